What follows belongs to an exercise in optimizing a design on an open flow for small area, a short achievable clock period and few clock cycles per item; a production flow would make more cautious choices.
RTL that was checked went through simulation tests only; none was proved equivalent to the original.
Runs are listed by start time; runs that overlapped did not see each other's results, and the first one shown may already differ from the original design.
Not every run is shown, and edits may drop behaviour that the tests do not exercise.
Only the layout flow was run in runs 2, 4, 5 and 10 to 12; the RTL was not checked for function there.

## design/flow/design.v

```verilog
package lfps_pkg;
  localparam int NUM_SENSORS = 16;
  localparam int SAMPLE_BITS = 12;
  localparam int THRESH_W    = 12;
  localparam int SUM_W       = 7;
  localparam int CNT_W       = 5;
  localparam int SUM_MAX     = 127;
  localparam int COUNT_MAX   = 31;
  localparam int POS_W       = 13;
  localparam int MIDDLE_Q8   = 1920;
  localparam int POS_MAX     = (NUM_SENSORS - 1) * 256;
  localparam int POS_NONE    = -256;
  localparam int DVD_W       = 21;
  localparam int DVS_W       = 32;
  localparam int INTEG_W     = 48;
  localparam int ACC_W       = 88;
  localparam int MUL_W       = 33;
  localparam int CORR_W      = 22;
  localparam int CORR_LIMIT  = 1048576;
  localparam int PWM_W       = 16;
  typedef enum logic [2:0] {
    REG_KP     = 3'd0,
    REG_KI     = 3'd1,
    REG_KD     = 3'd2,
    REG_CRUISE = 3'd3,
    REG_THRESH = 3'd4
  } reg_idx_t;
  typedef struct packed {
    logic signed [31:0]   kp;
    logic signed [31:0]   ki;
    logic signed [31:0]   kd;
    logic [PWM_W-1:0]     cruise;
    logic [THRESH_W-1:0]  thresh;
  } cfg_t;
  typedef struct packed {
    logic [SUM_W-1:0] index_sum;
    logic [CNT_W-1:0] hit_count;
    logic [31:0]      time_ms;
  } scan_t;
  typedef struct packed {
    logic signed [POS_W-1:0] position_q8;
    logic [PWM_W-1:0]        right_pwm;
    logic                    right_reverse;
    logic [PWM_W-1:0]        left_pwm;
    logic                    left_reverse;
  } result_t;
endpackage
module line_follow_pid_steering_core (
  input  logic        clk,
  input  logic        rst_n,
  input  logic        in_tvalid,
  output logic        in_tready,
  input  logic [47:0] in_tdata,    
  input  logic        in_tlast,    
  output logic        out_tvalid,
  input  logic        out_tready,
  output logic [47:0] out_tdata,
  input  logic        cfg_valid,
  output logic        cfg_ready,
  input  logic [2:0]  cfg_index,
  input  logic [31:0] cfg_data
);
  logic signed [31:0] kp_r, ki_r, kd_r;
  logic [15:0]        cruise_r;
  logic [11:0]        thresh_r;
  assign cfg_ready = 1'b1;
  always_ff @(posedge clk) begin
    if (!rst_n) begin
      kp_r     <= 32'sd131072000;
      ki_r     <= '0;
      kd_r     <= '0;
      cruise_r <= 16'd40000;
      thresh_r <= 12'd1000;
    end else if (cfg_valid) begin
      case (cfg_index)
        3'd0: kp_r     <= cfg_data;
        3'd1: ki_r     <= cfg_data;
        3'd2: kd_r     <= cfg_data;
        3'd3: cruise_r <= cfg_data[15:0];
        3'd4: thresh_r <= cfg_data[11:0];
        default: ;
      endcase
    end
  end
  localparam logic [2:0] AB_IDLE = 3'd0, AB_PDIV = 3'd1, AB_ERR = 3'd2,
                         AB_DDIV = 3'd3, AB_DONE = 3'd4;
  localparam logic [1:0] C_IDLE = 2'd0, C_RUN = 2'd1, C_RES = 2'd2;
  logic [2:0]  ab_st;
  logic [3:0]  ab_cnt;
  logic [1:0]  c_st;
  logic [3:0]  c_cnt;
  logic        c_ovl;
  logic        d_full;
  logic        out_valid_r;
  logic        ab_idle_next, handoff, xfer;
  logic        in_rdy_r;
  logic        v_r, last_r, hit_r;
  logic [3:0]  idx_r;
  logic [31:0] ts_r;
  logic [6:0]  sum_r;
  logic [4:0]  cnt_r;
  logic [6:0]  sum_fin;
  logic [4:0]  cnt_fin;
  logic [7:0]  sum_add;
  logic        hold, v_next, last_next;
  assign in_tready = in_rdy_r;
  always_comb begin
    sum_add = {1'b0, sum_r} + {4'd0, idx_r};
    sum_fin = sum_r;
    cnt_fin = cnt_r;
    if (hit_r) begin
      sum_fin = sum_add[7] ? 7'd127 : sum_add[6:0];
      cnt_fin = (cnt_r == 5'd31) ? 5'd31 : cnt_r + 5'd1;
    end
  end
  assign handoff   = v_r && last_r && (ab_st == AB_IDLE);
  assign hold      = v_r && last_r && (ab_st != AB_IDLE);
  assign v_next    = in_rdy_r ? in_tvalid : hold;
  assign last_next = in_rdy_r ? in_tlast : last_r;
  always_ff @(posedge clk) begin
    if (in_rdy_r) begin
      last_r <= in_tlast;
      hit_r  <= in_tdata[11:0] > thresh_r;
      idx_r  <= in_tdata[15:12];
      ts_r   <= in_tdata[47:16];
    end
  end
  always_ff @(posedge clk) begin
    if (!rst_n) begin
      in_rdy_r <= 1'b0;
      v_r      <= 1'b0;
      sum_r    <= '0;
      cnt_r    <= '0;
    end else begin
      v_r      <= v_next;
      in_rdy_r <= !(v_next && last_next && !ab_idle_next);
      if (v_r && !hold) begin
        if (last_r) begin
          sum_r <= '0;
          cnt_r <= '0;
        end else begin
          sum_r <= sum_fin;
          cnt_r <= cnt_fin;
        end
      end
    end
  end
  logic [31:0]        dt_r, prev_ts_r;
  logic signed [12:0] prev_err_r;
  logic [21:0]        rem_r;        
  logic [21:0]        q_r;          
  logic [4:0]         pdvs_r;       
  logic               pzero_r;      
  logic               dsgn_r;       
  logic [13:0]        mreg_r;       
  logic               mprev_r;
  logic signed [35:0] accp_r;       
  logic [2:0]         mcnt_r;
  logic [5:0] pr [0:4];
  logic [11:0] pq [0:4];
  always_comb begin
    pr[0] = {1'b0, rem_r[4:0]};
    pq[0] = q_r[11:0];
    for (int i = 0; i < 4; i++) begin
      logic [5:0] r2;
      r2 = {pr[i][4:0], pq[i][11]};
      if (r2 >= {1'b0, pdvs_r}) begin
        pr[i+1] = r2 - {1'b0, pdvs_r};
        pq[i+1] = {pq[i][10:0], 1'b1};
      end else begin
        pr[i+1] = r2;
        pq[i+1] = {pq[i][10:0], 1'b0};
      end
    end
  end
  logic signed [12:0] pos_v, err_v;
  logic signed [13:0] diff_v;
  logic [12:0]        dmag_v;
  always_comb begin
    pos_v  = pzero_r ? -13'sd256 : $signed({1'b0, q_r[11:0]});
    err_v  = pos_v - 13'sd1920;
    diff_v = {err_v[12], err_v} - {prev_err_r[12], prev_err_r};
    dmag_v = diff_v[13] ? 13'(-diff_v) : diff_v[12:0];
  end
  logic        dt_big, dt_zero;
  logic [21:0] dr [0:2];
  logic [21:0] dq [0:2];
  assign dt_big  = |dt_r[31:22];
  assign dt_zero = (dt_r == 32'd0);
  always_comb begin
    dr[0] = rem_r;
    dq[0] = q_r;
    for (int i = 0; i < 2; i++) begin
      logic [21:0] r2;
      r2 = {dr[i][20:0], dq[i][21]};
      if (!dt_big && r2 >= dt_r[21:0]) begin
        dr[i+1] = r2 - dt_r[21:0];
        dq[i+1] = {dq[i][20:0], 1'b1};
      end else begin
        dr[i+1] = r2;
        dq[i+1] = {dq[i][20:0], 1'b0};
      end
    end
  end
  logic [2:0]         mb;
  logic signed [35:0] mpp, msum;
  always_comb begin
    mb = {mreg_r[1:0], mprev_r};
    case (mb)
      3'b001, 3'b010: mpp = $signed({4'd0, dt_r});
      3'b011:         mpp = $signed({3'd0, dt_r, 1'b0});
      3'b100:         mpp = -$signed({3'd0, dt_r, 1'b0});
      3'b101, 3'b110: mpp = -$signed({4'd0, dt_r});
      default:        mpp = '0;
    endcase
    msum = accp_r + mpp;
  end
  logic ab_final;
  assign ab_final = (ab_st == AB_DONE) || (ab_st == AB_DDIV && ab_cnt == 4'd10);
  always_ff @(posedge clk) begin
    if (!rst_n) begin
      ab_st      <= AB_IDLE;
      ab_cnt     <= '0;
      prev_ts_r  <= '0;
      prev_err_r <= '0;
    end else begin
      case (ab_st)
        AB_IDLE: begin
          if (handoff) begin
            prev_ts_r <= ts_r;
            dt_r      <= ts_r - prev_ts_r;
            rem_r     <= {19'd0, sum_fin[6:4]};
            q_r       <= {10'd0, sum_fin[3:0], 8'd0};
            pdvs_r    <= cnt_fin;
            pzero_r   <= (cnt_fin == 5'd0);
            ab_cnt    <= '0;
            ab_st     <= AB_PDIV;
          end
        end
        AB_PDIV: begin
          rem_r  <= {16'd0, pr[4]};
          q_r    <= {10'd0, pq[4]};
          ab_cnt <= ab_cnt + 4'd1;
          if (ab_cnt == 4'd2) ab_st <= AB_ERR;
        end
        AB_ERR: begin
          prev_err_r <= err_v;
          dsgn_r     <= diff_v[13];
          rem_r      <= '0;
          q_r        <= {1'b0, dmag_v, 8'd0};
          mreg_r     <= {err_v[12], err_v};
          mprev_r    <= 1'b0;
          accp_r     <= '0;
          mcnt_r     <= '0;
          ab_cnt     <= '0;
          ab_st      <= AB_DDIV;
        end
        AB_DDIV: begin
          rem_r  <= dr[2];
          q_r    <= dq[2];
          ab_cnt <= ab_cnt + 4'd1;
          if (mcnt_r != 3'd7) begin
            accp_r  <= msum >>> 2;
            mreg_r  <= {msum[1:0], mreg_r[13:2]};
            mprev_r <= mreg_r[1];
            mcnt_r  <= mcnt_r + 3'd1;
          end
          if (ab_cnt == 4'd10) ab_st <= xfer ? AB_IDLE : AB_DONE;
        end
        AB_DONE: begin
          if (xfer) ab_st <= AB_IDLE;
        end
        default: ab_st <= AB_IDLE;
      endcase
    end
  end
  logic signed [47:0] integ_r;
  logic signed [12:0] e_r;
  logic [21:0]        dd_r;         
  logic               ds_r;         
  logic signed [57:0] acc_r;
  logic               sticky_r;
  logic [2:0]         bp_r, bd_r, bi_r;    
  logic d_can_write, d_free_next, c_take, c_last, out_load;
  assign out_load    = d_full && !out_valid_r;
  assign d_can_write = !d_full || out_load;
  assign d_free_next = !d_full || out_load;
  assign c_last      = (c_st == C_RUN) && (c_cnt == 4'd15);
  assign c_take      = (c_st == C_IDLE) || (c_st == C_RES && d_can_write) ||
                       (c_last && d_free_next);
  assign xfer        = ab_final && c_take;
  assign ab_idle_next = ((ab_st == AB_IDLE) && !handoff) || xfer;
  logic signed [47:0] prod_v;
  logic signed [48:0] isum_v;
  logic signed [47:0] integ_v;
  always_comb begin
    prod_v = {accp_r[33:0], mreg_r};
    isum_v = {integ_r[47], integ_r} + {prod_v[47], prod_v};
    if (isum_v[48] != isum_v[47])
      integ_v = isum_v[48] ? {1'b1, 47'd0} : {1'b0, {47{1'b1}}};
    else
      integ_v = isum_v[47:0];
  end
  function automatic logic [2:0] booth_dig(input logic [2:0] b);
    booth_dig = {b[2], b[1] ^ b[0], (b[2] & ~b[1] & ~b[0]) | (~b[2] & b[1] & b[0])};
  endfunction
  logic [3:0]  bidx;
  logic [32:0] kp_x, kd_x, ki_x;
  logic [2:0]  tp, td, ti;
  always_comb begin
    bidx = xfer ? 4'd0 : c_cnt + 4'd1;
    kp_x = {kp_r, 1'b0};
    kd_x = {kd_r, 1'b0};
    ki_x = {ki_r, 1'b0};
    tp = kp_x[{bidx, 1'b0} +: 3];
    td = kd_x[{bidx, 1'b0} +: 3];
    ti = ki_x[{bidx, 1'b0} +: 3];
  end
  logic signed [57:0] mE, mD, mI, rE, rD, rI, acc_in, csum;
  logic               nD;
  always_comb begin
    mE = bp_r[1] ? 58'(e_r) : bp_r[0] ? (58'(e_r) <<< 1) : 58'sd0;
    mD = bd_r[1] ? $signed({36'd0, dd_r}) : bd_r[0] ? $signed({35'd0, dd_r, 1'b0}) : 58'sd0;
    mI = bi_r[1] ? 58'(integ_r) : bi_r[0] ? (58'(integ_r) <<< 1) : 58'sd0;
    nD = bd_r[2] ^ ds_r;
    rE = (bp_r[2] ? ~mE : mE) <<< 8;
    rD = nD ? ~mD : mD;
    rI = (bi_r[2] ? ~mI : mI) <<< 8;
    acc_in = (c_cnt == 4'd0) ? 58'sd0 : acc_r;
    csum = acc_in + rE + rD + rI + 58'(nD) + (58'(bp_r[2]) <<< 8) + (58'(bi_r[2]) <<< 8);
  end
  always_ff @(posedge clk) begin
    if (!rst_n) begin
      c_st    <= C_IDLE;
      c_cnt   <= '0;
      c_ovl   <= 1'b0;
      integ_r <= '0;
    end else begin
      c_ovl <= 1'b0;
      if (c_st == C_RUN) begin
        acc_r    <= csum >>> 2;
        sticky_r <= ((c_cnt == 4'd0) ? 1'b0 : sticky_r) | (|csum[1:0]);
        c_cnt    <= c_cnt + 4'd1;
        bp_r     <= booth_dig(tp);
        bd_r     <= booth_dig(td);
        bi_r     <= booth_dig(ti);
        if (c_last) begin
          if (d_free_next) begin
            c_ovl <= 1'b1;
            c_st  <= C_IDLE;
          end else begin
            c_st  <= C_RES;
          end
        end
      end else if (c_st == C_RES && d_can_write) begin
        c_st <= C_IDLE;
      end
      if (xfer) begin
        e_r     <= prev_err_r;
        dd_r    <= dt_zero ? 22'd0 : ((ab_st == AB_DONE) ? q_r : dq[2]);
        ds_r    <= dsgn_r;
        integ_r <= integ_v;
        c_cnt   <= '0;
        c_st    <= C_RUN;
        bp_r    <= booth_dig(tp);
        bd_r    <= booth_dig(td);
        bi_r    <= booth_dig(ti);
      end
    end
  end
  logic [20:0]        x_r;          
  logic               cpos_r;       
  logic signed [12:0] dpos_r;
  logic               d_cap, dpos_cap;
  logic [57:0]        nacc;
  logic [21:0]        nlow;
  logic [20:0]        x_v;
  logic               cpos_v;
  assign d_cap    = c_ovl || (c_st == C_RES && d_can_write);
  assign dpos_cap = (c_last && d_free_next) || (c_st == C_RES && d_can_write);
  always_comb begin
    nacc = ~acc_r;
    nlow = {1'b0, nacc[20:0]} + {21'd0, ~sticky_r};
    if (!acc_r[57]) begin
      cpos_v = |acc_r;
      x_v = (|acc_r[57:21] || (acc_r[20] && |acc_r[19:0])) ? 21'h100000 : acc_r[20:0];
    end else begin
      cpos_v = 1'b0;
      x_v = (|nacc[57:21] || nlow > 22'h100000) ? 21'h100000 : nlow[20:0];
    end
  end
  logic signed [21:0] v_v;
  logic [20:0]        w_v;
  logic               rev_v;
  logic [15:0]        pwm_v;
  logic [16:0]        slow_v, fast_v;
  always_comb begin
    v_v = $signed({6'd0, cruise_r}) - $signed({1'b0, x_r});
    w_v = x_r - {5'd0, cruise_r};
    rev_v = v_v[21];
    pwm_v = !rev_v ? v_v[15:0] : (|w_v[20:16] ? 16'hFFFF : w_v[15:0]);
    slow_v = {pwm_v, rev_v};
    fast_v = {cruise_r, 1'b0};
  end
  logic [46:0] out_r;
  assign out_tvalid = out_valid_r;
  assign out_tdata  = {1'b0, out_r};
  always_ff @(posedge clk) begin
    if (!rst_n) begin
      d_full      <= 1'b0;
      out_valid_r <= 1'b0;
    end else begin
      if (out_load) begin
        out_valid_r <= 1'b1;
        d_full      <= 1'b0;
      end else if (out_tready) begin
        out_valid_r <= 1'b0;
      end
      if (d_cap) begin
        d_full <= 1'b1;
      end
    end
  end
  always_ff @(posedge clk) begin
    if (dpos_cap) dpos_r <= e_r + 13'sd1920;
    if (d_cap) begin
      x_r    <= x_v;
      cpos_r <= cpos_v;
    end
    if (out_load) begin
      out_r[46:34] <= dpos_r;
      out_r[33:0]  <= cpos_r ? {slow_v, fast_v} : {fast_v, slow_v};
    end
  end
endmodule
```

## design/flow/run.sh

```bash
#!/bin/bash
# synth_recipe.tcl (not shown) runs the flow's synth.tcl, then flattens the netlist and writes it again
# the make line also repeats each setting of config.mk as NAME=value (left out here)
make -C /OpenROAD-flow-scripts/flow DESIGN_CONFIG=/design/flow/config.mk WORK_HOME=/design/flow/orfs CLKGATE_MAP_FILE= SYNTH_SCRIPT=/design/flow/synth_recipe.tcl finish
```

## design/flow/config.mk

```make
export PLATFORM = sky130hd
export DESIGN_NAME = line_follow_pid_steering_core
export DESIGN_NICKNAME = line_follow_pid_steering_core
export VERILOG_FILES = /design/flow/design.v
export SDC_FILE = /design/flow/constraint.sdc
export NUM_CORES = 4
export LEC_CHECK = 0
export CAP_MARGIN = 20
export CORE_MARGIN = 2
export CORE_UTILIZATION = 40
export SLEW_MARGIN = 20
```

## design/flow/constraint.sdc

```tcl
create_clock -name core_clock -period 11.0 [get_ports {clk}]
set_input_delay 2.2000 -clock core_clock [delete_from_list [all_inputs] [get_ports {clk}]]
set_output_delay 2.2000 -clock core_clock [all_outputs]
set_load 0.01 [all_outputs]
```

==> results.sh, run 1 <==
export IMPL_status="complete, no violations"
export IMPL_startpoint="q_r[11]"
export IMPL_ff2ff_path_depth=32
export IMPL_drt_wirelength_per_cell_um=18.0
export IMPL_max_stage_delay_ns=0.51
export IMPL_die_y_um=344
export IMPL_rows=124
export IMPL_yosysTopAreaCellShare=0.230
export IMPL_drtPass1Iterations=6
export IMPL_synth_adder_area_share=0.150
export IMPL_slew_limit_headroom=0.319
export IMPL_portBuffers=137
export IMPL_slew_violations=0
export IMPL_track_usage=0.207
export IMPL_fin_skew_ns=0.0320
export IMPL_seqCellArea_mm2=0.0156
export IMPL_fmax_ghz=0.128
export IMPL_path_clk_slew_ns=0.06
export IMPL_synth_compound_area_frac=0.205
export IMPL_drt_wl_total_um=124000
export IMPL_grt_pass1_wl_um=199000
export IMPL_period_needed_ns=7.82
export IMPL_clockRootBuffer="clkbuf_16"
export IMPL_tns_ns=0
export IMPL_drive_gt1_frac=0.0486
export IMPL_clk_latency_ns=0.65
export IMPL_cts_buffers=75
export IMPL_antenna_cells=0
export IMPL_die_w_um=344
export IMPL_num_fill_cells=11071
export IMPL_ys_seq_elements=603
export IMPL_critPathMaxFanout=8
export IMPL_r2r_start="q_r[11]"
export IMPL_syn2layout_area_growth_pct=10.9
export IMPL_via_per_inst=5.53
export IMPL_cts_setup_buffers=0
export IMPL_startpoint_type="register"
export IMPL_final_hold_viol_count=0
export IMPL_fin_crit_sh=0.711
export IMPL_cp_slowest_cell="a2111o_1"
export IMPL_remaining_drc_errors=0
export IMPL_clockBufferDepth=3
export IMPL_rsz0062_at_grt="no"
export IMPL_grt_pass1_vias=36104
export IMPL_synth_cell_type_count=99
export IMPL_cts_tree="built"
export IMPL_cts_resized=0
export IMPL_setup_viol=0
export IMPL_hp_start="dpos_r[12]"
export IMPL_grt_max_degree=97
export IMPL_syn_area_per_cell_um2=8.69
export IMPL_syn_inst=5331
export IMPL_worstSetupPathType="register to register"
export IMPL_yosys_mux_area_fraction=0.0183
export IMPL_hpwl_um=93400
export IMPL_cap_viol_max_count=0
export IMPL_r2r_end="dr[0][2]"
export IMPL_drt_iter0_drc=3447
export IMPL_place_congestion=0.903
export IMPL_die_area_mm2=0.119
export IMPL_ctsHoldBuffers=0
export IMPL_reg2reg_slack_ns=3.18
export IMPL_grt_overflow=0
export IMPL_syn_num_nets=5907
export IMPL_crit_end="dr[0][2]"
export IMPL_core_area_mm2=0.115
export IMPL_synth_comb_area_leader="compound AO/OA/AOI/OAI gates"
export IMPL_ys_async_sr_fraction=0
export IMPL_arrival_ns=8.21
export IMPL_ant_nets=0
export IMPL_final_nets=5904
export IMPL_endpoint_kind="register"
export IMPL_synthXorXnorAreaFrac=0.0692
export IMPL_multi_input_area_mm2=0.0286
export IMPL_clkSinkCount=603
export IMPL_io_pin_count=140
export IMPL_vias=38134
export IMPL_h_tree_depth=3
export IMPL_yosys_warnings=5
export IMPL_min_path_type="register to register"
export IMPL_synth_simple_area_share=0.173
export IMPL_synth_edff_count=355
export IMPL_syn_area_mm2=0.0463
export IMPL_synth_top_area_cell="edfxtp_1"
export IMPL_ys_seq_area_frac=0.337
export IMPL_antenna_found_initial=1
export IMPL_max_slew_worst_pin_slew_ns=1.02
export IMPL_required_ns=11.39
export IMPL_synthTopCellsByArea="edfxtp_1, dfxtp_1, ha_1, nand2_1, a21oi_1"
export IMPL_ys_flop_type="edfxtp_1"
export IMPL_floorplan_initialDensity=0.404
[cells in the final DEF, fill, tap and decap left out, types with 24 or more instances in the layout]
cell	Yosys	final
o21a_1	46	46
o221ai_1	27	27
and3_1	39	39
a21oi_1	477	477
and2_1	77	76
mux2i_1	47	47
nor2_1	317	309
o21ai_0	250	250
a221o_1	65	65
o21bai_1	31	30
a311oi_1	33	33
a21o_1	145	145
edfxtp_1	355	355
nand3_1	94	94
clkdlybuf4s50_1	0	137
o211ai_1	32	32
nand2_1	862	859
nand4_1	47	47
inv_1	296	294
mux2_2	30	30
dfxtp_1	248	247
clkbuf_16	0	76
nor3_1	86	84
xor2_1	120	119
o22ai_1	27	27
or3_1	31	31
a31oi_1	47	47
clkbuf_1	244	24
xnor2_1	246	246
nand2b_1	48	48
fa_1	113	113
ha_1	374	374
buf_4	4	52
nor2b_1	83	81
a22oi_1	53	53
a211oi_1	54	54
[layout make-up]
type / count / area share
well taps: 1512 / 0.0368
flip-flops and latches: 603 / 0.304
repair buffers: 189 / 0.0343
inverters: 299 / 0.0219
clock buffers: 104 / 0.0398
clock inverters: 32 / 0.00648
multi-input cells: 4160 / 0.557
[cell families (layout without fill, tap and decap cells)]
family                   count (synthesis)  in the layout
AND/OR/NAND/NOR                       1768           1768
AO/OA/AOI/OAI                         1458           1458
flip-flops                             603            603
buffers and inverters                  568            624
adder cells (fa/ha/maj)                487            487
XOR/XNOR                               366            366
multiplexers                            79             79
other                                    2              2
[Yosys cell counts (11+ instances only)]
library cell  number
nor2b_1           83
nor4_1            21
nand2b_1          48
or3_1             31
fa_1             113
xor2_1           120
o21a_1            46
o22ai_1           27
mux2i_1           47
ha_1             374
a21oi_1          477
nand3_1           94
and3_1            39
a311oi_1          33
o211ai_1          32
o221ai_1          27
nand4_1           47
or2_2             18
dfxtp_1          248
clkbuf_1         244
inv_1            296
a21o_1           145
nor3_1            86
and2_1            77
a221oi_1          23
edfxtp_1         355
a211oi_1          54
a22oi_1           53
o31ai_1           14
a211o_1           11
a21boi_0          13
a221o_1           65
a31oi_1           47
xnor2_1          246
o21ai_0          250
mux2_2            30
nand2_1          862
nor2_1           317
o21bai_1          31
[critical path: cells and delay by family (launching register included)]
| family | cells | cell delay [ns] |
|---|---|---|
| compound gates | 14 | 3.28 |
| fa+ha+maj | 5 | 1.51 |
| buf+inv | 3 | 0.26 |
| flops | 1 | 0.48 |
| mux | 2 | 0.72 |
| simple gates | 8 | 1.32 |
[state kept, by name, summed over array words and instances (netlist names), 12 cells and up]
signal and cells:
cruise_r 16, dpos_r 13, kp_r 32, dt_r 32
dd_r 22, accp_r 34, prev_err_r 13, out_r 47
ki_r 32, x_r 21, q_r 22, mreg_r 14
dr 21, acc_r 56, integ_r 48, e_r 13
ts_r 32, kd_r 32, thresh_r 12, prev_ts_r 32
[routing by layer]
| layer | track usage | wire [um] |
|---|---|---|
| met5 | 0 | 0 |
| met4 | 0.0580 | 2990 |
| met3 | 0.0239 | 6320 |
| met2 | 0.336 | 56400 |
| met1 | 0.291 | 58400 |
[metrics by stage]
| stage | cells | util | instance area, um^2 | hold WS (ns) | setup WS (ns) |
|---|---|---|---|---|---|
| after global placement | 6763 | 0.427 | 49000 | 0.402 | 3.28 |
| after CTS | 6899 | 0.448 | 51400 | 0.425 | 3.17 |
| after detailed placement | 6763 | 0.427 | 49000 | 0.411 | 3.18 |
| after floorplan | 5331 | - | 46300 | 0.400 | 2.38 |
| final | 6899 | 0.448 | 51400 | 0.425 | 3.18 |
| after global routing | 6899 | 0.448 | 51400 | 0.435 | 2.36 |
[worst min path at each step]
stage | to | cells after the start
2_1_floorplan | ds_r | 0
3_3_place_gp | out_r[44] | 0
3_5_place_dp | out_r[46] | 0
4_1_cts | out_r[46] | 0
5_1_grt | out_r[39] | 0
6_report | out_r[46] | 0
Testbench counts, summed over its fixed seeds: cycles 5,400, scans 320.
Power of run 1 is not shown: the default activity estimate is doubtful for this run.
==> inputs of run 2 (changes only) <==
==> design/flow/design.v (replaced) <==
package lfps_pkg;
  localparam int NUM_SENSORS = 16;
  localparam int SAMPLE_BITS = 12;
  localparam int THRESH_W    = 12;
  localparam int SUM_W       = 7;
  localparam int CNT_W       = 5;
  localparam int SUM_MAX     = 127;
  localparam int COUNT_MAX   = 31;
  localparam int POS_W       = 13;
  localparam int MIDDLE_Q8   = 1920;
  localparam int POS_MAX     = (NUM_SENSORS - 1) * 256;
  localparam int POS_NONE    = -256;
  localparam int DVD_W       = 21;
  localparam int DVS_W       = 32;
  localparam int INTEG_W     = 48;
  localparam int ACC_W       = 88;
  localparam int MUL_W       = 33;
  localparam int CORR_W      = 22;
  localparam int CORR_LIMIT  = 1048576;
  localparam int PWM_W       = 16;
  typedef enum logic [2:0] {
    REG_KP     = 3'd0,
    REG_KI     = 3'd1,
    REG_KD     = 3'd2,
    REG_CRUISE = 3'd3,
    REG_THRESH = 3'd4
  } reg_idx_t;
  typedef struct packed {
    logic signed [31:0]   kp;
    logic signed [31:0]   ki;
    logic signed [31:0]   kd;
    logic [PWM_W-1:0]     cruise;
    logic [THRESH_W-1:0]  thresh;
  } cfg_t;
  typedef struct packed {
    logic [SUM_W-1:0] index_sum;
    logic [CNT_W-1:0] hit_count;
    logic [31:0]      time_ms;
  } scan_t;
  typedef struct packed {
    logic signed [POS_W-1:0] position_q8;
    logic [PWM_W-1:0]        right_pwm;
    logic                    right_reverse;
    logic [PWM_W-1:0]        left_pwm;
    logic                    left_reverse;
  } result_t;
endpackage
module line_follow_pid_steering_core (
  input  logic        clk,
  input  logic        rst_n,
  input  logic        in_tvalid,
  output logic        in_tready,
  input  logic [47:0] in_tdata,    
  input  logic        in_tlast,    
  output logic        out_tvalid,
  input  logic        out_tready,
  output logic [47:0] out_tdata,
  input  logic        cfg_valid,
  output logic        cfg_ready,
  input  logic [2:0]  cfg_index,
  input  logic [31:0] cfg_data
);
  localparam logic [1:0] P_IDLE = 2'd0, P_DIV = 2'd1, P_ERR = 2'd2, P_DONE = 2'd3;
  localparam logic [1:0] B_IDLE = 2'd0, B_ABS = 2'd1, B_DIV = 2'd2, B_DONE = 2'd3;
  localparam logic [1:0] C_IDLE = 2'd0, C_RUN = 2'd1, C_RES = 2'd2;
  logic [1:0] p_st, b_st, c_st;
  logic [3:0] p_cnt, b_cnt, c_cnt;
  logic       c_ovl, d_full, out_valid_r;
  logic       handoff, p_idle_next, pb_xfer, bc_xfer, c_rot;
  logic [31:0] kp_r, ki_r, kd_r;
  logic [15:0] cruise_r;
  logic [11:0] thresh_r;
  assign cfg_ready = 1'b1;
  always_ff @(posedge clk) begin
    if (!rst_n) begin
      kp_r     <= 32'd131072000;
      ki_r     <= '0;
      kd_r     <= '0;
      cruise_r <= 16'd40000;
      thresh_r <= 12'd1000;
    end else begin
      if (c_rot) begin
        kp_r <= {kp_r[1:0], kp_r[31:2]};
        ki_r <= {ki_r[1:0], ki_r[31:2]};
        kd_r <= {kd_r[1:0], kd_r[31:2]};
      end
      if (cfg_valid) begin
        case (cfg_index)
          3'd0: kp_r     <= cfg_data;
          3'd1: ki_r     <= cfg_data;
          3'd2: kd_r     <= cfg_data;
          3'd3: cruise_r <= cfg_data[15:0];
          3'd4: thresh_r <= cfg_data[11:0];
          default: ;
        endcase
      end
    end
  end
  logic        in_rdy_r;
  logic        v_r, last_r, hit_r;
  logic [3:0]  idx_r;
  logic [31:0] ts_r;
  logic [6:0]  sum_r, sum_fin;
  logic [4:0]  cnt_r, cnt_fin;
  logic [7:0]  sum_add;
  logic        hold, v_next, last_next;
  assign in_tready = in_rdy_r;
  always_comb begin
    sum_add = {1'b0, sum_r} + {4'd0, idx_r};
    sum_fin = sum_r;
    cnt_fin = cnt_r;
    if (hit_r) begin
      sum_fin = sum_add[7] ? 7'd127 : sum_add[6:0];
      cnt_fin = (cnt_r == 5'd31) ? 5'd31 : cnt_r + 5'd1;
    end
  end
  assign handoff   = v_r && last_r && (p_st == P_IDLE);
  assign hold      = v_r && last_r && (p_st != P_IDLE);
  assign v_next    = in_rdy_r ? in_tvalid : hold;
  assign last_next = in_rdy_r ? in_tlast : last_r;
  always_ff @(posedge clk) begin
    if (in_rdy_r) begin
      last_r <= in_tlast;
      hit_r  <= in_tdata[11:0] > thresh_r;
      idx_r  <= in_tdata[15:12];
      ts_r   <= in_tdata[47:16];
    end
  end
  always_ff @(posedge clk) begin
    if (!rst_n) begin
      in_rdy_r <= 1'b0;
      v_r      <= 1'b0;
      sum_r    <= '0;
      cnt_r    <= '0;
    end else begin
      v_r      <= v_next;
      in_rdy_r <= !(v_next && last_next && !p_idle_next);
      if (v_r && !hold) begin
        if (last_r) begin
          sum_r <= '0;
          cnt_r <= '0;
        end else begin
          sum_r <= sum_fin;
          cnt_r <= cnt_fin;
        end
      end
    end
  end
  logic [31:0]        prev_ts_r, pdt_r;
  logic signed [12:0] prev_err_r;
  logic [4:0]         prem_r, pdvs_r;
  logic [12:0]        pq_r;         
  logic               pzero_r;
  logic [4:0]  pr [0:2];
  logic [11:0] pq [0:2];
  always_comb begin
    pr[0] = prem_r;
    pq[0] = pq_r[11:0];
    for (int i = 0; i < 2; i++) begin
      logic [5:0] r2;
      logic [6:0] d7;
      r2 = {pr[i], pq[i][11]};
      d7 = {1'b0, r2} - {2'b0, pdvs_r};
      if (!d7[6]) begin
        pr[i+1] = d7[4:0];
        pq[i+1] = {pq[i][10:0], 1'b1};
      end else begin
        pr[i+1] = r2[4:0];
        pq[i+1] = {pq[i][10:0], 1'b0};
      end
    end
  end
  logic signed [12:0] pos_v;
  assign pos_v = pzero_r ? -13'sd256 : $signed({1'b0, pq_r[11:0]});
  logic p_final;
  assign p_final = (p_st == P_DONE);
  always_ff @(posedge clk) begin
    if (!rst_n) begin
      p_st       <= P_IDLE;
      p_cnt      <= '0;
      prev_ts_r  <= '0;
    end else begin
      case (p_st)
        P_IDLE: begin
          if (handoff) begin
            prev_ts_r <= ts_r;
            pdt_r     <= ts_r - prev_ts_r;
            prem_r    <= {2'd0, sum_fin[6:4]};
            pq_r      <= {1'b0, sum_fin[3:0], 8'd0};
            pdvs_r    <= cnt_fin;
            pzero_r   <= (cnt_fin == 5'd0);
            p_cnt     <= '0;
            p_st      <= P_DIV;
          end
        end
        P_DIV: begin
          prem_r <= pr[2];
          pq_r   <= {1'b0, pq[2]};
          p_cnt  <= p_cnt + 4'd1;
          if (p_cnt == 4'd5) p_st <= P_ERR;
        end
        P_ERR: begin
          pq_r <= pos_v - 13'sd1920;
          p_st <= P_DONE;
        end
        default: begin
          if (pb_xfer) p_st <= P_IDLE;
        end
      endcase
    end
  end
  logic [31:0]        dt_r;
  logic [21:0]        rem_r, q_r;
  logic               dsgn_r;
  logic [13:0]        mreg_r;       
  logic               mprev_r;
  logic signed [35:0] accp_r;
  logic [2:0]         mcnt_r;
  logic signed [13:0] diff_v;
  assign diff_v = {pq_r[12], pq_r} - {prev_err_r[12], prev_err_r};
  logic        dt_big, dt_zero;
  logic [21:0] dr [0:2];
  logic [21:0] dq [0:2];
  assign dt_big  = |dt_r[31:22];
  assign dt_zero = (dt_r == 32'd0);
  always_comb begin
    dr[0] = rem_r;
    dq[0] = q_r;
    for (int i = 0; i < 2; i++) begin
      logic [21:0] r2;
      logic [22:0] d23;
      r2  = {dr[i][20:0], dq[i][21]};
      d23 = {1'b0, r2} - {1'b0, dt_r[21:0]};
      if (!dt_big && !d23[22]) begin
        dr[i+1] = d23[21:0];
        dq[i+1] = {dq[i][20:0], 1'b1};
      end else begin
        dr[i+1] = r2;
        dq[i+1] = {dq[i][20:0], 1'b0};
      end
    end
  end
  logic [2:0]         mb;
  logic signed [35:0] mpp, msum;
  always_comb begin
    mb = {mreg_r[1:0], mprev_r};
    case (mb)
      3'b001, 3'b010: mpp = $signed({4'd0, dt_r});
      3'b011:         mpp = $signed({3'd0, dt_r, 1'b0});
      3'b100:         mpp = ~$signed({3'd0, dt_r, 1'b0});
      3'b101, 3'b110: mpp = ~$signed({4'd0, dt_r});
      default:        mpp = '0;
    endcase
    msum = accp_r + mpp + 36'(mb[2] & ~(mb[1] & mb[0]));
  end
  logic b_final;
  assign b_final = (b_st == B_DONE) || (b_st == B_DIV && b_cnt == 4'd10);
  always_ff @(posedge clk) begin
    if (!rst_n) begin
      b_st       <= B_IDLE;
      b_cnt      <= '0;
      prev_err_r <= '0;
    end else begin
      if (pb_xfer) begin
        prev_err_r <= pq_r;
        dt_r       <= pdt_r;
        q_r        <= 22'(diff_v);
        dsgn_r     <= diff_v[13];
        mreg_r     <= {pq_r[12], pq_r};
        mprev_r    <= 1'b0;
        accp_r     <= '0;
        mcnt_r     <= '0;
        b_st       <= B_ABS;
      end else begin
        case (b_st)
          B_ABS: begin
            rem_r <= '0;
            q_r   <= {1'b0, dsgn_r ? 13'(-q_r[13:0]) : q_r[12:0], 8'd0};
            b_cnt <= '0;
            b_st  <= B_DIV;
          end
          B_DIV: begin
            rem_r <= dr[2];
            q_r   <= dq[2];
            b_cnt <= b_cnt + 4'd1;
            if (b_cnt == 4'd10) b_st <= bc_xfer ? B_IDLE : B_DONE;
          end
          B_DONE: begin
            if (bc_xfer) b_st <= B_IDLE;
          end
          default: ;
        endcase
        if (b_st != B_IDLE && mcnt_r != 3'd7) begin
          accp_r  <= msum >>> 2;
          mreg_r  <= {msum[1:0], mreg_r[13:2]};
          mprev_r <= mreg_r[1];
          mcnt_r  <= mcnt_r + 3'd1;
        end
      end
    end
  end
  logic signed [47:0] integ_r;
  logic signed [12:0] e_r;
  logic [21:0]        dd_r;         
  logic               ds_r;         
  logic [57:0]        acc_r;
  logic               sticky_r;
  logic [2:0]         bp_r, bd_r, bi_r;    
  logic d_can_write, c_take, c_last, out_load;
  assign out_load    = d_full && !out_valid_r;
  assign d_can_write = !d_full || out_load;
  assign c_last      = (c_st == C_RUN) && (c_cnt == 4'd15);
  assign c_take      = (c_st == C_IDLE) || (c_st == C_RES && d_can_write) ||
                       (c_last && d_can_write);
  assign bc_xfer     = b_final && c_take;
  assign pb_xfer     = p_final && ((b_st == B_IDLE) || bc_xfer);
  assign p_idle_next = ((p_st == P_IDLE) && !handoff) || pb_xfer;
  assign c_rot       = (c_st == C_RUN);
  logic signed [47:0] prod_v;
  logic signed [48:0] isum_v;
  logic signed [47:0] integ_v;
  always_comb begin
    prod_v = {accp_r[33:0], mreg_r};
    isum_v = {integ_r[47], integ_r} + {prod_v[47], prod_v};
    if (isum_v[48] != isum_v[47])
      integ_v = isum_v[48] ? {1'b1, 47'd0} : {1'b0, {47{1'b1}}};
    else
      integ_v = isum_v[47:0];
  end
  function automatic logic [2:0] booth_dig(input logic [2:0] b);
    booth_dig = {b[2], b[1] ^ b[0], (b[2] & ~b[1] & ~b[0]) | (~b[2] & b[1] & b[0])};
  endfunction
  logic [57:0] mE, mD, mI, rE, rD, rI, acc_in, s1, c1, s2, c2, csum;
  logic [58:0] fsum;
  logic        nD, nP, nI;
  always_comb begin
    nP = bp_r[2];
    nI = bi_r[2];
    nD = bd_r[2] ^ ds_r;
    mE = bp_r[1] ? 58'($signed(e_r)) : bp_r[0] ? 58'($signed({e_r, 1'b0})) : 58'd0;
    mD = bd_r[1] ? 58'(dd_r) : bd_r[0] ? 58'({dd_r, 1'b0}) : 58'd0;
    mI = bi_r[1] ? 58'($signed(integ_r)) : bi_r[0] ? 58'($signed({integ_r, 1'b0})) : 58'd0;
    rE = (mE << 8) ^ {58{nP}};
    rI = (mI << 8) ^ {58{nI}};
    rD = mD ^ {58{nD}};
    acc_in = (c_cnt == 4'd0) ? 58'd0 : acc_r;
    s1 = acc_in ^ rE ^ rI;
    c1 = {(acc_in[56:0] & rE[56:0]) | (acc_in[56:0] & rI[56:0]) | (rE[56:0] & rI[56:0]), nD};
    s2 = s1 ^ c1 ^ rD;
    c2 = {(s1[56:0] & c1[56:0]) | (s1[56:0] & rD[56:0]) | (c1[56:0] & rD[56:0]), nP};
    fsum = {s2, 1'b1} + {c2, nI};
    csum = fsum[58:1];
  end
  always_ff @(posedge clk) begin
    if (!rst_n) begin
      c_st    <= C_IDLE;
      c_cnt   <= '0;
      c_ovl   <= 1'b0;
      integ_r <= '0;
    end else begin
      c_ovl <= 1'b0;
      if (c_st == C_RUN) begin
        acc_r    <= {{2{csum[57]}}, csum[57:2]};
        sticky_r <= ((c_cnt == 4'd0) ? 1'b0 : sticky_r) | (|csum[1:0]);
        c_cnt    <= c_cnt + 4'd1;
        bp_r     <= booth_dig(kp_r[3:1]);
        bd_r     <= booth_dig(kd_r[3:1]);
        bi_r     <= booth_dig(ki_r[3:1]);
        if (c_last) begin
          if (d_can_write) begin
            c_ovl <= 1'b1;
            c_st  <= C_IDLE;
          end else begin
            c_st  <= C_RES;
          end
        end
      end else if (c_st == C_RES && d_can_write) begin
        c_st <= C_IDLE;
      end
      if (bc_xfer) begin
        e_r     <= prev_err_r;
        dd_r    <= dt_zero ? 22'd0 : ((b_st == B_DONE) ? q_r : dq[2]);
        ds_r    <= dsgn_r;
        integ_r <= integ_v;
        c_cnt   <= '0;
        c_st    <= C_RUN;
        bp_r    <= booth_dig({c_rot ? kp_r[3:2] : kp_r[1:0], 1'b0});
        bd_r    <= booth_dig({c_rot ? kd_r[3:2] : kd_r[1:0], 1'b0});
        bi_r    <= booth_dig({c_rot ? ki_r[3:2] : ki_r[1:0], 1'b0});
      end
    end
  end
  logic [20:0]        x_r;          
  logic               cpos_r;       
  logic signed [12:0] dpos_r;
  logic               d_cap, dpos_cap;
  logic [57:0]        nacc;
  logic [21:0]        nlow;
  logic [20:0]        x_v;
  logic               cpos_v;
  assign d_cap    = c_ovl || (c_st == C_RES && d_can_write);
  assign dpos_cap = (c_last && d_can_write) || (c_st == C_RES && d_can_write);
  always_comb begin
    nacc = ~acc_r;
    nlow = {1'b0, nacc[20:0]} + {21'd0, ~sticky_r};
    if (!acc_r[57]) begin
      cpos_v = |acc_r;
      x_v = (|acc_r[57:21] || (acc_r[20] && |acc_r[19:0])) ? 21'h100000 : acc_r[20:0];
    end else begin
      cpos_v = 1'b0;
      x_v = (|nacc[57:21] || nlow > 22'h100000) ? 21'h100000 : nlow[20:0];
    end
  end
  logic [21:0] v_v;
  logic [21:0] w_v;
  logic        rev_v;
  logic [15:0] pwm_v;
  logic [16:0] slow_v, fast_v;
  always_comb begin
    v_v    = {6'd0, cruise_r} - {1'b0, x_r};
    w_v    = {1'b0, x_r} - {6'd0, cruise_r};
    rev_v  = v_v[21];
    pwm_v  = !rev_v ? v_v[15:0] : (|w_v[20:16] ? 16'hFFFF : w_v[15:0]);
    slow_v = {pwm_v, rev_v};
    fast_v = {cruise_r, 1'b0};
  end
  logic [46:0] out_r;
  assign out_tvalid = out_valid_r;
  assign out_tdata  = {1'b0, out_r};
  always_ff @(posedge clk) begin
    if (!rst_n) begin
      d_full      <= 1'b0;
      out_valid_r <= 1'b0;
    end else begin
      if (out_load) begin
        out_valid_r <= 1'b1;
        d_full      <= 1'b0;
      end else if (out_tready) begin
        out_valid_r <= 1'b0;
      end
      if (d_cap) d_full <= 1'b1;
    end
  end
  always_ff @(posedge clk) begin
    if (dpos_cap) dpos_r <= e_r + 13'sd1920;
    if (d_cap) begin
      x_r    <= x_v;
      cpos_r <= cpos_v;
    end
    if (out_load) begin
      out_r[46:34] <= dpos_r;
      out_r[33:0]  <= cpos_r ? {slow_v, fast_v} : {fast_v, slow_v};
    end
  end
endmodule
==> results.sh, run 2 <==
export IMPL_final_util=0.451
export IMPL_arrival_ns=7.41
export IMPL_io_pin_count=140
export IMPL_setup_slack_ns=3.98
export IMPL_max_stage_delay_ns=0.52
export IMPL_mostFrequentLayoutCell="nand2_1"
export IMPL_multi_input_area_mm2=0.0267
export IMPL_tns_ns=0
export IMPL_post_place_ws_ns=3.92
export IMPL_grt_pass1_wl_um=188000
export IMPL_rows=124
export IMPL_synth_edff_count=405
export IMPL_ys_seq_elements=658
export IMPL_hpwl_um=87000
export IMPL_cp_slowest_cell="a2111o_1"
export IMPL_core_area_mm2=0.114
export IMPL_grt_max_degree=105
export IMPL_ys_flop_type="edfxtp_1"
export IMPL_stdcell_count=6617
export IMPL_reg_top3="acc_r x56, integ_r x48, out_r x47"
export IMPL_h_tree_depth=3
export IMPL_worstSetupPathType="register to register"
export IMPL_fin_crit_sh=0.638
export IMPL_period_needed_ns=7.02
export IMPL_vias=36101
export IMPL_remaining_drc_errors=0
export IMPL_slew_violations=0
export IMPL_final_nets=5561
export IMPL_status="complete, no violations"
export IMPL_ctsHoldBuffers=0
export IMPL_antenna_found_initial=0
export IMPL_drt_wl_total_um=118000
export IMPL_cts_resized=0
export IMPL_clkSinkCount=658
export IMPL_startpoint_type="register"
export IMPL_syn_area_per_cell_um2=9.14
export IMPL_grt_pass1_vias=34630
export IMPL_clockRootBuffer="clkbuf_16"
export IMPL_antenna_cells=0
export IMPL_slew_limit_headroom=0.249
export IMPL_fin_skew_ns=0.0240
export IMPL_cts_buffers=79
export IMPL_syn_num_nets=5536
export IMPL_rsz0062_at_grt="no"
export IMPL_portBuffers=137
export IMPL_ant_nets=0
export IMPL_place_inst=6470
export IMPL_die_y_um=342
export IMPL_max_slew_worst_pin_slew_ns=1.12
export IMPL_crit_family="compound AO/OA/AOI/OAI gates"
export IMPL_drive_gt1_frac=0.0476
export IMPL_min_path_type="register to register"
export IMPL_endpoint_kind="register"
export IMPL_yosysTopAreaCellShare=0.265
export IMPL_die_w_um=342
export IMPL_cts_tree="built"
export IMPL_critPathMaxFanout=38
export IMPL_via_per_inst=5.46
export IMPL_place_congestion=0.927
export IMPL_final_hold_viol_count=0
export IMPL_setup_viol=0
export IMPL_syn_inst=5014
export IMPL_track_usage=0.198
export IMPL_drt_wirelength_per_cell_um=17.8
export IMPL_drt_iter0_drc=2242
export IMPL_cap_viol_max_count=0
export IMPL_synthTopCellsByCount="nand2_1, edfxtp_1, o21ai_0"
export IMPL_synth_cell_type_count=83
export IMPL_num_fill_cells=11030
export IMPL_yosys_warnings=5
export IMPL_ys_async_sr_fraction=0
export IMPL_layout_common_cells="nand2_1, edfxtp_1, o21ai_0, ha_1"
export IMPL_die_area_mm2=0.117
export IMPL_largest_reg_flops=56
export IMPL_clk_latency_ns=0.66
export IMPL_seqCellArea_mm2=0.0172
export IMPL_path_buf_inv=4
export IMPL_synthTopCellsByArea="edfxtp_1, dfxtp_1, ha_1, nand2_1, fa_1"
export IMPL_grt_overflow=0
export IMPL_path_clk_slew_ns=0.06
export IMPL_ys_seq_area_frac=0.376
export IMPL_syn2layout_area_growth_pct=12.2
export IMPL_largest_register="acc_r"
export IMPL_synth_top_area_cell="edfxtp_1"
export IMPL_required_ns=11.39
export IMPL_syn_area_mm2=0.0458
export IMPL_clockBufferDepth=3
export IMPL_floorplan_initialDensity=0.402
export IMPL_fmax_ghz=0.142
export IMPL_yosysMostFrequentCell="nand2_1"
export IMPL_cts_setup_buffers=0
export IMPL_drtPass1Iterations=6
[run 2: changes by cell type in the layout (fill, tap and decap cells not counted), moves of 71 or more]
cell      previous run  this run
a21oi_1            477       261
nand3_1             94       170
o21ai_0            250       324
o211a_1              4        96
a22oi_1             53       125
nand2_1            859       776
a21boi_0            13        84
[run 2: per-stage QoR]
| step | area [um^2] | hold WS, ns |
|---|---|---|
| after global routing | 51400 | 0.419 |
| final | 51400 | 0.416 |
| after detailed placement | 48600 | 0.405 |
| after CTS | 51400 | 0.417 |
| after floorplan | 45800 | 0.400 |
| after global placement | 48600 | 0.401 |
[run 2: final timing paths]
check	slack, ns	cells after the start	start	to
hold reg to reg	0.42	0	pdt_r[17]	dt_r[17]
setup / recovery	3.98	26	q_r[21]	dr[0][18]
setup reg to reg	3.98	26	q_r[21]	dr[0][18]
hold / removal	0.42	0	pdt_r[17]	dt_r[17]
[run 2: routing by layer]
layer  global-route usage  vias to the layer above  share of wire  routed length, um
met2                0.319                      796           0.45              53400
met1                0.275                    17141           0.47              55300
met3               0.0280                      193          0.047               5470
met5                    0                        -              0                  0
met4               0.0606                        0          0.029               3390
li1                     -                    17971              -                  -
[run 2: cells by family (layout without fill, tap and decap cells)]
family / count (synthesis) / after routing / share of synthesized area
compound gates: 1347 / 1347 / 0.199
xor+xnor: 345 / 345 / 0.0660
fa+ha+maj: 433 / 433 / 0.139
buf+inv: 514 / 605 / 0.0426
flops: 658 / 658 / 0.376
mux: 54 / 54 / 0.0122
other cells: 2 / 2 / 0.000164
simple gates: 1661 / 1661 / 0.165
[run 2: cell type report]
| cell class | count | share of cell area |
|---|---|---|
| multi-input combinational | 3842 | 0.520 |
| sequential | 658 | 0.335 |
| clock buffer | 110 | 0.0458 |
| tap | 1512 | 0.0368 |
| timing repair buffer | 181 | 0.0331 |
| inverter | 277 | 0.0202 |
| clock inverter | 37 | 0.00886 |
[run 2: worst register-to-register path, delay by kind of cell, from the launching register on]
family,cells,cell delay [ns]
AOI/OAI and AO/OA,17,4.09
DFF,1,0.42
and+or+nand+nor,2,0.46
adders and majority gates,3,1.03
buffers and inverters,4,0.75
Power of run 2 is not shown: the default activity estimate is doubtful for this run.
==> inputs of run 3 (changes only) <==
--- a/design/flow/design.v
+++ b/design/flow/design.v
@@ -63,16 +63,19 @@
   localparam logic [1:0] P_IDLE = 2'd0, P_DIV = 2'd1, P_ERR = 2'd2, P_DONE = 2'd3;
   localparam logic [1:0] B_IDLE = 2'd0, B_ABS = 2'd1, B_DIV = 2'd2, B_DONE = 2'd3;
   localparam logic [1:0] C_IDLE = 2'd0, C_RUN = 2'd1, C_RES = 2'd2;
-  logic [1:0] p_st, b_st, c_st;
+  localparam logic [1:0] D_EMPTY = 2'd0, D_ACC = 2'd1, D_FULL = 2'd2;
+  logic       rst_q;
+  logic [1:0] p_st, b_st, c_st, d_st;
   logic [3:0] p_cnt, b_cnt, c_cnt;
-  logic       c_ovl, d_full, out_valid_r;
+  logic       c_ovl, out_valid_r;
   logic       handoff, p_idle_next, pb_xfer, bc_xfer, c_rot;
+  always_ff @(posedge clk) rst_q <= rst_n;
   logic [31:0] kp_r, ki_r, kd_r;
   logic [15:0] cruise_r;
   logic [11:0] thresh_r;
   assign cfg_ready = 1'b1;
   always_ff @(posedge clk) begin
-    if (!rst_n) begin
+    if (!rst_q) begin
       kp_r     <= 32'd131072000;
       ki_r     <= '0;
       kd_r     <= '0;
@@ -127,7 +130,7 @@
     end
   end
   always_ff @(posedge clk) begin
-    if (!rst_n) begin
+    if (!rst_q) begin
       in_rdy_r <= 1'b0;
       v_r      <= 1'b0;
       sum_r    <= '0;
@@ -147,6 +150,7 @@
     end
   end
   logic [31:0]        prev_ts_r, pdt_r;
+  logic               pbor_r;
   logic signed [12:0] prev_err_r;
   logic [4:0]         prem_r, pdvs_r;
   logic [12:0]        pq_r;         
@@ -170,33 +174,44 @@
       end
     end
   end
+  logic [16:0] dlo_v, dhi_v;
+  assign dlo_v = {1'b0, pdt_r[15:0]} - {1'b0, prev_ts_r[15:0]};
+  assign dhi_v = {1'b0, pdt_r[31:16]} - {1'b0, prev_ts_r[31:16]} - {16'd0, pbor_r};
   logic signed [12:0] pos_v;
   assign pos_v = pzero_r ? -13'sd256 : $signed({1'b0, pq_r[11:0]});
   logic p_final;
   assign p_final = (p_st == P_DONE);
   always_ff @(posedge clk) begin
-    if (!rst_n) begin
-      p_st       <= P_IDLE;
-      p_cnt      <= '0;
-      prev_ts_r  <= '0;
+    if (!rst_q) begin
+      p_st      <= P_IDLE;
+      p_cnt     <= '0;
+      prev_ts_r <= '0;
     end else begin
       case (p_st)
         P_IDLE: begin
           if (handoff) begin
-            prev_ts_r <= ts_r;
-            pdt_r     <= ts_r - prev_ts_r;
-            prem_r    <= {2'd0, sum_fin[6:4]};
-            pq_r      <= {1'b0, sum_fin[3:0], 8'd0};
-            pdvs_r    <= cnt_fin;
-            pzero_r   <= (cnt_fin == 5'd0);
-            p_cnt     <= '0;
-            p_st      <= P_DIV;
+            pdt_r   <= ts_r;
+            prem_r  <= {2'd0, sum_fin[6:4]};
+            pq_r    <= {1'b0, sum_fin[3:0], 8'd0};
+            pdvs_r  <= cnt_fin;
+            pzero_r <= (cnt_fin == 5'd0);
+            p_cnt   <= '0;
+            p_st    <= P_DIV;
           end
         end
         P_DIV: begin
           prem_r <= pr[2];
           pq_r   <= {1'b0, pq[2]};
           p_cnt  <= p_cnt + 4'd1;
+          if (p_cnt == 4'd0) begin
+            pdt_r[15:0]     <= dlo_v[15:0];
+            pbor_r          <= dlo_v[16];
+            prev_ts_r[15:0] <= pdt_r[15:0];
+          end
+          if (p_cnt == 4'd1) begin
+            pdt_r[31:16]     <= dhi_v[15:0];
+            prev_ts_r[31:16] <= pdt_r[31:16];
+          end
           if (p_cnt == 4'd5) p_st <= P_ERR;
         end
         P_ERR: begin
@@ -210,34 +225,39 @@
     end
   end
   logic [31:0]        dt_r;
+  logic [22:0]        d3_r;         
+  logic               dbig_r, dzero_r;
   logic [21:0]        rem_r, q_r;
   logic               dsgn_r;
   logic [13:0]        mreg_r;       
   logic               mprev_r;
-  logic signed [35:0] accp_r;
-  logic [2:0]         mcnt_r;
+  logic signed [35:0] accp_r;       
+  logic [3:0]         mcnt_r;
+  logic               icy_r, iovf_r;
   logic signed [13:0] diff_v;
   assign diff_v = {pq_r[12], pq_r} - {prev_err_r[12], prev_err_r};
-  logic        dt_big, dt_zero;
-  logic [21:0] dr [0:2];
-  logic [21:0] dq [0:2];
-  assign dt_big  = |dt_r[31:22];
-  assign dt_zero = (dt_r == 32'd0);
+  logic [23:0] r4, s1v, s2v, s3v;
+  logic [21:0] rem_n, q_n;
   always_comb begin
-    dr[0] = rem_r;
-    dq[0] = q_r;
-    for (int i = 0; i < 2; i++) begin
-      logic [21:0] r2;
-      logic [22:0] d23;
-      r2  = {dr[i][20:0], dq[i][21]};
-      d23 = {1'b0, r2} - {1'b0, dt_r[21:0]};
-      if (!dt_big && !d23[22]) begin
-        dr[i+1] = d23[21:0];
-        dq[i+1] = {dq[i][20:0], 1'b1};
-      end else begin
-        dr[i+1] = r2;
-        dq[i+1] = {dq[i][20:0], 1'b0};
-      end
+    r4  = {rem_r, q_r[21:20]};
+    s1v = r4 - {2'd0, dt_r[21:0]};
+    s2v = r4 - {1'd0, dt_r[21:0], 1'b0};
+    s3v = r4 - {1'd0, d3_r};
+    if (dbig_r) begin
+      rem_n = r4[21:0];
+      q_n   = {q_r[19:0], 2'd0};
+    end else if (!s3v[23]) begin
+      rem_n = s3v[21:0];
+      q_n   = {q_r[19:0], 2'd3};
+    end else if (!s2v[23]) begin
+      rem_n = s2v[21:0];
+      q_n   = {q_r[19:0], 2'd2};
+    end else if (!s1v[23]) begin
+      rem_n = s1v[21:0];
+      q_n   = {q_r[19:0], 2'd1};
+    end else begin
+      rem_n = r4[21:0];
+      q_n   = {q_r[19:0], 2'd0};
     end
   end
   logic [2:0]         mb;
@@ -253,10 +273,14 @@
     endcase
     msum = accp_r + mpp + 36'(mb[2] & ~(mb[1] & mb[0]));
   end
-  logic b_final;
-  assign b_final = (b_st == B_DONE) || (b_st == B_DIV && b_cnt == 4'd10);
+  logic signed [47:0] integ_r;
+  logic [24:0]        ilo_v;
+  logic [24:0]        ihi_v;
+  assign ilo_v = {1'b0, integ_r[23:0]} + {1'b0, accp_r[9:0], mreg_r};
+  assign ihi_v = {integ_r[47], integ_r[47:24]} + {accp_r[33], accp_r[33:10]} +
+                 {24'd0, icy_r};
   always_ff @(posedge clk) begin
-    if (!rst_n) begin
+    if (!rst_q) begin
       b_st       <= B_IDLE;
       b_cnt      <= '0;
       prev_err_r <= '0;
@@ -274,85 +298,98 @@
       end else begin
         case (b_st)
           B_ABS: begin
-            rem_r <= '0;
-            q_r   <= {1'b0, dsgn_r ? 13'(-q_r[13:0]) : q_r[12:0], 8'd0};
-            b_cnt <= '0;
-            b_st  <= B_DIV;
+            rem_r   <= '0;
+            q_r     <= {1'b0, dsgn_r ? 13'(-q_r[13:0]) : q_r[12:0], 8'd0};
+            d3_r    <= {1'b0, dt_r[21:0]} + {dt_r[21:0], 1'b0};
+            dbig_r  <= |dt_r[31:21];
+            dzero_r <= (dt_r == 32'd0);
+            b_cnt   <= '0;
+            b_st    <= B_DIV;
           end
           B_DIV: begin
-            rem_r <= dr[2];
-            q_r   <= dq[2];
+            rem_r <= rem_n;
+            q_r   <= q_n;
             b_cnt <= b_cnt + 4'd1;
-            if (b_cnt == 4'd10) b_st <= bc_xfer ? B_IDLE : B_DONE;
+            if (b_cnt == 4'd10) b_st <= B_DONE;
           end
           B_DONE: begin
             if (bc_xfer) b_st <= B_IDLE;
           end
           default: ;
         endcase
-        if (b_st != B_IDLE && mcnt_r != 3'd7) begin
-          accp_r  <= msum >>> 2;
-          mreg_r  <= {msum[1:0], mreg_r[13:2]};
-          mprev_r <= mreg_r[1];
-          mcnt_r  <= mcnt_r + 3'd1;
+        if (b_st != B_IDLE) begin
+          if (mcnt_r < 4'd7) begin
+            accp_r  <= msum >>> 2;
+            mreg_r  <= {msum[1:0], mreg_r[13:2]};
+            mprev_r <= mreg_r[1];
+          end else if (mcnt_r == 4'd7) begin
+            {accp_r[9:0], mreg_r} <= ilo_v[23:0];
+            icy_r <= ilo_v[24];
+          end else if (mcnt_r == 4'd8) begin
+            accp_r[33:10] <= ihi_v[23:0];
+            iovf_r        <= ihi_v[24] ^ ihi_v[23];
+            accp_r[34]    <= ihi_v[24];
+          end
+          if (mcnt_r != 4'd9) mcnt_r <= mcnt_r + 4'd1;
         end
       end
     end
   end
-  logic signed [47:0] integ_r;
+  localparam logic [57:0] ACC_BIAS = 58'h0080000000200000;   
+  localparam logic [57:0] ROW_G    = 58'h0080000000000000;   
+  localparam logic [57:0] NEG_BIAS = 58'h037FFFFFFFE00000;   
   logic signed [12:0] e_r;
   logic [21:0]        dd_r;         
   logic               ds_r;         
-  logic [57:0]        acc_r;
-  logic               sticky_r;
+  logic [55:0]        s_r, c_r;
+  logic               cin_r, sticky_r;
   logic [2:0]         bp_r, bd_r, bi_r;    
   logic d_can_write, c_take, c_last, out_load;
-  assign out_load    = d_full && !out_valid_r;
-  assign d_can_write = !d_full || out_load;
+  assign out_load    = (d_st == D_FULL) && !out_valid_r;
+  assign d_can_write = (d_st == D_EMPTY) || out_load;
   assign c_last      = (c_st == C_RUN) && (c_cnt == 4'd15);
   assign c_take      = (c_st == C_IDLE) || (c_st == C_RES && d_can_write) ||
                        (c_last && d_can_write);
-  assign bc_xfer     = b_final && c_take;
+  assign bc_xfer     = (b_st == B_DONE) && c_take;
   assign pb_xfer     = p_final && ((b_st == B_IDLE) || bc_xfer);
   assign p_idle_next = ((p_st == P_IDLE) && !handoff) || pb_xfer;
   assign c_rot       = (c_st == C_RUN);
-  logic signed [47:0] prod_v;
-  logic signed [48:0] isum_v;
-  logic signed [47:0] integ_v;
-  always_comb begin
-    prod_v = {accp_r[33:0], mreg_r};
-    isum_v = {integ_r[47], integ_r} + {prod_v[47], prod_v};
-    if (isum_v[48] != isum_v[47])
-      integ_v = isum_v[48] ? {1'b1, 47'd0} : {1'b0, {47{1'b1}}};
-    else
-      integ_v = isum_v[47:0];
-  end
   function automatic logic [2:0] booth_dig(input logic [2:0] b);
     booth_dig = {b[2], b[1] ^ b[0], (b[2] & ~b[1] & ~b[0]) | (~b[2] & b[1] & b[0])};
   endfunction
-  logic [57:0] mE, mD, mI, rE, rD, rI, acc_in, s1, c1, s2, c2, csum;
-  logic [58:0] fsum;
-  logic        nD, nP, nI;
+  logic [13:0] mE;
+  logic [21:0] mD;
+  logic [48:0] mI;
+  logic [21:0] rowE;
+  logic [22:0] rowD;
+  logic [56:0] rowI;
+  logic [57:0] sin, cinp, rdg, s1, c1, s2, c2, s3, c3;
+  logic [2:0]  lowsum;
+  logic        nD, nP, nI, first;
   always_comb begin
+    first = (c_cnt == 4'd0);
     nP = bp_r[2];
     nI = bi_r[2];
     nD = bd_r[2] ^ ds_r;
-    mE = bp_r[1] ? 58'($signed(e_r)) : bp_r[0] ? 58'($signed({e_r, 1'b0})) : 58'd0;
-    mD = bd_r[1] ? 58'(dd_r) : bd_r[0] ? 58'({dd_r, 1'b0}) : 58'd0;
-    mI = bi_r[1] ? 58'($signed(integ_r)) : bi_r[0] ? 58'($signed({integ_r, 1'b0})) : 58'd0;
-    rE = (mE << 8) ^ {58{nP}};
-    rI = (mI << 8) ^ {58{nI}};
-    rD = mD ^ {58{nD}};
-    acc_in = (c_cnt == 4'd0) ? 58'd0 : acc_r;
-    s1 = acc_in ^ rE ^ rI;
-    c1 = {(acc_in[56:0] & rE[56:0]) | (acc_in[56:0] & rI[56:0]) | (rE[56:0] & rI[56:0]), nD};
-    s2 = s1 ^ c1 ^ rD;
-    c2 = {(s1[56:0] & c1[56:0]) | (s1[56:0] & rD[56:0]) | (c1[56:0] & rD[56:0]), nP};
-    fsum = {s2, 1'b1} + {c2, nI};
-    csum = fsum[58:1];
+    mE = bp_r[1] ? {e_r[12], e_r} : bp_r[0] ? {e_r, 1'b0} : 14'd0;
+    mD = bd_r[1] ? dd_r : bd_r[0] ? {dd_r[20:0], 1'b0} : 22'd0;
+    mI = bi_r[1] ? {integ_r[47], integ_r} : bi_r[0] ? {integ_r, 1'b0} : 49'd0;
+    rowE = ({mE, 8'd0} ^ {22{nP}}) ^ 22'h200000;
+    rowD = ({1'b0, mD} ^ {23{nD}}) ^ 23'h400000;
+    rowI = ({mI, 8'd0} ^ {57{nI}}) ^ 57'h100000000000000;
+    rdg  = {35'd0, rowD} | ROW_G;
+    sin  = first ? ACC_BIAS : {2'd0, s_r};
+    cinp = first ? 58'd0 : {2'd0, c_r};
+    s1 = sin ^ cinp ^ {1'b0, rowI};
+    c1 = {(sin[56:0] & cinp[56:0]) | (sin[56:0] & rowI) | (cinp[56:0] & rowI), nD};
+    s2 = s1 ^ c1 ^ rdg;
+    c2 = {(s1[56:0] & c1[56:0]) | (s1[56:0] & rdg[56:0]) | (c1[56:0] & rdg[56:0]), nP};
+    s3 = s2 ^ c2 ^ {36'd0, rowE};
+    c3 = {(s2[56:0] & c2[56:0]) | (s2[56:0] & {35'd0, rowE}) | (c2[56:0] & {35'd0, rowE}), nI};
+    lowsum = {1'b0, s3[1:0]} + {1'b0, c3[1:0]} + {2'd0, (first ? 1'b0 : cin_r)};
   end
   always_ff @(posedge clk) begin
-    if (!rst_n) begin
+    if (!rst_q) begin
       c_st    <= C_IDLE;
       c_cnt   <= '0;
       c_ovl   <= 1'b0;
@@ -360,8 +397,10 @@
     end else begin
       c_ovl <= 1'b0;
       if (c_st == C_RUN) begin
-        acc_r    <= {{2{csum[57]}}, csum[57:2]};
-        sticky_r <= ((c_cnt == 4'd0) ? 1'b0 : sticky_r) | (|csum[1:0]);
+        s_r      <= s3[57:2];
+        c_r      <= c3[57:2];
+        cin_r    <= lowsum[2];
+        sticky_r <= (first ? 1'b0 : sticky_r) | (|lowsum[1:0]);
         c_cnt    <= c_cnt + 4'd1;
         bp_r     <= booth_dig(kp_r[3:1]);
         bd_r     <= booth_dig(kd_r[3:1]);
@@ -379,9 +418,12 @@
       end
       if (bc_xfer) begin
         e_r     <= prev_err_r;
-        dd_r    <= dt_zero ? 22'd0 : ((b_st == B_DONE) ? q_r : dq[2]);
+        dd_r    <= dzero_r ? 22'd0 : q_r;
         ds_r    <= dsgn_r;
-        integ_r <= integ_v;
+        if (iovf_r)
+          integ_r <= accp_r[34] ? {1'b1, 47'd0} : {1'b0, {47{1'b1}}};
+        else
+          integ_r <= {accp_r[33:0], mreg_r};
         c_cnt   <= '0;
         c_st    <= C_RUN;
         bp_r    <= booth_dig({c_rot ? kp_r[3:2] : kp_r[1:0], 1'b0});
@@ -391,25 +433,35 @@
     end
   end
   logic [20:0]        x_r;          
+  logic               inc_r;        
+  logic               big_r;        
   logic               cpos_r;       
   logic signed [12:0] dpos_r;
   logic               d_cap, dpos_cap;
-  logic [57:0]        nacc;
-  logic [21:0]        nlow;
-  logic [20:0]        x_v;
-  logic               cpos_v;
+  logic [57:0]        ys, yk;
+  logic [21:0]        alo;
+  logic [57:0]        afull;
+  logic [57:21]       kz, ko;
+  logic               hzero, hones, asign;
+  logic [21:0]        xt;
   assign d_cap    = c_ovl || (c_st == C_RES && d_can_write);
   assign dpos_cap = (c_last && d_can_write) || (c_st == C_RES && d_can_write);
   always_comb begin
-    nacc = ~acc_r;
-    nlow = {1'b0, nacc[20:0]} + {21'd0, ~sticky_r};
-    if (!acc_r[57]) begin
-      cpos_v = |acc_r;
-      x_v = (|acc_r[57:21] || (acc_r[20] && |acc_r[19:0])) ? 21'h100000 : acc_r[20:0];
-    end else begin
-      cpos_v = 1'b0;
-      x_v = (|nacc[57:21] || nlow > 22'h100000) ? 21'h100000 : nlow[20:0];
-    end
+    ys = {2'd0, s_r} ^ {2'd0, c_r} ^ NEG_BIAS;
+    yk = {({1'b0, s_r} & {1'b0, c_r}) | ({1'b0, s_r} & NEG_BIAS[56:0]) |
+          ({1'b0, c_r} & NEG_BIAS[56:0]), cin_r};
+    alo   = {1'b0, ys[20:0]} + {1'b0, yk[20:0]};
+    afull = ys + yk;
+    asign = afull[57];
+    kz[21] = alo[21];
+    ko[21] = alo[21];
+    for (int i = 22; i <= 57; i++) begin
+      kz[i] = ys[i-1] | yk[i-1];
+      ko[i] = ys[i-1] & yk[i-1];
+    end
+    hzero = ((ys[57:21] ^ yk[57:21] ^ kz) == '0);
+    hones = ((ys[57:21] ^ yk[57:21] ^ ko) == '1);
+    xt = {1'b0, x_r} + {21'd0, inc_r};
   end
   logic [21:0] v_v;
   logic [21:0] w_v;
@@ -428,24 +480,36 @@
   assign out_tvalid = out_valid_r;
   assign out_tdata  = {1'b0, out_r};
   always_ff @(posedge clk) begin
-    if (!rst_n) begin
-      d_full      <= 1'b0;
+    if (!rst_q) begin
+      d_st        <= D_EMPTY;
       out_valid_r <= 1'b0;
     end else begin
       if (out_load) begin
         out_valid_r <= 1'b1;
-        d_full      <= 1'b0;
+        d_st        <= D_EMPTY;
       end else if (out_tready) begin
         out_valid_r <= 1'b0;
       end
-      if (d_cap) d_full <= 1'b1;
+      if (d_st == D_ACC) d_st <= D_FULL;
+      if (d_cap) d_st <= D_ACC;
     end
   end
   always_ff @(posedge clk) begin
     if (dpos_cap) dpos_r <= e_r + 13'sd1920;
     if (d_cap) begin
-      x_r    <= x_v;
-      cpos_r <= cpos_v;
+      big_r <= !(hzero || hones);
+      if (!asign) begin
+        x_r    <= alo[20:0];
+        inc_r  <= 1'b0;
+        cpos_r <= !hzero || (alo[20:0] != 21'd0);
+      end else begin
+        x_r    <= ~alo[20:0];
+        inc_r  <= ~sticky_r;
+        cpos_r <= 1'b0;
+      end
+    end
+    if (d_st == D_ACC) begin
+      x_r <= (big_r || xt > 22'h100000) ? 21'h100000 : xt[20:0];
     end
     if (out_load) begin
       out_r[46:34] <= dpos_r;
--- a/design/flow/config.mk
+++ b/design/flow/config.mk
@@ -8,4 +8,5 @@
 export CAP_MARGIN = 20
 export CORE_MARGIN = 2
 export CORE_UTILIZATION = 40
+export SETUP_SLACK_MARGIN = 5
 export SLEW_MARGIN = 20
==> results.sh, run 3 <==
export IMPL_arrival_ns=5.55
export IMPL_syn2layout_area_growth_pct=11.0
export IMPL_place_congestion=0.911
export IMPL_syn_num_nets=6714
export IMPL_ant_nets=0
export IMPL_yosysMostFrequentCell="nand2_1"
export IMPL_yosys_warnings=3
export IMPL_cp_slowest_cell="or3_1"
export IMPL_drt_wl_total_um=145000
export IMPL_die_area_mm2=0.140
export IMPL_tns_ns=0
export IMPL_critPathMaxFanout=37
export IMPL_syn_inst=5949
export IMPL_grt_pass1_wl_um=232000
export IMPL_num_fill_cells=13169
export IMPL_via_per_inst=5.44
export IMPL_worst_path_stages=17
export IMPL_clk_latency_ns=0.73
export IMPL_h_tree_depth=3
export IMPL_syn_area_per_cell_um2=9.24
export IMPL_setup_viol=0
export IMPL_antenna_cells=0
export IMPL_rsz0062_at_grt="no"
export IMPL_crit_end="accp_r[31]"
export IMPL_ctsHoldBuffers=0
export IMPL_grt_pass1_vias=41605
export IMPL_remaining_drc_errors=0
export IMPL_drt_wirelength_per_cell_um=18.5
export IMPL_max_slew_worst_pin_slew_ns=1.10
export IMPL_cap_viol_max_count=0
export IMPL_syn_area_mm2=0.0550
export IMPL_floorplan_initialDensity=0.401
export IMPL_synthTopCellsByCount="nand2_1, inv_1, ha_1"
export IMPL_drive_gt1_frac=0.0491
export IMPL_final_nets=6722
export IMPL_min_path_type="register to register"
export IMPL_crit_family="compound AO/OA/AOI/OAI gates"
export IMPL_slew_violations=0
export IMPL_max_stage_delay_ns=0.70
export IMPL_clkSinkCount=751
export IMPL_fin_crit_sh=0.462
export IMPL_io_pin_count=140
export IMPL_ys_seq_area_frac=0.364
export IMPL_core_area_mm2=0.137
export IMPL_drt_iter0_drc=3066
export IMPL_cts_resized=0
export IMPL_drtPass1Iterations=5
export IMPL_ys_flop_type="edfxtp_1"
export IMPL_path_clk_slew_ns=0.06
export IMPL_portBuffers=137
export IMPL_final_hold_viol_count=0
export IMPL_antenna_found_initial=3
export IMPL_grt_max_degree=168
export IMPL_endpoint_kind="register"
export IMPL_reg2reg_slack_ns=5.92
export IMPL_ys_async_sr_fraction=0
export IMPL_track_usage=0.205
export IMPL_seqCellArea_mm2=0.0200
export IMPL_path_cells="buf_4 -> inv_1 -> or3_1 -> nor2_1 -> a221oi_1 -> inv_1 -> ha_1 -> nor2b_1 -> o2111ai_1 -> nand3_1 -> a211o_1 -> a21oi_1 -> o211ai_1 -> nand2_1 -> o21ai_0 -> a2111o_1 -> o211a_1"
export IMPL_synthTopCellsByArea="edfxtp_1, ha_1, dfxtp_1, nand2_1, fa_1"
export IMPL_path_buf_inv=3
export IMPL_startpoint="mreg_r[1]"
export IMPL_clockRootBuffer="clkbuf_16"
export IMPL_mostFrequentLayoutCell="nand2_1"
export IMPL_die_y_um=375
export IMPL_ff2ff_path_depth=17
export IMPL_fmax_ghz=0.197
export IMPL_cts_tree="built"
export IMPL_r2r_end="accp_r[31]"
export IMPL_r2r_start="mreg_r[1]"
export IMPL_cts_buffers=91
export IMPL_hpwl_um=107000
export IMPL_period_needed_ns=5.08
export IMPL_status="complete, no violations"
export IMPL_worstSetupPathType="register to register"
export IMPL_die_w_um=375
export IMPL_grt_overflow=0
export IMPL_path_common_cell="inv_1"
export IMPL_yosysTopAreaCellShare=0.271
export IMPL_reg_top3="c_r x56, s_r x56, integ_r x48"
export IMPL_synth_edff_count=496
export IMPL_fin_hold_ws_ns=0.420
export IMPL_multi_input_area_mm2=0.0319
export IMPL_rows=136
export IMPL_whs_path_depth=1
export IMPL_synth_top_area_cell="edfxtp_1"
export IMPL_ys_seq_elements=751
export IMPL_required_ns=11.46
export IMPL_synth_cell_type_count=107
export IMPL_slew_limit_headroom=0.264
export IMPL_clockBufferDepth=3
export IMPL_layout_common_cells="nand2_1, inv_1, ha_1, edfxtp_1, o21ai_0"
export IMPL_vias=42589
export IMPL_cts_setup_buffers=0
export IMPL_fin_skew_ns=0.0362
export IMPL_startpoint_type="register"
run 3: changes by cell type in the layout (fill, tap and decap cells not counted), moves of 45 or more:
cell / before / now
o211ai_1: 24 / 69
inv_1: 273 / 564
nand2_1: 776 / 855
edfxtp_1: 405 / 496
ha_1: 307 / 537
xnor2_1: 218 / 288
a22oi_1: 125 / 70
run 3: layer usage:
metal	wire length (um)	global-route usage	vias to the layer above
li1	-	-	20983
met1	66500	0.275	20464
met4	4050	0.0596	0
met5	0	0	-
met3	6060	0.0261	237
met2	68300	0.344	905
run 3: logic make-up (layout without fill, tap and decap cells):
kind of cell | count (synthesis) | count (layout) | share of synthesized area
flops | 751 | 751 | 0.364
other cells | 2 | 2 | 0.000137
mux | 38 | 38 | 0.00744
fa+ha+maj | 676 | 676 | 0.173
buf+inv | 837 | 921 | 0.0585
simple gates | 1774 | 1774 | 0.148
xor+xnor | 419 | 419 | 0.0669
compound gates | 1452 | 1452 | 0.182
run 3: worst min path at each step:
stage | startpoint | endpoint | slack (ns)
after CTS | dpos_r[12] | out_r[46] | 0.42
after detailed placement | dpos_r[3] | out_r[37] | 0.41
after global routing | dpos_r[12] | out_r[46] | 0.43
after floorplan | c_ovl | d_st[1] | 0.40
final | c_ovl | d_st[1] | 0.42
after global placement | dpos_r[4] | out_r[38] | 0.41
run 3: stage by stage:
stage | cell area, um^2 | utilization | worst slack [ns] | std cells
floorplan | 55000 | - | 6.53 | 5949
finish | 61000 | 0.445 | 5.92 | 7827
detailed placement | 58000 | 0.423 | 5.93 | 7658
global placement | 58000 | 0.423 | 5.95 | 7657
global route | 61000 | 0.445 | 5.42 | 7827
CTS | 61000 | 0.445 | 5.90 | 7827
run 3: layout make-up:
type / instances / area share
Clock buffer: 128 / 0.0416
Clock inverter: 41 / 0.00742
Inverter: 569 / 0.0350
Multi-Input combinational cell: 4361 / 0.523
Sequential cell: 751 / 0.328
Tap cell: 1794 / 0.0368
Timing Repair Buffer: 183 / 0.0286
Testbench counts for the RTL of run 3, summed over its fixed seeds: cycles 5,456, scans 320.
Power of run 3 is not shown: the default activity estimate is doubtful for this run.
==> inputs of run 4 (changes only) <==
--- a/design/flow/design.v
+++ b/design/flow/design.v
@@ -63,7 +63,7 @@
   localparam logic [1:0] P_IDLE = 2'd0, P_DIV = 2'd1, P_ERR = 2'd2, P_DONE = 2'd3;
   localparam logic [1:0] B_IDLE = 2'd0, B_ABS = 2'd1, B_DIV = 2'd2, B_DONE = 2'd3;
   localparam logic [1:0] C_IDLE = 2'd0, C_RUN = 2'd1, C_RES = 2'd2;
-  localparam logic [1:0] D_EMPTY = 2'd0, D_ACC = 2'd1, D_FULL = 2'd2;
+  localparam logic [1:0] D_EMPTY = 2'd0, D_ACC = 2'd1, D_WHL = 2'd2, D_FULL = 2'd3;
   logic       rst_q;
   logic [1:0] p_st, b_st, c_st, d_st;
   logic [3:0] p_cnt, b_cnt, c_cnt;
@@ -100,6 +100,7 @@
     end
   end
   logic        in_rdy_r;
+  logic        cap_en_r;     
   logic        v_r, last_r, hit_r;
   logic [3:0]  idx_r;
   logic [31:0] ts_r;
@@ -122,7 +123,7 @@
   assign v_next    = in_rdy_r ? in_tvalid : hold;
   assign last_next = in_rdy_r ? in_tlast : last_r;
   always_ff @(posedge clk) begin
-    if (in_rdy_r) begin
+    if (cap_en_r) begin
       last_r <= in_tlast;
       hit_r  <= in_tdata[11:0] > thresh_r;
       idx_r  <= in_tdata[15:12];
@@ -132,12 +133,14 @@
   always_ff @(posedge clk) begin
     if (!rst_q) begin
       in_rdy_r <= 1'b0;
+      cap_en_r <= 1'b1;
       v_r      <= 1'b0;
       sum_r    <= '0;
       cnt_r    <= '0;
     end else begin
       v_r      <= v_next;
       in_rdy_r <= !(v_next && last_next && !p_idle_next);
+      cap_en_r <= !(v_next && last_next && !p_idle_next);
       if (v_r && !hold) begin
         if (last_r) begin
           sum_r <= '0;
@@ -231,6 +234,7 @@
   logic               dsgn_r;
   logic [13:0]        mreg_r;       
   logic               mprev_r;
+  logic [2:0]         mdig_r;       
   logic signed [35:0] accp_r;       
   logic [3:0]         mcnt_r;
   logic               icy_r, iovf_r;
@@ -260,18 +264,14 @@
       q_n   = {q_r[19:0], 2'd0};
     end
   end
-  logic [2:0]         mb;
-  logic signed [35:0] mpp, msum;
+  function automatic logic [2:0] booth_dig(input logic [2:0] b);
+    booth_dig = {b[2], b[1] ^ b[0], (b[2] & ~b[1] & ~b[0]) | (~b[2] & b[1] & b[0])};
+  endfunction
+  logic [35:0] mmag;
+  logic signed [35:0] msum;
   always_comb begin
-    mb = {mreg_r[1:0], mprev_r};
-    case (mb)
-      3'b001, 3'b010: mpp = $signed({4'd0, dt_r});
-      3'b011:         mpp = $signed({3'd0, dt_r, 1'b0});
-      3'b100:         mpp = ~$signed({3'd0, dt_r, 1'b0});
-      3'b101, 3'b110: mpp = ~$signed({4'd0, dt_r});
-      default:        mpp = '0;
-    endcase
-    msum = accp_r + mpp + 36'(mb[2] & ~(mb[1] & mb[0]));
+    mmag = mdig_r[1] ? {4'd0, dt_r} : mdig_r[0] ? {3'd0, dt_r, 1'b0} : 36'd0;
+    msum = accp_r + $signed(mmag ^ {36{mdig_r[2]}}) + 36'(mdig_r[2]);
   end
   logic signed [47:0] integ_r;
   logic [24:0]        ilo_v;
@@ -292,6 +292,7 @@
         dsgn_r     <= diff_v[13];
         mreg_r     <= {pq_r[12], pq_r};
         mprev_r    <= 1'b0;
+        mdig_r     <= booth_dig({pq_r[1:0], 1'b0});
         accp_r     <= '0;
         mcnt_r     <= '0;
         b_st       <= B_ABS;
@@ -322,6 +323,7 @@
             accp_r  <= msum >>> 2;
             mreg_r  <= {msum[1:0], mreg_r[13:2]};
             mprev_r <= mreg_r[1];
+            mdig_r  <= booth_dig(mreg_r[3:1]);
           end else if (mcnt_r == 4'd7) begin
             {accp_r[9:0], mreg_r} <= ilo_v[23:0];
             icy_r <= ilo_v[24];
@@ -354,9 +356,6 @@
   assign pb_xfer     = p_final && ((b_st == B_IDLE) || bc_xfer);
   assign p_idle_next = ((p_st == P_IDLE) && !handoff) || pb_xfer;
   assign c_rot       = (c_st == C_RUN);
-  function automatic logic [2:0] booth_dig(input logic [2:0] b);
-    booth_dig = {b[2], b[1] ^ b[0], (b[2] & ~b[1] & ~b[0]) | (~b[2] & b[1] & b[0])};
-  endfunction
   logic [13:0] mE;
   logic [21:0] mD;
   logic [48:0] mI;
@@ -440,7 +439,22 @@
   logic               d_cap, dpos_cap;
   logic [57:0]        ys, yk;
   logic [21:0]        alo;
-  logic [57:0]        afull;
+  function automatic logic carry_tree(input logic [35:0] g, input logic [35:0] p, input logic ci);
+    logic [35:0] gg, pp;
+    gg = g;
+    pp = p;
+    for (int w = 1; w < 64; w = w * 2) begin
+      for (int i = 0; i < 36; i = i + 2 * w) begin
+        if (i + w < 36) begin
+          int hi;
+          hi = (i + 2 * w - 1 < 36) ? i + 2 * w - 1 : 35;
+          gg[hi] = gg[hi] | (pp[hi] & gg[i + w - 1]);
+          pp[hi] = pp[hi] & pp[i + w - 1];
+        end
+      end
+    end
+    carry_tree = gg[35] | (pp[35] & ci);
+  endfunction
   logic [57:21]       kz, ko;
   logic               hzero, hones, asign;
   logic [21:0]        xt;
@@ -451,8 +465,7 @@
     yk = {({1'b0, s_r} & {1'b0, c_r}) | ({1'b0, s_r} & NEG_BIAS[56:0]) |
           ({1'b0, c_r} & NEG_BIAS[56:0]), cin_r};
     alo   = {1'b0, ys[20:0]} + {1'b0, yk[20:0]};
-    afull = ys + yk;
-    asign = afull[57];
+    asign = ys[57] ^ yk[57] ^ carry_tree(ys[56:21] & yk[56:21], ys[56:21] | yk[56:21], alo[21]);
     kz[21] = alo[21];
     ko[21] = alo[21];
     for (int i = 22; i <= 57; i++) begin
@@ -490,7 +503,8 @@
       end else if (out_tready) begin
         out_valid_r <= 1'b0;
       end
-      if (d_st == D_ACC) d_st <= D_FULL;
+      if (d_st == D_ACC) d_st <= D_WHL;
+      if (d_st == D_WHL) d_st <= D_FULL;
       if (d_cap) d_st <= D_ACC;
     end
   end
@@ -511,9 +525,12 @@
     if (d_st == D_ACC) begin
       x_r <= (big_r || xt > 22'h100000) ? 21'h100000 : xt[20:0];
     end
+    if (d_st == D_WHL) begin
+      x_r[16:0] <= slow_v;
+    end
     if (out_load) begin
       out_r[46:34] <= dpos_r;
-      out_r[33:0]  <= cpos_r ? {slow_v, fast_v} : {fast_v, slow_v};
+      out_r[33:0]  <= cpos_r ? {x_r[16:0], fast_v} : {fast_v, x_r[16:0]};
     end
   end
 endmodule
==> results.sh, run 4 <==
export IMPL_grt_pass1_wl_um=232000
export IMPL_clk_latency_ns=0.73
export IMPL_place_congestion=0.907
export IMPL_track_usage=0.205
export IMPL_rsz0062_at_grt="no"
export IMPL_mostFrequentLayoutCell="nand2_1"
export IMPL_hpwl_um=109000
export IMPL_fin_skew_ns=0.0630
export IMPL_seqCellArea_mm2=0.0201
export IMPL_grt_overflow=0
export IMPL_cts_buffers=91
export IMPL_path_cells="inv_1 -> ha_1 -> inv_1 -> fa_1 -> a21oi_1 -> nor2b_1 -> o21ai_0 -> nand2_1 -> mux2_2 -> ha_1 -> nor2b_1 -> o21ai_0 -> nand2b_1 -> a221oi_1 -> clkbuf_2 -> nor3_1 -> a211oi_1 -> a21oi_1"
export IMPL_ctsHoldBuffers=0
export IMPL_post_place_ws_ns=5.93
export IMPL_synth_cell_type_count=116
export IMPL_final_nets=6733
export IMPL_portBuffers=137
export IMPL_clkSinkCount=754
export IMPL_critPathMaxFanout=6
export IMPL_yosys_warnings=3
export IMPL_yosysMostFrequentCell="nand2_1"
export IMPL_floorplan_initialDensity=0.402
export IMPL_syn_inst=5941
export IMPL_rows=136
export IMPL_io_pin_count=140
export IMPL_drt_wl_total_um=146000
export IMPL_cap_viol_max_count=0
export IMPL_synth_top_area_cell="edfxtp_1"
export IMPL_slew_limit_headroom=0.302
export IMPL_endpoint_kind="register"
export IMPL_min_path_type="register to register"
export IMPL_grt_pass1_vias=41435
export IMPL_max_slew_worst_pin_slew_ns=1.05
export IMPL_startpoint_type="register"
export IMPL_num_fill_cells=13101
export IMPL_cts_tree="built"
export IMPL_final_util=0.448
export IMPL_cp_slowest_cell="a221oi_1"
export IMPL_slew_violations=0
export IMPL_remaining_drc_errors=0
export IMPL_path_clk_slew_ns=0.06
export IMPL_drtPass1Iterations=5
export IMPL_ys_seq_elements=754
export IMPL_cts_resized=0
export IMPL_synthTopCellsByArea="edfxtp_1, ha_1, dfxtp_1, nand2_1, xnor2_1"
export IMPL_ant_nets=0
export IMPL_status="complete, no violations"
export IMPL_required_ns=11.39
export IMPL_synthTopCellsByCount="nand2_1, ha_1, inv_1"
export IMPL_core_area_mm2=0.137
export IMPL_drt_iter0_drc=2990
export IMPL_ys_flop_type="edfxtp_1"
export IMPL_h_tree_depth=3
export IMPL_ys_seq_area_frac=0.365
export IMPL_multi_input_area_mm2=0.0320
export IMPL_setup_viol=0
export IMPL_worstSetupPathType="register to register"
export IMPL_arrival_ns=4.95
export IMPL_m1WireLength_um=68800
export IMPL_fmax_ghz=0.219
export IMPL_max_stage_delay_ns=0.62
export IMPL_die_w_um=375
export IMPL_antenna_cells=0
export IMPL_syn2layout_area_growth_pct=11.5
export IMPL_period_needed_ns=4.56
export IMPL_die_area_mm2=0.141
export IMPL_drt_wirelength_per_cell_um=18.6
export IMPL_antenna_found_initial=1
export IMPL_clockRootBuffer="clkbuf_16"
export IMPL_place_area_mm2=0.0581
export IMPL_syn_area_per_cell_um2=9.26
export IMPL_clockBufferDepth=3
export IMPL_top_layer_used="met5"
export IMPL_fin_crit_sh=0.415
export IMPL_routed_wl_met3_um=6360
export IMPL_grt_max_degree=98
export IMPL_setup_slack_ns=6.44
export IMPL_layout_common_cells="nand2_1, inv_1, ha_1, edfxtp_1, xnor2_1"
export IMPL_tns_ns=0
export IMPL_drive_gt1_frac=0.0526
export IMPL_ys_async_sr_fraction=0
export IMPL_reg_top3="c_r x56, s_r x56, integ_r x48"
export IMPL_route_met2_wl_um=66300
export IMPL_finalInstanceArea_mm2=0.0614
export IMPL_die_y_um=375
export IMPL_via_per_inst=5.41
export IMPL_syn_area_mm2=0.0550
export IMPL_synth_edff_count=499
export IMPL_vias=42420
export IMPL_final_hold_viol_count=0
export IMPL_yosysTopAreaCellShare=0.272
export IMPL_syn_num_nets=6708
export IMPL_cts_setup_buffers=0
[run 4: changes by cell type in the layout (fill, tap and decap cells not counted), moves of 15 or more]
cell / delta
o22ai_1: -21
xnor2_1: +26
nand2_1: -24
o21a_1: -25
a211oi_1: +24
a21oi_1: +15
xor2_1: -28
nor2_1: +59
inv_1: -24
o211ai_1: -18
[run 4: area by class of cell]
type / instances / area share
multi-input combinational: 4388 / 0.522
sequential: 754 / 0.328
clock buffer: 114 / 0.0407
tap: 1794 / 0.0366
inverter: 545 / 0.0333
timing repair buffer: 186 / 0.0290
clock inverter: 55 / 0.0107
[run 4: routing by layer]
metal  up-vias  global-route usage
met2       929               0.334
met1     20318               0.285
met5         -                   0
met3       186              0.0263
met4         2              0.0587
li1      20985                   -
[run 4: through the flow]
stage | hold WS [ns] | instances
detailed placement | 0.406 | 7664
global route | 0.427 | 7836
finish | 0.418 | 7836
CTS | 0.420 | 7833
global placement | 0.403 | 7663
floorplan | 0.400 | 5941
[run 4: worst max-delay path: cells and delay by family, from the launching register on]
kind	cells	cell delay [ns]
AOI/OAI and AO/OA	6	1.47
adders and majority gates	3	0.86
and+or+nand+nor	5	0.61
buffers and inverters	3	0.51
DFF	1	0.49
muxes	1	0.34
[run 4: final timing paths]
| path | startpoint | end | slack, ns | depth (start not counted) |
|---|---|---|---|---|
| worst max register to register | pq_r[11] | prem_r[2] | 6.44 | 18 |
| worst min-delay path | dpos_r[1] | out_r[35] | 0.42 | 0 |
| worst max-delay path | pq_r[11] | prem_r[2] | 6.44 | 18 |
| worst min register to register | dpos_r[1] | out_r[35] | 0.42 | 0 |
[run 4: cell families after synthesis]
family / after synthesis / share of synthesized area
AOI/OAI and AO/OA: 1409 / 0.176
xor gates and xnor gates: 421 / 0.0681
adders and majority gates: 678 / 0.173
buffers and inverters: 799 / 0.0554
DFF: 754 / 0.365
muxes: 38 / 0.00748
other: 2 / 0.000136
and+or+nand+nor: 1840 / 0.155
Power of run 4 is not shown: the default activity estimate is doubtful for this run.
==> inputs of run 5 (changes only) <==
--- a/design/flow/design.v
+++ b/design/flow/design.v
@@ -68,7 +68,7 @@
   logic [1:0] p_st, b_st, c_st, d_st;
   logic [3:0] p_cnt, b_cnt, c_cnt;
   logic       c_ovl, out_valid_r;
-  logic       handoff, p_idle_next, pb_xfer, bc_xfer, c_rot;
+  logic       handoff, p_idle_next, pb_xfer, bc_xfer;
   always_ff @(posedge clk) rst_q <= rst_n;
   logic [31:0] kp_r, ki_r, kd_r;
   logic [15:0] cruise_r;
@@ -81,22 +81,15 @@
       kd_r     <= '0;
       cruise_r <= 16'd40000;
       thresh_r <= 12'd1000;
-    end else begin
-      if (c_rot) begin
-        kp_r <= {kp_r[1:0], kp_r[31:2]};
-        ki_r <= {ki_r[1:0], ki_r[31:2]};
-        kd_r <= {kd_r[1:0], kd_r[31:2]};
-      end
-      if (cfg_valid) begin
-        case (cfg_index)
-          3'd0: kp_r     <= cfg_data;
-          3'd1: ki_r     <= cfg_data;
-          3'd2: kd_r     <= cfg_data;
-          3'd3: cruise_r <= cfg_data[15:0];
-          3'd4: thresh_r <= cfg_data[11:0];
-          default: ;
-        endcase
-      end
+    end else if (cfg_valid) begin
+      case (cfg_index)
+        3'd0: kp_r     <= cfg_data;
+        3'd1: ki_r     <= cfg_data;
+        3'd2: kd_r     <= cfg_data;
+        3'd3: cruise_r <= cfg_data[15:0];
+        3'd4: thresh_r <= cfg_data[11:0];
+        default: ;
+      endcase
     end
   end
   logic        in_rdy_r;
@@ -355,7 +348,25 @@
   assign bc_xfer     = (b_st == B_DONE) && c_take;
   assign pb_xfer     = p_final && ((b_st == B_IDLE) || bc_xfer);
   assign p_idle_next = ((p_st == P_IDLE) && !handoff) || pb_xfer;
-  assign c_rot       = (c_st == C_RUN);
+  logic [3:0]  bj;
+  logic [32:0] kpx, kdx, kix;
+  logic [2:0]  tp, td, ti;
+  always_comb begin
+    bj  = bc_xfer ? 4'd0 : c_cnt + 4'd1;
+    kpx = {kp_r, 1'b0};
+    kdx = {kd_r, 1'b0};
+    kix = {ki_r, 1'b0};
+    tp = '0;
+    td = '0;
+    ti = '0;
+    for (int j = 0; j < 16; j++) begin
+      if (bj == 4'(j)) begin
+        tp = tp | kpx[2*j +: 3];
+        td = td | kdx[2*j +: 3];
+        ti = ti | kix[2*j +: 3];
+      end
+    end
+  end
   logic [13:0] mE;
   logic [21:0] mD;
   logic [48:0] mI;
@@ -401,9 +412,9 @@
         cin_r    <= lowsum[2];
         sticky_r <= (first ? 1'b0 : sticky_r) | (|lowsum[1:0]);
         c_cnt    <= c_cnt + 4'd1;
-        bp_r     <= booth_dig(kp_r[3:1]);
-        bd_r     <= booth_dig(kd_r[3:1]);
-        bi_r     <= booth_dig(ki_r[3:1]);
+        bp_r     <= booth_dig(tp);
+        bd_r     <= booth_dig(td);
+        bi_r     <= booth_dig(ti);
         if (c_last) begin
           if (d_can_write) begin
             c_ovl <= 1'b1;
@@ -425,9 +436,9 @@
           integ_r <= {accp_r[33:0], mreg_r};
         c_cnt   <= '0;
         c_st    <= C_RUN;
-        bp_r    <= booth_dig({c_rot ? kp_r[3:2] : kp_r[1:0], 1'b0});
-        bd_r    <= booth_dig({c_rot ? kd_r[3:2] : kd_r[1:0], 1'b0});
-        bi_r    <= booth_dig({c_rot ? ki_r[3:2] : ki_r[1:0], 1'b0});
+        bp_r    <= booth_dig(tp);
+        bd_r    <= booth_dig(td);
+        bi_r    <= booth_dig(ti);
       end
     end
   end
==> design/flow/flow/run.sh (new file) <==
#!/bin/bash
set -euo pipefail
bash standard.sh SETUP_SLACK_MARGIN=7 finish > standard.log 2>&1
==> design/flow/standard.sh (new file) <==
#!/bin/bash
# synth_recipe.tcl (not shown) runs the flow's synth.tcl, then flattens the netlist and writes it again
# the make line also repeats each setting of config.mk as NAME=value (left out here)
make -C /OpenROAD-flow-scripts/flow DESIGN_CONFIG=/design/flow/config.mk WORK_HOME=/design/flow/orfs CLKGATE_MAP_FILE= SYNTH_SCRIPT=/design/flow/synth_recipe.tcl "${@:-finish}"
--- a/design/flow/config.mk
+++ b/design/flow/config.mk
@@ -8,5 +8,4 @@
 export CAP_MARGIN = 20
 export CORE_MARGIN = 2
 export CORE_UTILIZATION = 40
-export SETUP_SLACK_MARGIN = 5
 export SLEW_MARGIN = 20
removed: design/flow/run.sh
==> results.sh, run 5 <==
export IMPL_cts_tree="built"
export IMPL_startpoint_type="register"
export IMPL_ys_seq_elements=754
export IMPL_path_cells="nor2b_4 -> buf_12 -> a22oi_1 -> xnor2_1 -> ha_1 -> and4_1 -> nor2b_1 -> a221o_1 -> a21oi_2 -> a31oi_4 -> a221oi_2 -> o21ai_2 -> and3_1 -> o21a_1 -> a2111oi_2"
export IMPL_synthXorXnorAreaFrac=0.0690
export IMPL_min_path_type="register to register"
export IMPL_reg_top3="c_r x56, s_r x56, integ_r x48"
export IMPL_io_pin_count=140
export IMPL_r2r_start="mdig_r[1]"
export IMPL_remaining_drc_errors=0
export IMPL_slew_limit_headroom=0.307
export IMPL_synth_cell_type_count=104
export IMPL_place_congestion=0.920
export IMPL_drt_iter0_drc=3403
export IMPL_drive_gt1_frac=0.0595
export IMPL_grt_pass1_vias=40538
export IMPL_fin_skew_ns=0.0525
export IMPL_cp_slowest_cell="edfxtp_1"
export IMPL_track_usage=0.215
export IMPL_final_nets=6769
export IMPL_ys_seq_area_frac=0.370
export IMPL_arrival_ns=4.40
export IMPL_min_to="out_r[42]"
export IMPL_die_y_um=372
export IMPL_status="complete, no violations"
export IMPL_max_stage_delay_ns=0.45
export IMPL_synth_comb_area_leader="adder cells"
export IMPL_fin_hold_ws_ns=0.411
export IMPL_antenna_found_initial=4
export IMPL_reg2reg_slack_ns=7.09
export IMPL_synth_adder_area_share=0.175
export IMPL_core_area_mm2=0.135
export IMPL_die_w_um=372
export IMPL_h_tree_depth=3
export IMPL_clockRootBuffer="clkbuf_16"
export IMPL_clkSinkCount=754
export IMPL_synth_edff_count=499
export IMPL_cts_buffers=92
export IMPL_slew_violations=0
export IMPL_drt_wl_total_um=152000
export IMPL_syn2layout_area_growth_pct=12.9
export IMPL_yosysTopAreaCellShare=0.276
export IMPL_whs_path_depth=0
export IMPL_hp_start="dpos_r[8]"
export IMPL_mostFrequentLayoutCell="nand2_1"
export IMPL_tns_ns=0
export IMPL_place_area_mm2=0.0574
export IMPL_synth_top_area_cell="edfxtp_1"
export IMPL_crit_family="compound AO/OA/AOI/OAI gates"
export IMPL_drtPass1Iterations=9
export IMPL_synthTopCellsByCount="nand2_1, inv_1, ha_1"
export IMPL_synth_compound_area_frac=0.172
export IMPL_grt_pass1_wl_um=236000
export IMPL_finalInstanceArea_mm2=0.0613
export IMPL_grt_overflow=0
export IMPL_rows=135
export IMPL_hpwl_um=114000
export IMPL_vias=42860
export IMPL_ff2ff_path_depth=15
export IMPL_clk_latency_ns=0.72
export IMPL_grt_max_degree=113
export IMPL_path_clk_slew_ns=0.06
export IMPL_syn_area_mm2=0.0543
export IMPL_clockBufferDepth=3
export IMPL_required_ns=11.49
export IMPL_path_buf_inv=1
export IMPL_cap_viol_max_count=0
export IMPL_syn_num_nets=6703
export IMPL_via_per_inst=5.45
export IMPL_synth_simple_area_share=0.145
export IMPL_yosys_warnings=3
export IMPL_die_area_mm2=0.139
export IMPL_ys_async_sr_fraction=0
export IMPL_portBuffers=137
export IMPL_yosysMostFrequentCell="nand2_1"
export IMPL_fin_crit_sh=0.355
export IMPL_ant_nets=0
export IMPL_syn_inst=5936
export IMPL_worst_path_stages=15
export IMPL_drt_wirelength_per_cell_um=19.4
export IMPL_synthTopCellsByArea="edfxtp_1, ha_1, dfxtp_1, nand2_1, fa_1"
export IMPL_period_needed_ns=3.91
export IMPL_endpoint_kind="register"
export IMPL_max_slew_worst_pin_slew_ns=1.04
export IMPL_r2r_end="accp_r[34]"
export IMPL_ys_flop_type="edfxtp_1"
export IMPL_critPathMaxFanout=7
export IMPL_floorplan_initialDensity=0.402
export IMPL_syn_area_per_cell_um2=9.15
export IMPL_setup_viol=0
export IMPL_ctsHoldBuffers=0
export IMPL_final_hold_viol_count=0
export IMPL_layout_common_cells="nand2_1, inv_1, ha_1, edfxtp_1, a21oi_1"
export IMPL_yosys_mux_area_fraction=0.0117
export IMPL_worstSetupPathType="register to register"
export IMPL_fmax_ghz=0.256
export IMPL_rsz0062_at_grt="yes"
[run 5: changes by cell type after synthesis, sizes merged, moves of 30 or more]
cell and delta:
nor2 +58, nand3 -104, o211a -124, xor2 +34, a21boi -78, a21oi +185
nand2 -36, a211oi +30
[run 5: what timing repair did]
action,4_1_cts,5_1_grt
setup endpoints to repair,90,84
cloned,1,2
gates resized for setup,22,72
pin swaps,7,17
setup buffers,15,20
[run 5: kinds of logic after synthesis]
| kind of cell | after synthesis |
|---|---|
| buffers and inverters | 813 |
| XOR/XNOR | 426 |
| adder cells (fa/ha/maj) | 678 |
| other | 2 |
| AO/OA/AOI/OAI | 1462 |
| multiplexers | 60 |
| flip-flops | 754 |
| AND/OR/NAND/NOR | 1741 |
[run 5: metal layers]
| layer | part of all wire | vias up | GRT usage |
|---|---|---|---|
| li1 | - | 21032 | - |
| met1 | 0.46 | 20485 | 0.306 |
| met2 | 0.46 | 1139 | 0.343 |
| met3 | 0.055 | 198 | 0.0294 |
| met4 | 0.024 | 6 | 0.0534 |
| met5 | 0.00017 | - | 0 |
[run 5: worst max path at each step]
stage	startpoint	end	slack, ns
5_1_grt	mdig_r[1]	accp_r[34]	6.89
3_3_place_gp	mdig_r[1]	accp_r[34]	6.34
6_report	mdig_r[1]	accp_r[34]	7.09
3_5_place_dp	mdig_r[1]	accp_r[34]	6.21
2_1_floorplan	bi_r[2]	sticky_r	7.04
4_1_cts	mdig_r[1]	accp_r[34]	6.86
[run 5: cell type report]
type	count	area (um^2)
antenna	1	2.50
clock buffer	128	2570
clock inverter	43	549
fill	12907	73800
inverter	565	2130
multi-input combinational	4370	31600
sequential	754	20100
tap	1781	2230
timing repair buffer	219	2130
[run 5: stage by stage]
stage          setup WS, ns  cells   util
2_1_floorplan          7.04   5936      -
3_3_place_gp           6.34   7650  0.425
3_5_place_dp           6.21   7650  0.425
4_1_cts                6.86   7837  0.450
5_1_grt                6.89   7861  0.454
6_report               7.09   7861  0.454
Power of run 5 is not shown: the default activity estimate is doubtful for this run.
==> inputs of run 6 (changes only) <==
--- a/design/flow/design.v
+++ b/design/flow/design.v
@@ -63,9 +63,11 @@
   localparam logic [1:0] P_IDLE = 2'd0, P_DIV = 2'd1, P_ERR = 2'd2, P_DONE = 2'd3;
   localparam logic [1:0] B_IDLE = 2'd0, B_ABS = 2'd1, B_DIV = 2'd2, B_DONE = 2'd3;
   localparam logic [1:0] C_IDLE = 2'd0, C_RUN = 2'd1, C_RES = 2'd2;
-  localparam logic [1:0] D_EMPTY = 2'd0, D_ACC = 2'd1, D_WHL = 2'd2, D_FULL = 2'd3;
+  localparam logic [2:0] D_EMPTY = 3'd0, D_ACC = 3'd1, D_WHL = 3'd2, D_NEG = 3'd3,
+                         D_OUT = 3'd4;
   logic       rst_q;
-  logic [1:0] p_st, b_st, c_st, d_st;
+  logic [1:0] p_st, b_st, c_st;
+  logic [2:0] d_st;
   logic [3:0] p_cnt, b_cnt, c_cnt;
   logic       c_ovl, out_valid_r;
   logic       handoff, p_idle_next, pb_xfer, bc_xfer;
@@ -149,25 +151,30 @@
   logic               pbor_r;
   logic signed [12:0] prev_err_r;
   logic [4:0]         prem_r, pdvs_r;
+  logic [6:0]         pd3_r;        
   logic [12:0]        pq_r;         
   logic               pzero_r;
-  logic [4:0]  pr [0:2];
-  logic [11:0] pq [0:2];
+  logic [6:0]  pr4;
+  logic [7:0]  pt1, pt2, pt3;
+  logic [4:0]  prem_n;
+  logic [11:0] pq_n;
   always_comb begin
-    pr[0] = prem_r;
-    pq[0] = pq_r[11:0];
-    for (int i = 0; i < 2; i++) begin
-      logic [5:0] r2;
-      logic [6:0] d7;
-      r2 = {pr[i], pq[i][11]};
-      d7 = {1'b0, r2} - {2'b0, pdvs_r};
-      if (!d7[6]) begin
-        pr[i+1] = d7[4:0];
-        pq[i+1] = {pq[i][10:0], 1'b1};
-      end else begin
-        pr[i+1] = r2[4:0];
-        pq[i+1] = {pq[i][10:0], 1'b0};
-      end
+    pr4 = {prem_r, pq_r[11:10]};
+    pt1 = {1'b0, pr4} - {3'd0, pdvs_r};
+    pt2 = {1'b0, pr4} - {2'd0, pdvs_r, 1'b0};
+    pt3 = {1'b0, pr4} - {1'd0, pd3_r};
+    if (!pt3[7]) begin
+      prem_n = pt3[4:0];
+      pq_n   = {pq_r[9:0], 2'd3};
+    end else if (!pt2[7]) begin
+      prem_n = pt2[4:0];
+      pq_n   = {pq_r[9:0], 2'd2};
+    end else if (!pt1[7]) begin
+      prem_n = pt1[4:0];
+      pq_n   = {pq_r[9:0], 2'd1};
+    end else begin
+      prem_n = pr4[4:0];
+      pq_n   = {pq_r[9:0], 2'd0};
     end
   end
   logic [16:0] dlo_v, dhi_v;
@@ -190,14 +197,15 @@
             prem_r  <= {2'd0, sum_fin[6:4]};
             pq_r    <= {1'b0, sum_fin[3:0], 8'd0};
             pdvs_r  <= cnt_fin;
+            pd3_r   <= {2'd0, cnt_fin} + {1'd0, cnt_fin, 1'b0};
             pzero_r <= (cnt_fin == 5'd0);
             p_cnt   <= '0;
             p_st    <= P_DIV;
           end
         end
         P_DIV: begin
-          prem_r <= pr[2];
-          pq_r   <= {1'b0, pq[2]};
+          prem_r <= prem_n;
+          pq_r   <= {1'b0, pq_n};
           p_cnt  <= p_cnt + 4'd1;
           if (p_cnt == 4'd0) begin
             pdt_r[15:0]     <= dlo_v[15:0];
@@ -230,7 +238,7 @@
   logic [2:0]         mdig_r;       
   logic signed [35:0] accp_r;       
   logic [3:0]         mcnt_r;
-  logic               icy_r, iovf_r;
+  logic               icy_r, iovf_r, isgn_r;
   logic signed [13:0] diff_v;
   assign diff_v = {pq_r[12], pq_r} - {prev_err_r[12], prev_err_r};
   logic [23:0] r4, s1v, s2v, s3v;
@@ -267,11 +275,17 @@
     msum = accp_r + $signed(mmag ^ {36{mdig_r[2]}}) + 36'(mdig_r[2]);
   end
   logic signed [47:0] integ_r;
-  logic [24:0]        ilo_v;
-  logic [24:0]        ihi_v;
-  assign ilo_v = {1'b0, integ_r[23:0]} + {1'b0, accp_r[9:0], mreg_r};
-  assign ihi_v = {integ_r[47], integ_r[47:24]} + {accp_r[33], accp_r[33:10]} +
-                 {24'd0, icy_r};
+  logic [11:0] ich_v;
+  logic [12:0] isum_v;
+  always_comb begin
+    case (mcnt_r[1:0])
+      2'd3:    ich_v = integ_r[11:0];
+      2'd0:    ich_v = integ_r[23:12];
+      2'd1:    ich_v = integ_r[35:24];
+      default: ich_v = integ_r[47:36];
+    endcase
+    isum_v = {1'b0, mreg_r[11:0]} + {1'b0, ich_v} + {12'd0, icy_r & (mcnt_r != 4'd7)};
+  end
   always_ff @(posedge clk) begin
     if (!rst_q) begin
       b_st       <= B_IDLE;
@@ -317,15 +331,13 @@
             mreg_r  <= {msum[1:0], mreg_r[13:2]};
             mprev_r <= mreg_r[1];
             mdig_r  <= booth_dig(mreg_r[3:1]);
-          end else if (mcnt_r == 4'd7) begin
-            {accp_r[9:0], mreg_r} <= ilo_v[23:0];
-            icy_r <= ilo_v[24];
-          end else if (mcnt_r == 4'd8) begin
-            accp_r[33:10] <= ihi_v[23:0];
-            iovf_r        <= ihi_v[24] ^ ihi_v[23];
-            accp_r[34]    <= ihi_v[24];
+          end else if (mcnt_r < 4'd11) begin
+            {accp_r[33:0], mreg_r} <= {isum_v[11:0], accp_r[33:0], mreg_r[13:12]};
+            icy_r  <= isum_v[12];
+            iovf_r <= (integ_r[47] == mreg_r[11]) && (isum_v[11] != integ_r[47]);
+            isgn_r <= integ_r[47];
           end
-          if (mcnt_r != 4'd9) mcnt_r <= mcnt_r + 4'd1;
+          if (mcnt_r != 4'd11) mcnt_r <= mcnt_r + 4'd1;
         end
       end
     end
@@ -340,8 +352,8 @@
   logic               cin_r, sticky_r;
   logic [2:0]         bp_r, bd_r, bi_r;    
   logic d_can_write, c_take, c_last, out_load;
-  assign out_load    = (d_st == D_FULL) && !out_valid_r;
-  assign d_can_write = (d_st == D_EMPTY) || out_load;
+  assign out_load    = (d_st == D_OUT);
+  assign d_can_write = (d_st == D_EMPTY) && !out_valid_r;
   assign c_last      = (c_st == C_RUN) && (c_cnt == 4'd15);
   assign c_take      = (c_st == C_IDLE) || (c_st == C_RES && d_can_write) ||
                        (c_last && d_can_write);
@@ -431,7 +443,7 @@
         dd_r    <= dzero_r ? 22'd0 : q_r;
         ds_r    <= dsgn_r;
         if (iovf_r)
-          integ_r <= accp_r[34] ? {1'b1, 47'd0} : {1'b0, {47{1'b1}}};
+          integ_r <= isgn_r ? {1'b1, 47'd0} : {1'b0, {47{1'b1}}};
         else
           integ_r <= {accp_r[33:0], mreg_r};
         c_cnt   <= '0;
@@ -442,11 +454,11 @@
       end
     end
   end
+  logic [46:0]        out_r;
   logic [20:0]        x_r;          
   logic               inc_r;        
   logic               big_r;        
   logic               cpos_r;       
-  logic signed [12:0] dpos_r;
   logic               d_cap, dpos_cap;
   logic [57:0]        ys, yk;
   logic [21:0]        alo;
@@ -488,19 +500,12 @@
     xt = {1'b0, x_r} + {21'd0, inc_r};
   end
   logic [21:0] v_v;
-  logic [21:0] w_v;
-  logic        rev_v;
-  logic [15:0] pwm_v;
-  logic [16:0] slow_v, fast_v;
+  logic [16:0] fast_v;
   always_comb begin
     v_v    = {6'd0, cruise_r} - {1'b0, x_r};
-    w_v    = {1'b0, x_r} - {6'd0, cruise_r};
-    rev_v  = v_v[21];
-    pwm_v  = !rev_v ? v_v[15:0] : (|w_v[20:16] ? 16'hFFFF : w_v[15:0]);
-    slow_v = {pwm_v, rev_v};
     fast_v = {cruise_r, 1'b0};
   end
-  logic [46:0] out_r;
+  assign x_r        = out_r[20:0];
   assign out_tvalid = out_valid_r;
   assign out_tdata  = {1'b0, out_r};
   always_ff @(posedge clk) begin
@@ -515,33 +520,38 @@
         out_valid_r <= 1'b0;
       end
       if (d_st == D_ACC) d_st <= D_WHL;
-      if (d_st == D_WHL) d_st <= D_FULL;
+      if (d_st == D_WHL) d_st <= D_NEG;
+      if (d_st == D_NEG) d_st <= D_OUT;
       if (d_cap) d_st <= D_ACC;
     end
   end
   always_ff @(posedge clk) begin
-    if (dpos_cap) dpos_r <= e_r + 13'sd1920;
+    if (dpos_cap) out_r[46:34] <= e_r + 13'sd1920;
     if (d_cap) begin
       big_r <= !(hzero || hones);
       if (!asign) begin
-        x_r    <= alo[20:0];
-        inc_r  <= 1'b0;
-        cpos_r <= !hzero || (alo[20:0] != 21'd0);
+        out_r[20:0] <= alo[20:0];
+        inc_r       <= 1'b0;
+        cpos_r      <= !hzero || (alo[20:0] != 21'd0);
       end else begin
-        x_r    <= ~alo[20:0];
-        inc_r  <= ~sticky_r;
-        cpos_r <= 1'b0;
+        out_r[20:0] <= ~alo[20:0];
+        inc_r       <= ~sticky_r;
+        cpos_r      <= 1'b0;
       end
     end
     if (d_st == D_ACC) begin
-      x_r <= (big_r || xt > 22'h100000) ? 21'h100000 : xt[20:0];
+      out_r[20:0] <= (big_r || xt > 22'h100000) ? 21'h100000 : xt[20:0];
     end
     if (d_st == D_WHL) begin
-      x_r[16:0] <= slow_v;
+      out_r[20:0] <= v_v[21] ? ~v_v[20:0] : v_v[20:0];
+      inc_r       <= v_v[21];
+      big_r       <= v_v[21];
+    end
+    if (d_st == D_NEG) begin
+      out_r[16:0] <= {(xt > 22'h00FFFF) ? 16'hFFFF : xt[15:0], big_r};
     end
     if (out_load) begin
-      out_r[46:34] <= dpos_r;
-      out_r[33:0]  <= cpos_r ? {x_r[16:0], fast_v} : {fast_v, x_r[16:0]};
+      out_r[33:0] <= cpos_r ? {out_r[16:0], fast_v} : {fast_v, out_r[16:0]};
     end
   end
 endmodule
==> design/flow/flow/run.sh (replaced) <==
#!/bin/bash
set -euo pipefail
bash standard.sh SETUP_SLACK_MARGIN=8 finish > standard.log 2>&1
==> results.sh, run 6 <==
export IMPL_status="complete, no violations"
export IMPL_yosysMostFrequentCell="nand2_1"
export IMPL_synth_edff_count=471
export IMPL_cap_viol_max_count=0
export IMPL_h_tree_depth=3
export IMPL_syn_area_per_cell_um2=9.22
export IMPL_worstSetupPathType="register to register"
export IMPL_hpwl_um=110000
export IMPL_min_path_type="register to register"
export IMPL_via_per_inst=5.57
export IMPL_grt_max_degree=185
export IMPL_cp_slowest_cell="a222oi_1"
export IMPL_setup_viol=0
export IMPL_drt_wl_total_um=167000
export IMPL_io_pin_count=140
export IMPL_arrival_ns=4.25
export IMPL_path_clk_slew_ns=0.06
export IMPL_reg_top3="c_r x56, s_r x56, integ_r x48"
export IMPL_slew_violations=0
export IMPL_path_cells="buf_6 -> ha_4 -> buf_6 -> a222oi_1 -> mux2i_1 -> ha_1 -> buf_4 -> a21oi_4 -> o21ai_2 -> a21oi_2 -> nor2b_1 -> o21ai_2 -> a21oi_2 -> o41ai_2 -> xnor2_2 -> a22o_1"
export IMPL_drt_iter0_drc=4090
export IMPL_track_usage=0.231
export IMPL_cts_buffers=88
export IMPL_mostFrequentLayoutCell="nand2_1"
export IMPL_grt_overflow=0
export IMPL_grt_pass1_vias=42614
export IMPL_r2r_end="accp_r[33]"
export IMPL_endpoint_kind="register"
export IMPL_grt_pass1_wl_um=249000
export IMPL_syn2layout_area_growth_pct=28.8
export IMPL_clkSinkCount=727
export IMPL_vias=45099
export IMPL_rsz0062_at_grt="yes"
export IMPL_die_y_um=368
export IMPL_die_w_um=368
export IMPL_syn_inst=5756
export IMPL_drt_wirelength_per_cell_um=20.6
export IMPL_slew_limit_headroom=0.251
export IMPL_min_to="kp_r[2]"
export IMPL_max_stage_delay_ns=0.55
export IMPL_core_area_mm2=0.132
export IMPL_synthTopCellsByCount="nand2_1, inv_1, ha_1"
export IMPL_reg2reg_slack_ns=7.21
export IMPL_rows=133
export IMPL_cts_tree="built"
export IMPL_startpoint_type="register"
export IMPL_ctsHoldBuffers=0
export IMPL_fmax_ghz=0.264
export IMPL_place_congestion=0.943
export IMPL_portBuffers=137
export IMPL_tns_ns=0
export IMPL_max_slew_worst_pin_slew_ns=1.12
export IMPL_syn_num_nets=6481
export IMPL_ys_async_sr_fraction=0
export IMPL_num_fill_cells=11673
export IMPL_hp_start="kp_r[2]"
export IMPL_clockRootBuffer="clkbuf_16"
export IMPL_drtPass1Iterations=8
export IMPL_fin_crit_sh=0.344
export IMPL_final_nets=6996
export IMPL_required_ns=11.46
export IMPL_antenna_found_initial=3
export IMPL_critPathMaxFanout=5
export IMPL_clk_latency_ns=0.71
export IMPL_remaining_drc_errors=0
export IMPL_yosysTopAreaCellShare=0.267
export IMPL_yosys_warnings=1
export IMPL_drive_gt1_frac=0.238
export IMPL_ys_seq_area_frac=0.363
export IMPL_floorplan_initialDensity=0.403
export IMPL_synth_top_area_cell="edfxtp_1"
export IMPL_syn_area_mm2=0.0531
export IMPL_ys_flop_type="edfxtp_1"
export IMPL_ff2ff_path_depth=16
export IMPL_period_needed_ns=3.79
export IMPL_fin_skew_ns=0.0286
export IMPL_r2r_start="mcnt_r[1]"
export IMPL_die_area_mm2=0.136
export IMPL_synth_cell_type_count=101
export IMPL_ant_nets=0
export IMPL_final_hold_viol_count=0
export IMPL_layout_common_cells="nand2_1, inv_1, edfxtp_1, ha_1, buf_4"
export IMPL_ys_seq_elements=727
export IMPL_clockBufferDepth=3
export IMPL_synthTopCellsByArea="edfxtp_1, ha_1, dfxtp_1, nand2_1, fa_1"
export IMPL_whs_path_depth=2
[run 6: cell types whose count changed after synthesis, moves of 31 or more]
| cell | before | now |
|---|---|---|
| a21boi_0 | 20 | 226 |
| a21oi_1 | 492 | 215 |
| ha_1 | 541 | 499 |
| mux2i_1 | 33 | 64 |
| nand2_1 | 799 | 842 |
| nor2_1 | 358 | 267 |
[run 6: cell families (layout without fill, tap and decap cells)]
kind of cell,count (synthesis),in the layout,share of synthesized area
buffers and inverters,806,1383,0.0582
multiplexers,99,99,0.0195
adder cells (fa/ha/maj),636,636,0.169
XOR/XNOR,411,411,0.0678
flip-flops,727,727,0.363
AND/OR/NAND/NOR,1723,1734,0.150
AO/OA/AOI/OAI,1352,1353,0.172
other,2,3,0.000142
[run 6: layout make-up]
type / instances / area (um^2) / share of cell area
diodes: 1 / 2.50 / 0.0000366
clock buffers: 114 / 2430 / 0.0356
clock inverters: 50 / 594 / 0.00870
inverters: 564 / 2160 / 0.0315
multi-input cells: 4235 / 35200 / 0.515
flip-flops and latches: 727 / 19300 / 0.283
well taps: 1755 / 2200 / 0.0321
repair buffers: 655 / 6450 / 0.0944
[run 6: repair_timing]
item                                    CTS  global route
pin swaps                               311           336
setup buffers                           291           141
endpoints found under the setup margin  619           531
resized for setup                       751           443
gates cloned                             30            18
[run 6: metrics by stage]
stage               area [um^2]  utilization  hold slack, ns  cells  setup WS (ns)
CTS                       64900        0.493           0.453   7939           7.27
global placement          56700        0.431           0.440   7454           6.65
floorplan                 54000            -           0.430   5756           7.48
finish                    68300        0.519           0.454   8101           7.21
detailed placement        56700        0.431           0.445   7454           6.54
global route              68300        0.519           0.472   8100           7.14
[run 6: worst max-delay path by stage]
stage | depth (start not counted) | endpoint | slack, ns | start
final | 16 | accp_r[33] | 7.21 | mcnt_r[1]
after global routing | 16 | accp_r[32] | 7.14 | mcnt_r[1]
after CTS | 17 | accp_r[32] | 7.27 | mcnt_r[1]
after detailed placement | 8 | q_r[6] | 6.54 | c_cnt[0]
after global placement | 8 | q_r[4] | 6.65 | c_cnt[0]
after floorplan | 7 | hit_r | 7.48 | in_tdata[5]
[run 6: routing by layer]
layer / track usage / vias to the layer above / wire length (um) / part of all wire
met5: 0 / - / 0 / 0
met1: 0.330 / 21791 / 74900 / 0.45
met4: 0.0715 / 0 / 5540 / 0.033
met2: 0.358 / 1702 / 74400 / 0.45
met3: 0.0374 / 318 / 11900 / 0.071
li1: - / 21288 / - / -
[run 6: critical path, delay by kind of cell, from the launching register on]
kind / cells / cell delay, ns
XOR/XNOR: 1 / 0.19
flip-flops: 1 / 0.42
buffers and inverters: 3 / 0.43
adder cells (fa/ha/maj): 2 / 0.52
AND/OR/NAND/NOR: 1 / 0.07
AO/OA/AOI/OAI: 8 / 1.75
multiplexers: 1 / 0.17
Testbench counts for the RTL of run 6, summed over its fixed seeds: cycles 5,472, scans 320.
Power of run 6 is not shown: the default activity estimate is doubtful for this run.
==> inputs of run 7 (changes only) <==
==> design/flow/flow/run.sh (replaced) <==
#!/bin/bash
set -euo pipefail
bash standard.sh SETUP_SLACK_MARGIN=7 finish > standard.log 2>&1
==> results.sh, run 7 <==
export IMPL_required_ns=8.80
export IMPL_critPathMaxFanout=4
export IMPL_ff2ff_path_depth=10
export IMPL_clockBufferDepth=3
export IMPL_via_per_inst=5.45
export IMPL_ys_flop_type="edfxtp_1"
export IMPL_max_slew_worst_pin_slew_ns=1.09
export IMPL_die_area_mm2=0.136
export IMPL_hpwl_um=110000
export IMPL_io_pin_count=140
export IMPL_vias=41907
export IMPL_clkSinkCount=727
export IMPL_core_area_mm2=0.132
export IMPL_path_clk_slew_ns=0.06
export IMPL_fmax_ghz=0.254
export IMPL_ant_nets=0
export IMPL_arrival_ns=1.73
export IMPL_setup_viol=0
export IMPL_cts_buffers=85
export IMPL_r2r_start="d_st[0]"
export IMPL_syn_inst=5756
export IMPL_synth_edff_count=471
export IMPL_fin_crit_sh=0.358
export IMPL_antenna_cells=0
export IMPL_portBuffers=137
export IMPL_worstSetupPathType="register to output port"
export IMPL_cp_slowest_cell="clkdlybuf4s50_1"
export IMPL_drt_wl_total_um=149000
export IMPL_layout_common_cells="nand2_1, inv_1, ha_1, edfxtp_1, xnor2_1"
export IMPL_synthTopCellsByArea="edfxtp_1, ha_1, dfxtp_1, nand2_1, fa_1"
export IMPL_synth_cell_type_count=101
export IMPL_whs_path_depth=2
export IMPL_slew_violations=0
export IMPL_antenna_found_initial=0
export IMPL_floorplan_initialDensity=0.403
export IMPL_die_y_um=368
export IMPL_reg2reg_slack_ns=7.11
export IMPL_ctsHoldBuffers=0
export IMPL_mostFrequentLayoutCell="nand2_1"
export IMPL_final_nets=6580
export IMPL_rsz0062_at_grt="yes"
export IMPL_path_buf_inv=1
export IMPL_remaining_drc_errors=0
export IMPL_cts_tree="built"
export IMPL_synthTopCellsByCount="nand2_1, inv_1, ha_1"
export IMPL_r2r_end="bi_r[0]"
export IMPL_tns_ns=0
export IMPL_grt_pass1_vias=39985
export IMPL_syn_area_per_cell_um2=9.22
export IMPL_drive_gt1_frac=0.0673
export IMPL_ys_async_sr_fraction=0
export IMPL_max_stage_delay_ns=0.58
export IMPL_clk_latency_ns=0.71
export IMPL_period_needed_ns=3.93
export IMPL_final_hold_viol_count=0
export IMPL_syn_area_mm2=0.0531
export IMPL_ys_seq_area_frac=0.363
export IMPL_startpoint_type="register"
export IMPL_drt_wirelength_per_cell_um=19.4
export IMPL_track_usage=0.214
export IMPL_syn2layout_area_growth_pct=13.3
export IMPL_yosysTopAreaCellShare=0.267
export IMPL_grt_overflow=0
export IMPL_min_to="prev_ts_r[9]"
export IMPL_synth_top_area_cell="edfxtp_1"
export IMPL_h_tree_depth=3
export IMPL_drtPass1Iterations=6
export IMPL_ys_seq_elements=727
export IMPL_reg_top3="c_r x56, s_r x56, integ_r x48"
export IMPL_grt_max_degree=113
export IMPL_yosys_warnings=1
export IMPL_crit_family="buffers and inverters"
export IMPL_fin_skew_ns=0.0468
export IMPL_clockRootBuffer="clkbuf_16"
export IMPL_grt_pass1_wl_um=231000
export IMPL_drt_iter0_drc=3345
export IMPL_slew_limit_headroom=0.272
export IMPL_cap_viol_max_count=0
export IMPL_endpoint_kind="output port"
export IMPL_syn_num_nets=6481
export IMPL_min_path_type="register to register"
export IMPL_place_congestion=0.907
export IMPL_path_cells="clkdlybuf4s50_1"
export IMPL_yosysMostFrequentCell="nand2_1"
export IMPL_die_w_um=368
export IMPL_hp_start="prev_ts_r[9]"
export IMPL_status="complete, no violations"
export IMPL_worst_path_stages=1
export IMPL_rows=133
## run 7: changes by cell type in the layout (fill, tap and decap cells not counted), sizes merged, moves of 7 or more
cell / before / now
bufbuf: 8 / 0
clkbuf: 130 / 111
buf: 544 / 111
dlymetal6s2s: 8 / 0
inv: 562 / 569
clkdlybuf4s50: 72 / 136
## run 7: area by class of cell
type	instances	area, um^2
clock buffer	108	2360
clock inverter	52	677
fill	12548	71500
inverter	564	2120
multi-input combinational	4226	31100
sequential	727	19300
tap	1755	2200
timing repair buffer	251	2380
## run 7: how the worst max path moves through the flow
| stage | startpoint | endpoint | slack (ns) |
|---|---|---|---|
| final | out_r[13] | out_tdata[13] | 7.07 |
| after global routing | d_st[0] | bp_r[0] | 6.98 |
| after CTS | c_cnt[0] | sticky_r | 6.92 |
| after detailed placement | c_cnt[0] | sticky_r | 6.15 |
| after global placement | mdig_r[1] | accp_r[33] | 5.73 |
| after floorplan | bi_r[2] | sticky_r | 7.02 |
## run 7: routing by layer
metal | GRT usage | vias to the layer above | routed length, um
li1 | - | 20403 | -
met1 | 0.310 | 20123 | 70700
met2 | 0.329 | 1140 | 65600
met3 | 0.0295 | 241 | 8110
met4 | 0.0681 | 0 | 4760
met5 | 0 | - | 0
## run 7: through the flow
stage | instance area, um^2 | worst slack (ns) | hold slack [ns] | utilization | instances
after floorplan | 53100 | 7.02 | 0.430 | - | 5756
after global placement | 56200 | 5.73 | 0.443 | 0.427 | 7463
after detailed placement | 56200 | 6.15 | 0.453 | 0.427 | 7464
after CTS | 59500 | 6.92 | 0.467 | 0.452 | 7646
after global routing | 60100 | 6.98 | 0.480 | 0.457 | 7683
final | 60100 | 7.07 | 0.465 | 0.457 | 7683
## run 7: logic make-up after synthesis
logic type | Yosys count | synth area share
and+or+nand+nor | 1723 | 0.150
AOI/OAI and AO/OA | 1352 | 0.172
DFF | 727 | 0.363
muxes | 99 | 0.0195
other | 2 | 0.000142
buffers and inverters | 806 | 0.0582
xor gates and xnor gates | 411 | 0.0678
adders and majority gates | 636 | 0.169
## run 7: timing repair
item | 4_1_cts | 5_1_grt
gates cloned | 1 | 4
resized for setup | 37 | 54
setup buffers | 21 | 30
setup endpoints to repair | 189 | 152
pin swaps | 1 | 20
## run 7: worst register-to-register path: stages, from the launching register on
cell and delay [ns]:
dfxtp_1 0.46, or4_4 0.66, nor3_4 0.30, o21a_2 0.19, clkbuf_8 0.36, or4_1 0.36
o21ai_0 0.14, a31oi_1 0.36, nand4_1 0.19, a211oi_2 0.42, mux2i_1 0.15
Power of run 7 is not shown: the default activity estimate is doubtful for this run.
==> inputs of run 8 (changes only) <==
--- a/design/flow/config.mk
+++ b/design/flow/config.mk
@@ -7,5 +7,5 @@
 export LEC_CHECK = 0
 export CAP_MARGIN = 20
 export CORE_MARGIN = 2
-export CORE_UTILIZATION = 40
+export CORE_UTILIZATION = 55
 export SLEW_MARGIN = 20
==> results.sh, run 8 <==
export IMPL_vias=41860
export IMPL_layout_common_cells="nand2_1, inv_1, ha_1, edfxtp_1, xnor2_1"
export IMPL_final_hold_viol_count=0
export IMPL_worstSetupPathType="register to output port"
export IMPL_ctsHoldBuffers=0
export IMPL_fin_skew_ns=0.0271
export IMPL_path_clk_slew_ns=0.06
export IMPL_core_area_mm2=0.0953
export IMPL_grt_overflow=0
export IMPL_syn_num_nets=6481
export IMPL_place_congestion=0.938
export IMPL_synth_cell_type_count=101
export IMPL_grt_pass1_vias=40002
export IMPL_die_y_um=315
export IMPL_die_area_mm2=0.0990
export IMPL_arrival_ns=1.73
export IMPL_min_path_type="register to register"
export IMPL_reg_top3="c_r x56, s_r x56, integ_r x48"
export IMPL_antenna_cells=0
export IMPL_fin_crit_sh=0.357
export IMPL_die_w_um=315
export IMPL_cap_viol_max_count=0
export IMPL_cts_buffers=85
export IMPL_clkSinkCount=727
export IMPL_syn2layout_area_growth_pct=11.5
export IMPL_ys_async_sr_fraction=0
export IMPL_tns_ns=0
export IMPL_yosysTopAreaCellShare=0.267
export IMPL_rsz0062_at_grt="yes"
export IMPL_drt_iter0_drc=3495
export IMPL_ant_nets=0
export IMPL_remaining_drc_errors=0
export IMPL_crit_family="buffers and inverters"
export IMPL_max_stage_delay_ns=0.58
export IMPL_cts_tree="built"
export IMPL_ys_seq_elements=727
export IMPL_num_fill_cells=8353
export IMPL_synth_edff_count=471
export IMPL_clk_latency_ns=0.67
export IMPL_slew_limit_headroom=0.235
export IMPL_floorplan_initialDensity=0.557
export IMPL_cp_slowest_cell="clkdlybuf4s50_1"
export IMPL_startpoint_type="register"
export IMPL_track_usage=0.293
export IMPL_grt_max_degree=106
export IMPL_grt_pass1_wl_um=229000
export IMPL_syn_area_per_cell_um2=9.22
export IMPL_required_ns=8.80
export IMPL_io_pin_count=140
export IMPL_max_slew_worst_pin_slew_ns=1.15
export IMPL_endpoint_kind="output port"
export IMPL_yosys_mux_area_fraction=0.0195
export IMPL_synth_adder_area_share=0.169
export IMPL_ys_seq_area_frac=0.363
export IMPL_drt_wl_total_um=147000
export IMPL_slew_violations=0
export IMPL_drtPass1Iterations=7
export IMPL_yosys_warnings=1
export IMPL_ys_flop_type="edfxtp_1"
export IMPL_h_tree_depth=3
export IMPL_place_inst=6971
export IMPL_rows=113
export IMPL_yosysMostFrequentCell="nand2_1"
export IMPL_clockBufferDepth=3
export IMPL_syn_area_mm2=0.0531
export IMPL_fmax_ghz=0.255
export IMPL_critPathMaxFanout=5
export IMPL_via_per_inst=5.84
export IMPL_synthTopCellsByCount="nand2_1, inv_1, ha_1"
export IMPL_synthXorXnorAreaFrac=0.0678
export IMPL_path_cells="clkdlybuf4s50_1"
export IMPL_status="complete, no violations"
export IMPL_clockRootBuffer="clkbuf_16"
export IMPL_synth_compound_area_frac=0.172
export IMPL_synth_simple_area_share=0.150
export IMPL_setup_viol=0
export IMPL_final_nets=6559
export IMPL_antenna_found_initial=0
export IMPL_path_buf_inv=1
export IMPL_hpwl_um=109000
export IMPL_portBuffers=137
export IMPL_synthTopCellsByArea="edfxtp_1, ha_1, dfxtp_1, nand2_1, fa_1"
export IMPL_period_needed_ns=3.93
export IMPL_syn_inst=5756
export IMPL_drive_gt1_frac=0.0633
export IMPL_synth_comb_area_leader="compound AO/OA/AOI/OAI gates"
export IMPL_drt_wirelength_per_cell_um=20.5
export IMPL_final_util=0.621
export IMPL_synth_top_area_cell="edfxtp_1"
export IMPL_stdcell_count=7172
export IMPL_mostFrequentLayoutCell="nand2_1"
## run 8: path summary, 6_finish.rpt
path | start | endpoint | slack (ns) | cells past startpoint
setup / recovery | out_r[5] | out_tdata[5] | 7.07 | 1
setup reg to reg | mcnt_r[0] | accp_r[32] | 7.10 | 17
hold reg to reg | ki_r[17] | ki_r[17] | 0.46 | 2
hold / removal | ki_r[17] | ki_r[17] | 0.46 | 2
## run 8: layout make-up
cell class | count | area (um^2) | area share
clock buffers | 117 | 2500 | 0.0422
clock inverters | 43 | 490 | 0.00829
inverters | 564 | 2120 | 0.0358
multi-input cells | 4225 | 31100 | 0.525
flip-flops and latches | 727 | 19300 | 0.326
well taps | 1265 | 1580 | 0.0267
repair buffers | 231 | 2120 | 0.0359
## run 8: what timing repair did
action | 4_1_cts | 5_1_grt
gates cloned | 1 | 1
setup buffers | 17 | 22
resized for setup | 30 | 57
pin swaps | 1 | 11
endpoints found under the setup margin | 188 | 66
## run 8: logic make-up after synthesis
logic type               count (synthesis)
XOR/XNOR                               411
flip-flops                             727
adder cells (fa/ha/maj)                636
AO/OA/AOI/OAI                         1352
AND/OR/NAND/NOR                       1723
buffers and inverters                  806
multiplexers                            99
other                                    2
## run 8: metrics by stage
step | setup WS [ns] | hold slack [ns] | area, um^2
6_report | 7.07 | 0.464 | 59200
3_3_place_gp | 6.00 | 0.443 | 55600
2_1_floorplan | 7.02 | 0.430 | 53100
4_1_cts | 6.89 | 0.467 | 58800
5_1_grt | 6.87 | 0.479 | 59200
3_5_place_dp | 6.05 | 0.453 | 55600
## run 8: per-layer routing
metal  track usage  part of all wire
met1         0.416              0.46
met4        0.0859             0.027
met2         0.470              0.46
met5             0                 0
met3        0.0363             0.056
Power of run 8 is not shown: the default activity estimate is doubtful for this run.
==> inputs of run 9 (changes only) <==
--- a/design/flow/config.mk
+++ b/design/flow/config.mk
@@ -7,5 +7,6 @@
 export LEC_CHECK = 0
 export CAP_MARGIN = 20
 export CORE_MARGIN = 2
-export CORE_UTILIZATION = 55
+export CORE_UTILIZATION = 40
+export CTS_BUF_LIST = sky130_fd_sc_hd__clkbuf_4 sky130_fd_sc_hd__clkbuf_8
 export SLEW_MARGIN = 20
==> results.sh, run 9 <==
export IMPL_min_path_type="register to register"
export IMPL_synth_compound_area_frac=0.172
export IMPL_cap_viol_max_count=0
export IMPL_place_congestion=0.907
export IMPL_via_per_inst=5.41
export IMPL_syn_num_nets=6481
export IMPL_fin_crit_sh=0.356
export IMPL_ant_nets=0
export IMPL_h_tree_depth=4
export IMPL_status="complete, no violations"
export IMPL_synthTopCellsByCount="nand2_1, inv_1, ha_1"
export IMPL_antenna_found_initial=2
export IMPL_yosys_warnings=1
export IMPL_r2r_start="dt_r[1]"
export IMPL_fmax_ghz=0.256
export IMPL_reg_top3="c_r x56, s_r x56, integ_r x48"
export IMPL_io_pin_count=140
export IMPL_path_cells="clkdlybuf4s50_1"
export IMPL_core_area_mm2=0.132
export IMPL_yosys_mux_area_fraction=0.0195
export IMPL_path_clk_slew_ns=0.06
export IMPL_hp_start="prev_err_r[6]"
export IMPL_endpoint_kind="output port"
export IMPL_synth_simple_area_share=0.150
export IMPL_yosysMostFrequentCell="nand2_1"
export IMPL_max_stage_delay_ns=0.53
export IMPL_synth_top_area_cell="edfxtp_1"
export IMPL_syn_area_per_cell_um2=9.22
export IMPL_worstSetupPathType="register to output port"
export IMPL_hpwl_um=110000
export IMPL_die_area_mm2=0.136
export IMPL_die_w_um=368
export IMPL_yosysTopAreaCellShare=0.267
export IMPL_cts_tree="built"
export IMPL_tns_ns=0
export IMPL_grt_overflow=0
export IMPL_vias=42121
export IMPL_floorplan_initialDensity=0.403
export IMPL_drtPass1Iterations=12
export IMPL_ys_async_sr_fraction=0
export IMPL_num_fill_cells=12622
export IMPL_track_usage=0.216
export IMPL_grt_pass1_wl_um=232000
export IMPL_ys_seq_area_frac=0.363
export IMPL_drt_wl_total_um=150000
export IMPL_synth_adder_area_share=0.169
export IMPL_syn2layout_area_growth_pct=13.2
export IMPL_clockBufferDepth=3
export IMPL_drt_wirelength_per_cell_um=19.3
export IMPL_startpoint_type="register"
export IMPL_fin_skew_ns=0.0348
export IMPL_setup_viol=0
export IMPL_clk_latency_ns=0.86
export IMPL_grt_max_degree=113
export IMPL_synth_cell_type_count=101
export IMPL_synthXorXnorAreaFrac=0.0678
export IMPL_die_y_um=368
export IMPL_startpoint="out_r[3]"
export IMPL_cts_buffers=135
export IMPL_clkSinkCount=727
export IMPL_crit_family="buffers and inverters"
export IMPL_mostFrequentLayoutCell="nand2_1"
export IMPL_remaining_drc_errors=0
export IMPL_required_ns=8.80
export IMPL_max_slew_worst_pin_slew_ns=1.16
export IMPL_ys_seq_elements=727
export IMPL_syn_area_mm2=0.0531
export IMPL_clockRootBuffer="clkbuf_8"
export IMPL_layout_common_cells="nand2_1, inv_1, ha_1, edfxtp_1, xnor2_1"
export IMPL_grt_pass1_vias=40382
export IMPL_synthTopCellsByArea="edfxtp_1, ha_1, dfxtp_1, nand2_1, fa_1"
export IMPL_drive_gt1_frac=0.0841
export IMPL_synth_comb_area_leader="compound AO/OA/AOI/OAI gates"
export IMPL_ys_flop_type="edfxtp_1"
export IMPL_portBuffers=137
export IMPL_slew_limit_headroom=0.224
export IMPL_slew_violations=0
export IMPL_drt_iter0_drc=3209
export IMPL_critPathMaxFanout=2
export IMPL_cp_slowest_cell="clkdlybuf4s50_1"
export IMPL_final_hold_viol_count=0
export IMPL_syn_inst=5756
export IMPL_final_nets=6637
export IMPL_path_buf_inv=1
export IMPL_arrival_ns=1.71
export IMPL_rsz0062_at_grt="yes"
export IMPL_period_needed_ns=3.91
export IMPL_rows=133
export IMPL_synth_edff_count=471
[run 9: cell counts after synthesis]
Identical to the previous run, type by type.
[run 9: metal layers]
metal	wire (um)	global-route usage
met1	70500	0.309
met2	66400	0.333
met3	8970	0.0324
met4	4080	0.0682
met5	0	0
[run 9: timing repair]
| item | 4_1_cts | 5_1_grt |
|---|---|---|
| cloned | 1 | 5 |
| hold buffers | 0 | 0 |
| endpoints found under the setup margin | 214 | 116 |
| pin swaps | 2 | 20 |
| resized for setup | 76 | 58 |
| setup buffers | 29 | 29 |
[run 9: kinds of logic (layout without fill, tap and decap cells)]
kind of cell | count (synthesis) | in the layout
AOI/OAI and AO/OA | 1352 | 1352
xor gates and xnor gates | 411 | 411
adders and majority gates | 636 | 636
buffers and inverters | 806 | 1072
DFF | 727 | 727
muxes | 99 | 99
other | 2 | 5
and+or+nand+nor | 1723 | 1726
[run 9: cell type report]
type	count	area [um^2]	share of cell area
flip-flops and latches	727	19300	0.321
clock inverters	43	382	0.00635
multi-input cells	4226	31100	0.518
inverters	564	2120	0.0352
diodes	3	7.51	0.000125
repair buffers	258	2400	0.0400
well taps	1755	2200	0.0365
clock buffers	207	2570	0.0427
[run 9: worst paths after layout]
check | cells past startpoint | endpoint | slack (ns)
hold reg to reg | 0 | e_r[6] | 0.46
setup / recovery | 1 | out_tdata[3] | 7.09
setup reg to reg | 14 | accp_r[31] | 7.11
hold / removal | 0 | e_r[6] | 0.46
[run 9: metrics by stage]
stage	setup slack [ns]	instances	area, um^2	hold slack (ns)	utilization
after floorplan	7.02	5756	53100	0.430	-
after global placement	5.73	7463	56200	0.443	0.427
after CTS	6.77	7744	59500	0.459	0.452
after global routing	6.93	7783	60100	0.479	0.456
final	7.09	7783	60100	0.462	0.456
after detailed placement	6.15	7464	56200	0.453	0.427
Power of run 9 is not shown: the default activity estimate is doubtful for this run.
==> inputs of run 10 (changes only) <==
--- a/design/flow/design.v
+++ b/design/flow/design.v
@@ -60,14 +60,12 @@
   input  logic [2:0]  cfg_index,
   input  logic [31:0] cfg_data
 );
-  localparam logic [1:0] P_IDLE = 2'd0, P_DIV = 2'd1, P_ERR = 2'd2, P_DONE = 2'd3;
+  localparam logic [1:0] P_IDLE = 2'd0, P_DIV = 2'd1, P_DONE = 2'd3;
   localparam logic [1:0] B_IDLE = 2'd0, B_ABS = 2'd1, B_DIV = 2'd2, B_DONE = 2'd3;
   localparam logic [1:0] C_IDLE = 2'd0, C_RUN = 2'd1, C_RES = 2'd2;
-  localparam logic [2:0] D_EMPTY = 3'd0, D_ACC = 3'd1, D_WHL = 3'd2, D_NEG = 3'd3,
-                         D_OUT = 3'd4;
+  localparam logic [1:0] D_EMPTY = 2'd0, D_ACC = 2'd1, D_WHL = 2'd2, D_OUT = 2'd3;
   logic       rst_q;
-  logic [1:0] p_st, b_st, c_st;
-  logic [2:0] d_st;
+  logic [1:0] p_st, b_st, c_st, d_st;
   logic [3:0] p_cnt, b_cnt, c_cnt;
   logic       c_ovl, out_valid_r;
   logic       handoff, p_idle_next, pb_xfer, bc_xfer;
@@ -149,7 +147,7 @@
   end
   logic [31:0]        prev_ts_r, pdt_r;
   logic               pbor_r;
-  logic signed [12:0] prev_err_r;
+  logic signed [12:0] prev_pos_r;   
   logic [4:0]         prem_r, pdvs_r;
   logic [6:0]         pd3_r;        
   logic [12:0]        pq_r;         
@@ -216,11 +214,7 @@
             pdt_r[31:16]     <= dhi_v[15:0];
             prev_ts_r[31:16] <= pdt_r[31:16];
           end
-          if (p_cnt == 4'd5) p_st <= P_ERR;
-        end
-        P_ERR: begin
-          pq_r <= pos_v - 13'sd1920;
-          p_st <= P_DONE;
+          if (p_cnt == 4'd5) p_st <= P_DONE;
         end
         default: begin
           if (pb_xfer) p_st <= P_IDLE;
@@ -240,7 +234,9 @@
   logic [3:0]         mcnt_r;
   logic               icy_r, iovf_r, isgn_r;
   logic signed [13:0] diff_v;
-  assign diff_v = {pq_r[12], pq_r} - {prev_err_r[12], prev_err_r};
+  logic signed [12:0] err_v;
+  assign diff_v = {pos_v[12], pos_v} - {prev_pos_r[12], prev_pos_r};
+  assign err_v  = pos_v - 13'sd1920;
   logic [23:0] r4, s1v, s2v, s3v;
   logic [21:0] rem_n, q_n;
   always_comb begin
@@ -290,16 +286,16 @@
     if (!rst_q) begin
       b_st       <= B_IDLE;
       b_cnt      <= '0;
-      prev_err_r <= '0;
+      prev_pos_r <= 13'sd1920;
     end else begin
       if (pb_xfer) begin
-        prev_err_r <= pq_r;
+        prev_pos_r <= pos_v;
         dt_r       <= pdt_r;
         q_r        <= 22'(diff_v);
         dsgn_r     <= diff_v[13];
-        mreg_r     <= {pq_r[12], pq_r};
+        mreg_r     <= {err_v[12], err_v};
         mprev_r    <= 1'b0;
-        mdig_r     <= booth_dig({pq_r[1:0], 1'b0});
+        mdig_r     <= booth_dig({pos_v[1:0], 1'b0});
         accp_r     <= '0;
         mcnt_r     <= '0;
         b_st       <= B_ABS;
@@ -439,7 +435,7 @@
         c_st <= C_IDLE;
       end
       if (bc_xfer) begin
-        e_r     <= prev_err_r;
+        e_r     <= prev_pos_r - 13'sd1920;
         dd_r    <= dzero_r ? 22'd0 : q_r;
         ds_r    <= dsgn_r;
         if (iovf_r)
@@ -500,10 +496,11 @@
     xt = {1'b0, x_r} + {21'd0, inc_r};
   end
   logic [21:0] v_v;
-  logic [16:0] fast_v;
+  logic [16:0] fast_v, slow_v;
   always_comb begin
     v_v    = {6'd0, cruise_r} - {1'b0, x_r};
     fast_v = {cruise_r, 1'b0};
+    slow_v = {(xt > 22'h00FFFF) ? 16'hFFFF : xt[15:0], big_r};
   end
   assign x_r        = out_r[20:0];
   assign out_tvalid = out_valid_r;
@@ -520,8 +517,7 @@
         out_valid_r <= 1'b0;
       end
       if (d_st == D_ACC) d_st <= D_WHL;
-      if (d_st == D_WHL) d_st <= D_NEG;
-      if (d_st == D_NEG) d_st <= D_OUT;
+      if (d_st == D_WHL) d_st <= D_OUT;
       if (d_cap) d_st <= D_ACC;
     end
   end
@@ -547,11 +543,8 @@
       inc_r       <= v_v[21];
       big_r       <= v_v[21];
     end
-    if (d_st == D_NEG) begin
-      out_r[16:0] <= {(xt > 22'h00FFFF) ? 16'hFFFF : xt[15:0], big_r};
-    end
     if (out_load) begin
-      out_r[33:0] <= cpos_r ? {out_r[16:0], fast_v} : {fast_v, out_r[16:0]};
+      out_r[33:0] <= cpos_r ? {slow_v, fast_v} : {fast_v, slow_v};
     end
   end
 endmodule
--- a/design/flow/config.mk
+++ b/design/flow/config.mk
@@ -8,5 +8,4 @@
 export CAP_MARGIN = 20
 export CORE_MARGIN = 2
 export CORE_UTILIZATION = 40
-export CTS_BUF_LIST = sky130_fd_sc_hd__clkbuf_4 sky130_fd_sc_hd__clkbuf_8
 export SLEW_MARGIN = 20
==> results.sh, run 10 <==
export IMPL_reg2reg_slack_ns=6.98
export IMPL_ys_flop_type="edfxtp_1"
export IMPL_status="complete, no violations"
export IMPL_syn_inst=5684
export IMPL_mostFrequentLayoutCell="nand2_1"
export IMPL_max_slew_worst_pin_slew_ns=1.12
export IMPL_remaining_drc_errors=0
export IMPL_cp_slowest_cell="or4_4"
export IMPL_place_congestion=0.899
export IMPL_fmax_ghz=0.249
export IMPL_min_path_type="register to register"
export IMPL_startpoint="mdig_r[1]"
export IMPL_core_area_mm2=0.131
export IMPL_grt_pass1_wl_um=229000
export IMPL_grt_max_degree=97
export IMPL_rsz0062_at_grt="yes"
export IMPL_setup_slack_ns=6.98
export IMPL_hpwl_um=108000
export IMPL_synthTopCellsByArea="edfxtp_1, ha_1, dfxtp_1, nand2_1, fa_1"
export IMPL_final_util=0.459
export IMPL_cts_tree="built"
export IMPL_die_y_um=367
export IMPL_track_usage=0.214
export IMPL_gr_usage_met3=0.0328
export IMPL_use_met1=0.314
export IMPL_drt_wirelength_per_cell_um=19.4
export IMPL_synth_edff_count=470
export IMPL_syn_area_mm2=0.0526
export IMPL_arrival_ns=4.58
export IMPL_antenna_found_initial=1
export IMPL_required_ns=11.56
export IMPL_startpoint_type="register"
export IMPL_synthTopCellsByCount="nand2_1, inv_1, ha_1"
export IMPL_grt_overflow=0
export IMPL_crit_end="accp_r[30]"
export IMPL_r2r_start="mdig_r[1]"
export IMPL_syn_num_nets=6410
export IMPL_clockBufferDepth=3
export IMPL_floorplan_initialDensity=0.402
export IMPL_cap_viol_max_count=0
export IMPL_syn_area_per_cell_um2=9.25
export IMPL_ys_async_sr_fraction=0
export IMPL_h_tree_depth=3
export IMPL_synth_cell_type_count=106
export IMPL_die_w_um=367
export IMPL_ys_seq_area_frac=0.365
export IMPL_synth_top_area_cell="edfxtp_1"
export IMPL_ant_nets=0
export IMPL_vias=41418
export IMPL_endpoint_kind="register"
export IMPL_setup_viol=0
export IMPL_grt_pass1_vias=39478
export IMPL_final_hold_viol_count=0
export IMPL_worstSetupPathType="register to register"
export IMPL_critPathMaxFanout=6
export IMPL_r2r_end="accp_r[30]"
export IMPL_rows=133
export IMPL_busiest_layer="met2"
export IMPL_ys_seq_elements=725
export IMPL_ff2ff_path_depth=15
export IMPL_place_inst=7382
export IMPL_io_pin_count=140
export IMPL_fin_skew_ns=0.0315
export IMPL_slew_limit_headroom=0.247
export IMPL_tns_ns=0
export IMPL_num_fill_cells=12486
export IMPL_hp_start="kp_r[16]"
export IMPL_drtPass1Iterations=6
export IMPL_yosysTopAreaCellShare=0.268
export IMPL_drt_iter0_drc=3582
export IMPL_yosys_warnings=1
export IMPL_grtUsageMet2=0.326
export IMPL_syn2layout_area_growth_pct=14.2
export IMPL_clkSinkCount=725
export IMPL_die_area_mm2=0.134
export IMPL_max_stage_delay_ns=0.53
export IMPL_final_nets=6532
export IMPL_layout_common_cells="nand2_1, inv_1, ha_1, edfxtp_1, xnor2_1"
export IMPL_stdcell_count=7634
export IMPL_slew_violations=0
export IMPL_path_clk_slew_ns=0.06
export IMPL_portBuffers=137
export IMPL_period_needed_ns=4.02
export IMPL_cts_buffers=86
export IMPL_drive_gt1_frac=0.0771
export IMPL_reg_top3="c_r x56, s_r x56, integ_r x48"
export IMPL_via_per_inst=5.43
export IMPL_clockRootBuffer="clkbuf_16"
export IMPL_yosysMostFrequentCell="nand2_1"
export IMPL_path_cells="buf_12 -> nor2b_4 -> clkbuf_16 -> a22oi_2 -> xnor2_1 -> ha_1 -> nand2_1 -> or4_4 -> o41ai_4 -> o41ai_2 -> o21a_2 -> a21oi_4 -> a21oi_2 -> or4b_1 -> a31oi_1"
export IMPL_post_place_ws_ns=6.20
export IMPL_fin_crit_sh=0.366
export IMPL_drt_wl_total_um=148000
export IMPL_antenna_cells=0
export IMPL_clk_latency_ns=0.71
==> run 10: per-layer routing <==
metal	up-vias	wire length (um)	share of wire
met5	-	0	0
met2	1226	64600	0.44
li1	20133	-	-
met4	0	4030	0.027
met1	19850	70200	0.47
met3	209	9460	0.064
==> run 10: layout make-up <==
cell class              count  area, um^2  area share
inverters                 551        2070      0.0344
multi-input cells        4157       30900       0.515
well taps                1755        2200      0.0366
clock inverters            45         432     0.00719
clock buffers             116        2530      0.0421
repair buffers            285        2660      0.0443
flip-flops and latches    725       19200       0.320
==> run 10: worst max-delay path: cells and delay by family, from the launching register on <==
family / cells / cell delay (ns)
flip-flops: 1 / 0.44
AND/OR/NAND/NOR: 4 / 1.27
AO/OA/AOI/OAI: 7 / 1.27
adder cells (fa/ha/maj): 1 / 0.37
buffers and inverters: 2 / 0.35
XOR/XNOR: 1 / 0.16
==> run 10: worst min-delay path by stage <==
stage / cells past startpoint / endpoint / slack (ns)
after global placement: 2 / kd_r[28] / 0.45
after CTS: 2 / ki_r[4] / 0.47
after detailed placement: 2 / kp_r[22] / 0.46
after floorplan: 0 / e_r[2] / 0.43
after global routing: 2 / ki_r[18] / 0.48
final: 2 / kp_r[16] / 0.46
==> run 10: cell families after synthesis <==
| group | after synthesis | share of synthesized area |
|---|---|---|
| flops | 725 | 0.365 |
| fa+ha+maj | 637 | 0.171 |
| compound gates | 1302 | 0.168 |
| mux | 87 | 0.0176 |
| simple gates | 1696 | 0.148 |
| xor+xnor | 431 | 0.0719 |
| buf+inv | 804 | 0.0587 |
| other cells | 2 | 0.000143 |
==> run 10: per-stage QoR <==
stage | hold slack, ns | instance area [um^2]
finish | 0.460 | 60100
global route | 0.478 | 60100
CTS | 0.467 | 59200
detailed placement | 0.456 | 55700
global placement | 0.448 | 55700
floorplan | 0.430 | 52600
==> run 10: repair_timing <==
action                                  in CTS  in global routing
endpoints found under the setup margin     169                108
setup buffers                               39                 45
pin swaps                                   17                 45
gates resized for setup                     43                 86
hold buffers                                 0                  0
gates cloned                                 3                  3
Power of run 10 is not shown: the default activity estimate is doubtful for this run.
==> inputs of run 11 (changes only) <==
--- a/design/flow/design.v
+++ b/design/flow/design.v
@@ -149,31 +149,30 @@
   logic               pbor_r;
   logic signed [12:0] prev_pos_r;   
   logic [4:0]         prem_r, pdvs_r;
-  logic [6:0]         pd3_r;        
   logic [12:0]        pq_r;         
   logic               pzero_r;
-  logic [6:0]  pr4;
-  logic [7:0]  pt1, pt2, pt3;
+  logic [4:0]  pr [0:2];
+  logic [11:0] pq [0:2];
   logic [4:0]  prem_n;
   logic [11:0] pq_n;
   always_comb begin
-    pr4 = {prem_r, pq_r[11:10]};
-    pt1 = {1'b0, pr4} - {3'd0, pdvs_r};
-    pt2 = {1'b0, pr4} - {2'd0, pdvs_r, 1'b0};
-    pt3 = {1'b0, pr4} - {1'd0, pd3_r};
-    if (!pt3[7]) begin
-      prem_n = pt3[4:0];
-      pq_n   = {pq_r[9:0], 2'd3};
-    end else if (!pt2[7]) begin
-      prem_n = pt2[4:0];
-      pq_n   = {pq_r[9:0], 2'd2};
-    end else if (!pt1[7]) begin
-      prem_n = pt1[4:0];
-      pq_n   = {pq_r[9:0], 2'd1};
-    end else begin
-      prem_n = pr4[4:0];
-      pq_n   = {pq_r[9:0], 2'd0};
+    pr[0] = prem_r;
+    pq[0] = pq_r[11:0];
+    for (int i = 0; i < 2; i++) begin
+      logic [5:0] r2;
+      logic [6:0] d7;
+      r2 = {pr[i], pq[i][11]};
+      d7 = {1'b0, r2} - {2'b0, pdvs_r};
+      if (!d7[6]) begin
+        pr[i+1] = d7[4:0];
+        pq[i+1] = {pq[i][10:0], 1'b1};
+      end else begin
+        pr[i+1] = r2[4:0];
+        pq[i+1] = {pq[i][10:0], 1'b0};
+      end
     end
+    prem_n = pr[2];
+    pq_n   = pq[2];
   end
   logic [16:0] dlo_v, dhi_v;
   assign dlo_v = {1'b0, pdt_r[15:0]} - {1'b0, prev_ts_r[15:0]};
@@ -195,7 +194,6 @@
             prem_r  <= {2'd0, sum_fin[6:4]};
             pq_r    <= {1'b0, sum_fin[3:0], 8'd0};
             pdvs_r  <= cnt_fin;
-            pd3_r   <= {2'd0, cnt_fin} + {1'd0, cnt_fin, 1'b0};
             pzero_r <= (cnt_fin == 5'd0);
             p_cnt   <= '0;
             p_st    <= P_DIV;
@@ -356,24 +354,24 @@
   assign bc_xfer     = (b_st == B_DONE) && c_take;
   assign pb_xfer     = p_final && ((b_st == B_IDLE) || bc_xfer);
   assign p_idle_next = ((p_st == P_IDLE) && !handoff) || pb_xfer;
+  function automatic logic [2:0] trip_sel(input logic [31:0] k, input logic [3:0] j);
+    logic [32:0] kx;
+    logic [2:0]  m1 [0:7];
+    logic [2:0]  m2 [0:3];
+    logic [2:0]  m3 [0:1];
+    kx = {k, 1'b0};
+    for (int i = 0; i < 8; i++) m1[i] = j[0] ? kx[4*i+2 +: 3] : kx[4*i +: 3];
+    for (int i = 0; i < 4; i++) m2[i] = j[1] ? m1[2*i+1] : m1[2*i];
+    for (int i = 0; i < 2; i++) m3[i] = j[2] ? m2[2*i+1] : m2[2*i];
+    trip_sel = j[3] ? m3[1] : m3[0];
+  endfunction
   logic [3:0]  bj;
-  logic [32:0] kpx, kdx, kix;
   logic [2:0]  tp, td, ti;
   always_comb begin
-    bj  = bc_xfer ? 4'd0 : c_cnt + 4'd1;
-    kpx = {kp_r, 1'b0};
-    kdx = {kd_r, 1'b0};
-    kix = {ki_r, 1'b0};
-    tp = '0;
-    td = '0;
-    ti = '0;
-    for (int j = 0; j < 16; j++) begin
-      if (bj == 4'(j)) begin
-        tp = tp | kpx[2*j +: 3];
-        td = td | kdx[2*j +: 3];
-        ti = ti | kix[2*j +: 3];
-      end
-    end
+    bj = c_cnt + 4'd1;
+    tp = trip_sel(kp_r, bj);
+    td = trip_sel(kd_r, bj);
+    ti = trip_sel(ki_r, bj);
   end
   logic [13:0] mE;
   logic [21:0] mD;
@@ -409,7 +407,7 @@
   always_ff @(posedge clk) begin
     if (!rst_q) begin
       c_st    <= C_IDLE;
-      c_cnt   <= '0;
+      c_cnt   <= 4'd15;
       c_ovl   <= 1'b0;
       integ_r <= '0;
     end else begin
@@ -419,7 +417,7 @@
         c_r      <= c3[57:2];
         cin_r    <= lowsum[2];
         sticky_r <= (first ? 1'b0 : sticky_r) | (|lowsum[1:0]);
-        c_cnt    <= c_cnt + 4'd1;
+        if (!c_last) c_cnt <= c_cnt + 4'd1;
         bp_r     <= booth_dig(tp);
         bd_r     <= booth_dig(td);
         bi_r     <= booth_dig(ti);
==> results.sh, run 11 <==
export IMPL_status="complete, no violations"
export IMPL_clkSinkCount=719
export IMPL_die_w_um=363
export IMPL_core_area_mm2=0.128
export IMPL_fin_crit_sh=0.372
export IMPL_cp_slowest_cell="edfxtp_1"
export IMPL_path_cells="buf_6 -> nor2b_4 -> buf_12 -> a22oi_1 -> xnor2_1 -> ha_1 -> a211oi_2 -> o211ai_2 -> a22oi_2 -> o21ai_2 -> a2111o_1 -> a311o_1 -> a31o_1 -> a2111o_1 -> a31oi_1"
export IMPL_syn_num_nets=6285
export IMPL_yosys_warnings=12
export IMPL_grt_pass1_wl_um=219000
export IMPL_slew_violations=0
export IMPL_track_usage=0.209
export IMPL_synth_compound_area_frac=0.158
export IMPL_grt_pass1_vias=38401
export IMPL_max_stage_delay_ns=0.48
export IMPL_synth_edff_count=464
export IMPL_ant_nets=0
export IMPL_slew_limit_headroom=0.338
export IMPL_arrival_ns=4.61
export IMPL_fmax_ghz=0.245
export IMPL_synth_top_area_cell="edfxtp_1"
export IMPL_rsz0062_at_grt="yes"
export IMPL_yosysMostFrequentCell="nand2_1"
export IMPL_path_common_cell="a2111o_1"
export IMPL_endpoint_kind="register"
export IMPL_drtPass1Iterations=7
export IMPL_yosysTopAreaCellShare=0.270
export IMPL_crit_family="compound AO/OA/AOI/OAI gates"
export IMPL_path_buf_inv=2
export IMPL_synth_cell_type_count=99
export IMPL_mostFrequentLayoutCell="nand2_1"
export IMPL_syn2layout_area_growth_pct=12.9
export IMPL_min_path_type="register to register"
export IMPL_portBuffers=137
export IMPL_grt_max_degree=116
export IMPL_syn_area_mm2=0.0516
export IMPL_place_congestion=0.923
export IMPL_worstSetupPathType="register to register"
export IMPL_layout_common_cells="nand2_1, inv_1, ha_1, edfxtp_1, a21oi_1"
export IMPL_vias=40254
export IMPL_clk_latency_ns=0.69
export IMPL_floorplan_initialDensity=0.404
export IMPL_synth_simple_area_share=0.145
export IMPL_yosys_mux_area_fraction=0.0294
export IMPL_io_pin_count=140
export IMPL_ys_flop_type="edfxtp_1"
export IMPL_setup_viol=0
export IMPL_drt_wirelength_per_cell_um=18.8
export IMPL_syn_inst=5575
export IMPL_clockBufferDepth=3
export IMPL_critPathMaxFanout=9
export IMPL_drt_iter0_drc=3314
export IMPL_cts_buffers=83
export IMPL_ys_seq_elements=719
export IMPL_syn_area_per_cell_um2=9.26
export IMPL_h_tree_depth=3
export IMPL_hpwl_um=103000
export IMPL_required_ns=11.53
export IMPL_path_clk_slew_ns=0.06
export IMPL_ctsHoldBuffers=0
export IMPL_synth_comb_area_leader="adder cells"
export IMPL_fin_skew_ns=0.0324
export IMPL_synthTopCellsByCount="nand2_1, inv_1, ha_1"
export IMPL_die_area_mm2=0.132
export IMPL_final_nets=6372
export IMPL_die_y_um=363
export IMPL_antenna_cells=0
export IMPL_reg_top3="c_r x56, s_r x56, integ_r x48"
export IMPL_clockRootBuffer="clkbuf_16"
export IMPL_ys_async_sr_fraction=0
export IMPL_rows=131
export IMPL_grt_overflow=0
export IMPL_synthXorXnorAreaFrac=0.0709
export IMPL_via_per_inst=5.44
export IMPL_drt_wl_total_um=139000
export IMPL_synth_adder_area_share=0.170
export IMPL_remaining_drc_errors=0
export IMPL_final_hold_viol_count=0
export IMPL_ys_seq_area_frac=0.369
export IMPL_drive_gt1_frac=0.0736
export IMPL_period_needed_ns=4.09
export IMPL_cts_tree="built"
export IMPL_synthTopCellsByArea="edfxtp_1, ha_1, dfxtp_1, nand2_1, xnor2_1"
export IMPL_cap_viol_max_count=0
export IMPL_max_slew_worst_pin_slew_ns=0.989
export IMPL_startpoint_type="register"
export IMPL_antenna_found_initial=1
export IMPL_tns_ns=0
run 11: changes by cell type in the layout (fill, tap and decap cells not counted), moves of 36 or more:
cell      previous run  this run
xnor2_1            271       312
a21boi_0           205        18
mux4_2               3        39
xor2_1             156       102
nor2_1             220       276
nand2_1            865       819
a21oi_1            214       440
run 11: worst register-to-register path, cell delays in order (launching register included):
cell,delay (ns)
edfxtp_1,0.48
buf_6,0.17
nor2b_4,0.15
buf_12,0.14
a22oi_1,0.08
xnor2_1,0.15
ha_1,0.36
a211oi_2,0.28
o211ai_2,0.16
a22oi_2,0.27
o21ai_2,0.12
a2111o_1,0.41
a311o_1,0.42
a31o_1,0.22
a2111o_1,0.41
a31oi_1,0.14
run 11: metrics by stage:
stage / instances / utilization / area [um^2] / setup slack (ns) / hold slack [ns]
6_report: 7394 / 0.456 / 58200 / 6.91 / 0.452
5_1_grt: 7394 / 0.456 / 58200 / 6.75 / 0.471
4_1_cts: 7352 / 0.451 / 57600 / 6.82 / 0.454
3_5_place_dp: 7180 / 0.427 / 54600 / 5.88 / 0.446
3_3_place_gp: 7179 / 0.427 / 54600 / 5.90 / 0.439
2_1_floorplan: 5575 / - / 51600 / 7.03 / 0.430
run 11: logic make-up (layout without fill, tap and decap cells):
| family | count (synthesis) | after routing |
|---|---|---|
| AO/OA/AOI/OAI | 1290 | 1290 |
| XOR/XNOR | 417 | 417 |
| adder cells (fa/ha/maj) | 621 | 621 |
| buffers and inverters | 782 | 937 |
| flip-flops | 719 | 719 |
| multiplexers | 102 | 102 |
| other | 2 | 2 |
| AND/OR/NAND/NOR | 1642 | 1644 |
run 11: layer usage:
| layer | track usage | share of wire |
|---|---|---|
| met1 | 0.306 | 0.48 |
| met2 | 0.315 | 0.43 |
| met3 | 0.0348 | 0.060 |
| met4 | 0.0580 | 0.027 |
| met5 | 0 | 0 |
run 11: path summary, 6_finish.rpt:
kind | startpoint | endpoint | slack (ns) | cells after the start
worst max-delay path | mdig_r[1] | accp_r[32] | 6.91 | 15
worst min-delay path | kp_r[30] | kp_r[30] | 0.45 | 2
worst max register to register | mdig_r[1] | accp_r[32] | 6.91 | 15
worst min register to register | kp_r[30] | kp_r[30] | 0.45 | 2
run 11: final cells by class:
| type | count | area (um^2) |
|---|---|---|
| Fill cell | 12208 | 69600 |
| Multi-Input combinational cell | 4076 | 30000 |
| Sequential cell | 719 | 19000 |
| Clock buffer | 119 | 2380 |
| Timing Repair Buffer | 248 | 2290 |
| Tap cell | 1662 | 2080 |
| Inverter | 534 | 2020 |
| Clock inverter | 36 | 428 |
run 11: timing repair:
| action | in CTS | in global routing |
|---|---|---|
| setup buffers | 15 | 42 |
| gates cloned | 2 | 0 |
| gates resized for setup | 28 | 75 |
| endpoints found under the hold margin | 0 | 0 |
| endpoints found under the setup margin | 239 | 164 |
| pin swaps | 0 | 19 |
Power of run 11 is not shown: the default activity estimate is doubtful for this run.
==> inputs of run 12 (changes only) <==
--- a/design/flow/design.v
+++ b/design/flow/design.v
@@ -149,30 +149,31 @@
   logic               pbor_r;
   logic signed [12:0] prev_pos_r;   
   logic [4:0]         prem_r, pdvs_r;
+  logic [6:0]         pd3_r;        
   logic [12:0]        pq_r;         
   logic               pzero_r;
-  logic [4:0]  pr [0:2];
-  logic [11:0] pq [0:2];
+  logic [6:0]  pr4;
+  logic [7:0]  pt1, pt2, pt3;
   logic [4:0]  prem_n;
   logic [11:0] pq_n;
   always_comb begin
-    pr[0] = prem_r;
-    pq[0] = pq_r[11:0];
-    for (int i = 0; i < 2; i++) begin
-      logic [5:0] r2;
-      logic [6:0] d7;
-      r2 = {pr[i], pq[i][11]};
-      d7 = {1'b0, r2} - {2'b0, pdvs_r};
-      if (!d7[6]) begin
-        pr[i+1] = d7[4:0];
-        pq[i+1] = {pq[i][10:0], 1'b1};
-      end else begin
-        pr[i+1] = r2[4:0];
-        pq[i+1] = {pq[i][10:0], 1'b0};
-      end
+    pr4 = {prem_r, pq_r[11:10]};
+    pt1 = {1'b0, pr4} - {3'd0, pdvs_r};
+    pt2 = {1'b0, pr4} - {2'd0, pdvs_r, 1'b0};
+    pt3 = {1'b0, pr4} - {1'd0, pd3_r};
+    if (!pt3[7]) begin
+      prem_n = pt3[4:0];
+      pq_n   = {pq_r[9:0], 2'd3};
+    end else if (!pt2[7]) begin
+      prem_n = pt2[4:0];
+      pq_n   = {pq_r[9:0], 2'd2};
+    end else if (!pt1[7]) begin
+      prem_n = pt1[4:0];
+      pq_n   = {pq_r[9:0], 2'd1};
+    end else begin
+      prem_n = pr4[4:0];
+      pq_n   = {pq_r[9:0], 2'd0};
     end
-    prem_n = pr[2];
-    pq_n   = pq[2];
   end
   logic [16:0] dlo_v, dhi_v;
   assign dlo_v = {1'b0, pdt_r[15:0]} - {1'b0, prev_ts_r[15:0]};
@@ -194,6 +195,7 @@
             prem_r  <= {2'd0, sum_fin[6:4]};
             pq_r    <= {1'b0, sum_fin[3:0], 8'd0};
             pdvs_r  <= cnt_fin;
+            pd3_r   <= {2'd0, cnt_fin} + {1'd0, cnt_fin, 1'b0};
             pzero_r <= (cnt_fin == 5'd0);
             p_cnt   <= '0;
             p_st    <= P_DIV;
==> results.sh, run 12 <==
export IMPL_reg_top3="c_r x56, s_r x56, integ_r x48"
export IMPL_slew_limit_headroom=0.284
export IMPL_synth_cell_type_count=93
export IMPL_ant_nets=0
export IMPL_path_cells="clkdlybuf4s50_1"
export IMPL_critPathMaxFanout=5
export IMPL_clkSinkCount=725
export IMPL_period_needed_ns=3.94
export IMPL_ys_seq_area_frac=0.366
export IMPL_yosysMostFrequentCell="nand2_1"
export IMPL_remaining_drc_errors=0
export IMPL_max_slew_worst_pin_slew_ns=1.07
export IMPL_cts_buffers=88
export IMPL_setup_viol=0
export IMPL_rows=132
export IMPL_yosysTopAreaCellShare=0.269
export IMPL_min_path_type="register to register"
export IMPL_clockRootBuffer="clkbuf_16"
export IMPL_die_w_um=366
export IMPL_layout_common_cells="nand2_1, inv_1, ha_1, edfxtp_1, a21oi_1"
export IMPL_hpwl_um=107000
export IMPL_cts_tree="built"
export IMPL_status="complete, no violations"
export IMPL_busiest_layer="met2"
export IMPL_grt_pass1_wl_um=229000
export IMPL_ctsHoldBuffers=0
export IMPL_rsz0062_at_grt="yes"
export IMPL_grt_overflow=0
export IMPL_syn_inst=5742
export IMPL_drtPass1Iterations=9
export IMPL_clockBufferDepth=3
export IMPL_syn_area_per_cell_um2=9.15
export IMPL_synthTopCellsByArea="edfxtp_1, ha_1, dfxtp_1, nand2_1, fa_1"
export IMPL_grt_max_degree=109
export IMPL_h_tree_depth=3
export IMPL_ys_async_sr_fraction=0
export IMPL_vias=41426
export IMPL_max_stage_delay_ns=0.58
export IMPL_synth_edff_count=470
export IMPL_path_buf_inv=1
export IMPL_via_per_inst=5.42
export IMPL_syn_num_nets=6468
export IMPL_io_pin_count=140
export IMPL_die_y_um=366
export IMPL_die_area_mm2=0.134
export IMPL_slew_violations=0
export IMPL_portBuffers=137
export IMPL_drt_iter0_drc=3428
export IMPL_clk_latency_ns=0.68
export IMPL_cap_viol_max_count=0
export IMPL_ys_seq_elements=725
export IMPL_drt_wl_total_um=146000
export IMPL_grtUsageMet2=0.350
export IMPL_path_clk_slew_ns=0.06
export IMPL_fin_skew_ns=0.0178
export IMPL_syn2layout_area_growth_pct=13.2
export IMPL_synth_top_area_cell="edfxtp_1"
export IMPL_floorplan_initialDensity=0.404
export IMPL_tns_ns=0
export IMPL_track_usage=0.213
export IMPL_fin_crit_sh=0.358
export IMPL_yosys_warnings=10
export IMPL_mostFrequentLayoutCell="nand2_1"
export IMPL_core_area_mm2=0.130
export IMPL_place_congestion=0.916
export IMPL_final_nets=6545
export IMPL_drive_gt1_frac=0.0753
export IMPL_fmax_ghz=0.254
export IMPL_antenna_found_initial=1
export IMPL_drt_wirelength_per_cell_um=19.1
export IMPL_ys_flop_type="edfxtp_1"
export IMPL_worstSetupPathType="register to output port"
export IMPL_use_met1=0.291
export IMPL_startpoint_type="register"
export IMPL_synthTopCellsByCount="nand2_1, inv_1, ha_1"
export IMPL_required_ns=8.80
export IMPL_cp_slowest_cell="clkdlybuf4s50_1"
export IMPL_crit_family="buffers and inverters"
export IMPL_gr_usage_met3=0.0250
export IMPL_final_hold_viol_count=0
export IMPL_arrival_ns=1.74
export IMPL_endpoint_kind="output port"
export IMPL_grt_pass1_vias=39756
export IMPL_syn_area_mm2=0.0525
run 12: changes by cell type in the layout (fill, tap and decap cells not counted), moves of 12 or more:
cell       before  now
o21ai_0       257  292
xnor2_1       312  272
nor2_1        276  308
nor3_1         61   79
inv_1         526  547
xor2_1        102  115
ha_1          479  494
a211oi_1       28   45
clkbuf_16      86   98
o21a_1         35   55
or3_1          21   39
run 12: routing by layer:
metal  wire length [um]  vias to the layer above  part of all wire
met5                  0                        -                 0
met4               5480                        0             0.038
met3               7030                      241             0.048
met2              68300                     1110              0.47
met1              65300                    19810              0.45
li1                   -                    20265                 -
run 12: layout make-up:
class                      count  area [um^2]
fill                       12507        70500
tap                         1742         2180
clock inverter                38          278
multi-input combinational   4203        30800
inverter                     554         2090
timing repair buffer         247         2230
antenna                        2         5.00
clock buffer                 127         2700
sequential                   725        19200
run 12: stage by stage:
step / cell area (um^2) / hold WS (ns) / util / setup WS, ns / instances
2_1_floorplan: 52600 / 0.430 / - / 7.04 / 5742
6_report: 59500 / 0.453 / 0.457 / 7.06 / 7638
3_3_place_gp: 55600 / 0.439 / 0.428 / 5.54 / 7409
3_5_place_dp: 55600 / 0.447 / 0.428 / 5.48 / 7409
4_1_cts: 59000 / 0.455 / 0.454 / 7.00 / 7611
5_1_grt: 59500 / 0.470 / 0.457 / 6.89 / 7637
run 12: final timing paths:
check                           startpoint      endpoint  slack (ns)  cells past startpoint
worst min register to register    ki_r[31]      ki_r[31]        0.45                      2
worst max register to register     dt_r[6]     rem_r[18]        7.16                     11
worst min-delay path              ki_r[31]      ki_r[31]        0.45                      2
worst max-delay path              out_r[4]  out_tdata[4]        7.06                      1
run 12: repair_timing:
item                                    CTS  global route
endpoints found under the setup margin  207           195
setup buffers                            34            24
pin swaps                                 7            17
gates resized for setup                  29            69
gates cloned                              3             1
run 12: kinds of logic (layout without fill, tap and decap cells):
logic type	after synthesis	count (layout)	synth area share
simple gates	1717	1720	0.149
compound gates	1358	1359	0.162
buf+inv	818	966	0.0592
flops	725	725	0.366
fa+ha+maj	637	637	0.171
xor+xnor	390	390	0.0650
mux	95	95	0.0276
other cells	2	4	0.000143
Power of run 12 is not shown: the default activity estimate is doubtful for this run.
==> inputs of run 13 (changes only) <==
--- a/design/flow/design.v
+++ b/design/flow/design.v
@@ -223,7 +223,6 @@
     end
   end
   logic [31:0]        dt_r;
-  logic [22:0]        d3_r;         
   logic               dbig_r, dzero_r;
   logic [21:0]        rem_r, q_r;
   logic               dsgn_r;
@@ -238,12 +237,20 @@
   assign diff_v = {pos_v[12], pos_v} - {prev_pos_r[12], prev_pos_r};
   assign err_v  = pos_v - 13'sd1920;
   logic [23:0] r4, s1v, s2v, s3v;
+  logic [24:0] t3a, t3b, t3c, t3x, t3y;
+  logic [25:0] t3s;
   logic [21:0] rem_n, q_n;
   always_comb begin
     r4  = {rem_r, q_r[21:20]};
     s1v = r4 - {2'd0, dt_r[21:0]};
     s2v = r4 - {1'd0, dt_r[21:0], 1'b0};
-    s3v = r4 - {1'd0, d3_r};
+    t3a = {1'b0, r4};
+    t3b = ~{3'd0, dt_r[21:0]};
+    t3c = ~{2'd0, dt_r[21:0], 1'b0};
+    t3x = t3a ^ t3b ^ t3c;
+    t3y = {(t3a[23:0] & t3b[23:0]) | (t3a[23:0] & t3c[23:0]) | (t3b[23:0] & t3c[23:0]), 1'b1};
+    t3s = {t3x, 1'b1} + {t3y, 1'b1};
+    s3v = {t3s[25], t3s[23:1]};
     if (dbig_r) begin
       rem_n = r4[21:0];
       q_n   = {q_r[19:0], 2'd0};
@@ -304,7 +311,6 @@
           B_ABS: begin
             rem_r   <= '0;
             q_r     <= {1'b0, dsgn_r ? 13'(-q_r[13:0]) : q_r[12:0], 8'd0};
-            d3_r    <= {1'b0, dt_r[21:0]} + {dt_r[21:0], 1'b0};
             dbig_r  <= |dt_r[31:21];
             dzero_r <= (dt_r == 32'd0);
             b_cnt   <= '0;
==> results.sh, run 13 <==
export IMPL_status="complete, no violations"
export IMPL_core_area_mm2=0.126
export IMPL_rows=130
export IMPL_crit_family="buffers and inverters"
export IMPL_synth_edff_count=447
export IMPL_syn_area_mm2=0.0507
export IMPL_via_per_inst=5.43
export IMPL_place_congestion=0.926
export IMPL_ff2ff_path_depth=14
export IMPL_grt_max_degree=97
export IMPL_worstSetupPathType="register to output port"
export IMPL_ys_async_sr_fraction=0
export IMPL_track_usage=0.213
export IMPL_ys_seq_elements=702
export IMPL_fmax_ghz=0.255
export IMPL_tns_ns=0
export IMPL_final_nets=6322
export IMPL_die_w_um=360
export IMPL_die_y_um=360
export IMPL_num_fill_cells=12060
export IMPL_yosysTopAreaCellShare=0.265
export IMPL_path_clk_slew_ns=0.06
export IMPL_max_stage_delay_ns=0.58
export IMPL_hpwl_um=105000
export IMPL_final_hold_viol_count=0
export IMPL_setup_viol=0
export IMPL_slew_limit_headroom=0.281
export IMPL_ys_flop_type="edfxtp_1"
export IMPL_worst_path_stages=1
export IMPL_clockRootBuffer="clkbuf_16"
export IMPL_clkSinkCount=702
export IMPL_syn_num_nets=6236
export IMPL_synth_top_area_cell="edfxtp_1"
export IMPL_rsz0062_at_grt="yes"
export IMPL_endpoint_kind="output port"
export IMPL_antenna_cells=0
export IMPL_portBuffers=137
export IMPL_ys_seq_area_frac=0.365
export IMPL_reg_top3="c_r x56, s_r x56, integ_r x48"
export IMPL_min_path_type="register to register"
export IMPL_fin_skew_ns=0.0268
export IMPL_r2r_start="mdig_r[1]"
export IMPL_required_ns=8.80
export IMPL_grt_pass1_vias=38703
export IMPL_r2r_end="accp_r[32]"
export IMPL_synthTopCellsByCount="nand2_1, inv_1, ha_1"
export IMPL_seqCellArea_mm2=0.0185
export IMPL_path_buf_inv=1
export IMPL_grt_pass1_wl_um=220000
export IMPL_h_tree_depth=3
export IMPL_yosys_warnings=10
export IMPL_syn_inst=5520
export IMPL_synth_cell_type_count=101
export IMPL_arrival_ns=1.72
export IMPL_drtPass1Iterations=7
export IMPL_syn_area_per_cell_um2=9.18
export IMPL_reg2reg_slack_ns=7.11
export IMPL_antenna_found_initial=0
export IMPL_cts_buffers=84
export IMPL_syn2layout_area_growth_pct=13.5
export IMPL_vias=39798
export IMPL_startpoint="out_r[0]"
export IMPL_clockBufferDepth=3
export IMPL_mostFrequentLayoutCell="nand2_1"
export IMPL_path_cells="clkdlybuf4s50_1"
export IMPL_drt_iter0_drc=3270
export IMPL_period_needed_ns=3.92
export IMPL_drt_wl_total_um=141000
export IMPL_slew_violations=0
export IMPL_die_area_mm2=0.130
export IMPL_crit_end="out_tdata[0]"
export IMPL_startpoint_type="register"
export IMPL_io_pin_count=140
export IMPL_layout_common_cells="nand2_1, inv_1, ha_1, edfxtp_1, a21oi_1"
export IMPL_cts_tree="built"
export IMPL_grt_overflow=0
export IMPL_floorplan_initialDensity=0.403
export IMPL_critPathMaxFanout=3
export IMPL_max_slew_worst_pin_slew_ns=1.07
export IMPL_ant_nets=0
export IMPL_cp_slowest_cell="clkdlybuf4s50_1"
export IMPL_multi_input_area_mm2=0.0299
export IMPL_clk_latency_ns=0.69
export IMPL_remaining_drc_errors=0
export IMPL_cap_viol_max_count=0
export IMPL_drive_gt1_frac=0.0771
export IMPL_yosysMostFrequentCell="nand2_1"
export IMPL_fin_crit_sh=0.356
export IMPL_synthTopCellsByArea="edfxtp_1, ha_1, dfxtp_1, nand2_1, fa_1"
export IMPL_drt_wirelength_per_cell_um=19.2
==> run 13: how the worst min path moves through the flow <==
stage,start,to,slack (ns),cells after the start
6_report,ki_r[28],ki_r[28],0.45,2
3_5_place_dp,kd_r[24],kd_r[24],0.45,2
5_1_grt,kp_r[12],kp_r[12],0.47,2
3_3_place_gp,ki_r[0],ki_r[0],0.44,2
4_1_cts,kd_r[24],kd_r[24],0.45,2
2_1_floorplan,prev_pos_r[2],e_r[2],0.43,0
==> run 13: logic make-up (layout without fill, tap and decap cells) <==
| group | after synthesis | count (layout) | share of synthesized area |
|---|---|---|---|
| AND/OR/NAND/NOR | 1673 | 1674 | 0.148 |
| AO/OA/AOI/OAI | 1237 | 1238 | 0.150 |
| buffers and inverters | 776 | 931 | 0.0583 |
| flip-flops | 702 | 702 | 0.365 |
| adder cells (fa/ha/maj) | 627 | 627 | 0.178 |
| XOR/XNOR | 412 | 413 | 0.0718 |
| multiplexers | 91 | 91 | 0.0277 |
| other | 2 | 2 | 0.000148 |
==> run 13: metrics by stage <==
step	instance area [um^2]	hold WS, ns	std cells	util	worst slack [ns]
2_1_floorplan	50700	0.430	5520	-	7.04
3_3_place_gp	53600	0.439	7103	0.426	6.47
3_5_place_dp	53600	0.446	7103	0.426	6.37
5_1_grt	57600	0.469	7328	0.458	6.82
6_report	57600	0.452	7328	0.458	7.08
4_1_cts	56800	0.453	7292	0.452	7.00
==> run 13: routing by layer <==
layer / up-vias / track usage / share of wire
met1: 19089 / 0.286 / 0.44
met5: - / 0 / 0
met3: 251 / 0.0272 / 0.050
li1: 19355 / - / -
met4: 0 / 0.0792 / 0.040
met2: 1103 / 0.352 / 0.47
==> run 13: cell type report <==
cell class | instances | share of cell area
clock buffer | 107 | 0.0402
clock inverter | 51 | 0.00785
inverter | 526 | 0.0347
multi-input combinational | 4045 | 0.519
sequential | 702 | 0.322
tap | 1650 | 0.0359
timing repair buffer | 247 | 0.0406
==> run 13: worst min-delay path, stage by stage (launching register included) <==
cell	delay (ns)
dfxtp_1	0.30
nand2_1	0.05
a21oi_1	0.05
==> run 13: repair_timing <==
item	4_1_cts	5_1_grt
hold buffers	0	0
setup buffers	29	33
setup endpoints to repair	229	145
pin swaps	9	23
hold endpoints to repair	0	0
gates cloned	2	3
resized for setup	54	78
Testbench counts for the RTL of run 13, summed over its fixed seeds: cycles 5,456, scans 320.
Power of run 13 is not shown: the default activity estimate is doubtful for this run.
==> inputs of run 14 (changes only) <==
--- a/design/flow/design.v
+++ b/design/flow/design.v
@@ -149,31 +149,30 @@
   logic               pbor_r;
   logic signed [12:0] prev_pos_r;   
   logic [4:0]         prem_r, pdvs_r;
-  logic [6:0]         pd3_r;        
   logic [12:0]        pq_r;         
   logic               pzero_r;
-  logic [6:0]  pr4;
-  logic [7:0]  pt1, pt2, pt3;
+  logic [4:0]  pr [0:2];
+  logic [11:0] pq [0:2];
   logic [4:0]  prem_n;
   logic [11:0] pq_n;
   always_comb begin
-    pr4 = {prem_r, pq_r[11:10]};
-    pt1 = {1'b0, pr4} - {3'd0, pdvs_r};
-    pt2 = {1'b0, pr4} - {2'd0, pdvs_r, 1'b0};
-    pt3 = {1'b0, pr4} - {1'd0, pd3_r};
-    if (!pt3[7]) begin
-      prem_n = pt3[4:0];
-      pq_n   = {pq_r[9:0], 2'd3};
-    end else if (!pt2[7]) begin
-      prem_n = pt2[4:0];
-      pq_n   = {pq_r[9:0], 2'd2};
-    end else if (!pt1[7]) begin
-      prem_n = pt1[4:0];
-      pq_n   = {pq_r[9:0], 2'd1};
-    end else begin
-      prem_n = pr4[4:0];
-      pq_n   = {pq_r[9:0], 2'd0};
+    pr[0] = prem_r;
+    pq[0] = pq_r[11:0];
+    for (int i = 0; i < 2; i++) begin
+      logic [5:0] r2;
+      logic [6:0] d7;
+      r2 = {pr[i], pq[i][11]};
+      d7 = {1'b0, r2} - {2'b0, pdvs_r};
+      if (!d7[6]) begin
+        pr[i+1] = d7[4:0];
+        pq[i+1] = {pq[i][10:0], 1'b1};
+      end else begin
+        pr[i+1] = r2[4:0];
+        pq[i+1] = {pq[i][10:0], 1'b0};
+      end
     end
+    prem_n = pr[2];
+    pq_n   = pq[2];
   end
   logic [16:0] dlo_v, dhi_v;
   assign dlo_v = {1'b0, pdt_r[15:0]} - {1'b0, prev_ts_r[15:0]};
@@ -195,7 +194,6 @@
             prem_r  <= {2'd0, sum_fin[6:4]};
             pq_r    <= {1'b0, sum_fin[3:0], 8'd0};
             pdvs_r  <= cnt_fin;
-            pd3_r   <= {2'd0, cnt_fin} + {1'd0, cnt_fin, 1'b0};
             pzero_r <= (cnt_fin == 5'd0);
             p_cnt   <= '0;
             p_st    <= P_DIV;
==> results.sh, run 14 <==
export IMPL_grt_overflow=0
export IMPL_io_pin_count=140
export IMPL_place_area_mm2=0.0532
export IMPL_crit_family="buffers and inverters"
export IMPL_rsz0062_at_grt="yes"
export IMPL_critPathMaxFanout=3
export IMPL_yosysTopAreaCellShare=0.264
export IMPL_min_path_type="register to register"
export IMPL_h_tree_depth=3
export IMPL_slew_limit_headroom=0.317
export IMPL_fmax_ghz=0.252
export IMPL_max_stage_delay_ns=0.59
export IMPL_startpoint="out_r[0]"
export IMPL_cts_tree="built"
export IMPL_syn_inst=5447
export IMPL_cp_slowest_cell="clkdlybuf4s50_1"
export IMPL_path_clk_slew_ns=0.06
export IMPL_slew_violations=0
export IMPL_clockRootBuffer="clkbuf_16"
export IMPL_synthTopCellsByArea="edfxtp_1, ha_1, dfxtp_1, nand2_1, fa_1"
export IMPL_place_congestion=0.913
export IMPL_final_hold_viol_count=0
export IMPL_antenna_found_initial=6
export IMPL_yosysMostFrequentCell="nand2_1"
export IMPL_die_w_um=358
export IMPL_ys_async_sr_fraction=0
export IMPL_rows=129
export IMPL_drtPass1Iterations=6
export IMPL_ys_flop_type="edfxtp_1"
export IMPL_reg2reg_slack_ns=7.07
export IMPL_tns_ns=0
export IMPL_syn_area_mm2=0.0502
export IMPL_grt_pass1_wl_um=217000
export IMPL_num_fill_cells=11778
export IMPL_vias=39660
export IMPL_fin_crit_sh=0.360
export IMPL_fin_skew_ns=0.0321
export IMPL_path_buf_inv=1
export IMPL_hpwl_um=102000
export IMPL_grt_pass1_vias=38089
export IMPL_track_usage=0.214
export IMPL_syn_area_per_cell_um2=9.22
export IMPL_clk_latency_ns=0.71
export IMPL_portBuffers=137
export IMPL_synth_top_area_cell="edfxtp_1"
export IMPL_layout_common_cells="nand2_1, inv_1, ha_1, edfxtp_1, a21oi_1"
export IMPL_setup_viol=0
export IMPL_ff2ff_path_depth=13
export IMPL_clkSinkCount=696
export IMPL_synth_edff_count=441
export IMPL_reg_top3="c_r x56, s_r x56, integ_r x48"
export IMPL_synthTopCellsByCount="nand2_1, inv_1, ha_1"
export IMPL_synth_cell_type_count=86
export IMPL_r2r_start="dt_r[3]"
export IMPL_path_cells="clkdlybuf4s50_1"
export IMPL_ys_seq_area_frac=0.366
export IMPL_core_area_mm2=0.124
export IMPL_drt_wirelength_per_cell_um=19.2
export IMPL_status="complete, no violations"
export IMPL_ys_seq_elements=696
export IMPL_yosys_warnings=12
export IMPL_clockBufferDepth=3
export IMPL_syn_num_nets=6147
export IMPL_drt_wl_total_um=139000
export IMPL_syn2layout_area_growth_pct=13.8
export IMPL_antenna_cells=0
export IMPL_arrival_ns=1.76
export IMPL_cap_viol_max_count=0
export IMPL_mostFrequentLayoutCell="nand2_1"
export IMPL_remaining_drc_errors=0
export IMPL_period_needed_ns=3.96
export IMPL_crit_end="out_tdata[0]"
export IMPL_floorplan_initialDensity=0.404
export IMPL_worstSetupPathType="register to output port"
export IMPL_place_inst=7019
export IMPL_drive_gt1_frac=0.0813
export IMPL_drt_iter0_drc=3488
export IMPL_final_nets=6228
export IMPL_cts_buffers=83
export IMPL_die_area_mm2=0.128
export IMPL_max_slew_worst_pin_slew_ns=1.02
export IMPL_via_per_inst=5.48
export IMPL_startpoint_type="register"
export IMPL_worst_path_stages=1
export IMPL_r2r_end="rem_r[1]"
export IMPL_stdcell_count=7236
export IMPL_endpoint_kind="output port"
export IMPL_die_y_um=358
export IMPL_grt_max_degree=99
export IMPL_finalInstanceArea_mm2=0.0571
export IMPL_required_ns=8.80
export IMPL_ant_nets=0
## run 14: changes by cell type after synthesis, moves of 14 or more
cell,before,now
a31oi_1,26,40
ha_1,470,456
inv_1,522,503
nor2_1,267,224
o21ai_0,314,297
xnor2_1,262,246
## run 14: through the flow
step	hold slack, ns	util	setup slack [ns]
after global routing	0.467	0.460	6.90
after global placement	0.439	0.428	6.31
after floorplan	0.430	-	7.04
final	0.454	0.460	7.04
after CTS	0.454	0.455	6.98
after detailed placement	0.446	0.428	6.09
## run 14: repair_timing
item,4_1_cts,5_1_grt
pin swaps,5,19
gates cloned,2,2
setup buffers,26,30
setup endpoints to repair,340,105
hold endpoints to repair,0,0
gates resized for setup,51,79
hold buffers,0,0
## run 14: worst reg2reg max path, delay by kind of cell, from the launching register on
kind / cells / cell delay (ns)
flip-flops: 1 / 0.42
AND/OR/NAND/NOR: 3 / 0.63
adder cells (fa/ha/maj): 2 / 0.83
buffers and inverters: 1 / 0.14
AO/OA/AOI/OAI: 7 / 1.69
## run 14: cells by family after synthesis
group | Yosys count | share of synthesized area
DFF | 696 | 0.366
adders and majority gates | 611 | 0.175
and+or+nand+nor | 1602 | 0.144
xor gates and xnor gates | 405 | 0.0708
muxes | 108 | 0.0316
AOI/OAI and AO/OA | 1264 | 0.156
buffers and inverters | 759 | 0.0574
other | 2 | 0.000150
## run 14: how the worst min path moves through the flow
| stage | start | to | slack (ns) | depth (start not counted) |
|---|---|---|---|---|
| finish | thresh_r[1] | thresh_r[1] | 0.45 | 2 |
| global route | ki_r[18] | ki_r[18] | 0.47 | 2 |
| CTS | prev_ts_r[9] | prev_ts_r[9] | 0.45 | 2 |
| detailed placement | prev_ts_r[9] | prev_ts_r[9] | 0.45 | 2 |
| global placement | ki_r[28] | ki_r[28] | 0.44 | 2 |
| floorplan | prev_pos_r[2] | e_r[2] | 0.43 | 0 |
## run 14: layer usage
| layer | wire length, um | part of all wire | track usage | up-vias |
|---|---|---|---|---|
| met5 | 0 | 0 | 0 | - |
| met3 | 8300 | 0.060 | 0.0271 | 196 |
| met2 | 63300 | 0.46 | 0.341 | 1208 |
| li1 | - | - | - | 19136 |
| met1 | 63900 | 0.46 | 0.306 | 19120 |
| met4 | 3470 | 0.025 | 0.0597 | 0 |
## run 14: layout make-up
type,count,area (um^2),share of cell area
Clock buffer,108,2300,0.0403
Clock inverter,48,609,0.0107
Inverter,507,1920,0.0335
Multi-Input combinational cell,3994,29600,0.518
Sequential cell,696,18400,0.321
Tap cell,1637,2050,0.0358
Timing Repair Buffer,246,2310,0.0404
Testbench counts for the RTL of run 14, summed over its fixed seeds: cycles 5,456, scans 320.
Power of run 14 is not shown: the default activity estimate is doubtful for this run.
==> inputs of run 15 (changes only) <==
--- a/design/flow/design.v
+++ b/design/flow/design.v
@@ -149,30 +149,31 @@
   logic               pbor_r;
   logic signed [12:0] prev_pos_r;   
   logic [4:0]         prem_r, pdvs_r;
+  logic [6:0]         pd3_r;        
   logic [12:0]        pq_r;         
   logic               pzero_r;
-  logic [4:0]  pr [0:2];
-  logic [11:0] pq [0:2];
+  logic [6:0]  pr4;
+  logic [7:0]  pt1, pt2, pt3;
   logic [4:0]  prem_n;
   logic [11:0] pq_n;
   always_comb begin
-    pr[0] = prem_r;
-    pq[0] = pq_r[11:0];
-    for (int i = 0; i < 2; i++) begin
-      logic [5:0] r2;
-      logic [6:0] d7;
-      r2 = {pr[i], pq[i][11]};
-      d7 = {1'b0, r2} - {2'b0, pdvs_r};
-      if (!d7[6]) begin
-        pr[i+1] = d7[4:0];
-        pq[i+1] = {pq[i][10:0], 1'b1};
-      end else begin
-        pr[i+1] = r2[4:0];
-        pq[i+1] = {pq[i][10:0], 1'b0};
-      end
+    pr4 = {prem_r, pq_r[11:10]};
+    pt1 = {1'b0, pr4} - {3'd0, pdvs_r};
+    pt2 = {1'b0, pr4} - {2'd0, pdvs_r, 1'b0};
+    pt3 = {1'b0, pr4} - {1'd0, pd3_r};
+    if (!pt3[7]) begin
+      prem_n = pt3[4:0];
+      pq_n   = {pq_r[9:0], 2'd3};
+    end else if (!pt2[7]) begin
+      prem_n = pt2[4:0];
+      pq_n   = {pq_r[9:0], 2'd2};
+    end else if (!pt1[7]) begin
+      prem_n = pt1[4:0];
+      pq_n   = {pq_r[9:0], 2'd1};
+    end else begin
+      prem_n = pr4[4:0];
+      pq_n   = {pq_r[9:0], 2'd0};
     end
-    prem_n = pr[2];
-    pq_n   = pq[2];
   end
   logic [16:0] dlo_v, dhi_v;
   assign dlo_v = {1'b0, pdt_r[15:0]} - {1'b0, prev_ts_r[15:0]};
@@ -194,6 +195,7 @@
             prem_r  <= {2'd0, sum_fin[6:4]};
             pq_r    <= {1'b0, sum_fin[3:0], 8'd0};
             pdvs_r  <= cnt_fin;
+            pd3_r   <= {2'd0, cnt_fin} + {1'd0, cnt_fin, 1'b0};
             pzero_r <= (cnt_fin == 5'd0);
             p_cnt   <= '0;
             p_st    <= P_DIV;
==> design/flow/flow/run.sh (replaced) <==
#!/bin/bash
set -euo pipefail
bash standard.sh SETUP_SLACK_MARGIN=7 "BUFFER_PORTS_ARGS=-buffer_cell sky130_fd_sc_hd__buf_2" finish > standard.log 2>&1
==> results.sh, run 15 <==
export IMPL_antenna_cells=0
export IMPL_fin_skew_ns=0.0496
export IMPL_critPathMaxFanout=8
export IMPL_worstSetupPathType="register to register"
export IMPL_grt_max_degree=97
export IMPL_startpoint_type="register"
export IMPL_ant_nets=0
export IMPL_clockBufferDepth=3
export IMPL_fin_crit_sh=0.353
export IMPL_cts_buffers=86
export IMPL_syn_area_mm2=0.0507
export IMPL_hpwl_um=103000
export IMPL_syn_inst=5520
export IMPL_endpoint_kind="register"
export IMPL_whs_path_depth=2
export IMPL_rows=130
export IMPL_drt_wirelength_per_cell_um=19.0
export IMPL_slew_violations=0
export IMPL_synthTopCellsByCount="nand2_1, inv_1, ha_1"
export IMPL_place_congestion=0.932
export IMPL_r2r_start="dt_r[0]"
export IMPL_r2r_end="rem_r[6]"
export IMPL_drive_gt1_frac=0.0991
export IMPL_drt_wl_total_um=139000
export IMPL_rsz0062_at_grt="yes"
export IMPL_h_tree_depth=3
export IMPL_drt_iter0_drc=3067
export IMPL_final_hold_viol_count=0
export IMPL_yosys_warnings=10
export IMPL_antenna_found_initial=0
export IMPL_path_clk_slew_ns=0.07
export IMPL_ys_async_sr_fraction=0
export IMPL_track_usage=0.210
export IMPL_synth_edff_count=447
export IMPL_vias=39485
export IMPL_num_fill_cells=12066
export IMPL_slew_limit_headroom=0.304
export IMPL_grt_overflow=0
export IMPL_max_slew_worst_pin_slew_ns=1.04
export IMPL_clockRootBuffer="clkbuf_16"
export IMPL_mostFrequentLayoutCell="nand2_1"
export IMPL_startpoint="dt_r[0]"
export IMPL_yosysMostFrequentCell="nand2_1"
export IMPL_syn_area_per_cell_um2=9.18
export IMPL_floorplan_initialDensity=0.403
export IMPL_grt_pass1_vias=38097
export IMPL_period_needed_ns=3.89
export IMPL_layout_common_cells="nand2_1, inv_1, ha_1, edfxtp_1, a21oi_1"
export IMPL_grt_pass1_wl_um=217000
export IMPL_reg_top3="c_r x56, s_r x56, integ_r x48"
export IMPL_die_area_mm2=0.130
export IMPL_required_ns=11.39
export IMPL_portBuffers=137
export IMPL_core_area_mm2=0.126
export IMPL_syn2layout_area_growth_pct=12.1
export IMPL_synth_top_area_cell="edfxtp_1"
export IMPL_setup_viol=0
export IMPL_min_to="kp_r[6]"
export IMPL_ys_seq_elements=702
export IMPL_reg2reg_slack_ns=7.11
export IMPL_die_y_um=360
export IMPL_cts_tree="built"
export IMPL_min_path_type="register to register"
export IMPL_ys_seq_area_frac=0.365
export IMPL_via_per_inst=5.41
export IMPL_fmax_ghz=0.257
export IMPL_drtPass1Iterations=6
export IMPL_ys_flop_type="edfxtp_1"
export IMPL_io_pin_count=140
export IMPL_remaining_drc_errors=0
export IMPL_cap_viol_max_count=0
export IMPL_synthTopCellsByArea="edfxtp_1, ha_1, dfxtp_1, nand2_1, fa_1"
export IMPL_ff2ff_path_depth=12
export IMPL_yosysTopAreaCellShare=0.265
export IMPL_hp_start="kp_r[6]"
export IMPL_die_w_um=360
export IMPL_arrival_ns=4.28
export IMPL_final_nets=6295
export IMPL_synth_cell_type_count=101
export IMPL_clkSinkCount=702
export IMPL_tns_ns=0
export IMPL_syn_num_nets=6236
export IMPL_clk_latency_ns=0.70
export IMPL_status="complete, no violations"
run 15: changes by cell type after synthesis, moves of 14 or more:
cell / change
ha_1: +14
o21ai_0: +17
nor2_1: +43
a31oi_1: -14
inv_1: +19
xnor2_1: +16
run 15: final cells by class:
type | instances | area [um^2] | share of cell area
multi-input cells | 4044 | 29700 | 0.523
flip-flops and latches | 702 | 18500 | 0.326
clock buffers | 114 | 2550 | 0.0449
well taps | 1650 | 2060 | 0.0363
inverters | 526 | 1990 | 0.0350
repair buffers | 219 | 1430 | 0.0251
clock inverters | 46 | 527 | 0.00927
run 15: what timing repair did:
item / in CTS / in global routing
gates cloned: 1 / 3
setup endpoints to repair: 234 / 157
gates resized for setup: 46 / 73
pin swaps: 4 / 21
setup buffers: 13 / 22
hold buffers: 0 / 0
run 15: per-stage QoR:
stage | setup slack [ns] | instances | hold slack [ns] | util | instance area [um^2]
6_report | 7.11 | 7301 | 0.454 | 0.452 | 56800
4_1_cts | 6.92 | 7276 | 0.455 | 0.448 | 56300
3_5_place_dp | 6.29 | 7102 | 0.447 | 0.421 | 52900
3_3_place_gp | 6.33 | 7101 | 0.440 | 0.421 | 52900
2_1_floorplan | 7.04 | 5520 | 0.430 | - | 50700
5_1_grt | 6.85 | 7301 | 0.473 | 0.452 | 56800
run 15: cell families after synthesis:
| family | Yosys count | share of synthesized area |
|---|---|---|
| buffers and inverters | 776 | 0.0583 |
| AOI/OAI and AO/OA | 1237 | 0.150 |
| and+or+nand+nor | 1673 | 0.148 |
| xor gates and xnor gates | 412 | 0.0718 |
| other | 2 | 0.000148 |
| muxes | 91 | 0.0277 |
| adders and majority gates | 627 | 0.178 |
| DFF | 702 | 0.365 |
run 15: worst max-delay path by stage:
stage / to / slack (ns) / cells after the start
2_1_floorplan: sticky_r / 7.04 / 10
5_1_grt: accp_r[32] / 6.85 / 17
3_3_place_gp: sticky_r / 6.33 / 13
3_5_place_dp: sticky_r / 6.29 / 13
4_1_cts: sticky_r / 6.92 / 13
6_report: rem_r[6] / 7.11 / 12
run 15: routing by layer:
layer	GRT usage	vias up	share of wire
met4	0.0631	0	0.030
met5	0	-	0
met2	0.349	1020	0.47
met3	0.0281	207	0.048
li1	-	19304	-
met1	0.284	18954	0.45
run 15: worst max-delay path, stage by stage (launching register included):
cell       delay [ns]
edfxtp_1         0.44
ha_1             0.27
fa_1             0.43
nand2b_2         0.24
a21oi_4          0.18
o2111ai_1        0.23
a211oi_2         0.30
nand4bb_1        0.21
nand2_2          0.16
mux2_4           0.41
or3_4            0.46
o221ai_1         0.20
a21oi_1          0.07
Testbench counts for the RTL of run 15, summed over its fixed seeds: cycles 5,456, scans 320.
Power of run 15 is not shown: the default activity estimate is doubtful for this run.
==> inputs of run 16 (changes only) <==
--- a/design/flow/config.mk
+++ b/design/flow/config.mk
@@ -8,4 +8,6 @@
 export CAP_MARGIN = 20
 export CORE_MARGIN = 2
 export CORE_UTILIZATION = 40
+export CTS_CLUSTER_DIAMETER = 70
+export CTS_CLUSTER_SIZE = 30
 export SLEW_MARGIN = 20
==> results.sh, run 16 <==
export IMPL_syn_inst=5520
export IMPL_yosys_mux_area_fraction=0.0277
export IMPL_remaining_drc_errors=0
export IMPL_worstSetupPathType="register to register"
export IMPL_drt_iter0_drc=3118
export IMPL_period_needed_ns=3.93
export IMPL_ys_flop_type="edfxtp_1"
export IMPL_reg_top3="c_r x56, s_r x56, integ_r x48"
export IMPL_cts_tree="built"
export IMPL_hpwl_um=103000
export IMPL_die_y_um=360
export IMPL_ctsHoldBuffers=0
export IMPL_antenna_found_initial=0
export IMPL_synth_top_area_cell="edfxtp_1"
export IMPL_syn2layout_area_growth_pct=11.0
export IMPL_final_nets=6285
export IMPL_r2r_start="dt_r[0]"
export IMPL_track_usage=0.209
export IMPL_synthTopCellsByCount="nand2_1, inv_1, ha_1"
export IMPL_core_area_mm2=0.126
export IMPL_vias=39343
export IMPL_num_fill_cells=12108
export IMPL_cap_viol_max_count=0
export IMPL_arrival_ns=4.30
export IMPL_place_congestion=0.932
export IMPL_ys_async_sr_fraction=0
export IMPL_tns_ns=0
export IMPL_rsz0062_at_grt="yes"
export IMPL_die_area_mm2=0.130
export IMPL_synth_adder_area_share=0.178
export IMPL_r2r_end="rem_r[6]"
export IMPL_portBuffers=137
export IMPL_yosysTopAreaCellShare=0.265
export IMPL_fmax_ghz=0.254
export IMPL_synth_comb_area_leader="adder cells"
export IMPL_clkSinkCount=702
export IMPL_yosys_warnings=10
export IMPL_synth_cell_type_count=101
export IMPL_drive_gt1_frac=0.0978
export IMPL_drt_wirelength_per_cell_um=19.0
export IMPL_synth_edff_count=447
export IMPL_clockBufferDepth=3
export IMPL_h_tree_depth=3
export IMPL_crit_end="rem_r[6]"
export IMPL_syn_area_per_cell_um2=9.18
export IMPL_grt_pass1_vias=37757
export IMPL_via_per_inst=5.41
export IMPL_min_path_type="register to register"
export IMPL_fin_crit_sh=0.357
export IMPL_grt_pass1_wl_um=216000
export IMPL_ys_seq_area_frac=0.365
export IMPL_mostFrequentLayoutCell="nand2_1"
export IMPL_slew_limit_headroom=0.193
export IMPL_stdcell_count=7272
export IMPL_final_hold_viol_count=0
export IMPL_synthXorXnorAreaFrac=0.0718
export IMPL_reg2reg_slack_ns=7.07
export IMPL_fin_skew_ns=0.0498
export IMPL_status="complete, no violations"
export IMPL_final_util=0.448
export IMPL_io_pin_count=140
export IMPL_synth_compound_area_frac=0.150
export IMPL_slew_violations=0
export IMPL_syn_num_nets=6236
export IMPL_clk_latency_ns=0.69
export IMPL_layout_common_cells="nand2_1, inv_1, ha_1, edfxtp_1, a21oi_1"
export IMPL_startpoint="dt_r[0]"
export IMPL_yosysMostFrequentCell="nand2_1"
export IMPL_syn_area_mm2=0.0507
export IMPL_required_ns=11.37
export IMPL_startpoint_type="register"
export IMPL_max_slew_worst_pin_slew_ns=1.20
export IMPL_endpoint_kind="register"
export IMPL_synth_simple_area_share=0.148
export IMPL_setup_viol=0
export IMPL_place_inst=7102
export IMPL_grt_max_degree=97
export IMPL_synthTopCellsByArea="edfxtp_1, ha_1, dfxtp_1, nand2_1, fa_1"
export IMPL_drtPass1Iterations=6
export IMPL_rows=130
export IMPL_clockRootBuffer="clkbuf_16"
export IMPL_floorplan_initialDensity=0.403
export IMPL_path_clk_slew_ns=0.07
export IMPL_cts_buffers=68
export IMPL_die_w_um=360
export IMPL_critPathMaxFanout=8
export IMPL_ff2ff_path_depth=13
export IMPL_ant_nets=0
export IMPL_grt_overflow=0
export IMPL_drt_wl_total_um=138000
export IMPL_ys_seq_elements=702
## run 16: changes by cell type in the layout (fill, tap and decap cells not counted), sizes merged, moves of 2 or more
| cell | delta |
|---|---|
| buf | +7 |
| bufinv | -7 |
| clkinv | -6 |
| clkinvlp | -5 |
| clkbuf | -39 |
| nor2 | +2 |
| inv | +17 |
## run 16: what timing repair did
| action | CTS | global route |
|---|---|---|
| pin swaps | 4 | 24 |
| setup buffers | 15 | 26 |
| gates cloned | 2 | 4 |
| setup endpoints to repair | 243 | 157 |
| gates resized for setup | 46 | 86 |
## run 16: cells by family after synthesis
family / after synthesis
DFF: 702
and+or+nand+nor: 1673
muxes: 91
other: 2
buffers and inverters: 776
AOI/OAI and AO/OA: 1237
xor gates and xnor gates: 412
adders and majority gates: 627
## run 16: metal layers
metal	GRT usage	routed length (um)	up-vias
met3	0.0260	6480	210
li1	-	-	19270
met5	0	0	-
met2	0.346	65200	1010
met1	0.284	62100	18853
met4	0.0660	4660	0
## run 16: how the worst min path moves through the flow
| stage | from | endpoint | slack, ns | cells after the start |
|---|---|---|---|---|
| 2_1_floorplan | prev_pos_r[2] | e_r[2] | 0.43 | 0 |
| 3_3_place_gp | ki_r[10] | ki_r[10] | 0.44 | 2 |
| 3_5_place_dp | kd_r[10] | kd_r[10] | 0.45 | 2 |
| 4_1_cts | kd_r[10] | kd_r[10] | 0.46 | 2 |
| 5_1_grt | kp_r[28] | kp_r[28] | 0.48 | 2 |
| 6_report | kp_r[6] | kp_r[6] | 0.46 | 2 |
## run 16: worst max-delay path, cell delays in order (launching register included)
cell and delay (ns):
edfxtp_1 0.46, buf_4 0.18, ha_1 0.22, fa_1 0.43, nand2b_4 0.19, a21oi_4 0.21, o2111ai_2 0.20, a211oi_2 0.29
nand4bb_1 0.21, nand2_2 0.11, mux2_4 0.39, or3_4 0.47, o221ai_1 0.22, a21oi_1 0.07
## run 16: stage by stage
step	hold WS, ns	setup slack (ns)	area (um^2)
final	0.456	7.07	56300
after floorplan	0.430	7.04	50700
after global routing	0.475	6.91	56300
after CTS	0.458	6.88	55700
after detailed placement	0.447	6.29	52900
after global placement	0.440	6.33	52900
## run 16: area by class of cell
| cell class | count | area [um^2] | area share |
|---|---|---|---|
| repair buffers | 225 | 1490 | 0.0265 |
| clock inverters | 45 | 568 | 0.0101 |
| clock buffers | 77 | 1820 | 0.0324 |
| multi-input cells | 4046 | 29800 | 0.530 |
| inverters | 526 | 1990 | 0.0353 |
| diodes | 1 | 2.50 | 0.0000445 |
| flip-flops and latches | 702 | 18500 | 0.329 |
| well taps | 1650 | 2060 | 0.0367 |
Power of run 16 is not shown: the default activity estimate is doubtful for this run.

==> static timing again, ports no longer ideal <==
Ports are ideal in the flow. The routed layouts listed here were re-timed in OpenROAD. Step 1 (the two cells are an assumption about what drives the block):
set clk [get_ports {clk}]
set_driving_cell -lib_cell sky130_fd_sc_hd__clkbuf_16 $clk
set_driving_cell -lib_cell sky130_fd_sc_hd__buf_2 [delete_from_list [all_inputs] $clk]
Step 2 adds t to the input delays and takes it off the output delays; t is the mean of the earliest and latest rising clock arrival at the registers after step 1. Input paths then give back, and output paths get back, about the clock's delay inside the block. a / b / c = ideal ports / drivers / drivers and shift; a / b = the first two.
run | shift t [ns] | setup WS [ns] | slew at the worst register clock pin (ns) | cell pins on the clock port's net
run 1 | 0.712 | 3.183 / 3.183 / 3.183 | 0.07 / 0.07 | 1
run 2 | 0.720 | 3.982 / 3.982 / 3.982 | 0.07 / 0.07 | 1
run 3 | 0.784 | 5.917 / 5.917 / 5.917 | 0.07 / 0.07 | 1
run 4 | 0.765 | 6.436 / 6.436 / 6.436 | 0.07 / 0.07 | 1
run 5 | 0.772 | 7.092 / 7.092 / 6.520 | 0.07 / 0.07 | 1
run 6 | 0.773 | 7.211 / 7.211 / 7.211 | 0.07 / 0.07 | 1
run 7 | 0.766 | 7.067 / 6.995 / 6.668 | 0.07 / 0.07 | 1
run 8 | 0.739 | 7.074 / 6.997 / 6.748 | 0.07 / 0.07 | 1
run 9 | 0.915 | 7.087 / 7.012 / 6.669 | 0.07 / 0.07 | 1
run 10 | 0.765 | 6.979 / 6.979 / 6.663 | 0.06 / 0.06 | 1
run 11 | 0.744 | 6.911 / 6.911 / 6.638 | 0.06 / 0.06 | 1
run 12 | 0.740 | 7.064 / 6.997 / 6.607 | 0.06 / 0.06 | 1
run 13 | 0.745 | 7.079 / 7.008 / 6.672 | 0.07 / 0.07 | 1
run 14 | 0.779 | 7.036 / 6.952 / 6.786 | 0.07 / 0.07 | 1
run 15 | 0.750 | 7.113 / 7.113 / 6.942 | 0.07 / 0.07 | 1
run 16 | 0.738 | 7.069 / 7.069 / 6.932 | 0.10 / 0.10 | 1
After both steps setup and hold are still met in every run listed. The setup slack of run 5, which loses most, moves by 0.000 ns with the drivers and by -0.572 ns with both steps.
